Background: an optimization exercise with open tools, aiming at small area, a short achievable clock period and few clock cycles per item. Do not read the settings as production practice. Where RTL was checked, it was by simulation tests only, not by an equivalence proof against the original. The runs stand in the order in which they began. Some may have run side by side, so a run need not build on the results above it, and the first need not be the original design. The series may have gaps, and a smaller design here may also do less where the tests do not look. No functional check of the RTL was part of runs 3 to 9, 15 and 16.

==> design/flow/design.v <==
`default_nettype none
package mexp_pkg;
    localparam int WIDTH = 32;
    localparam int CNT_W = $clog2(WIDTH);
    typedef logic [WIDTH-1:0] word_t;
    typedef logic [CNT_W-1:0] cnt_t;
    typedef logic [1:0]       cfg_index_t;
    localparam cnt_t CNT_LAST = cnt_t'(WIDTH - 1);
    localparam cfg_index_t REG_MODULUS  = 2'd0;
    localparam cfg_index_t REG_EXPONENT = 2'd1;
    localparam word_t MODULUS_RESET  = word_t'(3233);
    localparam word_t EXPONENT_RESET = word_t'(17);
    typedef enum logic [2:0] {
        ST_IDLE,
        ST_REDUCE,
        ST_MINIT,
        ST_MSTEP,
        ST_MCOMMIT,
        ST_FINISH
    } state_t;
    typedef struct packed {
        logic load;
        logic reduce_step;
        logic mul_init;
        logic mul_step;
        logic mul_commit;
        logic finish;
    } cmd_t;
    typedef struct packed {
        logic special;
    } status_t;
    function automatic word_t add_mod(input word_t x, input word_t y, input word_t m);
        logic [WIDTH:0] s;
        s = {1'b0, x} + {1'b0, y};
        if (s >= {1'b0, m})
        begin
            s = s - {1'b0, m};
        end
        add_mod = s[WIDTH-1:0];
    endfunction
endpackage
`default_nettype wire
`default_nettype none
module mexp_ctrl (
    input  wire logic               clk,
    input  wire logic               rst_n,
    input  wire logic               in_valid,
    output logic                    in_ready,
    output logic                    out_valid,
    input  wire logic               out_ready,
    input  wire mexp_pkg::status_t  status,
    output mexp_pkg::cmd_t          cmd
);
    mexp_pkg::state_t state_reg;
    mexp_pkg::state_t state_next;
    mexp_pkg::cnt_t   step_cnt_reg;
    mexp_pkg::cnt_t   step_cnt_next;
    mexp_pkg::cnt_t   bit_cnt_reg;
    mexp_pkg::cnt_t   bit_cnt_next;
    logic             out_valid_reg;
    logic             out_valid_next;
    logic             accept;
    logic             release_ok;
    assign accept     = in_valid && (state_reg == mexp_pkg::ST_IDLE);
    assign release_ok = !out_valid_reg || out_ready;
    always_comb
    begin
        state_next    = state_reg;
        step_cnt_next = step_cnt_reg;
        bit_cnt_next  = bit_cnt_reg;
        unique case (state_reg)
            mexp_pkg::ST_IDLE:
            begin
                step_cnt_next = '0;
                bit_cnt_next  = '0;
                if (accept)
                begin
                    state_next = status.special ? mexp_pkg::ST_FINISH : mexp_pkg::ST_REDUCE;
                end
            end
            mexp_pkg::ST_REDUCE:
            begin
                step_cnt_next = step_cnt_reg + 1'b1;
                if (step_cnt_reg == mexp_pkg::CNT_LAST)
                begin
                    state_next = mexp_pkg::ST_MINIT;
                end
            end
            mexp_pkg::ST_MINIT:
            begin
                step_cnt_next = '0;
                state_next    = mexp_pkg::ST_MSTEP;
            end
            mexp_pkg::ST_MSTEP:
            begin
                step_cnt_next = step_cnt_reg + 1'b1;
                if (step_cnt_reg == mexp_pkg::CNT_LAST)
                begin
                    state_next = mexp_pkg::ST_MCOMMIT;
                end
            end
            mexp_pkg::ST_MCOMMIT:
            begin
                bit_cnt_next = bit_cnt_reg + 1'b1;
                if (bit_cnt_reg == mexp_pkg::CNT_LAST)
                begin
                    state_next = mexp_pkg::ST_FINISH;
                end
                else
                begin
                    state_next = mexp_pkg::ST_MINIT;
                end
            end
            mexp_pkg::ST_FINISH:
            begin
                if (release_ok)
                begin
                    state_next = mexp_pkg::ST_IDLE;
                end
            end
            default:
            begin
                state_next = mexp_pkg::ST_IDLE;
            end
        endcase
    end
    always_comb
    begin
        cmd            = '0;
        out_valid_next = out_valid_reg && !out_ready;
        unique case (state_reg)
            mexp_pkg::ST_IDLE:    cmd.load        = accept;
            mexp_pkg::ST_REDUCE:  cmd.reduce_step = 1'b1;
            mexp_pkg::ST_MINIT:   cmd.mul_init    = 1'b1;
            mexp_pkg::ST_MSTEP:   cmd.mul_step    = 1'b1;
            mexp_pkg::ST_MCOMMIT: cmd.mul_commit  = 1'b1;
            mexp_pkg::ST_FINISH:
            begin
                cmd.finish = release_ok;
                if (release_ok)
                begin
                    out_valid_next = 1'b1;
                end
            end
            default:
            begin
                cmd = '0;
            end
        endcase
    end
    always_ff @(posedge clk or negedge rst_n)
    begin
        if (!rst_n)
        begin
            state_reg     <= mexp_pkg::ST_IDLE;
            step_cnt_reg  <= '0;
            bit_cnt_reg   <= '0;
            out_valid_reg <= 1'b0;
        end
        else
        begin
            state_reg     <= state_next;
            step_cnt_reg  <= step_cnt_next;
            bit_cnt_reg   <= bit_cnt_next;
            out_valid_reg <= out_valid_next;
        end
    end
    assign in_ready  = (state_reg == mexp_pkg::ST_IDLE);
    assign out_valid = out_valid_reg;
endmodule
`default_nettype wire
`default_nettype none
module mexp_datapath (
    input  wire logic                  clk,
    input  wire logic                  rst_n,
    input  wire logic                  cfg_write,
    input  wire mexp_pkg::cfg_index_t  cfg_index,
    input  wire mexp_pkg::word_t       cfg_data,
    input  wire mexp_pkg::word_t       message,
    input  wire mexp_pkg::cmd_t        cmd,
    output mexp_pkg::status_t          status,
    output mexp_pkg::word_t            power_result
);
    mexp_pkg::word_t modulus_reg;
    mexp_pkg::word_t modulus_next;
    mexp_pkg::word_t exponent_reg;
    mexp_pkg::word_t exponent_next;
    mexp_pkg::word_t msg_reg;
    mexp_pkg::word_t msg_next;
    mexp_pkg::word_t base_reg;
    mexp_pkg::word_t base_next;
    mexp_pkg::word_t acc_reg;
    mexp_pkg::word_t acc_next;
    mexp_pkg::word_t exp_reg;
    mexp_pkg::word_t exp_next;
    mexp_pkg::word_t bbits_reg;
    mexp_pkg::word_t bbits_next;
    mexp_pkg::word_t ma_reg;
    mexp_pkg::word_t ma_next;
    mexp_pkg::word_t mp_reg;
    mexp_pkg::word_t mp_next;
    mexp_pkg::word_t sa_reg;
    mexp_pkg::word_t sa_next;
    mexp_pkg::word_t sp_reg;
    mexp_pkg::word_t sp_next;
    mexp_pkg::word_t result_reg;
    mexp_pkg::word_t result_next;
    logic [mexp_pkg::WIDTH:0] rem_shift;
    always_comb
    begin
        modulus_next  = modulus_reg;
        exponent_next = exponent_reg;
        if (cfg_write)
        begin
            unique case (cfg_index)
                mexp_pkg::REG_MODULUS:  modulus_next  = cfg_data;
                mexp_pkg::REG_EXPONENT: exponent_next = cfg_data;
                default:
                begin
                    modulus_next = modulus_reg;
                end
            endcase
        end
    end
    assign status.special = (modulus_reg == '0) || (exponent_reg == '0);
    assign rem_shift = {base_reg, msg_reg[mexp_pkg::WIDTH-1]};
    always_comb
    begin
        msg_next    = msg_reg;
        base_next   = base_reg;
        acc_next    = acc_reg;
        exp_next    = exp_reg;
        bbits_next  = bbits_reg;
        ma_next     = ma_reg;
        mp_next     = mp_reg;
        sa_next     = sa_reg;
        sp_next     = sp_reg;
        result_next = result_reg;
        if (cmd.load)
        begin
            msg_next  = message;
            base_next = '0;
            acc_next  = (modulus_reg == mexp_pkg::word_t'(1)) ? '0 : mexp_pkg::word_t'(1);
            exp_next  = exponent_reg;
        end
        if (cmd.reduce_step)
        begin
            msg_next = {msg_reg[mexp_pkg::WIDTH-2:0], 1'b0};
            if (rem_shift >= {1'b0, modulus_reg})
            begin
                base_next = mexp_pkg::word_t'(rem_shift - {1'b0, modulus_reg});
            end
            else
            begin
                base_next = rem_shift[mexp_pkg::WIDTH-1:0];
            end
        end
        if (cmd.mul_init)
        begin
            ma_next    = acc_reg;
            mp_next    = '0;
            sa_next    = base_reg;
            sp_next    = '0;
            bbits_next = base_reg;
        end
        if (cmd.mul_step)
        begin
            if (bbits_reg[0])
            begin
                mp_next = mexp_pkg::add_mod(mp_reg, ma_reg, modulus_reg);
                sp_next = mexp_pkg::add_mod(sp_reg, sa_reg, modulus_reg);
            end
            ma_next    = mexp_pkg::add_mod(ma_reg, ma_reg, modulus_reg);
            sa_next    = mexp_pkg::add_mod(sa_reg, sa_reg, modulus_reg);
            bbits_next = {1'b0, bbits_reg[mexp_pkg::WIDTH-1:1]};
        end
        if (cmd.mul_commit)
        begin
            if (exp_reg[0])
            begin
                acc_next = mp_reg;
            end
            base_next = sp_reg;
            exp_next  = {1'b0, exp_reg[mexp_pkg::WIDTH-1:1]};
        end
        if (cmd.finish)
        begin
            if (modulus_reg == '0)
            begin
                result_next = '0;
            end
            else if (exponent_reg == '0)
            begin
                result_next = mexp_pkg::word_t'(1);
            end
            else
            begin
                result_next = acc_reg;
            end
        end
    end
    always_ff @(posedge clk or negedge rst_n)
    begin
        if (!rst_n)
        begin
            modulus_reg  <= mexp_pkg::MODULUS_RESET;
            exponent_reg <= mexp_pkg::EXPONENT_RESET;
        end
        else
        begin
            modulus_reg  <= modulus_next;
            exponent_reg <= exponent_next;
        end
    end
    always_ff @(posedge clk)
    begin
        msg_reg    <= msg_next;
        base_reg   <= base_next;
        acc_reg    <= acc_next;
        exp_reg    <= exp_next;
        bbits_reg  <= bbits_next;
        ma_reg     <= ma_next;
        mp_reg     <= mp_next;
        sa_reg     <= sa_next;
        sp_reg     <= sp_next;
        result_reg <= result_next;
    end
    assign power_result = result_reg;
endmodule
`default_nettype wire
`default_nettype none
module modular_exponentiation (
    input  wire logic                  clk,
    input  wire logic                  rst_n,
    input  wire logic                  in_valid,
    output logic                       in_ready,
    input  wire mexp_pkg::word_t       message,
    output logic                       out_valid,
    input  wire logic                  out_ready,
    output mexp_pkg::word_t            power_result,
    input  wire logic                  cfg_valid,
    output logic                       cfg_ready,
    input  wire mexp_pkg::cfg_index_t  cfg_index,
    input  wire mexp_pkg::word_t       cfg_data
);
    mexp_pkg::cmd_t    cmd;
    mexp_pkg::status_t status;
    assign cfg_ready = 1'b1;
    mexp_ctrl u_ctrl (
        .clk       (clk),
        .rst_n     (rst_n),
        .in_valid  (in_valid),
        .in_ready  (in_ready),
        .out_valid (out_valid),
        .out_ready (out_ready),
        .status    (status),
        .cmd       (cmd)
    );
    mexp_datapath u_datapath (
        .clk          (clk),
        .rst_n        (rst_n),
        .cfg_write    (cfg_valid && cfg_ready),
        .cfg_index    (cfg_index),
        .cfg_data     (cfg_data),
        .message      (message),
        .cmd          (cmd),
        .status       (status),
        .power_result (power_result)
    );
endmodule
`default_nettype wire
==> design/flow/run.sh <==
#!/bin/bash
# synth_recipe.tcl (not shown) runs the flow's synth.tcl, then flattens the netlist and writes it again
# the make line also repeats each setting of config.mk as NAME=value (left out here)
make -C /OpenROAD-flow-scripts/flow DESIGN_CONFIG=/design/flow/config.mk WORK_HOME=/design/flow/orfs CLKGATE_MAP_FILE= SYNTH_SCRIPT=/design/flow/synth_recipe.tcl finish
==> design/flow/config.mk <==
export PLATFORM = sky130hd
export DESIGN_NAME = modular_exponentiation
export DESIGN_NICKNAME = modular_exponentiation
export VERILOG_FILES = /design/flow/design.v
export SDC_FILE = /design/flow/constraint.sdc
export NUM_CORES = 4
export LEC_CHECK = 0
export CAP_MARGIN = 20
export CORE_MARGIN = 2
export CORE_UTILIZATION = 40
export SLEW_MARGIN = 20
==> design/flow/constraint.sdc <==
create_clock -name core_clock -period 6.5 [get_ports {clk}]
set_input_delay 1.3000 -clock core_clock [delete_from_list [all_inputs] [get_ports {clk}]]
set_output_delay 1.3000 -clock core_clock [all_outputs]
set_load 0.01 [all_outputs]
==> summary.txt, run 1 <==
- Nature of the critical path endpoint: flop
- Crit path arrival time: between 6000 and 7000 ps
- FF-to-FF End: u_datapath.mp_reg[22]
- Synth top area share: 24.1%
- Drt first-iter violations: 1779
- Slew @ Worst Pin: between 1000 and 1500 ps
- Clock tree buffer depth: 3
- Setup Buffers After CTS: 0
- Commonest cells post-synth: 467 x nand2_1, 278 x o21ai_0, 246 x a21oi_1
- Fin nets: between 3000 and 4000
- Hpwl dp: around 66000 um
- Largest net degree at the start of global routing: a little under 80
- Worst-path clk slew: approximately 60 ps
- WL final: 89400 um
- H-tree Lvls: 2
- Cts hold-fix bufs: 0
- Max Clock Skew: around 20 ps
- Top-count cell post-synth: nand2_1
- Slowest CP cell: a21oi_1
- Worst Path Max Fanout: 10
- Crit-path cells: ha_1 > fa_1 > a211oi_1 > nor4_1 > nor2_1 > a31oi_1 > a21oi_1 > o21bai_1 > a21oi_1 > o21ai_0 > xnor2_1 > ha_1 > a21oi_1 > o21ai_0 > a211oi_1 > nor2_1 > nor3_1 > nand3_1 > nand2_1 > nor2_1 > a221o_1
- Vias per inst: 5.87
- Starting Density: between 40% and 50%
- Mapped Nets: 3348
- Die Height: between 200 and 300 um
- Hold_sp: u_datapath.exp_reg[31]
- Kind of critical path: reg -> reg
- FF+latch count, synth: just under 400
- # IOs: ~110
- Syn Std Cell Area: around 28000 um^2
- Setup TNS: 0 ps
- Setup-failing EPs final: 0
- Flop2flop setup slack: 620 ps
- Vias in the first global route: 23184
- Worst setup SP type: flop
- Tot GR Track Use: between 20% and 30%
- Clk root buf: clkbuf_16
- Antenna viol nets, final: 0
- Status: complete, no violations
- Reg2reg path depth: 21
- Post-Synthesis Cells: around 3000
- Max_cap viols: 0
- Synth unique cells: slightly above 80
- CP Data Required Time: ~7000 ps
- Period Utilization, post-route: between 90% and 100%
- Routed WL per cell: approximately 22 um
- Cts bufs inserted: between 40 and 50
- Syn-to-layout area delta: 14.0%
- Drt drc: 0
- CTS-repair resized insts: 0
- Final min period: 5880 ps
- Sequential cell area fraction in the yosys report: 38.4%
- Final max-slew violation count: 0
- Hold crit path type: reg -> reg
- Grt ovf: 0
- DRT Pass-1 Iters: 5
- Final hold violations: 0
- GPL Wtd Cong: around 0.96
- Worst skew pair latency: 610 ps
- F_max: 170 MHz
- DIE AREA: between 70000 and 80000 um^2
- Core ar.: between 60000 and 70000 um^2
- Clock sinks: around 400
- Fraction of layout cells with a size suffix above 1: under 10%
- Syn Area/Cell: 9.07 um^2
- Crit path largest cell delay: approximately 520 ps
- Hold worst-path end: u_datapath.exp_reg[31]
- Slew margin rel.: between 20% and 30%
- Initial antenna violation count: 1
- Ys Warns: 2
- Final core occ: about 46%
- Routed vias: approximately 24000
- Buffers on Ports: between 100 and 150
- Die X: between 200 and 300 um
- R2r startpoint: u_datapath.ma_reg[0]
- Cells taking the most area after synthesis: edfxtp_1 24%, ha_1 10%, dfxtp_1 7.2%
- Top_reg_cell synth: edfxtp_1
- Async SR Flop Fraction: between 10% and 20%
- RSZ-0062 raised after global routing: no
- WHS Path Cells: 2
- EDFF count, synth: roughly 220
- Row count: between 90 and 100
- Cell taking the most area after synthesis: edfxtp_1
- First-pass GRT wire length: between 100000 and 150000 um
- CTS tree: done
worst max-delay path: cells and delay by family, from the launching register on:
kind            cells  cell delay (ps)
compound gates     10             2550
simple gates        7             1310
fa+ha+maj           3             1050
flops               1              440
xor+xnor            1              380
layout make-up:
| cell class | instances | area (um^2) |
|---|---|---|
| Antenna cell | 2 | 5.00 |
| Clock buffer | 67 | 1410 |
| Clock inverter | 25 | 404 |
| Fill cell | 6536 | 37000 |
| Inverter | 81 | 304 |
| Multi-Input combinational cell | 2451 | 16300 |
| Sequential cell | 398 | 10600 |
| Tap cell | 882 | 1100 |
| Timing Repair Buffer | 141 | 1330 |
through the flow:
| stage | std cells | instance area [um^2] | hold slack, ps | setup slack, ps |
|---|---|---|---|---|
| after CTS | 4045 | 31400 | 458 | 754 |
| after detailed placement | 3953 | 29600 | 450 | 757 |
| after global routing | 4045 | 31400 | 480 | 238 |
| after floorplan | 3042 | 27600 | 437 | 1510 |
| final | 4047 | 31400 | 458 | 616 |
| after global placement | 3952 | 29600 | 443 | 817 |
layout by cell type, fill, tap and decap left out, types with 71 or more instances in the layout:
| cell | synthesis | layout |
|---|---|---|
| a21o_1 | 117 | 117 |
| a21oi_1 | 246 | 246 |
| clkdlybuf4s50_1 | 0 | 103 |
| dfrtp_1 | 71 | 71 |
| dfxtp_1 | 99 | 99 |
| edfxtp_1 | 221 | 221 |
| ha_1 | 228 | 228 |
| inv_1 | 80 | 80 |
| mux2i_1 | 75 | 75 |
| nand2_1 | 467 | 466 |
| nor2_1 | 172 | 170 |
| o21ai_0 | 278 | 278 |
| xnor2_1 | 112 | 112 |
| xor2_1 | 72 | 72 |
logic make-up after synthesis:
logic type	synth area share [%]
AO/OA/AOI/OAI	22.5
AND/OR/NAND/NOR	15.6
flip-flops	38.4
adder cells (fa/ha/maj)	10.9
buffers and inverters	2.76
XOR/XNOR	5.84
multiplexers	4.07
other	0.0136
worst max path at each step:
stage / from / endpoint / slack [ps] / depth (start not counted)
2_1_floorplan: u_ctrl.state_reg[2] / u_datapath.sp_reg[20] / 1510 / 6
3_3_place_gp: u_datapath.ma_reg[0] / u_datapath.mp_reg[26] / 820 / 21
3_5_place_dp: u_datapath.ma_reg[0] / u_datapath.mp_reg[22] / 760 / 21
4_1_cts: u_datapath.ma_reg[0] / u_datapath.mp_reg[22] / 750 / 21
5_1_grt: u_datapath.ma_reg[0] / u_datapath.mp_reg[22] / 240 / 21
6_report: u_datapath.ma_reg[0] / u_datapath.mp_reg[22] / 620 / 21
routing by layer:
layer	wire length [um]	track usage [%]	vias to the layer above	part of all wire, %
met4	4520	12.2	0	5.1
met1	37400	30.9	11493	42
met2	42900	42.5	677	48
met5	0	0	-	0
li1	-	-	11380	-
met3	4720	3.23	197	5.3
Testbench counts, summed over its fixed seeds: cycles 215,432, items 192.
Power of run 1 is not shown: the default activity estimate is doubtful for this run.
==> run 2, diff against run 1 <==
==> design/flow/design.v (replaced) <==
`default_nettype none
package mexp_pkg;
    localparam int WIDTH = 32;
    localparam int CNT_W = $clog2(WIDTH);
    typedef logic [WIDTH-1:0] word_t;
    typedef logic [CNT_W-1:0] cnt_t;
    typedef logic [1:0]       cfg_index_t;
    localparam cfg_index_t REG_MODULUS  = 2'd0;
    localparam cfg_index_t REG_EXPONENT = 2'd1;
    localparam word_t MODULUS_RESET  = word_t'(3233);
    localparam word_t EXPONENT_RESET = word_t'(17);
    typedef enum logic [1:0] {
        ST_IDLE,
        ST_RED,
        ST_PASS,
        ST_DONE
    } state_t;
endpackage
`default_nettype wire
`default_nettype none
module mexp_ctrl (
    input  wire logic                clk,
    input  wire logic                rst_n,
    input  wire logic                in_valid,
    output logic                     in_ready,
    output logic                     out_valid,
    input  wire logic                out_ready,
    input  wire logic                special,
    input  wire logic                fast,
    output logic                     load,
    output logic                     load_special,
    output logic                     red,
    output logic                     pass,
    output logic                     last,
    output mexp_pkg::cnt_t           bit_idx,
    output mexp_pkg::cnt_t           pass_idx
);
    mexp_pkg::state_t state_reg;
    mexp_pkg::cnt_t   j_reg;
    mexp_pkg::cnt_t   k_reg;
    logic             accept;
    assign in_ready     = (state_reg == mexp_pkg::ST_IDLE);
    assign out_valid    = (state_reg == mexp_pkg::ST_DONE);
    assign accept       = in_valid && in_ready;
    assign load         = accept && !special;
    assign load_special = accept && special;
    assign red          = (state_reg == mexp_pkg::ST_RED);
    assign pass         = (state_reg == mexp_pkg::ST_PASS);
    assign last         = (j_reg == '0);
    assign bit_idx      = j_reg;
    assign pass_idx     = k_reg;
    always_ff @(posedge clk or negedge rst_n)
    begin
        if (!rst_n)
        begin
            state_reg <= mexp_pkg::ST_IDLE;
        end
        else
        begin
            unique case (state_reg)
                mexp_pkg::ST_IDLE:
                begin
                    if (accept)
                    begin
                        state_reg <= special ? mexp_pkg::ST_DONE : mexp_pkg::ST_RED;
                    end
                end
                mexp_pkg::ST_RED:
                begin
                    if (last)
                    begin
                        state_reg <= mexp_pkg::ST_PASS;
                    end
                end
                mexp_pkg::ST_PASS:
                begin
                    if (last && (k_reg == mexp_pkg::cnt_t'(mexp_pkg::WIDTH - 1)))
                    begin
                        state_reg <= mexp_pkg::ST_DONE;
                    end
                end
                mexp_pkg::ST_DONE:
                begin
                    if (out_ready)
                    begin
                        state_reg <= mexp_pkg::ST_IDLE;
                    end
                end
                default:
                begin
                    state_reg <= mexp_pkg::ST_IDLE;
                end
            endcase
        end
    end
    always_ff @(posedge clk)
    begin
        if (load)
        begin
            j_reg <= fast ? '0 : '1;
        end
        else
        begin
            j_reg <= j_reg - 1'b1;
        end
        if (red)
        begin
            k_reg <= '0;
        end
        else if (pass && last)
        begin
            k_reg <= k_reg + 1'b1;
        end
    end
endmodule
`default_nettype wire
`default_nettype none
module mexp_mulstep (
    input  wire logic [31:0] s,
    input  wire logic        a,
    input  wire logic [31:0] b,
    input  wire logic [31:0] m,
    output logic [31:0]      r
);
    logic [34:0] p;
    logic [34:0] q;
    logic [34:0] z1;
    logic [34:0] z2;
    logic [34:0] s1;
    logic [34:0] c1;
    logic [34:0] s2;
    logic [34:0] c2;
    logic [34:0] t0;
    logic [34:0] t1;
    logic [34:0] t2;
    assign p  = {2'b00, s, 1'b0};
    assign q  = {3'b000, b & {32{a}}};
    assign z1 = ~{3'b000, m};
    assign z2 = ~{2'b00, m, 1'b0};
    assign s1 = p ^ q ^ z1;
    assign c1 = (p & q) | (p & z1) | (q & z1);
    assign s2 = p ^ q ^ z2;
    assign c2 = (p & q) | (p & z2) | (q & z2);
    assign t0 = p + q;
    assign t1 = s1 + {c1[33:0], 1'b1};
    assign t2 = s2 + {c2[33:0], 1'b1};
    always_comb
    begin
        if (!t2[34])
        begin
            r = t2[31:0];
        end
        else if (!t1[34])
        begin
            r = t1[31:0];
        end
        else
        begin
            r = t0[31:0];
        end
    end
endmodule
`default_nettype wire
`default_nettype none
module modular_exponentiation (
    input  wire logic                  clk,
    input  wire logic                  rst_n,
    input  wire logic                  in_valid,
    output logic                       in_ready,
    input  wire mexp_pkg::word_t       message,
    output logic                       out_valid,
    input  wire logic                  out_ready,
    output mexp_pkg::word_t            power_result,
    input  wire logic                  cfg_valid,
    output logic                       cfg_ready,
    input  wire mexp_pkg::cfg_index_t  cfg_index,
    input  wire mexp_pkg::word_t       cfg_data
);
    mexp_pkg::word_t modulus_reg;
    mexp_pkg::word_t exponent_reg;
    mexp_pkg::word_t base_reg;
    mexp_pkg::word_t acc_reg;
    mexp_pkg::word_t sq_reg;
    mexp_pkg::word_t mul_reg;
    logic            sq_bit_reg;
    logic            mul_bit_reg;
    logic            special;
    logic            fast;
    logic            load;
    logic            load_special;
    logic            red;
    logic            pass;
    logic            last;
    mexp_pkg::cnt_t  bit_idx;
    mexp_pkg::cnt_t  pass_idx;
    mexp_pkg::cnt_t  next_idx;
    logic            exp_bit;
    mexp_pkg::word_t mcand;
    mexp_pkg::word_t sq_res;
    mexp_pkg::word_t mul_res;
    assign cfg_ready = 1'b1;
    always_ff @(posedge clk or negedge rst_n)
    begin
        if (!rst_n)
        begin
            modulus_reg  <= mexp_pkg::MODULUS_RESET;
            exponent_reg <= mexp_pkg::EXPONENT_RESET;
        end
        else if (cfg_valid)
        begin
            if (cfg_index == mexp_pkg::REG_MODULUS)
            begin
                modulus_reg <= cfg_data;
            end
            if (cfg_index == mexp_pkg::REG_EXPONENT)
            begin
                exponent_reg <= cfg_data;
            end
        end
    end
    assign special = (modulus_reg == '0) || (exponent_reg == '0);
    assign fast    = modulus_reg[mexp_pkg::WIDTH-1];
    mexp_ctrl u_ctrl (
        .clk          (clk),
        .rst_n        (rst_n),
        .in_valid     (in_valid),
        .in_ready     (in_ready),
        .out_valid    (out_valid),
        .out_ready    (out_ready),
        .special      (special),
        .fast         (fast),
        .load         (load),
        .load_special (load_special),
        .red          (red),
        .pass         (pass),
        .last         (last),
        .bit_idx      (bit_idx),
        .pass_idx     (pass_idx)
    );
    assign exp_bit  = exponent_reg[pass_idx];
    assign next_idx = bit_idx - 1'b1;
    assign mcand    = red ? mexp_pkg::word_t'(1) : base_reg;
    mexp_mulstep u_sq (
        .s (sq_reg),
        .a (sq_bit_reg),
        .b (mcand),
        .m (modulus_reg),
        .r (sq_res)
    );
    mexp_mulstep u_mul (
        .s (mul_reg),
        .a (mul_bit_reg),
        .b (base_reg),
        .m (modulus_reg),
        .r (mul_res)
    );
    always_ff @(posedge clk)
    begin
        if (load)
        begin
            base_reg    <= message;
            acc_reg     <= mexp_pkg::word_t'(1);
            sq_reg      <= fast ? {1'b0, message[mexp_pkg::WIDTH-1:1]} : '0;
            mul_reg     <= '0;
            sq_bit_reg  <= fast ? message[0] : message[mexp_pkg::WIDTH-1];
            mul_bit_reg <= 1'b0;
        end
        else if (load_special)
        begin
            acc_reg <= mexp_pkg::word_t'(modulus_reg != '0);
        end
        else if (last)
        begin
            sq_reg      <= '0;
            mul_reg     <= '0;
            if (red || pass)
            begin
                base_reg   <= sq_res;
                sq_bit_reg <= sq_res[mexp_pkg::WIDTH-1];
            end
            if (pass && exp_bit)
            begin
                acc_reg     <= mul_res;
                mul_bit_reg <= mul_res[mexp_pkg::WIDTH-1];
            end
            else
            begin
                mul_bit_reg <= acc_reg[mexp_pkg::WIDTH-1];
            end
        end
        else
        begin
            sq_reg      <= sq_res;
            mul_reg     <= mul_res;
            sq_bit_reg  <= base_reg[next_idx];
            mul_bit_reg <= acc_reg[next_idx];
        end
    end
    assign power_result = acc_reg;
endmodule
`default_nettype wire
==> run 2 against run 1 <==
  * Via count fell by 11%
  * Setup slack better by 490 ps
  * Critical path type unchanged
  * Register-to-register slack better by 490 ps
  * Highest routed layer unchanged
==> summary.txt, run 2 <==
- Flop2flop setup slack: 1110 ps (was 620 ps)
- Synth top area share: 11.3% (was 24.1%)
- Mux contribution to synthesized area: 5.31% (was 4.07%)
- Clock sinks: 206 (was 398)
- Worst Path Max Fanout: 27 (was 10)
- Nature of the critical path endpoint: flop (unchanged)
- Synth unique cells: 95 (was 82)
- Fraction of layout cells with a size suffix above 1: 6.75% (was 6.07%)
- Worst setup SP type: flop (unchanged)
- Most frequent cells in the layout: 246 x nand2_1, 217 x inv_1, 217 x a21oi_1 (was 466 x nand2_1, 278 x o21ai_0, 246 x a21oi_1)
- Antenna viol nets, final: 0 (unchanged)
- Final min period: 5390 ps (was 5880 ps)
- Worst skew pair latency: 550 ps (was 610 ps)
- Multi-input logic area: 16700 um^2 (was 16300 um^2)
- Synthesized-area fraction occupied by adder cells: 22.1% (was 10.9%)
- F_max: 185 MHz (was 170 MHz)
- Most common cell after layout, fill and taps aside: nand2_1 (unchanged)
- Post-Synthesis Cells: 2682 (was 3042)
- DP Worst Slack: 1180 ps (was 757 ps)
- Inst Count DP: 3477 (was 3953)
- Cts bufs inserted: 25 (was 49)
- Vias in the first global route: 20709 (was 23184)
- Initial antenna violation count: 1 (unchanged)
- Clk root buf: clkbuf_16 (unchanged)
- Mapped Nets: 3083 (was 3348)
- Max Clock Skew: 14.5 ps (was 20.1 ps)
- Final hold violations: 0 (unchanged)
- R2r startpoint: u_ctrl.state_reg[1] (was u_datapath.ma_reg[0])
- Setup-failing EPs final: 0 (unchanged)
- Ys Warns: 3 (was 2)
- Largest net degree at the start of global routing: 67 (was 79)
- GPL Wtd Cong: 0.962 (was 0.960)
- Post-synthesis simple-gate area fraction: 15.3% (was 15.6%)
- H-tree Lvls: 1 (was 2)
- Top-count cell post-synth: nand2_1 (unchanged)
- Fillers: 5543 (was 6536)
- Top_reg_cell synth: dfxtp_1 (was edfxtp_1)
- First-pass GRT wire length: 124000 um (was 136000 um)
- FF+latch count, synth: 206 (was 398)
- Largest family of logic cells by synthesized area: compound AO/OA/AOI/OAI gates (unchanged)
- Drt drc: 0 (unchanged)
- Crit path arrival time: 5670 ps (was 6370 ps)
- Setup TNS: 0 ps (unchanged)
- Slew margin rel.: 26.5% (was 27.7%)
- Routed WL per cell: 23.2 um (was 22.1 um)
- Syn-to-layout area delta: 11.3% (was 14.0%)
- Final Instance Count excl. Fillers: 3522 (was 4047)
- Clock tree buffer depth: 3 (unchanged)
- Vias per inst: 6.00 (was 5.87)
- Reg2reg path depth: 20 (was 21)
- Hold crit path type: reg -> reg (unchanged)
- RSZ-0062 raised after global routing: no (unchanged)
- FF-to-FF End: base_reg[2] (was u_datapath.mp_reg[22])
- Cts hold-fix bufs: 0 (unchanged)
- Max_cap viols: 0 (unchanged)
- WL final: 81900 um (was 89400 um)
- Buffers on Ports: 104 (unchanged)
- Fin nets: 3140 (was 3428)
- DRT Pass-1 Iters: 5 (unchanged)
- Hold_sp: acc_reg[30] (was u_datapath.exp_reg[31])
- Kind of critical path: reg -> reg (unchanged)
- Setup Buffers After CTS: 0 (unchanged)
- Cell taking the most area after synthesis: fa_1 (was edfxtp_1)
- Worst setup margin: 1110 ps (was 616 ps)
- CP Data Required Time: 6780 ps (was 6980 ps)
- Period Utilization, post-route: 82.9% (was 90.5%)
- Async SR Flop Fraction: 32.0% (was 19.6%)
- Syn Area/Cell: 8.60 um^2 (was 9.07 um^2)
- Hold worst-path end: acc_reg[30] (was u_datapath.exp_reg[31])
- # IOs: 106 (unchanged)
- Slew @ Worst Pin: 1100 ps (was 1080 ps)
- CTS tree: done (unchanged)
- Antenna diode count: 0 (was 2)
- Drt first-iter violations: 2159 (was 1779)
- Die X: 244 um (was 267 um)
- Core ar.: 57400 um^2 (was 68500 um^2)
- DIE AREA: 59600 um^2 (was 71100 um^2)
- Cells taking the most area after synthesis: fa_1 11%, ha_1 11%, edfxtp_1 8.5% (was edfxtp_1 24%, ha_1 10%, dfxtp_1 7.2%)
- Sequential cell area fraction in the yosys report: 22.2% (was 38.4%)
- Die Height: 244 um (was 267 um)
- Status: complete, no violations (unchanged)
- Row count: 88 (was 96)
- Syn Std Cell Area: 23100 um^2 (was 27600 um^2)
- Hpwl dp: 66100 um (was 66200 um)
- WHS Path Cells: 2 (unchanged)
- Xor and xnor area share after synthesis: 5.96% (was 5.84%)
- Final max-slew violation count: 0 (unchanged)
- Starting Density: 40.2% (was 40.3%)
- Compound-Gate Fraction of Synth Area: 23.7% (was 22.5%)
- Routed vias: 21127 (was 23747)
- Tot GR Track Use: 27.0% (was 24.8%)
- Worst-path clk slew: 70 ps (was 60 ps)
- CTS-repair resized insts: 0 (unchanged)
- Commonest cells post-synth: 246 x nand2_1, 218 x inv_1, 217 x a21oi_1 (was 467 x nand2_1, 278 x o21ai_0, 246 x a21oi_1)
- EDFF count, synth: 65 (was 221)
- Storage cell area: 5110 um^2 (was 10600 um^2)
- Grt ovf: 0 (unchanged)
-- run 2: logic make-up (layout without fill, tap and decap cells) --
family | after synthesis | count (layout)
flops | 206 | 206
xor+xnor | 157 | 157
other cells | 1 | 1
buf+inv | 319 | 394
compound gates | 834 | 834
simple gates | 748 | 748
fa+ha+maj | 330 | 330
mux | 87 | 87
-- run 2: stage by stage --
| stage | instance area (um^2) | hold slack [ps] | util (%) |
|---|---|---|---|
| after global placement | 24900 | 478 | 43.4 |
| after detailed placement | 24900 | 482 | 43.4 |
| after floorplan | 23100 | 466 | - |
| after CTS | 25700 | 491 | 44.8 |
| after global routing | 25700 | 503 | 44.8 |
| final | 25700 | 490 | 44.8 |
-- run 2: how the worst max path moves through the flow --
stage	startpoint	end	depth (start not counted)
after floorplan	u_ctrl.state_reg[1]	sq_bit_reg	20
after global placement	u_ctrl.state_reg[1]	sq_bit_reg	20
after detailed placement	u_ctrl.state_reg[1]	sq_bit_reg	20
after CTS	u_ctrl.state_reg[1]	sq_bit_reg	20
after global routing	u_ctrl.state_reg[1]	sq_bit_reg	20
final	u_ctrl.state_reg[1]	base_reg[2]	20
-- run 2: layout make-up --
class	instances	area share [%]
clock inverters	10	0.507
repair buffers	131	4.87
inverters	218	3.19
clock buffers	35	2.62
flip-flops and latches	206	19.9
well taps	765	3.73
multi-input cells	2157	65.2
-- run 2: worst max-delay path: stages, from the launching register on --
cell and delay [ps]:
dfrtp_1 390, inv_1 80, ha_1 200, nor2b_1 290, buf_4 370, and2_1 210
inv_1 80, fa_1 470, inv_1 40, ha_1 310, o21ai_0 130, a211oi_2 270
o211ai_1 190, a211oi_2 400, o2111ai_1 180, and2_1 240, o21ai_2 440, buf_4 370
a211oi_1 80, a31oi_1 250, a21oi_1 120
-- run 2: per-layer routing --
metal	vias up	GRT usage, %	wire length, um
met4	0	10.2	3270
met5	-	0	0
li1	9801	-	-
met3	155	3.15	5550
met2	823	44.5	37800
met1	10348	36.3	35300
Testbench counts for the RTL of run 2, summed over its fixed seeds: cycles 197,184, items 192.
Power of run 2 is not shown: the default activity estimate is doubtful for this run.
==> run 3, diff against run 2 <==
==> design/flow/design.v (replaced) <==
`default_nettype none
package mexp_pkg;
    localparam int WIDTH = 32;
    localparam int CNT_W = $clog2(WIDTH);
    localparam int SW    = WIDTH + 2;
    typedef logic [WIDTH-1:0] word_t;
    typedef logic [SW-1:0]    sword_t;
    typedef logic [CNT_W-1:0] cnt_t;
    typedef logic [1:0]       cfg_index_t;
    localparam cfg_index_t REG_MODULUS  = 2'd0;
    localparam cfg_index_t REG_EXPONENT = 2'd1;
    localparam word_t MODULUS_RESET  = word_t'(3233) << 20;
    localparam cnt_t  MSHIFT_RESET   = cnt_t'(20);
    localparam word_t EXPONENT_RESET = word_t'(17);
    typedef enum logic [2:0] {
        ST_IDLE,
        ST_RSTEP,
        ST_RCONV,
        ST_PSTEP,
        ST_PCONV,
        ST_FIN,
        ST_SHIFT,
        ST_DONE
    } state_t;
endpackage
`default_nettype wire
`default_nettype none
module mexp_ctrl (
    input  wire logic            clk,
    input  wire logic            rst_n,
    input  wire logic            in_valid,
    output logic                 in_ready,
    output logic                 out_valid,
    input  wire logic            out_ready,
    input  wire logic            busy,
    input  wire logic            special,
    input  wire mexp_pkg::cnt_t  mshift,
    output logic                 load,
    output logic                 load_special,
    output logic                 rstep,
    output logic                 conv,
    output logic                 pconv,
    output logic                 conv_d,
    output logic                 pconv_d,
    output logic                 shift,
    output mexp_pkg::cnt_t       bit_idx,
    output mexp_pkg::cnt_t       pass_idx
);
    mexp_pkg::state_t state_reg;
    mexp_pkg::cnt_t   j_reg;
    mexp_pkg::cnt_t   k_reg;
    logic             conv_d_reg;
    logic             pconv_d_reg;
    logic             accept;
    logic             rconv;
    logic             fin;
    logic             step_last;
    logic             pass_last;
    assign in_ready     = (state_reg == mexp_pkg::ST_IDLE) && !busy;
    assign out_valid    = (state_reg == mexp_pkg::ST_DONE);
    assign accept       = in_valid && in_ready;
    assign load         = accept && !special;
    assign load_special = accept && special;
    assign rstep        = (state_reg == mexp_pkg::ST_RSTEP);
    assign rconv        = (state_reg == mexp_pkg::ST_RCONV);
    assign pconv        = (state_reg == mexp_pkg::ST_PCONV);
    assign fin          = (state_reg == mexp_pkg::ST_FIN);
    assign shift        = (state_reg == mexp_pkg::ST_SHIFT);
    assign conv         = rconv || pconv;
    assign conv_d       = conv_d_reg;
    assign pconv_d      = pconv_d_reg;
    assign bit_idx      = j_reg;
    assign pass_idx     = k_reg;
    assign step_last    = (j_reg == (rstep ? '0 : mshift));
    assign pass_last    = (k_reg == '1);
    always_ff @(posedge clk or negedge rst_n)
    begin
        if (!rst_n)
        begin
            state_reg   <= mexp_pkg::ST_IDLE;
            conv_d_reg  <= 1'b0;
            pconv_d_reg <= 1'b0;
        end
        else
        begin
            conv_d_reg  <= conv;
            pconv_d_reg <= pconv;
            unique case (state_reg)
                mexp_pkg::ST_IDLE:
                begin
                    if (accept)
                    begin
                        state_reg <= special ? mexp_pkg::ST_DONE : mexp_pkg::ST_RSTEP;
                    end
                end
                mexp_pkg::ST_RSTEP:
                begin
                    if (step_last)
                    begin
                        state_reg <= mexp_pkg::ST_RCONV;
                    end
                end
                mexp_pkg::ST_RCONV:
                begin
                    state_reg <= mexp_pkg::ST_PSTEP;
                end
                mexp_pkg::ST_PSTEP:
                begin
                    if (step_last)
                    begin
                        state_reg <= mexp_pkg::ST_PCONV;
                    end
                end
                mexp_pkg::ST_PCONV:
                begin
                    state_reg <= pass_last ? mexp_pkg::ST_FIN : mexp_pkg::ST_PSTEP;
                end
                mexp_pkg::ST_FIN:
                begin
                    state_reg <= (mshift == '0) ? mexp_pkg::ST_DONE : mexp_pkg::ST_SHIFT;
                end
                mexp_pkg::ST_SHIFT:
                begin
                    if (j_reg == '0)
                    begin
                        state_reg <= mexp_pkg::ST_DONE;
                    end
                end
                mexp_pkg::ST_DONE:
                begin
                    if (out_ready)
                    begin
                        state_reg <= mexp_pkg::ST_IDLE;
                    end
                end
                default:
                begin
                    state_reg <= mexp_pkg::ST_IDLE;
                end
            endcase
        end
    end
    always_ff @(posedge clk)
    begin
        if (load)
        begin
            j_reg <= mshift;
        end
        else if (conv)
        begin
            j_reg <= '1;
        end
        else if (fin)
        begin
            j_reg <= mshift - 1'b1;
        end
        else
        begin
            j_reg <= j_reg - 1'b1;
        end
        if (rconv)
        begin
            k_reg <= '0;
        end
        else if (pconv_d_reg)
        begin
            k_reg <= k_reg + 1'b1;
        end
    end
endmodule
`default_nettype wire
`default_nettype none
module mexp_csstep (
    input  wire mexp_pkg::sword_t sa,
    input  wire mexp_pkg::sword_t sb,
    input  wire logic             a,
    input  wire mexp_pkg::word_t  b,
    input  wire mexp_pkg::word_t  n,
    output mexp_pkg::sword_t      sa_next,
    output mexp_pkg::sword_t      sb_next
);
    logic [34:0] p;
    logic [34:0] r;
    logic [34:0] t;
    logic [34:0] x;
    logic [34:0] y;
    logic [34:0] v;
    logic [34:0] s2;
    logic [34:0] c2;
    logic        cin;
    logic [6:0]  xt;
    logic [6:0]  yt;
    logic [3:0]  nt;
    logic [6:0]  d0;
    logic [6:0]  d1;
    logic [6:0]  d2;
    logic        ge0;
    logic        ge1;
    logic        ge2;
    assign p = {sa, 1'b0};
    assign r = {sb, 1'b0};
    assign t = {3'b000, b & {32{a}}};
    assign x = p ^ r ^ t;
    assign y = {((p[33:0] & r[33:0]) | (p[33:0] & t[33:0]) | (r[33:0] & t[33:0])), 1'b0};
    assign xt  = x[34:28];
    assign yt  = y[34:28];
    assign nt  = n[31:28];
    assign d0  = xt + yt + 7'd3;
    assign d1  = xt + yt + {3'b111, ~nt} + 7'd4;
    assign d2  = xt + yt + {2'b11, ~nt, 1'b1} + 7'd4;
    assign ge0 = !d0[6];
    assign ge1 = !d1[6];
    assign ge2 = !d2[6];
    always_comb
    begin
        if (ge2)
        begin
            v   = ~{2'b00, n, 1'b0};
            cin = 1'b1;
        end
        else if (ge1)
        begin
            v   = ~{3'b000, n};
            cin = 1'b1;
        end
        else if (ge0)
        begin
            v   = '0;
            cin = 1'b0;
        end
        else
        begin
            v   = {3'b000, n};
            cin = 1'b0;
        end
    end
    assign s2 = x ^ y ^ v;
    assign c2 = (x & y) | (x & v) | (y & v);
    assign sa_next = s2[mexp_pkg::SW-1:0];
    assign sb_next = {c2[mexp_pkg::SW-2:0], cin};
endmodule
module mexp_csconv (
    input  wire mexp_pkg::sword_t sa,
    input  wire mexp_pkg::sword_t sb,
    input  wire mexp_pkg::word_t  n,
    output mexp_pkg::word_t       res
);
    mexp_pkg::sword_t c0;
    mexp_pkg::sword_t c1;
    mexp_pkg::sword_t u;
    mexp_pkg::sword_t w;
    mexp_pkg::sword_t nn;
    assign nn = {2'b00, n};
    assign c0 = sa + sb;
    assign u  = sa ^ sb ^ nn;
    assign w  = {((sa[32:0] & sb[32:0]) | (sa[32:0] & nn[32:0]) | (sb[32:0] & nn[32:0])), 1'b0};
    assign c1 = u + w;
    assign res = c0[mexp_pkg::SW-1] ? c1[mexp_pkg::WIDTH-1:0] : c0[mexp_pkg::WIDTH-1:0];
endmodule
`default_nettype wire
`default_nettype none
module modular_exponentiation (
    input  wire logic                  clk,
    input  wire logic                  rst_n,
    input  wire logic                  in_valid,
    output logic                       in_ready,
    input  wire mexp_pkg::word_t       message,
    output logic                       out_valid,
    input  wire logic                  out_ready,
    output mexp_pkg::word_t            power_result,
    input  wire logic                  cfg_valid,
    output logic                       cfg_ready,
    input  wire mexp_pkg::cfg_index_t  cfg_index,
    input  wire mexp_pkg::word_t       cfg_data
);
    mexp_pkg::word_t  modulus_reg;
    mexp_pkg::cnt_t   mshift_reg;
    mexp_pkg::word_t  exponent_reg;
    mexp_pkg::word_t  base_reg;
    mexp_pkg::word_t  acc_reg;
    logic             acc_one_reg;
    mexp_pkg::sword_t sqa_reg;
    mexp_pkg::sword_t sqb_reg;
    mexp_pkg::sword_t mla_reg;
    mexp_pkg::sword_t mlb_reg;
    logic             sq_bit_reg;
    logic             ml_bit_reg;
    logic             busy;
    logic             special;
    logic             load;
    logic             load_special;
    logic             rstep;
    logic             conv;
    logic             pconv;
    logic             conv_d;
    logic             pconv_d;
    logic             shift;
    mexp_pkg::cnt_t   bit_idx;
    mexp_pkg::cnt_t   pass_idx;
    mexp_pkg::cnt_t   next_idx;
    logic             exp_bit;
    logic             copy;
    logic             take;
    mexp_pkg::sword_t sqa_next;
    mexp_pkg::sword_t sqb_next;
    mexp_pkg::sword_t mla_next;
    mexp_pkg::sword_t mlb_next;
    mexp_pkg::sword_t cva;
    mexp_pkg::sword_t cvb;
    mexp_pkg::word_t  cv_res;
    mexp_pkg::word_t  acc_new;
    assign cfg_ready = 1'b1;
    always_ff @(posedge clk or negedge rst_n)
    begin
        if (!rst_n)
        begin
            modulus_reg  <= mexp_pkg::MODULUS_RESET;
            mshift_reg   <= mexp_pkg::MSHIFT_RESET;
            exponent_reg <= mexp_pkg::EXPONENT_RESET;
        end
        else
        begin
            if (cfg_valid && (cfg_index == mexp_pkg::REG_MODULUS))
            begin
                modulus_reg <= cfg_data;
                mshift_reg  <= '0;
            end
            else if (busy)
            begin
                modulus_reg <= {modulus_reg[mexp_pkg::WIDTH-2:0], 1'b0};
                mshift_reg  <= mshift_reg + 1'b1;
            end
            if (cfg_valid && (cfg_index == mexp_pkg::REG_EXPONENT))
            begin
                exponent_reg <= cfg_data;
            end
        end
    end
    assign busy    = !modulus_reg[mexp_pkg::WIDTH-1] && (modulus_reg != '0);
    assign special = (modulus_reg == '0) || (exponent_reg == '0);
    mexp_ctrl u_ctrl (
        .clk          (clk),
        .rst_n        (rst_n),
        .in_valid     (in_valid),
        .in_ready     (in_ready),
        .out_valid    (out_valid),
        .out_ready    (out_ready),
        .busy         (busy),
        .special      (special),
        .mshift       (mshift_reg),
        .load         (load),
        .load_special (load_special),
        .rstep        (rstep),
        .conv         (conv),
        .pconv        (pconv),
        .conv_d       (conv_d),
        .pconv_d      (pconv_d),
        .shift        (shift),
        .bit_idx      (bit_idx),
        .pass_idx     (pass_idx)
    );
    assign exp_bit  = exponent_reg[pass_idx];
    assign next_idx = bit_idx - 1'b1;
    mexp_csstep u_sq (
        .sa      (sqa_reg),
        .sb      (sqb_reg),
        .a       (sq_bit_reg),
        .b       (base_reg),
        .n       (modulus_reg),
        .sa_next (sqa_next),
        .sb_next (sqb_next)
    );
    mexp_csstep u_ml (
        .sa      (mla_reg),
        .sb      (mlb_reg),
        .a       (ml_bit_reg),
        .b       (base_reg),
        .n       (modulus_reg),
        .sa_next (mla_next),
        .sb_next (mlb_next)
    );
    assign cva = pconv_d ? mla_reg : sqa_reg;
    assign cvb = pconv_d ? mlb_reg : sqb_reg;
    mexp_csconv u_conv (
        .sa  (cva),
        .sb  (cvb),
        .n   (modulus_reg),
        .res (cv_res)
    );
    assign copy    = pconv && exp_bit && acc_one_reg;
    assign take    = pconv_d && exp_bit && !acc_one_reg;
    assign acc_new = take ? cv_res : acc_reg;
    always_ff @(posedge clk)
    begin
        if (load)
        begin
            sqa_reg <= mexp_pkg::sword_t'(message[mexp_pkg::WIDTH-1:1]);
            sqb_reg <= '0;
        end
        else if (conv)
        begin
            sqa_reg <= '0;
            sqb_reg <= '0;
        end
        else
        begin
            sqa_reg <= sqa_next;
            sqb_reg <= sqb_next;
        end
        if (conv_d)
        begin
            mla_reg <= '0;
            mlb_reg <= '0;
        end
        else
        begin
            mla_reg <= mla_next;
            mlb_reg <= mlb_next;
        end
        if (load)
        begin
            base_reg <= mexp_pkg::word_t'(1);
        end
        else if (conv)
        begin
            base_reg <= cv_res;
        end
        if (load_special)
        begin
            acc_reg <= mexp_pkg::word_t'(modulus_reg != '0);
        end
        else if (copy)
        begin
            acc_reg <= base_reg;
        end
        else if (take)
        begin
            acc_reg <= cv_res;
        end
        else if (shift)
        begin
            acc_reg <= {1'b0, acc_reg[mexp_pkg::WIDTH-1:1]};
        end
        if (load)
        begin
            acc_one_reg <= 1'b1;
        end
        else if (pconv_d && exp_bit)
        begin
            acc_one_reg <= 1'b0;
        end
        if (load)
        begin
            sq_bit_reg <= message[0];
        end
        else if (conv)
        begin
            sq_bit_reg <= cv_res[mexp_pkg::WIDTH-1];
        end
        else if (rstep)
        begin
            sq_bit_reg <= 1'b0;
        end
        else
        begin
            sq_bit_reg <= base_reg[next_idx];
        end
        if (conv_d)
        begin
            ml_bit_reg <= acc_new[mexp_pkg::WIDTH-1];
        end
        else
        begin
            ml_bit_reg <= acc_reg[bit_idx];
        end
    end
    assign power_result = acc_reg;
endmodule
`default_nettype wire
==> run 3 against run 2 <==
  * Sequential share of layout area is 5.9 points higher
  * Critical path depth stayed put
  * Maximum frequency is 2.4% lower
  * Setup slack lost 130 ps
  * Via count shrank 16%
  * Clock skew increased by 15 ps
  * Sequential cell count increased by 81
  * Core utilization increased by 0.73 points
  * Largest cell class unchanged
  * Worst hold slack improved by 25 ps
==> summary.txt, run 3 <==
- Storage cell area: 6450 um^2 (was 5110 um^2)
- Post-Synthesis Cells: 2325 (was 2682)
- Initial antenna violation count: 0 (was 1)
- EDFF count, synth: 32 (was 65)
- Row count: 86 (was 88)
- Most common cell after layout, fill and taps aside: nand2_1 (unchanged)
- Fillers: 5301 (was 5543)
- Max_cap viols: 0 (unchanged)
- FF-to-FF End: mla_reg[29] (was base_reg[2])
- Mapped Nets: 2672 (was 3083)
- Top-count cell post-synth: nand2_1 (unchanged)
- RSZ-0062 raised after global routing: no (unchanged)
- Top_reg_cell synth: dfxtp_1 (unchanged)
- Buffers on Ports: 104 (unchanged)
- Flop2flop setup slack: 980 ps (was 1110 ps)
- Most frequent cells in the layout: 212 x nand2_1, 181 x dfxtp_1, 159 x fa_1 (was 246 x nand2_1, 217 x inv_1, 217 x a21oi_1)
- Hpwl dp: 54900 um (was 66100 um)
- Worst Path Max Fanout: 31 (was 27)
- Hold worst-path end: acc_one_reg (was acc_reg[30])
- Core ar.: 55000 um^2 (was 57400 um^2)
- Starting Density: 40.3% (was 40.2%)
- Die Height: 240 um (was 244 um)
- Cts bufs inserted: 36 (was 25)
- CTS-repair resized insts: 0 (unchanged)
- Worst skew pair latency: 570 ps (was 550 ps)
- Clk root buf: clkbuf_16 (unchanged)
- Drt first-iter violations: 1413 (was 2159)
- Vias per inst: 5.71 (was 6.00)
- WL met3: 5180 um (was 5550 um)
- Max Clock Skew: 29.2 ps (was 14.5 ps)
- Vias in the first global route: 17587 (was 20709)
- Fraction of layout cells with a size suffix above 1: 10.7% (was 6.75%)
- CP Data Required Time: 6900 ps (was 6780 ps)
- CTS tree: done (unchanged)
- Syn Area/Cell: 9.54 um^2 (was 8.60 um^2)
- Kind of critical path: reg -> reg (unchanged)
- FF+latch count, synth: 287 (was 206)
- Cells taking the most area after synthesis: dfxtp_1 16%, fa_1 14%, dfrtp_1 7.3% (was fa_1 11%, ha_1 11%, edfxtp_1 8.5%)
- # IOs: 106 (unchanged)
- Commonest cells post-synth: 212 x nand2_1, 181 x dfxtp_1, 159 x fa_1 (was 246 x nand2_1, 218 x inv_1, 217 x a21oi_1)
- Clock tree buffer depth: 3 (unchanged)
- Multi-input logic area: 14800 um^2 (was 16700 um^2)
- Final min period: 5520 ps (was 5390 ps)
- Synth top area share: 16.3% (was 11.3%)
- Sequential cell area fraction in the yosys report: 29.1% (was 22.2%)
- Drt drc: 0 (unchanged)
- Period Utilization, post-route: 84.9% (was 82.9%)
- R2r startpoint: ml_bit_reg (was u_ctrl.state_reg[1])
- Tot GR Track Use: 24.6% (was 27.0%)
- Routed WL per cell: 22.5 um (was 23.2 um)
- WHS Path Cells: 1 (was 2)
- Cell taking the most area after synthesis: dfxtp_1 (was fa_1)
- Final hold violations: 0 (unchanged)
- Wire length on met1: 32700 um (was 35300 um)
- Reg2reg path depth: 20 (unchanged)
- Synth unique cells: 85 (was 95)
- GPL Wtd Cong: 0.954 (was 0.962)
- WL final: 70000 um (was 81900 um)
- Syn Std Cell Area: 22200 um^2 (was 23100 um^2)
- Setup Buffers After CTS: 0 (unchanged)
- Nature of the critical path endpoint: flop (unchanged)
- Worst-path clk slew: 60 ps (was 70 ps)
- Slew margin rel.: 25.4% (was 26.5%)
- DIE AREA: 57400 um^2 (was 59600 um^2)
- Slew @ Worst Pin: 1110 ps (was 1100 ps)
- Clock sinks: 287 (was 206)
- Final max-slew violation count: 0 (unchanged)
- Die X: 240 um (was 244 um)
- Largest net degree at the start of global routing: 89 (was 67)
- Setup-failing EPs final: 0 (unchanged)
- First-pass GRT wire length: 107000 um (was 124000 um)
- Routed vias: 17758 (was 21127)
- Fin nets: 2681 (was 3140)
- Hold_sp: acc_one_reg (was acc_reg[30])
- Antenna viol nets, final: 0 (unchanged)
- Grt ovf: 0 (unchanged)
- Hold crit path type: reg -> reg (unchanged)
- F_max: 181 MHz (was 185 MHz)
- Ys Warns: 3 (unchanged)
- Cts hold-fix bufs: 0 (unchanged)
- Top layer used by detailed routing: met4 (unchanged)
- Setup TNS: 0 ps (unchanged)
- DRT Pass-1 Iters: 5 (unchanged)
- Syn-to-layout area delta: 12.8% (was 11.3%)
- Async SR Flop Fraction: 25.8% (was 32.0%)
- Status: complete, no violations (unchanged)
- Crit path arrival time: 5930 ps (was 5670 ps)
- Worst setup SP type: flop (unchanged)
- H-tree Lvls: 2 (was 1)
- Routed wl met2: 30300 um (was 37800 um)
run 3: cell count changes after synthesis, sizes merged, moves of 35 or more:
cell / previous run / this run
o22ai: 15 / 55
ha: 200 / 117
dfxtp: 75 / 181
a21oi: 222 / 140
clkbuf: 70 / 133
xnor2: 100 / 42
nand3: 67 / 22
o21ai: 211 / 159
mux2: 44 / 91
inv: 218 / 80
nor2: 167 / 109
nand2: 247 / 212
nor2b: 15 / 85
run 3: critical path, stage by stage, from the launching register on:
cell and delay (ps):
dfxtp_1 370, and2_1 200, fa_1 540, ha_1 190, inv_1 70, fa_1 450, inv_1 70, a21oi_1 70
o21bai_1 210, xor2_1 320, ha_1 300, ha_1 270, a21o_1 160, a21oi_1 380, or2_2 250, o221ai_1 130
o21a_1 160, buf_4 240, a221o_1 360, fa_1 480, nor2b_1 140
run 3: metal layers:
| layer | track usage, % | vias up |
|---|---|---|
| met2 | 37.2 | 607 |
| met4 | 7.20 | 0 |
| met1 | 35.6 | 8791 |
| met3 | 4.56 | 91 |
| li1 | - | 8269 |
| met5 | 0 | - |
run 3: area by class of cell:
type / instances / area share, %
Inverter: 80 / 1.20
Sequential cell: 287 / 25.8
Clock buffer: 45 / 3.82
Multi-Input combinational cell: 1795 / 59.4
Timing Repair Buffer: 134 / 5.20
Antenna cell: 1 / 0.0100
Clock inverter: 20 / 0.895
Tap cell: 748 / 3.74
run 3: logic make-up after synthesis:
family | count (synthesis) | synth area share, %
mux | 166 | 9.70
xor+xnor | 86 | 3.49
compound gates | 618 | 17.9
simple gates | 648 | 14.6
fa+ha+maj | 276 | 20.9
buf+inv | 243 | 4.33
flops | 287 | 29.1
other cells | 1 | 0.0169
run 3: per-stage QoR:
stage | setup slack [ps] | area, um^2 | hold WS (ps) | cells | util [%]
6_report | 978 | 25000 | 515 | 3110 | 45.5
3_3_place_gp | 1090 | 23800 | 486 | 3044 | 43.3
3_5_place_dp | 1010 | 23800 | 500 | 3044 | 43.3
5_1_grt | 625 | 25000 | 547 | 3109 | 45.5
2_1_floorplan | 1430 | 22200 | 450 | 2325 | -
4_1_cts | 982 | 25000 | 515 | 3109 | 45.5
run 3: worst max path at each step:
stage,slack [ps],to,from
after CTS,980,mla_reg[29],ml_bit_reg
after detailed placement,1010,mla_reg[29],ml_bit_reg
after global placement,1090,mla_reg[3],base_reg[28]
after floorplan,1430,mla_reg[10],ml_bit_reg
final,980,mla_reg[29],ml_bit_reg
after global routing,620,mla_reg[29],ml_bit_reg
Power of run 3 is left out: the tool's default activity adds up to more than one toggle a clock period on the data nets, which glitch-free logic cannot reach.
==> run 4, diff against run 3 <==
--- a/design/flow/config.mk
+++ b/design/flow/config.mk
@@ -8,4 +8,5 @@
 export CAP_MARGIN = 20
 export CORE_MARGIN = 2
 export CORE_UTILIZATION = 40
+export SETUP_SLACK_MARGIN = 2.0
 export SLEW_MARGIN = 20
==> run 4 against run 3 <==
  * Still clean on timing, DRC and antenna
  * Register-to-register slack improved by 570 ps
  * Synthesized cell count did not move
  * Sequential cell count did not move
  * Non-clock buffer count rose by 109
  * Setup slack improved by 570 ps
  * Critical path type unchanged
  * Critical endpoint is now mla_reg[21]
==> summary.txt, run 4 <==
- CTS tree: done (unchanged)
- WHS Path Cells: 1 (unchanged)
- Top-count cell post-synth: nand2_1 (unchanged)
- Crit-path cells: and2_4 > fa_1 > ha_2 > inv_2 > fa_2 > inv_2 > a21oi_2 > o21bai_2 > xor2_2 > ha_1 > ha_1 > a21o_1 > a21oi_4 > buf_4 > nor2b_1 > mux2i_4 > buf_12 > clkbuf_16 > o22ai_1 > a21o_1 > fa_1 > nor2b_1 (was and2_1 > fa_1 > ha_1 > inv_1 > fa_1 > inv_1 > a21oi_1 > o21bai_1 > xor2_1 > ha_1 > ha_1 > a21o_1 > a21oi_1 > or2_2 > o221ai_1 > o21a_1 > buf_4 > a221o_1 > fa_1 > nor2b_1)
- Cell taking the most area after synthesis: dfxtp_1 (unchanged)
- CP Data Required Time: 6940 ps (was 6900 ps)
- Setup TNS: 0 ps (unchanged)
- Buf/Inv on CP: 5 (was 3)
- Die Height: 240 um (unchanged)
- Slowest CP cell: fa_1 (unchanged)
- Flop2flop setup slack: 1540 ps (was 980 ps)
- Worst skew pair latency: 590 ps (was 570 ps)
- Commonest cells post-synth: 212 x nand2_1, 181 x dfxtp_1, 159 x fa_1 (unchanged)
- Syn Area/Cell: 9.54 um^2 (unchanged)
- Crit path from: ml_bit_reg (unchanged)
- Top_reg_cell synth: dfxtp_1 (unchanged)
- Crit path largest cell delay: 530 ps (was 540 ps)
- Hold crit path type: reg -> reg (unchanged)
- Final min period: 4960 ps (was 5520 ps)
- Mapped Nets: 2672 (unchanged)
- Slew @ Worst Pin: 1080 ps (was 1110 ps)
- Kind of critical path: reg -> reg (unchanged)
- Worst Path Max Fanout: 15 (was 31)
- Fin nets: 2793 (was 2681)
- Slew margin rel.: 27.7% (was 25.4%)
- Final core occ: 51.3% (was 45.5%)
- Worst setup margin: 1540 ps (was 978 ps)
- Inst Count DP: 3048 (was 3044)
- Period Utilization, post-route: 76.2% (was 84.9%)
- H-tree Lvls: 2 (unchanged)
- Vias in the first global route: 18687 (was 17587)
- Hold worst-path end: acc_one_reg (unchanged)
- Reg2reg path depth: 22 (was 20)
- RSZ-0062 raised after global routing: yes (was no)
- Nature of the critical path endpoint: flop (unchanged)
- FF-to-FF End: mla_reg[21] (was mla_reg[29])
- Syn Std Cell Area: 22200 um^2 (unchanged)
- Cts hold-fix bufs: 0 (unchanged)
- Crit path arrival time: 5400 ps (was 5930 ps)
- Synth unique cells: 85 (unchanged)
- Grt ovf: 0 (unchanged)
- Most common cell after layout, fill and taps aside: nand2_1 (unchanged)
- DIE AREA: 57400 um^2 (unchanged)
- Die X: 240 um (unchanged)
- GPL Wtd Cong: 0.971 (was 0.954)
- Vias per inst: 5.85 (was 5.71)
- DRT Pass-1 Iters: 5 (unchanged)
- Cells taking the most area after synthesis: dfxtp_1 16%, fa_1 14%, dfrtp_1 7.3% (unchanged)
- Clk root buf: clkbuf_16 (unchanged)
- Post-Synthesis Cells: 2325 (unchanged)
- Clock sinks: 287 (unchanged)
- Drt first-iter violations: 1780 (was 1413)
- Setup-failing EPs final: 0 (unchanged)
- FF+latch count, synth: 287 (unchanged)
- Syn-to-layout area delta: 27.1% (was 12.8%)
- Starting Density: 40.3% (unchanged)
- Sequential cell area fraction in the yosys report: 29.1% (unchanged)
- Routed WL per cell: 24.8 um (was 22.5 um)
- Status: complete, no violations (unchanged)
- Initial antenna violation count: 4 (was 0)
- R2r startpoint: ml_bit_reg (unchanged)
- Drt drc: 0 (unchanged)
- Final max-slew violation count: 0 (unchanged)
- Row count: 86 (unchanged)
- Synth top area share: 16.3% (unchanged)
- Largest net degree at the start of global routing: 86 (was 89)
- Most frequent cells in the layout: 207 x nand2_1, 176 x dfxtp_1, 105 x o21ai_0 (was 212 x nand2_1, 181 x dfxtp_1, 159 x fa_1)
- Core ar.: 55000 um^2 (unchanged)
- F_max: 202 MHz (was 181 MHz)
- Worst path top cell family by delay: adder cells (unchanged)
- Final Instance Count excl. Fillers: 3225 (was 3110)
- Antenna viol nets, final: 0 (unchanged)
- Max_cap viols: 0 (unchanged)
- Fraction of layout cells with a size suffix above 1: 26.9% (was 10.7%)
- Worst setup SP type: flop (unchanged)
- Cts bufs inserted: 37 (was 36)
- First-pass GRT wire length: 117000 um (was 107000 um)
- Buffers on Ports: 104 (unchanged)
- Hold_sp: acc_one_reg (unchanged)
- Async SR Flop Fraction: 25.8% (unchanged)
- Clock tree buffer depth: 3 (unchanged)
- Hpwl dp: 55000 um (was 54900 um)
- Max Clock Skew: 33.4 ps (was 29.2 ps)
- # IOs: 106 (unchanged)
- Worst-path clk slew: 60 ps (about the same)
- Final hold violations: 0 (unchanged)
- WL final: 79900 um (was 70000 um)
- Tot GR Track Use: 27.3% (was 24.6%)
- Ys Warns: 3 (unchanged)
- EDFF count, synth: 32 (unchanged)
- Routed vias: 18866 (was 17758)
- DP Worst Slack: 901 ps (was 1010 ps)
-- run 4: cell counts after synthesis --
No cell type changed its count.
-- run 4: worst max path at each step --
stage / to / cells past startpoint
global route: mla_reg[21] / 22
finish: mla_reg[21] / 22
floorplan: mla_reg[29] / 21
detailed placement: mla_reg[11] / 20
CTS: sqa_reg[8] / 24
global placement: mla_reg[9] / 21
-- run 4: through the flow --
stage,cell area (um^2),hold slack (ps)
6_report,28200,523
5_1_grt,28200,536
4_1_cts,27000,515
3_5_place_dp,23900,500
3_3_place_gp,23900,488
2_1_floorplan,22300,450
-- run 4: layout make-up --
class	instances	area (um^2)
antenna	2	5.00
inverter	80	309
tap	748	936
clock inverter	16	214
clock buffer	52	1060
timing repair buffer	243	2830
sequential	287	6470
fill	4831	26800
multi-input combinational	1797	16400
-- run 4: kinds of logic after synthesis --
group	count (synthesis)	synth area share [%]
simple gates	648	14.6
flops	287	29.1
xor+xnor	86	3.49
buf+inv	243	4.33
mux	166	9.70
compound gates	618	17.9
other cells	1	0.0169
fa+ha+maj	276	20.9
-- run 4: routing by layer --
layer	wire [um]	share of wire [%]	track usage, %
met3	6410	8.0	4.82
met2	36000	45	42.2
met4	3250	4.1	10.9
met1	34300	43	37.9
met5	0	0	0
-- run 4: what timing repair did --
item,in CTS,in global routing
setup buffers,65,23
pin swaps,81,64
gates cloned,15,4
resized for setup,221,234
setup endpoints to repair,202,192
Power of run 4 is left out for the same reason.
==> run 5, diff against run 4 <==
==> design/flow/design.v (replaced) <==
`default_nettype none
package mexp_pkg;
    localparam int WIDTH = 32;
    localparam int CNT_W = $clog2(WIDTH);
    localparam int SW    = WIDTH + 2;
    typedef logic [WIDTH-1:0] word_t;
    typedef logic [SW-1:0]    sword_t;
    typedef logic [CNT_W-1:0] cnt_t;
    typedef logic [1:0]       cfg_index_t;
    typedef logic [7:0]       est_t;
    localparam cfg_index_t REG_MODULUS  = 2'd0;
    localparam cfg_index_t REG_EXPONENT = 2'd1;
    localparam word_t MODULUS_RESET  = word_t'(3233) << 20;
    localparam cnt_t  MSHIFT_RESET   = cnt_t'(20);
    localparam word_t EXPONENT_RESET = word_t'(17);
    typedef enum logic [3:0] {
        ST_IDLE,
        ST_RSTEP,
        ST_RCV1,
        ST_RCV2,
        ST_PSTEP,
        ST_PCV1,
        ST_PCV2,
        ST_FIN,
        ST_SHIFT,
        ST_DONE
    } state_t;
endpackage
`default_nettype wire
`default_nettype none
module mexp_ctrl (
    input  wire logic            clk,
    input  wire logic            rst_n,
    input  wire logic            in_valid,
    output logic                 in_ready,
    output logic                 out_valid,
    input  wire logic            out_ready,
    input  wire logic            busy,
    input  wire logic            special,
    input  wire mexp_pkg::cnt_t  mshift,
    output logic                 load,
    output logic                 load_special,
    output logic                 rstep,
    output logic                 conv1,
    output logic                 conv2,
    output logic                 pconv2,
    output logic                 conv1_d,
    output logic                 conv2_d,
    output logic                 pconv1_d,
    output logic                 pconv2_d,
    output logic                 shift,
    output mexp_pkg::cnt_t       bit_idx,
    output mexp_pkg::cnt_t       pass_idx
);
    mexp_pkg::state_t state_reg;
    mexp_pkg::cnt_t   j_reg;
    mexp_pkg::cnt_t   k_reg;
    logic             conv1_d_reg;
    logic             conv2_d_reg;
    logic             pconv1_d_reg;
    logic             pconv2_d_reg;
    logic             accept;
    logic             pconv1;
    logic             fin;
    logic             step_last;
    logic             pass_last;
    assign in_ready     = (state_reg == mexp_pkg::ST_IDLE) && !busy;
    assign out_valid    = (state_reg == mexp_pkg::ST_DONE);
    assign accept       = in_valid && in_ready;
    assign load         = accept && !special;
    assign load_special = accept && special;
    assign rstep        = (state_reg == mexp_pkg::ST_RSTEP);
    assign pconv1       = (state_reg == mexp_pkg::ST_PCV1);
    assign pconv2       = (state_reg == mexp_pkg::ST_PCV2);
    assign conv1        = pconv1 || (state_reg == mexp_pkg::ST_RCV1);
    assign conv2        = pconv2 || (state_reg == mexp_pkg::ST_RCV2);
    assign fin          = (state_reg == mexp_pkg::ST_FIN);
    assign shift        = (state_reg == mexp_pkg::ST_SHIFT);
    assign conv1_d      = conv1_d_reg;
    assign conv2_d      = conv2_d_reg;
    assign pconv1_d     = pconv1_d_reg;
    assign pconv2_d     = pconv2_d_reg;
    assign bit_idx      = j_reg;
    assign pass_idx     = k_reg;
    assign step_last    = (j_reg == (rstep ? '1 : mshift));
    assign pass_last    = (k_reg == '1);
    always_ff @(posedge clk or negedge rst_n)
    begin
        if (!rst_n)
        begin
            state_reg    <= mexp_pkg::ST_IDLE;
            conv1_d_reg  <= 1'b0;
            conv2_d_reg  <= 1'b0;
            pconv1_d_reg <= 1'b0;
            pconv2_d_reg <= 1'b0;
        end
        else
        begin
            conv1_d_reg  <= conv1;
            conv2_d_reg  <= conv2;
            pconv1_d_reg <= pconv1;
            pconv2_d_reg <= pconv2;
            unique case (state_reg)
                mexp_pkg::ST_IDLE:
                begin
                    if (accept)
                    begin
                        state_reg <= special ? mexp_pkg::ST_DONE : mexp_pkg::ST_RSTEP;
                    end
                end
                mexp_pkg::ST_RSTEP:
                begin
                    if (step_last)
                    begin
                        state_reg <= mexp_pkg::ST_RCV1;
                    end
                end
                mexp_pkg::ST_RCV1:
                begin
                    state_reg <= mexp_pkg::ST_RCV2;
                end
                mexp_pkg::ST_RCV2:
                begin
                    state_reg <= mexp_pkg::ST_PSTEP;
                end
                mexp_pkg::ST_PSTEP:
                begin
                    if (step_last)
                    begin
                        state_reg <= mexp_pkg::ST_PCV1;
                    end
                end
                mexp_pkg::ST_PCV1:
                begin
                    state_reg <= mexp_pkg::ST_PCV2;
                end
                mexp_pkg::ST_PCV2:
                begin
                    state_reg <= pass_last ? mexp_pkg::ST_FIN : mexp_pkg::ST_PSTEP;
                end
                mexp_pkg::ST_FIN:
                begin
                    state_reg <= (mshift == '0) ? mexp_pkg::ST_DONE : mexp_pkg::ST_SHIFT;
                end
                mexp_pkg::ST_SHIFT:
                begin
                    if (j_reg == '0)
                    begin
                        state_reg <= mexp_pkg::ST_DONE;
                    end
                end
                mexp_pkg::ST_DONE:
                begin
                    if (out_ready)
                    begin
                        state_reg <= mexp_pkg::ST_IDLE;
                    end
                end
                default:
                begin
                    state_reg <= mexp_pkg::ST_IDLE;
                end
            endcase
        end
    end
    always_ff @(posedge clk)
    begin
        if (load)
        begin
            j_reg <= mshift;
        end
        else if (conv2)
        begin
            j_reg <= '1;
        end
        else if (fin)
        begin
            j_reg <= mshift - 1'b1;
        end
        else
        begin
            j_reg <= j_reg - 1'b1;
        end
        if (conv2 && !pconv2)
        begin
            k_reg <= '0;
        end
        else if (pconv2_d_reg)
        begin
            k_reg <= k_reg + 1'b1;
        end
    end
endmodule
`default_nettype wire
`default_nettype none
module mexp_csstep (
    input  wire mexp_pkg::sword_t     sa,
    input  wire mexp_pkg::sword_t     sb,
    input  wire mexp_pkg::est_t       rt,
    input  wire logic                 a,
    input  wire logic                 an,
    input  wire mexp_pkg::word_t      b,
    input  wire mexp_pkg::word_t      n,
    input  wire logic [2:0]           ge,
    output mexp_pkg::sword_t          sa_next,
    output mexp_pkg::sword_t          sb_next,
    output mexp_pkg::est_t            rt_next,
    output logic [2:0]                ge_next
);
    logic [34:0]        p;
    logic [34:0]        r;
    logic [34:0]        t;
    logic [34:0]        x;
    logic [34:0]        y;
    logic [34:0]        v;
    logic [34:0]        s2;
    logic [34:0]        c2;
    logic               cin;
    mexp_pkg::est_t     t3a;
    mexp_pkg::est_t     t3b;
    mexp_pkg::est_t     t4;
    mexp_pkg::est_t     es;
    mexp_pkg::est_t     ec;
    mexp_pkg::est_t     ds;
    mexp_pkg::est_t     dc;
    mexp_pkg::est_t     d0;
    assign p = {sa, 1'b0};
    assign r = {sb, 1'b0};
    assign t = {3'b000, b & {32{a}}};
    assign x = p ^ r ^ t;
    assign y = {((p[33:0] & r[33:0]) | (p[33:0] & t[33:0]) | (r[33:0] & t[33:0])), 1'b0};
    always_comb
    begin
        if (ge[2])
        begin
            v   = ~{2'b00, n, 1'b0};
            cin = 1'b1;
            t4  = ~{1'b0, n[31:25]};
        end
        else if (ge[1])
        begin
            v   = ~{3'b000, n};
            cin = 1'b1;
            t4  = ~{2'b00, n[31:26]};
        end
        else if (ge[0])
        begin
            v   = '0;
            cin = 1'b0;
            t4  = 8'd0;
        end
        else
        begin
            v   = {3'b000, n};
            cin = 1'b0;
            t4  = {2'b00, n[31:26]};
        end
    end
    assign s2 = x ^ y ^ v;
    assign c2 = (x & y) | (x & v) | (y & v);
    assign sa_next = s2[mexp_pkg::SW-1:0];
    assign sb_next = {c2[mexp_pkg::SW-2:0], cin};
    assign rt_next = sa_next[32:25] + sb_next[32:25] + 8'd6;
    assign t3a = a  ? {2'b00, b[31:26]} : 8'd0;
    assign t3b = an ? {3'b000, b[31:27]} : 8'd0;
    assign es  = rt ^ t3a ^ t3b;
    assign ec  = {((rt[6:0] & t3a[6:0]) | (rt[6:0] & t3b[6:0]) | (t3a[6:0] & t3b[6:0])), 1'b0};
    assign ds  = es ^ ec ^ t4;
    assign dc  = {((es[6:0] & ec[6:0]) | (es[6:0] & t4[6:0]) | (ec[6:0] & t4[6:0])), 1'b0};
    assign d0  = ds + dc;
    assign ge_next[0] = !d0[7];
    assign ge_next[1] = !sum3_sign(ds, dc, ~{3'b000, n[31:27]});
    assign ge_next[2] = !sum3_sign(ds, dc, ~{2'b00, n[31:27], 1'b0});
    function automatic logic sum3_sign(input mexp_pkg::est_t u, input mexp_pkg::est_t v3,
                                       input mexp_pkg::est_t w);
        mexp_pkg::est_t hs;
        mexp_pkg::est_t hc;
        mexp_pkg::est_t d;
        hs = u ^ v3 ^ w;
        hc = {((u[6:0] & v3[6:0]) | (u[6:0] & w[6:0]) | (v3[6:0] & w[6:0])), 1'b1};
        d  = hs + hc;
        sum3_sign = d[7];
    endfunction
endmodule
module mexp_csfix (
    input  wire mexp_pkg::sword_t c,
    input  wire mexp_pkg::word_t  n,
    output mexp_pkg::word_t       res
);
    mexp_pkg::sword_t c1;
    assign c1  = c + {2'b00, n};
    assign res = c[mexp_pkg::SW-1] ? c1[mexp_pkg::WIDTH-1:0] : c[mexp_pkg::WIDTH-1:0];
endmodule
`default_nettype wire
`default_nettype none
module modular_exponentiation (
    input  wire logic                  clk,
    input  wire logic                  rst_n,
    input  wire logic                  in_valid,
    output logic                       in_ready,
    input  wire mexp_pkg::word_t       message,
    output logic                       out_valid,
    input  wire logic                  out_ready,
    output mexp_pkg::word_t            power_result,
    input  wire logic                  cfg_valid,
    output logic                       cfg_ready,
    input  wire mexp_pkg::cfg_index_t  cfg_index,
    input  wire mexp_pkg::word_t       cfg_data
);
    mexp_pkg::word_t      modulus_reg;
    mexp_pkg::cnt_t       mshift_reg;
    mexp_pkg::word_t      exponent_reg;
    mexp_pkg::word_t      base_reg;
    mexp_pkg::word_t      acc_reg;
    logic                 acc_one_reg;
    mexp_pkg::sword_t     sqa_reg;
    mexp_pkg::sword_t     sqb_reg;
    mexp_pkg::est_t       sqr_reg;
    logic [2:0]           sqq_reg;
    mexp_pkg::sword_t     mla_reg;
    mexp_pkg::sword_t     mlb_reg;
    mexp_pkg::est_t       mlr_reg;
    logic [2:0]           mlq_reg;
    logic                 sq_bit_reg;
    logic                 sq_nbit_reg;
    logic                 ml_bit_reg;
    logic                 ml_nbit_reg;
    mexp_pkg::sword_t     cv_reg;
    mexp_pkg::sword_t     cva;
    mexp_pkg::sword_t     cvb;
    logic                 busy;
    logic                 special;
    logic                 load;
    logic                 load_special;
    logic                 rstep;
    logic                 conv1;
    logic                 conv2;
    logic                 pconv2;
    logic                 conv1_d;
    logic                 conv2_d;
    logic                 pconv1_d;
    logic                 pconv2_d;
    logic                 shift;
    mexp_pkg::cnt_t       bit_idx;
    mexp_pkg::cnt_t       pass_idx;
    mexp_pkg::cnt_t       next_idx;
    mexp_pkg::cnt_t       next2_idx;
    logic                 exp_bit;
    logic                 copy;
    logic                 take;
    mexp_pkg::sword_t     sqa_next;
    mexp_pkg::sword_t     sqb_next;
    mexp_pkg::est_t       sqr_next;
    logic [2:0]           sqq_next;
    mexp_pkg::sword_t     mla_next;
    mexp_pkg::sword_t     mlb_next;
    mexp_pkg::est_t       mlr_next;
    logic [2:0]           mlq_next;
    mexp_pkg::word_t      cv_res;
    mexp_pkg::word_t      acc_new;
    assign cfg_ready = 1'b1;
    always_ff @(posedge clk or negedge rst_n)
    begin
        if (!rst_n)
        begin
            modulus_reg  <= mexp_pkg::MODULUS_RESET;
            mshift_reg   <= mexp_pkg::MSHIFT_RESET;
            exponent_reg <= mexp_pkg::EXPONENT_RESET;
        end
        else
        begin
            if (cfg_valid && (cfg_index == mexp_pkg::REG_MODULUS))
            begin
                modulus_reg <= cfg_data;
                mshift_reg  <= '0;
            end
            else if (busy)
            begin
                modulus_reg <= {modulus_reg[mexp_pkg::WIDTH-2:0], 1'b0};
                mshift_reg  <= mshift_reg + 1'b1;
            end
            if (cfg_valid && (cfg_index == mexp_pkg::REG_EXPONENT))
            begin
                exponent_reg <= cfg_data;
            end
        end
    end
    assign busy    = !modulus_reg[mexp_pkg::WIDTH-1] && (modulus_reg != '0);
    assign special = (modulus_reg == '0) || (exponent_reg == '0);
    mexp_ctrl u_ctrl (
        .clk          (clk),
        .rst_n        (rst_n),
        .in_valid     (in_valid),
        .in_ready     (in_ready),
        .out_valid    (out_valid),
        .out_ready    (out_ready),
        .busy         (busy),
        .special      (special),
        .mshift       (mshift_reg),
        .load         (load),
        .load_special (load_special),
        .rstep        (rstep),
        .conv1        (conv1),
        .conv2        (conv2),
        .pconv2       (pconv2),
        .conv1_d      (conv1_d),
        .conv2_d      (conv2_d),
        .pconv1_d     (pconv1_d),
        .pconv2_d     (pconv2_d),
        .shift        (shift),
        .bit_idx      (bit_idx),
        .pass_idx     (pass_idx)
    );
    assign exp_bit   = exponent_reg[pass_idx];
    assign next_idx  = bit_idx - 1'b1;
    assign next2_idx = bit_idx - 2'd2;
    mexp_csstep u_sq (
        .sa      (sqa_reg),
        .sb      (sqb_reg),
        .rt      (sqr_reg),
        .a       (sq_bit_reg),
        .an      (sq_nbit_reg),
        .b       (base_reg),
        .n       (modulus_reg),
        .ge      (sqq_reg),
        .sa_next (sqa_next),
        .sb_next (sqb_next),
        .rt_next (sqr_next),
        .ge_next (sqq_next)
    );
    mexp_csstep u_ml (
        .sa      (mla_reg),
        .sb      (mlb_reg),
        .rt      (mlr_reg),
        .a       (ml_bit_reg),
        .an      (ml_nbit_reg),
        .b       (base_reg),
        .n       (modulus_reg),
        .ge      (mlq_reg),
        .sa_next (mla_next),
        .sb_next (mlb_next),
        .rt_next (mlr_next),
        .ge_next (mlq_next)
    );
    assign cva = pconv1_d ? mla_reg : sqa_reg;
    assign cvb = pconv1_d ? mlb_reg : sqb_reg;
    mexp_csfix u_fix (
        .c   (cv_reg),
        .n   (modulus_reg),
        .res (cv_res)
    );
    assign copy    = pconv2 && exp_bit && acc_one_reg;
    assign take    = pconv2_d && exp_bit && !acc_one_reg;
    assign acc_new = take ? cv_res : acc_reg;
    always_ff @(posedge clk)
    begin
        cv_reg <= cva + cvb;
        if (load)
        begin
            sqa_reg <= mexp_pkg::sword_t'(message[mexp_pkg::WIDTH-1:2]);
            sqb_reg <= '0;
            sqr_reg <= {3'b000, message[mexp_pkg::WIDTH-1:27]} + 8'd6;
            sqq_reg <= 3'b001;
        end
        else if (conv1 || conv2)
        begin
            sqa_reg <= '0;
            sqb_reg <= '0;
            sqr_reg <= 8'd6;
            sqq_reg <= 3'b001;
        end
        else
        begin
            sqa_reg <= sqa_next;
            sqb_reg <= sqb_next;
            sqr_reg <= sqr_next;
            sqq_reg <= sqq_next;
        end
        if (conv1_d || conv2_d)
        begin
            mla_reg <= '0;
            mlb_reg <= '0;
            mlr_reg <= 8'd6;
            mlq_reg <= 3'b001;
        end
        else
        begin
            mla_reg <= mla_next;
            mlb_reg <= mlb_next;
            mlr_reg <= mlr_next;
            mlq_reg <= mlq_next;
        end
        if (load)
        begin
            base_reg <= mexp_pkg::word_t'(1);
        end
        else if (conv2)
        begin
            base_reg <= cv_res;
        end
        if (load_special)
        begin
            acc_reg <= mexp_pkg::word_t'(modulus_reg != '0);
        end
        else if (copy)
        begin
            acc_reg <= base_reg;
        end
        else if (take)
        begin
            acc_reg <= cv_res;
        end
        else if (shift)
        begin
            acc_reg <= {1'b0, acc_reg[mexp_pkg::WIDTH-1:1]};
        end
        if (load)
        begin
            acc_one_reg <= 1'b1;
        end
        else if (pconv2_d && exp_bit)
        begin
            acc_one_reg <= 1'b0;
        end
        if (load)
        begin
            sq_bit_reg  <= message[1];
            sq_nbit_reg <= message[0];
        end
        else if (conv2)
        begin
            sq_bit_reg  <= cv_res[mexp_pkg::WIDTH-1];
            sq_nbit_reg <= cv_res[mexp_pkg::WIDTH-2];
        end
        else if (rstep)
        begin
            sq_bit_reg  <= sq_nbit_reg;
            sq_nbit_reg <= 1'b0;
        end
        else
        begin
            sq_bit_reg  <= sq_nbit_reg;
            sq_nbit_reg <= base_reg[next2_idx];
        end
        if (conv2_d)
        begin
            ml_bit_reg  <= acc_new[mexp_pkg::WIDTH-1];
            ml_nbit_reg <= acc_new[mexp_pkg::WIDTH-2];
        end
        else
        begin
            ml_bit_reg  <= ml_nbit_reg;
            ml_nbit_reg <= acc_reg[next_idx];
        end
    end
    assign power_result = acc_reg;
endmodule
`default_nettype wire
--- a/design/flow/config.mk
+++ b/design/flow/config.mk
@@ -8,5 +8,4 @@
 export CAP_MARGIN = 20
 export CORE_MARGIN = 2
 export CORE_UTILIZATION = 40
-export SETUP_SLACK_MARGIN = 2.0
 export SLEW_MARGIN = 20
==> run 5 against run 4 <==
  * Critical endpoint is now sqq_reg[2]
  * Critical path type unchanged
  * Setup slack better by 120 ps
  * Global-route usage shrank 2.2 points
  * Via count grew 2.0%
  * Clock skew fell by 17 ps
  * Die area rose by 10%
==> summary.txt, run 5 <==
- Grt ovf: 0 (unchanged)
- Commonest cells post-synth: 238 x dfxtp_1, 223 x a21oi_1, 212 x nor2_1 (was 212 x nand2_1, 181 x dfxtp_1, 159 x fa_1)
- F_max: 207 MHz (was 202 MHz)
- Top-count cell post-synth: dfxtp_1 (was nand2_1)
- Row count: 90 (was 86)
- Mapped Nets: 2979 (was 2672)
- Fin nets: 2984 (was 2793)
- Hold slack: 503 ps (was 523 ps)
- Clock sinks: 347 (was 287)
- Worst skew pair latency: 580 ps (was 590 ps)
- Most used cell, CP: o21a_1
- CTS tree: done (unchanged)
- Drt first-iter violations: 1344 (was 1780)
- Cell taking the most area after synthesis: dfxtp_1 (unchanged)
- Setup-failing EPs final: 0 (unchanged)
- Fillers: 5708 (was 4831)
- Antenna viol nets, final: 0 (unchanged)
- Ys Warns: 3 (unchanged)
- Synth unique cells: 78 (was 85)
- GPL Wtd Cong: 0.938 (was 0.971)
- Final hold violations: 0 (unchanged)
- Final Instance Count excl. Fillers: 3412 (was 3225)
- Fraction of layout cells with a size suffix above 1: 9.13% (was 26.9%)
- Synth top area share: 19.4% (was 16.3%)
- Cells taking the most area after synthesis: dfxtp_1 19%, fa_1 13%, ha_1 7.8% (was dfxtp_1 16%, fa_1 14%, dfrtp_1 7.3%)
- Cts bufs inserted: 41 (was 37)
- Max_cap viols: 0 (unchanged)
- Worst setup SP type: flop (unchanged)
- Slew @ Worst Pin: 1050 ps (was 1080 ps)
- Buffers on Ports: 104 (unchanged)
- Most frequent cells in the layout: 235 x dfxtp_1, 223 x a21oi_1, 206 x nor2_1 (was 207 x nand2_1, 176 x dfxtp_1, 105 x o21ai_0)
- Drt drc: 0 (unchanged)
- Period Utilization, post-route: 74.4% (was 76.2%)
- # IOs: 106 (unchanged)
- Largest net degree at the start of global routing: 70 (was 86)
- Inst Count DP: 3337 (was 3048)
- Worst-path clk slew: 60 ps (about the same)
- Top_reg_cell synth: dfxtp_1 (unchanged)
- Worst path top cell family by delay: compound AO/OA/AOI/OAI gates (was adder cells)
- Status: complete, no violations (unchanged)
- CP Data Required Time: 6940 ps (about the same)
- Syn Area/Cell: 9.46 um^2 (was 9.54 um^2)
- DRT Pass-1 Iters: 7 (was 5)
- Worst Path Max Fanout: 32 (was 15)
- Starting Density: 40.6% (was 40.3%)
- Crit path largest cell delay: 900 ps (was 530 ps)
- Most common cell after layout, fill and taps aside: dfxtp_1 (was nand2_1)
- Setup TNS: 0 ps (unchanged)
- Die X: 252 um (was 240 um)
- Slew margin rel.: 29.5% (was 27.7%)
- Vias per inst: 5.64 (was 5.85)
- Hold crit path type: reg -> reg (unchanged)
- Post-Synthesis Cells: 2593 (was 2325)
- Routed WL per cell: 23.1 um (was 24.8 um)
- Nature of the critical path endpoint: flop (unchanged)
- EDFF count, synth: 32 (unchanged)
- H-tree Lvls: 2 (unchanged)
- Routed vias: 19243 (was 18866)
- Kind of critical path: reg -> reg (unchanged)
- First-pass GRT wire length: 121000 um (was 117000 um)
- Buf/Inv on CP: 3 (was 5)
- Clock tree buffer depth: 3 (unchanged)
- Setup Buffers After CTS: 0 (was 65)
- Clk root buf: clkbuf_16 (unchanged)
- Tot GR Track Use: 25.1% (was 27.3%)
- Syn-to-layout area delta: 12.1% (was 27.1%)
- Cts hold-fix bufs: 0 (unchanged)
- Final max-slew violation count: 0 (unchanged)
- Initial antenna violation count: 3 (was 4)
- Max Clock Skew: 16.7 ps (was 33.4 ps)
- Hpwl dp: 60500 um (was 55000 um)
- FF+latch count, synth: 347 (was 287)
- Core ar.: 60500 um^2 (was 55000 um^2)
- Crit path arrival time: 5280 ps (was 5400 ps)
- Slowest CP cell: clkinv_1 (was fa_1)
- Crit-path cells: clkinv_1 > nor2_1 > a211oi_1 > a21oi_1 > fa_1 > inv_1 > fa_1 > inv_1 > ha_1 > nor2b_1 > o21a_1 > o21a_1 > o21a_1 > o21ai_0 > nand2b_1 > a21oi_1 > xor2_1 > nor2_1 (was and2_4 > fa_1 > ha_2 > inv_2 > fa_2 > inv_2 > a21oi_2 > o21bai_2 > xor2_2 > ha_1 > ha_1 > a21o_1 > a21oi_4 > buf_4 > nor2b_1 > mux2i_4 > buf_12 > clkbuf_16 > o22ai_1 > a21o_1 > fa_1 > nor2b_1)
- Die Height: 252 um (was 240 um)
- Final min period: 4840 ps (was 4960 ps)
- Async SR Flop Fraction: 22.2% (was 25.8%)
- Sequential cell area fraction in the yosys report: 31.3% (was 29.1%)
- Syn Std Cell Area: 24500 um^2 (was 22200 um^2)
- WL final: 78800 um (was 79900 um)
- Vias in the first global route: 19574 (was 18687)
- DIE AREA: 63300 um^2 (was 57400 um^2)
- CTS-repair resized insts: 0 (was 221)
- RSZ-0062 raised after global routing: no (was yes)
## run 5: cells by family after synthesis
family                   after synthesis  share of synthesized area (%)
adder cells (fa/ha/maj)              315                           21.0
buffers and inverters                351                           5.54
AO/OA/AOI/OAI                        630                           16.2
AND/OR/NAND/NOR                      671                           13.2
XOR/XNOR                             108                           3.86
other                                  1                         0.0153
multiplexers                         170                           8.90
flip-flops                           347                           31.3
## run 5: stage by stage
step                setup slack [ps]  cell area (um^2)  utilization (%)
floorplan                       1400             24500                -
finish                          1660             27500             45.5
global placement                2030             26100             43.2
global route                    1300             27500             45.5
CTS                             1970             27500             45.5
detailed placement              1970             26100             43.2
## run 5: routing by layer
metal | wire length [um] | global-route usage (%) | share of wire, % | up-vias
li1 | - | - | - | 9020
met1 | 31900 | 31.0 | 41 | 9524
met2 | 38500 | 43.2 | 49 | 555
met3 | 4360 | 3.67 | 5.5 | 144
met4 | 3990 | 11.8 | 5.1 | 0
met5 | 0 | 0 | 0 | -
## run 5: final timing paths
kind / startpoint / endpoint / slack [ps] / depth (start not counted)
min in group asynchronous: rst_n / exponent_reg[21] / 660 / 1
max in group asynchronous: rst_n / u_ctrl.pconv1_d_reg / 4810 / 2
setup / recovery: sqq_reg[1] / sqq_reg[2] / 1660 / 18
hold / removal: acc_one_reg / acc_one_reg / 500 / 2
setup reg to reg: sqq_reg[1] / sqq_reg[2] / 1660 / 18
hold reg to reg: acc_one_reg / acc_one_reg / 500 / 2
## run 5: final cells by class
class	instances	area (um^2)	area share [%]
flip-flops and latches	347	7670	27.9
inverters	182	683	2.48
clock inverters	11	156	0.569
repair buffers	131	1240	4.51
multi-input cells	1895	15600	56.6
clock buffers	62	1210	4.39
diodes	2	5.00	0.0182
well taps	782	978	3.56
## run 5: tightest hold or removal path, delay by kind of cell (launching register included)
| family | cells | cell delay, ps |
|---|---|---|
| flops | 1 | 350 |
| simple gates | 2 | 110 |
Power of run 5 is left out for the same reason.
==> run 6, diff against run 5 <==
--- a/design/flow/config.mk
+++ b/design/flow/config.mk
@@ -8,4 +8,5 @@
 export CAP_MARGIN = 20
 export CORE_MARGIN = 2
 export CORE_UTILIZATION = 40
+export SETUP_SLACK_MARGIN = 3.5
 export SLEW_MARGIN = 20
==> run 6 against run 5 <==
  * Still clean
  * Maximum frequency is 28% higher
  * Count of clock-buffer cells in the layout is 1 lower
  * Final area is 13% higher
  * Clock skew is 16 ps higher
  * Critical path type unchanged
==> summary.txt, run 6 <==
- Ys Warns: 3 (unchanged)
- Die Height: 252 um (unchanged)
- Crit path arrival time: 4240 ps (was 5280 ps)
- Max_cap viols: 0 (unchanged)
- Slew margin rel.: 34.2% (was 29.5%)
- Drt drc: 0 (unchanged)
- Top-count cell post-synth: dfxtp_1 (unchanged)
- Worst setup SP type: flop (unchanged)
- WHS Path Cells: 2 (unchanged)
- GPL Wtd Cong: 0.936 (was 0.938)
- Cts bufs inserted: 43 (was 41)
- Most common cell after layout, fill and taps aside: dfxtp_1 (unchanged)
- Grt ovf: 0 (unchanged)
- Drt first-iter violations: 1886 (was 1344)
- Fin area: 31100 um^2 (was 27500 um^2)
- Kind of critical path: reg -> reg (unchanged)
- Async SR Flop Fraction: 22.2% (unchanged)
- Syn Area/Cell: 9.46 um^2 (unchanged)
- Routed WL per cell: 23.4 um (was 23.1 um)
- Largest net degree at the start of global routing: 70 (unchanged)
- Setup-failing EPs final: 0 (unchanged)
- Crit-path cells: buf_12 > nor2_2 > a211oi_2 > a21o_1 > inv_1 > fa_1 > inv_2 > fa_1 > inv_1 > ha_1 > nor2b_1 > o21a_1 > o21a_1 > o21a_1 > o21ai_1 > nand2b_1 > a21oi_2 > xor2_1 > nor2_1 (was clkinv_1 > nor2_1 > a211oi_1 > a21oi_1 > fa_1 > inv_1 > fa_1 > inv_1 > ha_1 > nor2b_1 > o21a_1 > o21a_1 > o21a_1 > o21ai_0 > nand2b_1 > a21oi_1 > xor2_1 > nor2_1)
- Syn Std Cell Area: 24500 um^2 (unchanged)
- Top_reg_cell synth: dfxtp_1 (unchanged)
- Nature of the critical path endpoint: flop (unchanged)
- RSZ-0062 raised after global routing: yes (was no)
- H-tree Lvls: 2 (unchanged)
- Clock tree buffer depth: 3 (unchanged)
- Slowest CP cell: dfstp_4 (was clkinv_1)
- Crit path largest cell delay: 640 ps (was 900 ps)
- Core ar.: 60500 um^2 (unchanged)
- Reg2reg path depth: 19 (was 18)
- FF+latch count, synth: 347 (unchanged)
- Slew @ Worst Pin: 976 ps (was 1050 ps)
- Worst Path Max Fanout: 5 (was 32)
- Cells taking the most area after synthesis: dfxtp_1 19%, fa_1 13%, ha_1 7.8% (unchanged)
- Initial antenna violation count: 1 (was 3)
- Commonest cells post-synth: 238 x dfxtp_1, 223 x a21oi_1, 212 x nor2_1 (unchanged)
- Post-DP Area: 26300 um^2 (was 26100 um^2)
- Hold crit path type: reg -> reg (unchanged)
- Max Clock Skew: 33.1 ps (was 16.7 ps)
- Synth top area share: 19.4% (unchanged)
- Synth unique cells: 78 (unchanged)
- DIE AREA: 63300 um^2 (unchanged)
- Final min period: 3770 ps (was 4840 ps)
- Hpwl dp: 58100 um (was 60500 um)
- Tot GR Track Use: 25.9% (was 25.1%)
- Most used cell, CP: o21a_1 (unchanged)
- Final core occ: 51.4% (was 45.5%)
- Fin nets: 3137 (was 2984)
- Syn-to-layout area delta: 26.7% (was 12.1%)
- Flop2flop setup slack: 2730 ps (was 1660 ps)
- Worst-path clk slew: 60 ps (about the same)
- Buffers on Ports: 104 (unchanged)
- FF-to-FF End: mlq_reg[2] (was sqq_reg[2])
- Hold_sp: sqb_reg[32] (was acc_one_reg)
- Clk root buf: clkbuf_16 (unchanged)
- R2r startpoint: modulus_reg[27] (was sqq_reg[1])
- Setup TNS: 0 ps (unchanged)
- Final hold violations: 0 (unchanged)
- Routed vias: 20600 (was 19243)
- CP Data Required Time: 6970 ps (was 6940 ps)
- Post-Synthesis Cells: 2593 (unchanged)
- Mapped Nets: 2979 (unchanged)
- Cell taking the most area after synthesis: dfxtp_1 (unchanged)
- Vias in the first global route: 20796 (was 19574)
- First-pass GRT wire length: 125000 um (was 121000 um)
- Clock sinks: 347 (unchanged)
- Worst skew pair latency: 600 ps (was 580 ps)
- Fraction of layout cells with a size suffix above 1: 24.4% (was 9.13%)
- EDFF count, synth: 32 (unchanged)
- Most frequent cells in the layout: 218 x dfxtp_1, 195 x nor2_1, 184 x a21oi_1 (was 235 x dfxtp_1, 223 x a21oi_1, 206 x nor2_1)
- Hold worst-path end: sqa_reg[33] (was acc_one_reg)
- Cts hold-fix bufs: 0 (unchanged)
- Final max-slew violation count: 0 (unchanged)
- CTS tree: done (unchanged)
- Sequential cell area fraction in the yosys report: 31.3% (unchanged)
- Starting Density: 40.6% (unchanged)
- Die X: 252 um (unchanged)
- Status: complete, no violations (unchanged)
- F_max: 265 MHz (was 207 MHz)
- Vias per inst: 5.78 (was 5.64)
- DRT Pass-1 Iters: 6 (was 7)
- Row count: 90 (unchanged)
- WL final: 83600 um (was 78800 um)
- # IOs: 106 (unchanged)
- Period Utilization, post-route: 58.0% (was 74.4%)
- Antenna viol nets, final: 0 (unchanged)
## run 6: cell counts after synthesis
No cell type changed its count.
## run 6: worst max-delay path by stage
stage / start / to / slack (ps) / cells after the start
final: modulus_reg[27] / mlq_reg[2] / 2730 / 19
after global routing: modulus_reg[27] / mlq_reg[2] / 2570 / 19
after CTS: modulus_reg[27] / in_ready / 2720 / 7
after detailed placement: u_ctrl.pconv1_d_reg / cv_reg[24] / 2340 / 12
after global placement: sq_bit_reg / sqq_reg[2] / 2370 / 17
after floorplan: modulus_reg[27] / mlq_reg[2] / 2890 / 19
## run 6: critical path: cells and delay by family (launching register included)
| family | cells | cell delay [ps] |
|---|---|---|
| AOI/OAI and AO/OA | 7 | 1020 |
| xor gates and xnor gates | 1 | 150 |
| adders and majority gates | 3 | 1260 |
| buffers and inverters | 4 | 290 |
| DFF | 1 | 640 |
| and+or+nand+nor | 4 | 300 |
## run 6: area by class of cell
cell class / instances / area (um^2)
fillers: 5300 / 29400
well taps: 782 / 978
multi-input cells: 1897 / 17200
flip-flops and latches: 347 / 7760
diodes: 1 / 2.50
repair buffers: 279 / 2920
inverters: 182 / 717
repair inverters: 1 / 8.76
clock buffers: 61 / 1240
clock inverters: 17 / 275
## run 6: cell families after synthesis
group           count (synthesis)  synth area share, %
simple gates                  671                 13.2
mux                           170                 8.90
other cells                     1               0.0153
flops                         347                 31.3
buf+inv                       351                 5.54
xor+xnor                      108                 3.86
fa+ha+maj                     315                 21.0
compound gates                630                 16.2
## run 6: layer usage
metal	share of wire [%]	vias up	track usage [%]
met3	5.7	224	3.20
met2	49	785	44.1
met5	0	-	0
met4	5.4	0	12.6
li1	-	9341	-
met1	40	10250	32.4
## run 6: per-stage QoR
| stage | hold slack (ps) | std cells | setup slack [ps] |
|---|---|---|---|
| finish | 514 | 3567 | 2730 |
| global route | 527 | 3566 | 2570 |
| detailed placement | 492 | 3332 | 2340 |
| global placement | 486 | 3332 | 2370 |
| floorplan | 440 | 2593 | 2890 |
| CTS | 512 | 3514 | 2720 |
## run 6: repair_timing
item,in CTS,in global routing
pin swaps,108,64
setup buffers,96,46
setup endpoints to repair,205,138
gates resized for setup,274,166
gates cloned,8,6
Power of run 6 is left out for the same reason.
==> run 7, diff against run 6 <==
--- a/design/flow/config.mk
+++ b/design/flow/config.mk
@@ -7,6 +7,7 @@
 export LEC_CHECK = 0
 export CAP_MARGIN = 20
 export CORE_MARGIN = 2
-export CORE_UTILIZATION = 40
-export SETUP_SLACK_MARGIN = 3.5
+export CORE_UTILIZATION = 70
+export GPL_TIMING_DRIVEN = 1
+export SETUP_SLACK_MARGIN = 4.5
 export SLEW_MARGIN = 20
==> run 7 against run 6 <==
  * The run now fails in global routing
  * Synthesized cell count stayed put
  * Synthesized area stayed put
==> summary.txt, run 7 <==
- Row count: 68 (was 90)
- Mapped Nets: 2979 (unchanged)
- Cells taking the most area after synthesis: dfxtp_1 19%, fa_1 13%, ha_1 7.8% (unchanged)
- Cts hold-fix bufs: 0 (unchanged)
- Starting Density: 71.0% (was 40.6%)
- Commonest cells post-synth: 238 x dfxtp_1, 223 x a21oi_1, 212 x nor2_1 (unchanged)
- Syn Area/Cell: 9.46 um^2 (unchanged)
- Largest net degree at the start of global routing: 66
- Syn Std Cell Area: 24500 um^2 (unchanged)
- DP Worst Slack: 2280 ps (was 2340 ps)
- Ys Warns: 3 (unchanged)
- Vias in the first global route: 29165
- Synth unique cells: 78 (unchanged)
- Clock sinks: 347 (unchanged)
- GPL Wtd Cong: 1.04 (was 0.936)
- Cell taking the most area after synthesis: dfxtp_1 (unchanged)
- Grt ovf: 3
- EDFF count, synth: 32 (unchanged)
- Error: [ERROR GRT-0116] Global routing finished with congestion. Check the congestion regions in the DRC Viewer.
- Inst Count DP: 3001 (was 3332)
- Top_reg_cell synth: dfxtp_1 (unchanged)
- FF+latch count, synth: 347 (unchanged)
- Clock tree buffer depth: 3 (unchanged)
- Fail Step: global routing
- Sequential cell area fraction in the yosys report: 31.3% (unchanged)
- Cts bufs inserted: 38 (was 43)
- First-pass GRT wire length: approximately 190000 um
- Clk root buf: clkbuf_16 (unchanged)
- Die X: 191 um (was 252 um)
- Hpwl dp: 57400 um (was 58100 um)
- Top-count cell post-synth: dfxtp_1 (unchanged)
- Status: did not finish (was complete, no violations)
- Post-Synthesis Cells: 2593 (unchanged)
- H-tree Lvls: 2 (unchanged)
- Buffers on Ports: 104 (unchanged)
- Synth top area share: 19.4% (unchanged)
- # IOs: 106 (unchanged)
- Async SR Flop Fraction: 22.2% (unchanged)
- Die Height: 191 um (was 252 um)
- Tot GR Track Use: about 72%
-- run 7: cell counts after synthesis --
Identical to the previous run, type by type.
-- run 7: worst max path at each step --
stage,depth (start not counted),end,startpoint,slack [ps]
after detailed placement,17,sqq_reg[2],sq_bit_reg,2280
after floorplan,19,mlq_reg[2],modulus_reg[27],2890
after global placement,17,sqq_reg[2],sq_bit_reg,2430
after CTS,18,mlq_reg[2],modulus_reg[27],2710
-- run 7: cell families after synthesis --
| logic type | count (synthesis) | synth area share [%] |
|---|---|---|
| compound gates | 630 | 16.2 |
| xor+xnor | 108 | 3.86 |
| fa+ha+maj | 315 | 21.0 |
| buf+inv | 351 | 5.54 |
| flops | 347 | 31.3 |
| mux | 170 | 8.90 |
| other cells | 1 | 0.0153 |
| simple gates | 671 | 13.2 |
-- run 7: repair_timing --
item	4_1_cts
setup endpoints to repair	399
resized for setup	586
pin swaps	134
setup buffers	232
cloned	37
-- run 7: per-stage QoR --
| step | hold slack [ps] | area (um^2) |
|---|---|---|
| after floorplan | 456 | 26000 |
| after global placement | 489 | 26500 |
| after detailed placement | 500 | 26500 |
| after CTS | 533 | 32000 |
-- run 7: metal layers --
metal,track usage [%],overflow
met3,54.1,0
met4,70.5,3
met2,90.4,0
met1,74.0,0
met5,21.7,0
==> run 8, diff against run 7 <==
--- a/design/flow/config.mk
+++ b/design/flow/config.mk
@@ -7,7 +7,6 @@
 export LEC_CHECK = 0
 export CAP_MARGIN = 20
 export CORE_MARGIN = 2
-export CORE_UTILIZATION = 70
-export GPL_TIMING_DRIVEN = 1
-export SETUP_SLACK_MARGIN = 4.5
+export CORE_UTILIZATION = 65
+export SETUP_SLACK_MARGIN = 3.5
 export SLEW_MARGIN = 20
==> run 8 against run 7 <==
  * Now clean on timing, DRC and antenna
  * Synthesized cell count stayed put
  * Synthesized area unchanged
==> summary.txt, run 8 <==
- Worst-path clk slew: ~60 ps
- Xor and xnor area share after synthesis: 3.86% (unchanged)
- Worst skew pair latency: 580 ps
- FF+latch count, synth: 347 (unchanged)
- H-tree Lvls: 2 (unchanged)
- Starting Density: 65.6% (was 71.0%)
- RSZ-0062 raised after global routing: yes
- Max Clock Skew: roughly 32 ps
- Fraction of layout cells with a size suffix above 1: 24.4%
- Top-count cell post-synth: dfxtp_1 (unchanged)
- Initial antenna violation count: 0
- Max_cap viols: 0
- Kind of critical path: reg -> out
- Fin area: 30500 um^2
- WL final: 84900 um
- GPL Wtd Cong: 1.01 (was 1.04)
- Period Utilization, post-route: roughly three fifths
- First-pass GRT wire length: 124000 um
- Largest net degree at the start of global routing: 78
- Setup TNS: 0 ps
- Cts hold-fix bufs: 0 (unchanged)
- CTS tree: done
- Synth unique cells: 78 (unchanged)
- Syn Std Cell Area: 24500 um^2 (unchanged)
- Async SR Flop Fraction: 22.2% (unchanged)
- Final hold violations: 0
- Clock tree buffer depth: 3 (unchanged)
- Die Height: 198 um (was 191 um)
- Die X: 198 um (was 191 um)
- Crit path arrival time: roughly 2500 ps
- Grt ovf: 0
- Hpwl dp: 55400 um (was 57400 um)
- Synth top area share: 19.4% (unchanged)
- Compound-Gate Fraction of Synth Area: 16.2% (unchanged)
- Status: complete, no violations (was did not finish)
- Clk root buf: clkbuf_16 (unchanged)
- Most common cell after layout, fill and taps aside: dfxtp_1
- WHS Path Cells: 1
- Slew margin rel.: about 30%
- Worst setup SP type: flop
- Hold crit path type: reg -> reg
- Drt drc: 0
- Commonest cells post-synth: 238 x dfxtp_1, 223 x a21oi_1, 212 x nor2_1 (unchanged)
- Cells taking the most area after synthesis: dfxtp_1 19%, fa_1 13%, ha_1 7.8% (unchanged)
- Worst Path Max Fanout: 11
- F_max: 264 MHz
- Final min period: 3790 ps
- Reg2reg path depth: 18
- Routed WL per cell: between 20 and 30 um
- Final Instance Count excl. Fillers: between 3000 and 4000
- Buffers on Ports: 104 (unchanged)
- Largest family of logic cells by synthesized area: adder cells (unchanged)
- Synthesized-area fraction occupied by adder cells: 21.0% (unchanged)
- Routed wl met2: ~38000 um
- R2r startpoint: modulus_reg[27]
- WL met3: 8750 um
- Nature of the critical path endpoint: output pin
- Syn-to-layout area delta: 24.4%
- Crit path from: modulus_reg[25]
- Post-synthesis simple-gate area fraction: 13.2% (unchanged)
- Tot GR Track Use: 42.5%
- Top layer used by detailed routing: met4
- Sequential cell area fraction in the yosys report: 31.3% (unchanged)
- Cell taking the most area after synthesis: dfxtp_1 (unchanged)
- Inst Count DP: 3057 (was 3001)
- CP Data Required Time: ~5200 ps
- Drt first-iter violations: ~2300
- Clock sinks: 347 (unchanged)
- # IOs: 106 (unchanged)
- Routed vias: approximately 21000
- EDFF count, synth: 32 (unchanged)
- Mapped Nets: 2979 (unchanged)
- Top_reg_cell synth: dfxtp_1 (unchanged)
- Cts bufs inserted: 40 (was 38)
- Antenna diode count: 0
- Mux contribution to synthesized area: 8.90% (unchanged)
- Critical Path Sink: in_ready
- Final core occ: 81.6%
- Row count: 71 (was 68)
- Setup-failing EPs final: 0
- Post-Synthesis Cells: 2593 (unchanged)
- Post-DP Area: 25900 um^2 (was 26500 um^2)
- Most frequent cells in the layout: 218 x dfxtp_1, 196 x nor2_1, 183 x a21oi_1
- Vias per inst: 6.48
- Wire length on met1: between 30000 and 40000 um
- Syn Area/Cell: 9.46 um^2 (unchanged)
- Core ar.: 37400 um^2
- Antenna viol nets, final: 0
- DRT Pass-1 Iters: 6
- Ys Warns: 3 (unchanged)
- Vias in the first global route: ~21000
- Final max-slew violation count: 0
- Flop2flop setup slack: 2820 ps
- DIE AREA: roughly 40000 um^2
- FF-to-FF End: sqq_reg[2]
- Slew @ Worst Pin: 1050 ps
- Fin nets: between 3000 and 4000
[run 8: worst max-delay path, stage by stage (launching register included)]
cell	delay, ps
dfstp_4	490
nor4_1	340
nand4_1	250
o21ai_4	230
buf_12	180
and2_1	150
dlygate4sd2_1	270
[run 8: cell type report]
cell class	count	area (um^2)
flip-flops and latches	347	7770
well taps	511	639
inverters	182	719
repair inverters	2	15.0
clock buffers	57	1170
multi-input cells	1901	17100
clock inverters	14	104
fillers	2269	6900
repair buffers	295	3010
[run 8: kinds of logic after synthesis]
group                      count (synthesis)
and+or+nand+nor                          671
other                                      1
DFF                                      347
adders and majority gates                315
xor gates and xnor gates                 108
muxes                                    170
buffers and inverters                    351
AOI/OAI and AO/OA                        630
[run 8: how the worst min path moves through the flow]
stage                           startpoint                to
after floorplan                acc_one_reg       acc_one_reg
after global placement         acc_one_reg       acc_one_reg
after detailed placement       acc_one_reg       acc_one_reg
after CTS                 exponent_reg[14]  exponent_reg[14]
after global routing       exponent_reg[9]   exponent_reg[9]
final                      exponent_reg[8]   exponent_reg[8]
[run 8: metal layers]
layer  global-route usage (%)  vias up
met5                        0        -
met4                     30.2        0
met3                     7.17      364
met2                     66.4     1278
met1                     53.7    10411
li1                         -     9374
[run 8: repair_timing]
item	in CTS	in global routing
setup buffers	124	41
pin swaps	125	88
gates resized for setup	283	126
cloned	10	6
endpoints found under the hold margin	0	0
setup endpoints to repair	199	159
[run 8: per-stage QoR]
stage | hold WS (ps) | worst slack (ps)
final | 537 | 2710
after global routing | 552 | 2650
after CTS | 537 | 2800
after detailed placement | 501 | 2310
after global placement | 487 | 2420
after floorplan | 440 | 2890
Power of run 8 is left out for the same reason.
==> run 9, diff against run 8 <==
--- a/design/flow/design.v
+++ b/design/flow/design.v
@@ -39,7 +39,6 @@
     input  wire logic            special,
     input  wire mexp_pkg::cnt_t  mshift,
     output logic                 load,
-    output logic                 load_special,
     output logic                 rstep,
     output logic                 conv1,
     output logic                 conv2,
@@ -67,8 +66,7 @@
     assign in_ready     = (state_reg == mexp_pkg::ST_IDLE) && !busy;
     assign out_valid    = (state_reg == mexp_pkg::ST_DONE);
     assign accept       = in_valid && in_ready;
-    assign load         = accept && !special;
-    assign load_special = accept && special;
+    assign load         = (state_reg == mexp_pkg::ST_IDLE);
     assign rstep        = (state_reg == mexp_pkg::ST_RSTEP);
     assign pconv1       = (state_reg == mexp_pkg::ST_PCV1);
     assign pconv2       = (state_reg == mexp_pkg::ST_PCV2);
@@ -331,7 +329,6 @@
     logic                 busy;
     logic                 special;
     logic                 load;
-    logic                 load_special;
     logic                 rstep;
     logic                 conv1;
     logic                 conv2;
@@ -398,7 +395,6 @@
         .special      (special),
         .mshift       (mshift_reg),
         .load         (load),
-        .load_special (load_special),
         .rstep        (rstep),
         .conv1        (conv1),
         .conv2        (conv2),
@@ -498,7 +494,7 @@
         begin
             base_reg <= cv_res;
         end
-        if (load_special)
+        if (load)
         begin
             acc_reg <= mexp_pkg::word_t'(modulus_reg != '0);
         end
--- a/design/flow/config.mk
+++ b/design/flow/config.mk
@@ -7,6 +7,6 @@
 export LEC_CHECK = 0
 export CAP_MARGIN = 20
 export CORE_MARGIN = 2
-export CORE_UTILIZATION = 65
+export CORE_UTILIZATION = 60
 export SETUP_SLACK_MARGIN = 3.5
 export SLEW_MARGIN = 20
==> run 9 against run 8 <==
  * Still clean
  * Synthesized area increased by 0.15%
  * Final cell count is 0.60% lower
  * Count of clock-buffer cells in the layout is 3 higher
  * Non-clock buffer count is 35 lower
  * Synthesized cell count about the same
  * Critical path depth increased by 12
==> summary.txt, run 9 <==
- Cells taking the most area after synthesis: dfxtp_1 19%, fa_1 13%, ha_1 7.8% (unchanged)
- Crit path largest cell delay: 660 ps (was 490 ps)
- Worst Path Max Fanout: 5 (was 11)
- Cell taking the most area after synthesis: dfxtp_1 (unchanged)
- Largest net degree at the start of global routing: 70 (was 78)
- Period Utilization, post-route: 57.9% (was 58.3%)
- Async SR Flop Fraction: 22.2% (unchanged)
- Top-count cell post-synth: dfxtp_1 (unchanged)
- Kind of critical path: reg -> reg (was reg -> out)
- DIE AREA: 42600 um^2 (was 39300 um^2)
- EDFF count, synth: 32 (unchanged)
- Routed vias: 20406 (was 21427)
- Initial antenna violation count: 1 (was 0)
- Slew @ Worst Pin: 1090 ps (was 1050 ps)
- Drt first-iter violations: 2334 (was 2312)
- Synth top area share: 19.4% (about the same)
- Worst skew pair latency: 580 ps (about the same)
- Clock sinks: 347 (unchanged)
- Grt ovf: 0 (unchanged)
- Syn Std Cell Area: 24600 um^2 (was 24500 um^2)
- Sequential cell area fraction in the yosys report: 31.2% (was 31.3%)
- Crit-path cells: nor2_2 > a211oi_2 > a21o_1 > inv_1 > fa_1 > inv_2 > fa_1 > inv_1 > ha_1 > nor2b_1 > o21a_1 > o21a_1 > o21a_1 > o21ai_1 > nand2b_1 > a21oi_2 > xor2_1 > nor2_1 (was nor4_1 > nand4_1 > o21ai_4 > buf_12 > and2_1 > dlygate4sd2_1)
- Routed WL per cell: 24.2 um (was 25.6 um)
- Ys Warns: 3 (unchanged)
- Slew margin rel.: 26.9% (was 30.0%)
- Row count: 74 (was 71)
- Die Height: 206 um (was 198 um)
- Vias in the first global route: 19469 (was 21271)
- M3 GR Usage: 8.48% (was 7.17%)
- Fraction of layout cells with a size suffix above 1: 21.3% (was 24.4%)
- H-tree Lvls: 2 (unchanged)
- Syn Area/Cell: 9.48 um^2 (was 9.46 um^2)
- FF+latch count, synth: 347 (unchanged)
- Drt drc: 0 (unchanged)
- Hold slack: 532 ps (was 537 ps)
- Slowest CP cell: dfstp_4 (unchanged)
- Syn-to-layout area delta: 20.8% (was 24.4%)
- Hpwl dp: 57200 um (was 55400 um)
- Final min period: 3760 ps (was 3790 ps)
- Layer with the highest usage: met1 (was met2)
- DP Worst Slack: 2300 ps (was 2310 ps)
- # IOs: 106 (unchanged)
- Post-Synthesis Cells: 2591 (was 2593)
- Setup TNS: 0 ps (unchanged)
- Most common cell after layout, fill and taps aside: dfxtp_1 (unchanged)
- CTS tree: done (unchanged)
- Mapped Nets: 2977 (was 2979)
- Worst setup margin: 2740 ps (was 2710 ps)
- Worst setup SP type: flop (unchanged)
- Commonest cells post-synth: 238 x dfxtp_1, 218 x a21oi_1, 210 x nor2_1 (was 238 x dfxtp_1, 223 x a21oi_1, 212 x nor2_1)
- Most used cell, CP: o21a_1
- Most frequent cells in the layout: 218 x dfxtp_1, 197 x nor2_1, 187 x a21oi_1 (was 218 x dfxtp_1, 196 x nor2_1, 183 x a21oi_1)
- Met1 GRT Util: 54.1% (was 53.7%)
- Nature of the critical path endpoint: flop (was output pin)
- Clk root buf: clkbuf_16 (unchanged)
- Multi-input logic area: 16700 um^2 (was 17100 um^2)
- Synth unique cells: 78 (unchanged)
- Final hold violations: 0 (unchanged)
- Setup-failing EPs final: 0 (unchanged)
- Vias per inst: 6.20 (was 6.48)
- Fillers: 2975 (was 2269)
- Die X: 206 um (was 198 um)
- Starting Density: 60.4% (was 65.6%)
- Status: complete, no violations (unchanged)
- WL final: 79600 um (was 84900 um)
- Fin nets: 3111 (was 3155)
- CP Data Required Time: 6890 ps (was 5200 ps)
- Core ar.: 40600 um^2 (was 37400 um^2)
- F_max: 266 MHz (was 264 MHz)
- Tot GR Track Use: 37.1% (was 42.5%)
- First-pass GRT wire length: 117000 um (was 124000 um)
- Max_cap viols: 0 (unchanged)
- Max Clock Skew: 33.2 ps (was 32.1 ps)
- Top_reg_cell synth: dfxtp_1 (unchanged)
- Buffers on Ports: 104 (unchanged)
- Crit path arrival time: 4150 ps (was 2490 ps)
- Final max-slew violation count: 0 (unchanged)
- RSZ-0062 raised after global routing: yes (unchanged)
- DRT Pass-1 Iters: 6 (unchanged)
- Worst path top cell family by delay: adder cells (was simple AND/OR/NAND/NOR gates)
- Hold crit path type: reg -> reg (unchanged)
- GPL Wtd Cong: 0.985 (was 1.01)
- Buf/Inv on CP: 3 (was 2)
- Storage cell area: 7760 um^2 (was 7770 um^2)
- Met2 usage: 53.9% (was 66.4%)
- Worst-path clk slew: 60 ps (about the same)
- Clock tree buffer depth: 3 (unchanged)
- Antenna viol nets, final: 0 (unchanged)
- Cts bufs inserted: 40 (unchanged)
-- run 9: cell count changes after synthesis, moves of 6 or more --
cell / change
and2_1: +30
and3_1: -28
mux2i_1: +12
o21ai_0: -12
clkbuf_1: -11
inv_1: -9
o21ai_1: -9
xor2_1: +9
buf_1: +8
nand2_1: -6
o31ai_1: +6
-- run 9: cell families (layout without fill, tap and decap cells) --
| group | count (synthesis) | in the layout | synth area share [%] |
|---|---|---|---|
| buffers and inverters | 342 | 504 | 5.37 |
| and+or+nand+nor | 675 | 677 | 13.4 |
| AOI/OAI and AO/OA | 616 | 616 | 15.9 |
| other | 1 | 3 | 0.0153 |
| DFF | 347 | 347 | 31.2 |
| adders and majority gates | 315 | 315 | 21.0 |
| xor gates and xnor gates | 114 | 114 | 4.07 |
| muxes | 181 | 181 | 9.11 |
-- run 9: routing by layer --
metal | routed length, um | vias up
met5 | 0 | -
met4 | 2660 | 0
met3 | 8040 | 152
met2 | 34300 | 955
met1 | 34600 | 10052
li1 | - | 9247
-- run 9: tightest hold or removal path, delay by kind of cell, from the launching register on --
| kind | cells | cell delay, ps |
|---|---|---|
| AND/OR/NAND/NOR | 1 | 80 |
| XOR/XNOR | 1 | 80 |
| flip-flops | 1 | 330 |
-- run 9: repair_timing --
item,CTS,global route
endpoints found under the setup margin,120,92
hold buffers,0,0
pin swaps,52,80
setup buffers,81,55
cloned,2,2
resized for setup,183,126
-- run 9: path summary, 6_finish.rpt --
| path | endpoint | startpoint | slack (ps) | cells after the start |
|---|---|---|---|---|
| worst max-delay path | mlq_reg[2] | modulus_reg[27] | 2740 | 18 |
| min in group asynchronous | u_ctrl.state_reg[2] | rst_n | 710 | 1 |
| worst min register to register | sqa_reg[33] | sqb_reg[32] | 530 | 2 |
| worst max register to register | mlq_reg[2] | modulus_reg[27] | 2740 | 18 |
| max in group asynchronous | u_ctrl.pconv1_d_reg | rst_n | 4790 | 2 |
| worst min-delay path | sqa_reg[33] | sqb_reg[32] | 530 | 2 |
-- run 9: layout make-up --
type,instances,share of cell area (%)
diodes,2,0.0169
repair buffers,260,8.40
multi-input cells,1904,56.4
inverters,172,2.27
clock buffers,60,4.01
clock inverters,12,0.493
flip-flops and latches,347,26.1
well taps,532,2.24
-- run 9: metrics by stage --
step | utilization, % | area (um^2) | std cells
5_1_grt | 73.0 | 29700 | 3287
2_1_floorplan | - | 25000 | 2591
3_3_place_gp | 63.9 | 26000 | 3075
4_1_cts | 70.4 | 28600 | 3230
6_report | 73.0 | 29700 | 3289
3_5_place_dp | 63.9 | 26000 | 3075
Power of run 9 is left out for the same reason.
==> run 10, diff against run 9 <==
--- a/design/flow/design.v
+++ b/design/flow/design.v
@@ -7,7 +7,7 @@
     typedef logic [SW-1:0]    sword_t;
     typedef logic [CNT_W-1:0] cnt_t;
     typedef logic [1:0]       cfg_index_t;
-    typedef logic [7:0]       est_t;
+    typedef logic [6:0]       est_t;
     localparam cfg_index_t REG_MODULUS  = 2'd0;
     localparam cfg_index_t REG_EXPONENT = 2'd1;
     localparam word_t MODULUS_RESET  = word_t'(3233) << 20;
@@ -233,51 +233,51 @@
         begin
             v   = ~{2'b00, n, 1'b0};
             cin = 1'b1;
-            t4  = ~{1'b0, n[31:25]};
+            t4  = ~{1'b0, n[31:26]};
         end
         else if (ge[1])
         begin
             v   = ~{3'b000, n};
             cin = 1'b1;
-            t4  = ~{2'b00, n[31:26]};
+            t4  = ~{2'b00, n[31:27]};
         end
         else if (ge[0])
         begin
             v   = '0;
             cin = 1'b0;
-            t4  = 8'd0;
+            t4  = 7'd0;
         end
         else
         begin
             v   = {3'b000, n};
             cin = 1'b0;
-            t4  = {2'b00, n[31:26]};
+            t4  = {2'b00, n[31:27]};
         end
     end
     assign s2 = x ^ y ^ v;
     assign c2 = (x & y) | (x & v) | (y & v);
     assign sa_next = s2[mexp_pkg::SW-1:0];
     assign sb_next = {c2[mexp_pkg::SW-2:0], cin};
-    assign rt_next = sa_next[32:25] + sb_next[32:25] + 8'd6;
-    assign t3a = a  ? {2'b00, b[31:26]} : 8'd0;
-    assign t3b = an ? {3'b000, b[31:27]} : 8'd0;
+    assign rt_next = sa_next[32:26] + sb_next[32:26] + 7'd6;
+    assign t3a = a  ? {2'b00, b[31:27]} : 7'd0;
+    assign t3b = an ? {3'b000, b[31:28]} : 7'd0;
     assign es  = rt ^ t3a ^ t3b;
-    assign ec  = {((rt[6:0] & t3a[6:0]) | (rt[6:0] & t3b[6:0]) | (t3a[6:0] & t3b[6:0])), 1'b0};
+    assign ec  = {((rt[5:0] & t3a[5:0]) | (rt[5:0] & t3b[5:0]) | (t3a[5:0] & t3b[5:0])), 1'b0};
     assign ds  = es ^ ec ^ t4;
-    assign dc  = {((es[6:0] & ec[6:0]) | (es[6:0] & t4[6:0]) | (ec[6:0] & t4[6:0])), 1'b0};
+    assign dc  = {((es[5:0] & ec[5:0]) | (es[5:0] & t4[5:0]) | (ec[5:0] & t4[5:0])), 1'b0};
     assign d0  = ds + dc;
-    assign ge_next[0] = !d0[7];
-    assign ge_next[1] = !sum3_sign(ds, dc, ~{3'b000, n[31:27]});
-    assign ge_next[2] = !sum3_sign(ds, dc, ~{2'b00, n[31:27], 1'b0});
+    assign ge_next[0] = !d0[6];
+    assign ge_next[1] = !sum3_sign(ds, dc, ~{3'b000, n[31:28]});
+    assign ge_next[2] = !sum3_sign(ds, dc, ~{2'b00, n[31:28], 1'b0});
     function automatic logic sum3_sign(input mexp_pkg::est_t u, input mexp_pkg::est_t v3,
                                        input mexp_pkg::est_t w);
         mexp_pkg::est_t hs;
         mexp_pkg::est_t hc;
         mexp_pkg::est_t d;
         hs = u ^ v3 ^ w;
-        hc = {((u[6:0] & v3[6:0]) | (u[6:0] & w[6:0]) | (v3[6:0] & w[6:0])), 1'b1};
+        hc = {((u[5:0] & v3[5:0]) | (u[5:0] & w[5:0]) | (v3[5:0] & w[5:0])), 1'b1};
         d  = hs + hc;
-        sum3_sign = d[7];
+        sum3_sign = d[6];
     endfunction
 endmodule
 module mexp_csfix (
@@ -343,6 +343,7 @@
     mexp_pkg::cnt_t       next_idx;
     mexp_pkg::cnt_t       next2_idx;
     logic                 exp_bit;
+    logic                 exp_bit_reg;
     logic                 copy;
     logic                 take;
     mexp_pkg::sword_t     sqa_next;
@@ -407,7 +408,7 @@
         .bit_idx      (bit_idx),
         .pass_idx     (pass_idx)
     );
-    assign exp_bit   = exponent_reg[pass_idx];
+    assign exp_bit   = exp_bit_reg;
     assign next_idx  = bit_idx - 1'b1;
     assign next2_idx = bit_idx - 2'd2;
     mexp_csstep u_sq (
@@ -450,19 +451,20 @@
     assign acc_new = take ? cv_res : acc_reg;
     always_ff @(posedge clk)
     begin
+        exp_bit_reg <= exponent_reg[pass_idx];
         cv_reg <= cva + cvb;
         if (load)
         begin
             sqa_reg <= mexp_pkg::sword_t'(message[mexp_pkg::WIDTH-1:2]);
             sqb_reg <= '0;
-            sqr_reg <= {3'b000, message[mexp_pkg::WIDTH-1:27]} + 8'd6;
+            sqr_reg <= {3'b000, message[mexp_pkg::WIDTH-1:28]} + 7'd6;
             sqq_reg <= 3'b001;
         end
         else if (conv1 || conv2)
         begin
             sqa_reg <= '0;
             sqb_reg <= '0;
-            sqr_reg <= 8'd6;
+            sqr_reg <= 7'd6;
             sqq_reg <= 3'b001;
         end
         else
@@ -476,7 +478,7 @@
         begin
             mla_reg <= '0;
             mlb_reg <= '0;
-            mlr_reg <= 8'd6;
+            mlr_reg <= 7'd6;
             mlq_reg <= 3'b001;
         end
         else
==> run 10 against run 9 <==
  * Still clean
  * Final cell count fell by 4.0%
  * Clock skew decreased by 14 ps
  * Register-to-register slack better by 130 ps
  * Synthesized cell count decreased by 4.7%
  * Sequential cell count fell by 1
  * Setup slack better by 120 ps
  * Count of clock-buffer cells in the layout fell by 2
  * Maximum frequency increased by 3.2%
  * Critical path depth decreased by 11
  * Routed wire length shrank 0.69%
  * Global-route usage grew 0.88 points
  * Highest routed layer unchanged
==> summary.txt, run 10 <==
- Wire length on met1: 33000 um (was 34600 um)
- WL final: 79100 um (was 79600 um)
- Fillers: 2791 (was 2975)
- Final hold violations: 0 (unchanged)
- Syn Area/Cell: 9.70 um^2 (was 9.48 um^2)
- Kind of critical path: reg -> out (was reg -> reg)
- Cell taking the most area after synthesis: dfxtp_1 (unchanged)
- Vias in the first global route: 19602 (was 19469)
- Synth top area share: 19.8% (was 19.4%)
- Die X: 204 um (was 206 um)
- CP Data Required Time: 5200 ps (was 6890 ps)
- FF+latch count, synth: 346 (was 347)
- Clk root buf: clkbuf_16 (unchanged)
- Max Clock Skew: 19.5 ps (was 33.2 ps)
- EDFF count, synth: 32 (unchanged)
- Sequential cell area fraction in the yosys report: 31.9% (was 31.2%)
- Cts hold-fix bufs: 0 (unchanged)
- Top_reg_cell synth: dfxtp_1 (unchanged)
- Clock tree buffer depth: 3 (unchanged)
- Syn Std Cell Area: 23900 um^2 (was 24600 um^2)
- WHS Path Cells: 2 (unchanged)
- F_max: 274 MHz (was 266 MHz)
- Fin nets: 2966 (was 3111)
- Top-count cell post-synth: dfxtp_1 (unchanged)
- Worst skew pair latency: 580 ps (about the same)
- Most frequent cells in the layout: 222 x dfxtp_1, 188 x a21oi_1, 144 x fa_1 (was 218 x dfxtp_1, 197 x nor2_1, 187 x a21oi_1)
- Async SR Flop Fraction: 22.3% (was 22.2%)
- Worst-path clk slew: 60 ps (about the same)
- Top layer used by detailed routing: met4 (unchanged)
- Vias per inst: 6.29 (was 6.20)
- Cts bufs inserted: 41 (was 40)
- Routed vias: 19861 (was 20406)
- Storage cell area: 7730 um^2 (was 7760 um^2)
- Max_cap viols: 0 (unchanged)
- Hpwl dp: 55200 um (was 57200 um)
- Period Utilization, post-route: 56.1% (was 57.9%)
- Hold crit path type: reg -> reg (unchanged)
- Drt first-iter violations: 1778 (was 2334)
- # IOs: 106 (unchanged)
- Inst Count DP: 2950 (was 3075)
- Core ar.: 39500 um^2 (was 40600 um^2)
- Nature of the critical path endpoint: output pin (was flop)
- Crit path arrival time: 2340 ps (was 4150 ps)
- Syn-to-layout area delta: 23.1% (was 20.8%)
- Antenna viol nets, final: 0 (unchanged)
- DIE AREA: 41500 um^2 (was 42600 um^2)
- Worst Path Max Fanout: 2 (was 5)
- Starting Density: 60.5% (was 60.4%)
- RSZ-0062 raised after global routing: yes (unchanged)
- Setup-failing EPs final: 0 (unchanged)
- First-pass GRT wire length: 119000 um (was 117000 um)
- Routed wl met2: 35300 um (was 34300 um)
- Initial antenna violation count: 1 (unchanged)
- Die Height: 204 um (was 206 um)
- Routed WL per cell: 25.0 um (was 24.2 um)
- Slew margin rel.: 31.6% (was 26.9%)
- CTS tree: done (unchanged)
- Mapped Nets: 2837 (was 2977)
- Final core occ: 74.5% (was 73.0%)
- Commonest cells post-synth: 237 x dfxtp_1, 232 x a21oi_1, 157 x fa_1 (was 238 x dfxtp_1, 218 x a21oi_1, 210 x nor2_1)
- Multi-input logic area: 16500 um^2 (was 16700 um^2)
- WL met3: 6950 um (was 8040 um)
- Final max-slew violation count: 0 (unchanged)
- Status: complete, no violations (unchanged)
- Fraction of layout cells with a size suffix above 1: 24.4% (was 21.3%)
- Synth unique cells: 75 (was 78)
- GPL Wtd Cong: 1.01 (was 0.985)
- Post-Synthesis Cells: 2469 (was 2591)
- Worst setup SP type: flop (unchanged)
- Clock sinks: 346 (was 347)
- DRT Pass-1 Iters: 5 (was 6)
- Reg2reg path depth: 14 (was 18)
- Most common cell after layout, fill and taps aside: dfxtp_1 (unchanged)
- Hold slack: 510 ps (was 532 ps)
- Setup TNS: 0 ps (unchanged)
- Tot GR Track Use: 38.0% (was 37.1%)
- Ys Warns: 3 (unchanged)
- Grt ovf: 0 (unchanged)
- Row count: 73 (was 74)
- Final Instance Count excl. Fillers: 3156 (was 3289)
- Drt drc: 0 (unchanged)
- Slew @ Worst Pin: 1020 ps (was 1090 ps)
- Final min period: 3640 ps (was 3760 ps)
- H-tree Lvls: 2 (unchanged)
- Largest net degree at the start of global routing: 70 (unchanged)
- Buffers on Ports: 104 (unchanged)
- Cells taking the most area after synthesis: dfxtp_1 20%, fa_1 13%, ha_1 7.3% (was dfxtp_1 19%, fa_1 13%, ha_1 7.8%)
run 10: cell count changes in the layout (fill, tap and decap cells not counted), sizes merged, moves of 13 or more:
cell	change
o21a	-13
a21oi	+15
ha	-14
inv	-20
nor2	-90
nor2b	+58
run 10: area by class of cell:
class                      instances  area share (%)
multi-input combinational       1807            56.1
sequential                       346            26.2
timing repair buffer             253            8.93
clock buffer                      58            3.94
tap                              525            2.23
inverter                         149            1.93
clock inverter                    17           0.675
antenna                            1         0.00849
run 10: logic make-up after synthesis:
logic type | count (synthesis) | share of synthesized area [%]
mux | 184 | 9.74
xor+xnor | 107 | 3.91
buf+inv | 316 | 5.11
fa+ha+maj | 297 | 20.4
simple gates | 628 | 13.6
compound gates | 590 | 15.3
other cells | 1 | 0.0157
flops | 346 | 31.9
run 10: timing repair:
item,CTS,global route
pin swaps,70,82
gates cloned,6,2
setup buffers,91,31
endpoints found under the setup margin,183,103
resized for setup,214,148
run 10: critical path: stages (launching register included):
cell and delay (ps):
dfstp_4 520, nor4_2 280, nand4_1 290, nor2_4 270, or2_4 180, inv_4 40
nor2_2 60, buf_2 130
run 10: path summary, 6_finish.rpt:
check                                     from                to  slack, ps
max                            modulus_reg[31]          in_ready       2860
min                                acc_one_reg       acc_one_reg        510
max reg2reg                u_ctrl.pconv1_d_reg        cv_reg[28]       2870
min reg2reg                        acc_one_reg       acc_one_reg        510
max in group asynchronous                rst_n   modulus_reg[15]       4730
min in group asynchronous                rst_n  exponent_reg[30]        690
run 10: per-stage QoR:
step | setup WS, ps | area [um^2]
2_1_floorplan | 3220 | 24400
3_3_place_gp | 2280 | 25400
3_5_place_dp | 2150 | 25400
4_1_cts | 2890 | 28500
5_1_grt | 2790 | 29500
6_report | 2860 | 29500
run 10: metal layers:
metal  up-vias  GRT usage, %
met1      9900          52.6
met2       934          58.2
met3       205          6.97
li1       8822             -
met4         0          16.9
met5         -             0
Testbench counts for the RTL of run 10, summed over its fixed seeds: cycles 210,240, items 192.
Power of run 10 is left out for the same reason.
==> run 11, diff against run 10 <==
--- a/design/flow/config.mk
+++ b/design/flow/config.mk
@@ -8,5 +8,5 @@
 export CAP_MARGIN = 20
 export CORE_MARGIN = 2
 export CORE_UTILIZATION = 60
-export SETUP_SLACK_MARGIN = 3.5
+export SETUP_SLACK_MARGIN = 3.0
 export SLEW_MARGIN = 20
==> run 11 against run 10 <==
  * Final area shrank 4.7%
  * Count of clock-buffer cells in the layout grew 9
  * Maximum frequency grew 0.52%
  * First-iteration DRC count grew 5.0%
  * Critical path depth grew 6
  * Worst hold slack lost 5.4 ps
  * Register-to-register slack is essentially flat
  * Sequential cell count is the same
==> summary.txt, run 11 <==
- Slew margin rel.: 30.1% (was 31.6%)
- Reg2reg path depth: 13 (was 14)
- Most frequent cells in the layout: 223 x dfxtp_1, 211 x a21oi_1, 152 x fa_1 (was 222 x dfxtp_1, 188 x a21oi_1, 144 x fa_1)
- Row count: 73 (unchanged)
- GPL Wtd Cong: 0.962 (was 1.01)
- R2r startpoint: u_ctrl.pconv1_d_reg (unchanged)
- Initial antenna violation count: 6 (was 1)
- Worst setup SP type: flop (unchanged)
- Post-DP Area: 25200 um^2 (was 25400 um^2)
- Hold_sp: acc_one_reg (unchanged)
- Starting Density: 60.5% (unchanged)
- Die Height: 204 um (unchanged)
- Period Utilization, post-route: 55.8% (was 56.1%)
- Max_cap viols: 0 (unchanged)
- Antenna viol nets, final: 0 (unchanged)
- F_max: 276 MHz (was 274 MHz)
- FF-to-FF End: cv_reg[28] (unchanged)
- Final hold violations: 0 (unchanged)
- Hold slack: 505 ps (was 510 ps)
- Final max-slew violation count: 0 (unchanged)
- Worst-path clk slew: 60 ps (about the same)
- Final min period: 3630 ps (was 3640 ps)
- Antenna diode count: 0 (was 1)
- Kind of critical path: reg -> reg (was reg -> out)
- Routed WL per cell: 24.7 um (was 25.0 um)
- CP Data Required Time: 6970 ps (was 5200 ps)
- Cts hold-fix bufs: 0 (unchanged)
- Hpwl dp: 53500 um (was 55200 um)
- Cell taking the most area after synthesis: dfxtp_1 (unchanged)
- Syn Std Cell Area: 23900 um^2 (unchanged)
- Cts bufs inserted: 40 (was 41)
- DIE AREA: 41500 um^2 (unchanged)
- Setup TNS: 0 ps (unchanged)
- Synth top area share: 19.8% (unchanged)
- Most common cell after layout, fill and taps aside: dfxtp_1 (unchanged)
- Fraction of layout cells with a size suffix above 1: 17.5% (was 24.4%)
- FF+latch count, synth: 346 (unchanged)
- Clock tree buffer depth: 3 (unchanged)
- Core ar.: 39500 um^2 (unchanged)
- Status: complete, no violations (unchanged)
- Post-Synthesis Cells: 2469 (unchanged)
- Clk root buf: clkbuf_16 (unchanged)
- Routed vias: 19353 (was 19861)
- Largest net degree at the start of global routing: 70 (unchanged)
- Syn-to-layout area delta: 17.2% (was 23.1%)
- Syn Area/Cell: 9.70 um^2 (unchanged)
- RSZ-0062 raised after global routing: yes (unchanged)
- Vias in the first global route: 18767 (was 19602)
- Grt ovf: 0 (unchanged)
- Nature of the critical path endpoint: flop (was output pin)
- Hold worst-path end: acc_one_reg (unchanged)
- First-pass GRT wire length: 114000 um (was 119000 um)
- Hold crit path type: reg -> reg (unchanged)
- Crit path arrival time: 4100 ps (was 2340 ps)
- Setup-failing EPs final: 0 (unchanged)
- Drt drc: 0 (unchanged)
- Sequential cell area fraction in the yosys report: 31.9% (unchanged)
- Slew @ Worst Pin: 1050 ps (was 1020 ps)
- Drt first-iter violations: 1867 (was 1778)
- Mapped Nets: 2837 (unchanged)
- WL final: 76500 um (was 79100 um)
- Worst setup margin: 2870 ps (was 2860 ps)
- Crit path from: u_ctrl.pconv1_d_reg (was modulus_reg[31])
- Fin nets: 2913 (was 2966)
- EDFF count, synth: 32 (unchanged)
- H-tree Lvls: 2 (unchanged)
- Worst skew pair latency: 580 ps (about the same)
- Cells taking the most area after synthesis: dfxtp_1 20%, fa_1 13%, ha_1 7.3% (unchanged)
- Clock sinks: 346 (unchanged)
- Max Clock Skew: 33.0 ps (was 19.5 ps)
- DRT Pass-1 Iters: 6 (was 5)
- Die X: 204 um (unchanged)
- # IOs: 106 (unchanged)
- Async SR Flop Fraction: 22.3% (unchanged)
- Vias per inst: 6.24 (was 6.29)
- Buffers on Ports: 104 (unchanged)
- Fin area: 28100 um^2 (was 29500 um^2)
- Tot GR Track Use: 36.6% (was 38.0%)
- WHS Path Cells: 2 (unchanged)
- Ys Warns: 3 (unchanged)
- Commonest cells post-synth: 237 x dfxtp_1, 232 x a21oi_1, 157 x fa_1 (unchanged)
- DP Worst Slack: 2190 ps (was 2150 ps)
- Flop2flop setup slack: 2870 ps (about the same)
- Worst Path Max Fanout: 7 (was 2)
- Top-count cell post-synth: dfxtp_1 (unchanged)
- Synth unique cells: 75 (unchanged)
- CTS tree: done (unchanged)
- Top_reg_cell synth: dfxtp_1 (unchanged)
==> run 11: critical path: stages, from the launching register on <==
cell and delay, ps:
dfrtp_4 570, clkbuf_16 230, mux2_2 370, ha_4 250, and3_1 200, and3_1 200
o211ai_1 220, a21oi_2 100, buf_6 150, o31ai_4 280, a21oi_4 120, a311o_1 420
mux2_4 320, o2111ai_2 80
==> run 11: layout make-up <==
class | count | area, um^2
multi-input combinational | 1807 | 15700
fill | 2965 | 11500
inverter | 149 | 562
timing repair buffer | 201 | 2080
clock inverter | 6 | 70.1
tap | 525 | 657
sequential | 346 | 7730
clock buffer | 67 | 1230
==> run 11: what timing repair did <==
action	CTS	global route
cloned	2	5
setup buffers	46	24
setup endpoints to repair	44	32
gates resized for setup	90	118
pin swaps	13	42
==> run 11: kinds of logic after synthesis <==
logic type	Yosys count	share of synthesized area (%)
multiplexers	184	9.74
flip-flops	346	31.9
adder cells (fa/ha/maj)	297	20.4
AND/OR/NAND/NOR	628	13.6
XOR/XNOR	107	3.91
buffers and inverters	316	5.11
other	1	0.0157
AO/OA/AOI/OAI	590	15.3
==> run 11: metrics by stage <==
step	util (%)	instances
2_1_floorplan	-	2469
3_3_place_gp	63.7	2951
3_5_place_dp	63.7	2951
4_1_cts	68.9	3072
5_1_grt	71.0	3101
6_report	71.0	3101
==> run 11: how the worst max path moves through the flow <==
| stage | to | slack [ps] | depth (start not counted) |
|---|---|---|---|
| after CTS | in_ready | 2930 | 7 |
| after detailed placement | sqq_reg[1] | 2190 | 15 |
| after global routing | cv_reg[33] | 2760 | 12 |
| final | cv_reg[28] | 2870 | 13 |
| after global placement | sqq_reg[1] | 2330 | 15 |
| after floorplan | cv_reg[33] | 3060 | 13 |
==> run 11: per-layer routing <==
layer | GRT usage (%) | wire, um | up-vias
met5 | 0 | 13 | -
met4 | 14.3 | 3020 | 2
met3 | 5.43 | 6890 | 163
met2 | 55.0 | 33400 | 903
met1 | 53.3 | 33200 | 9573
li1 | - | - | 8712
Power of run 11 is left out for the same reason.
==> run 12, diff against run 11 <==
--- a/design/flow/config.mk
+++ b/design/flow/config.mk
@@ -8,5 +8,5 @@
 export CAP_MARGIN = 20
 export CORE_MARGIN = 2
 export CORE_UTILIZATION = 60
-export SETUP_SLACK_MARGIN = 3.0
+export SETUP_SLACK_MARGIN = 2.6
 export SLEW_MARGIN = 20
==> run 12 against run 11 <==
  * Still clean on timing, DRC and antenna
  * First-iteration DRC count shrank 11%
  * Synthesized cell count unchanged
  * Die area unchanged
  * Critical path depth decreased by 6
  * Worst hold slack worse by 8.4 ps
  * Sequential cell count is the same
  * Sequential share of layout area increased by 1.0 points
  * Critical path type is now reg -> out
  * Largest cell class unchanged
==> summary.txt, run 12 <==
- Cell taking the most area after synthesis: dfxtp_1 (unchanged)
- Flop2flop setup slack: 2750 ps (was 2870 ps)
- Hold crit path type: reg -> reg (unchanged)
- Slowest CP cell: dfstp_4 (was dfrtp_4)
- Syn-to-layout area delta: 12.5% (was 17.2%)
- Status: complete, no violations (unchanged)
- Nature of the critical path endpoint: output pin (was flop)
- FF-to-FF End: cv_reg[28] (unchanged)
- Top-count cell post-synth: dfxtp_1 (unchanged)
- Fillers: 3141 (was 2965)
- Final hold violations: 0 (unchanged)
- Sequential cell area fraction in the yosys report: 31.9% (unchanged)
- GPL Wtd Cong: 0.992 (was 0.962)
- WL final: 72300 um (was 76500 um)
- Initial antenna violation count: 9 (was 6)
- Clock tree buffer depth: 3 (unchanged)
- Final min period: 3810 ps (was 3630 ps)
- Vias in the first global route: 18525 (was 18767)
- Worst setup SP type: flop (unchanged)
- Final max-slew violation count: 0 (unchanged)
- Antenna diode count: 0 (unchanged)
- Worst path top cell family by delay: simple AND/OR/NAND/NOR gates (was compound AO/OA/AOI/OAI gates)
- Crit-path cells: nor4_2 > nand4_1 > nor2_4 > or2_2 > inv_1 > nor2_1 > clkdlybuf4s15_1 (was clkbuf_16 > mux2_2 > ha_4 > and3_1 > and3_1 > o211ai_1 > a21oi_2 > buf_6 > o31ai_4 > a21oi_4 > a311o_1 > mux2_4 > o2111ai_2)
- Syn Area/Cell: 9.70 um^2 (unchanged)
- Synth unique cells: 75 (unchanged)
- Tot GR Track Use: 35.1% (was 36.6%)
- Crit path largest cell delay: 530 ps (was 570 ps)
- WP depth: 7 (was 13)
- DIE AREA: 41500 um^2 (unchanged)
- Period Utilization, post-route: 58.6% (was 55.8%)
- Multi-input logic area: 15200 um^2 (was 15700 um^2)
- Drt drc: 0 (unchanged)
- Grt ovf: 0 (unchanged)
- CP Data Required Time: 5200 ps (was 6970 ps)
- Slew margin rel.: 31.0% (was 30.1%)
- Max_cap viols: 0 (unchanged)
- FF+latch count, synth: 346 (unchanged)
- Mapped Nets: 2837 (unchanged)
- Hold worst-path end: acc_one_reg (unchanged)
- Hold_sp: acc_one_reg (unchanged)
- Post-Synthesis Cells: 2469 (unchanged)
- Fraction of layout cells with a size suffix above 1: 12.2% (was 17.5%)
- F_max: 262 MHz (was 276 MHz)
- Vias per inst: 6.17 (was 6.24)
- Largest net degree at the start of global routing: 70 (unchanged)
- Clk root buf: clkbuf_16 (unchanged)
- Async SR Flop Fraction: 22.3% (unchanged)
- Buf/Inv on CP: 2 (unchanged)
- Starting Density: 60.5% (unchanged)
- EDFF count, synth: 32 (unchanged)
- Commonest cells post-synth: 237 x dfxtp_1, 232 x a21oi_1, 157 x fa_1 (unchanged)
- DRT Pass-1 Iters: 6 (unchanged)
- Cells taking the most area after synthesis: dfxtp_1 20%, fa_1 13%, ha_1 7.3% (unchanged)
- # IOs: 106 (unchanged)
- Crit path arrival time: 2510 ps (was 4100 ps)
- Worst Path Max Fanout: 9 (was 7)
- Final Instance Count excl. Fillers: 3054 (was 3101)
- R2r startpoint: u_ctrl.pconv1_d_reg (unchanged)
- H-tree Lvls: 2 (unchanged)
- RSZ-0062 raised after global routing: yes (unchanged)
- Buffers on Ports: 104 (unchanged)
- Hpwl dp: 53300 um (was 53500 um)
- Die Height: 204 um (unchanged)
- Max Clock Skew: 23.3 ps (was 33.0 ps)
- Most frequent cells in the layout: 229 x a21oi_1, 229 x dfxtp_1, 157 x fa_1 (was 223 x dfxtp_1, 211 x a21oi_1, 152 x fa_1)
- Routed WL per cell: 23.7 um (was 24.7 um)
- Syn Std Cell Area: 23900 um^2 (unchanged)
- Kind of critical path: reg -> out (was reg -> reg)
- First-pass GRT wire length: 110000 um (was 114000 um)
- Drt first-iter violations: 1665 (was 1867)
- Antenna viol nets, final: 0 (unchanged)
- WHS Path Cells: 2 (unchanged)
- Core ar.: 39500 um^2 (unchanged)
- CTS tree: done (unchanged)
- Top_reg_cell synth: dfxtp_1 (unchanged)
- Fin nets: 2866 (was 2913)
- Storage cell area: 7690 um^2 (was 7730 um^2)
- Inst Count DP: 2951 (unchanged)
- Routed vias: 18842 (was 19353)
- Setup TNS: 0 ps (unchanged)
- Row count: 73 (unchanged)
- Cts bufs inserted: 40 (unchanged)
- Worst skew pair latency: 600 ps (was 580 ps)
- Cts hold-fix bufs: 0 (unchanged)
- Die X: 204 um (unchanged)
- Ys Warns: 3 (unchanged)
- Worst-path clk slew: 60 ps (about the same)
- Reg2reg path depth: 14 (was 13)
- Clock sinks: 346 (unchanged)
- Setup-failing EPs final: 0 (unchanged)
- Synth top area share: 19.8% (unchanged)
- Slew @ Worst Pin: 1030 ps (was 1050 ps)
## run 12: cell counts after synthesis
No cell type changed its count.
## run 12: worst min-delay path: stages (launching register included)
cell     delay, ps
dfxtp_1        340
nand2_1         70
nand2_1         50
## run 12: what timing repair did
item / CTS / global route
pin swaps: 2 / 6
resized for setup: 25 / 16
setup buffers: 6 / 24
endpoints found under the setup margin: 18 / 14
## run 12: cells by family (layout without fill, tap and decap cells)
| group | Yosys count | after routing | synth area share [%] |
|---|---|---|---|
| other | 1 | 1 | 0.0157 |
| adders and majority gates | 297 | 297 | 20.4 |
| and+or+nand+nor | 628 | 628 | 13.6 |
| xor gates and xnor gates | 107 | 107 | 3.91 |
| buffers and inverters | 316 | 376 | 5.11 |
| muxes | 184 | 184 | 9.74 |
| AOI/OAI and AO/OA | 590 | 590 | 15.3 |
| DFF | 346 | 346 | 31.9 |
## run 12: how the worst max path moves through the flow
stage / startpoint / endpoint
floorplan: u_ctrl.pconv1_d_reg / cv_reg[33]
global placement: sqq_reg[1] / sqq_reg[1]
detailed placement: sqq_reg[1] / sqq_reg[1]
CTS: modulus_reg[30] / in_ready
global route: u_ctrl.pconv1_d_reg / cv_reg[28]
finish: modulus_reg[30] / in_ready
## run 12: metrics by stage
stage | util [%] | setup WS, ps | hold slack [ps] | area [um^2]
after detailed placement | 63.7 | 2240 | 487 | 25200
after floorplan | - | 2920 | 447 | 23900
after CTS | 67.4 | 2620 | 499 | 26700
after global placement | 63.7 | 2320 | 476 | 25200
after global routing | 68.1 | 2510 | 545 | 26900
final | 68.1 | 2690 | 496 | 26900
## run 12: final cells by class
| cell class | count | share of cell area, % |
|---|---|---|
| timing repair buffer | 154 | 5.56 |
| clock buffer | 59 | 4.40 |
| tap | 525 | 2.44 |
| sequential | 346 | 28.5 |
| clock inverter | 14 | 0.566 |
| inverter | 149 | 2.08 |
| multi-input combinational | 1807 | 56.4 |
## run 12: metal layers
layer / global-route usage (%) / up-vias / wire (um)
met3: 6.44 / 144 / 6600
met2: 53.5 / 816 / 31900
met5: 0 / - / 35
met1: 50.9 / 9269 / 31400
li1: - / 8607 / -
met4: 11.2 / 6 / 2390
Power of run 12 is left out for the same reason.
==> run 13, diff against run 12 <==
--- a/design/flow/config.mk
+++ b/design/flow/config.mk
@@ -8,5 +8,5 @@
 export CAP_MARGIN = 20
 export CORE_MARGIN = 2
 export CORE_UTILIZATION = 60
-export SETUP_SLACK_MARGIN = 2.6
+export SETUP_SLACK_MARGIN = 2.85
 export SLEW_MARGIN = 20
==> run 13 against run 12 <==
  * Still clean
  * Final cell count rose by 0.56%
  * Sequential share of layout area fell by 0.39 points
  * Setup slack improved by 150 ps
  * Via count rose by 1.9%
  * Final area rose by 1.7%
==> summary.txt, run 13 <==
- Worst Path Max Fanout: 11 (was 9)
- Slew @ Worst Pin: 1020 ps (was 1030 ps)
- Mapped Nets: 2837 (unchanged)
- Storage cell area: 7720 um^2 (was 7690 um^2)
- Crit-path cells: buf_12 > mux2_2 > ha_2 > a21o_1 > and4b_1 > a2111o_1 > or3_1 > o22a_4 > a311oi_4 > o31ai_2 > a21oi_2 > xnor2_1 (was nor4_2 > nand4_1 > nor2_4 > or2_2 > inv_1 > nor2_1 > clkdlybuf4s15_1)
- GPL Wtd Cong: 0.992 (unchanged)
- Clk root buf: clkbuf_16 (unchanged)
- First-pass GRT wire length: 113000 um (was 110000 um)
- Fraction of layout cells with a size suffix above 1: 14.8% (was 12.2%)
- CTS tree: done (unchanged)
- Ys Warns: 3 (unchanged)
- Commonest cells post-synth: 237 x dfxtp_1, 232 x a21oi_1, 157 x fa_1 (unchanged)
- Final hold violations: 0 (unchanged)
- Starting Density: 60.5% (unchanged)
- Max Clock Skew: 22.6 ps (was 23.3 ps)
- Largest net degree at the start of global routing: 70 (unchanged)
- # IOs: 106 (unchanged)
- Hold crit path type: reg -> reg (unchanged)
- Flop2flop setup slack: 2840 ps (was 2750 ps)
- Drt first-iter violations: 1877 (was 1665)
- Routed WL per cell: 24.2 um (was 23.7 um)
- F_max: 273 MHz (was 262 MHz)
- Kind of critical path: reg -> reg (was reg -> out)
- Cts bufs inserted: 40 (unchanged)
- Xor and xnor area share after synthesis: 3.91% (unchanged)
- Most frequent cells in the layout: 223 x dfxtp_1, 220 x a21oi_1, 156 x fa_1 (was 229 x a21oi_1, 229 x dfxtp_1, 157 x fa_1)
- Crit path arrival time: 4160 ps (was 2510 ps)
- H-tree Lvls: 2 (unchanged)
- Antenna viol nets, final: 0 (unchanged)
- Setup-failing EPs final: 0 (unchanged)
- Die Height: 204 um (unchanged)
- Fillers: 3070 (was 3141)
- FF-to-FF End: cv_reg[33] (was cv_reg[28])
- Core ar.: 39500 um^2 (unchanged)
- Grt ovf: 0 (unchanged)
- Clock sinks: 346 (unchanged)
- Cells taking the most area after synthesis: dfxtp_1 20%, fa_1 13%, ha_1 7.3% (unchanged)
- Synth unique cells: 75 (unchanged)
- Row count: 73 (unchanged)
- Worst skew pair latency: 590 ps (was 600 ps)
- Cell taking the most area after synthesis: dfxtp_1 (unchanged)
- Hpwl dp: 53300 um (unchanged)
- Fin nets: 2883 (was 2866)
- FF+latch count, synth: 346 (unchanged)
- Antenna diode count: 0 (unchanged)
- Post-Synthesis Cells: 2469 (unchanged)
- Final core occ: 69.3% (was 68.1%)
- Drt drc: 0 (unchanged)
- WL final: 74400 um (was 72300 um)
- Cts hold-fix bufs: 0 (unchanged)
- RSZ-0062 raised after global routing: yes (unchanged)
- Critical Path Sink: cv_reg[33] (was in_ready)
- CP Data Required Time: 6990 ps (was 5200 ps)
- Async SR Flop Fraction: 22.3% (unchanged)
- Crit path largest cell delay: 550 ps (was 530 ps)
- Final min period: 3660 ps (was 3810 ps)
- Syn Area/Cell: 9.70 um^2 (unchanged)
- Largest family of logic cells by synthesized area: adder cells (unchanged)
- Clock tree buffer depth: 3 (unchanged)
- Status: complete, no violations (unchanged)
- Synth top area share: 19.8% (unchanged)
- Top-count cell post-synth: dfxtp_1 (unchanged)
- Die X: 204 um (unchanged)
- Nature of the critical path endpoint: flop (was output pin)
- DIE AREA: 41500 um^2 (unchanged)
- Buffers on Ports: 104 (unchanged)
- Multi-input logic area: 15400 um^2 (was 15200 um^2)
- DRT Pass-1 Iters: 6 (unchanged)
- Vias per inst: 6.25 (was 6.17)
- R2r startpoint: u_ctrl.pconv1_d_reg (unchanged)
- Period Utilization, post-route: 56.4% (was 58.6%)
- Crit path from: u_ctrl.pconv1_d_reg (was modulus_reg[30])
- Slew margin rel.: 31.6% (was 31.0%)
- Compound-Gate Fraction of Synth Area: 15.3% (unchanged)
- Max_cap viols: 0 (unchanged)
- Synthesized-area fraction occupied by adder cells: 20.4% (unchanged)
- Syn Std Cell Area: 23900 um^2 (unchanged)
- Post-synthesis simple-gate area fraction: 13.6% (unchanged)
- EDFF count, synth: 32 (unchanged)
- Vias in the first global route: 18694 (was 18525)
- Worst-path clk slew: 60 ps (about the same)
- Mux contribution to synthesized area: 9.74% (unchanged)
- Initial antenna violation count: 12 (was 9)
- Final max-slew violation count: 0 (unchanged)
- Slowest CP cell: dfrtp_4 (was dfstp_4)
- Setup TNS: 0 ps (unchanged)
- Reg2reg path depth: 12 (was 14)
- Sequential cell area fraction in the yosys report: 31.9% (unchanged)
- Routed vias: 19209 (was 18842)
- Top_reg_cell synth: dfxtp_1 (unchanged)
- Syn-to-layout area delta: 14.5% (was 12.5%)
- Most common cell after layout, fill and taps aside: dfxtp_1
- Worst setup SP type: flop (unchanged)
- Tot GR Track Use: 36.0% (was 35.1%)
==> run 13: cell types whose count changed in the layout (fill, tap and decap cells not counted), sizes merged <==
cell	before	now
buf	50	66
clkbuf	60	62
clkdlybuf4s15	1	0
==> run 13: stage by stage <==
stage	hold slack (ps)	setup slack [ps]	instances	area, um^2
5_1_grt	545	2770	3071	27400
6_report	497	2840	3071	27400
3_5_place_dp	487	2240	2951	25200
3_3_place_gp	476	2320	2951	25200
4_1_cts	499	2830	3049	26900
2_1_floorplan	447	2920	2469	23900
==> run 13: final cells by class <==
type	count	area share [%]
clock buffer	59	4.32
clock inverter	14	0.557
inverter	149	2.05
multi-input combinational	1807	56.3
sequential	346	28.2
tap	525	2.40
timing repair buffer	171	6.19
==> run 13: how the worst min path moves through the flow <==
stage | start | cells after the start | slack, ps | to
detailed placement | acc_one_reg | 2 | 490 | acc_one_reg
CTS | acc_one_reg | 2 | 500 | acc_one_reg
floorplan | u_ctrl.conv1_d_reg | 1 | 450 | mlr_reg[1]
global route | exponent_reg[21] | 1 | 550 | exponent_reg[21]
finish | acc_one_reg | 2 | 500 | acc_one_reg
global placement | acc_one_reg | 2 | 480 | acc_one_reg
==> run 13: routing by layer <==
| metal | up-vias | global-route usage (%) | share of wire (%) |
|---|---|---|---|
| met5 | - | 0 | 0.13 |
| met4 | 14 | 12.4 | 3.1 |
| met3 | 148 | 6.39 | 8.8 |
| met2 | 860 | 54.9 | 44 |
| met1 | 9539 | 51.7 | 44 |
| li1 | 8648 | - | - |
==> run 13: timing repair <==
action                     CTS  global route
gates resized for setup     47            70
pin swaps                    5            15
gates cloned                 0             2
setup buffers               25            20
setup endpoints to repair   35            20
==> run 13: cell families after synthesis <==
| family | Yosys count |
|---|---|
| simple gates | 628 |
| xor+xnor | 107 |
| mux | 184 |
| buf+inv | 316 |
| compound gates | 590 |
| flops | 346 |
| fa+ha+maj | 297 |
| other cells | 1 |
==> run 13: critical path: cells and delay by family, from the launching register on <==
| kind | cells | cell delay [ps] |
|---|---|---|
| AO/OA/AOI/OAI | 6 | 1490 |
| XOR/XNOR | 1 | 120 |
| adder cells (fa/ha/maj) | 1 | 330 |
| buffers and inverters | 1 | 190 |
| flip-flops | 1 | 550 |
| multiplexers | 1 | 360 |
| AND/OR/NAND/NOR | 2 | 520 |
Power of run 13 is left out for the same reason.
==> run 14, diff against run 13 <==
--- a/design/flow/config.mk
+++ b/design/flow/config.mk
@@ -5,8 +5,9 @@
 export SDC_FILE = /design/flow/constraint.sdc
 export NUM_CORES = 4
 export LEC_CHECK = 0
+export ABC_AREA = 1
 export CAP_MARGIN = 20
 export CORE_MARGIN = 2
 export CORE_UTILIZATION = 60
-export SETUP_SLACK_MARGIN = 2.85
+export SETUP_SLACK_MARGIN = 3.0
 export SLEW_MARGIN = 20
==> run 14 against run 13 <==
  * Via count grew 22%
  * Register-to-register slack gained 240 ps
  * Count of clock-buffer cells in the layout shrank 4
  * Synthesized area grew 5.7%
  * Setup slack gained 170 ps
  * First-iteration DRC count grew 34%
  * Worst hold slack lost 1.9 ps
  * Critical path depth shrank 6
  * Sequential share of layout area shrank 1.4 points
  * Critical endpoint is now in_ready
  * Largest cell class unchanged
==> summary.txt, run 14 <==
- Setup TNS: 0 ps (unchanged)
- Syn Area/Cell: 7.69 um^2 (was 9.70 um^2)
- Flop2flop setup slack: 3080 ps (was 2840 ps)
- Antenna viol nets, final: 0 (unchanged)
- Drt first-iter violations: 2524 (was 1877)
- Clk root buf: clkbuf_16 (unchanged)
- Final max-slew violation count: 0 (unchanged)
- Vias per inst: 5.93 (was 6.25)
- Syn Std Cell Area: 25300 um^2 (was 23900 um^2)
- Xor and xnor area share after synthesis: 2.70% (was 3.91%)
- Antenna diode count: 0 (unchanged)
- Clock tree buffer depth: 3 (unchanged)
- WHS Path Cells: 2 (unchanged)
- Largest net degree at the start of global routing: 78 (was 70)
- H-tree Lvls: 2 (unchanged)
- Worst path top cell family by delay: simple AND/OR/NAND/NOR gates (was compound AO/OA/AOI/OAI gates)
- Row count: 75 (was 73)
- Synth unique cells: 60 (was 75)
- FF-to-FF End: mlq_reg[1] (was cv_reg[33])
- Worst setup SP type: flop (unchanged)
- First-pass GRT wire length: 132000 um (was 113000 um)
- Cells taking the most area after synthesis: dfxtp_1 19%, fa_1 12%, nand2_1 9.1% (was dfxtp_1 20%, fa_1 13%, ha_1 7.3%)
- R2r startpoint: modulus_reg[30] (was u_ctrl.pconv1_d_reg)
- Nature of the critical path endpoint: output pin (was flop)
- Slew margin rel.: 26.0% (was 31.6%)
- Synthesized-area fraction occupied by adder cells: 19.3% (was 20.4%)
- # IOs: 106 (unchanged)
- Max_cap viols: 0 (unchanged)
- Cell taking the most area after synthesis: dfxtp_1 (unchanged)
- Worst skew pair latency: 590 ps (about the same)
- Crit-path cells: nor4_2 > nand3_2 > o21ai_4 > inv_2 > nor2_4 > buf_2 (was buf_12 > mux2_2 > ha_2 > a21o_1 > and4b_1 > a2111o_1 > or3_1 > o22a_4 > a311oi_4 > o31ai_2 > a21oi_2 > xnor2_1)
- Commonest cells post-synth: 615 x nand2_1, 585 x inv_1, 263 x nor2_1 (was 237 x dfxtp_1, 232 x a21oi_1, 157 x fa_1)
- Grt ovf: 0 (unchanged)
- Initial antenna violation count: 1 (was 12)
- Mapped Nets: 3656 (was 2837)
- Crit path largest cell delay: 560 ps (was 550 ps)
- Mux contribution to synthesized area: 2.31% (was 9.74%)
- Cts hold-fix bufs: 0 (unchanged)
- Worst setup margin: 3010 ps (was 2840 ps)
- Cts bufs inserted: 41 (was 40)
- Status: complete, no violations (unchanged)
- Most frequent cells in the layout: 614 x nand2_1, 580 x inv_1, 258 x nor2_1 (was 223 x dfxtp_1, 220 x a21oi_1, 156 x fa_1)
- Starting Density: 60.6% (was 60.5%)
- Tot GR Track Use: 39.7% (was 36.0%)
- DRT Pass-1 Iters: 6 (unchanged)
- Ys Warns: 3 (unchanged)
- DP Worst Slack: 1410 ps (was 2240 ps)
- Crit path arrival time: 2190 ps (was 4160 ps)
- Fin nets: 3757 (was 2883)
- RSZ-0062 raised after global routing: yes (unchanged)
- Slew @ Worst Pin: 1100 ps (was 1020 ps)
- Slowest CP cell: dfrtp_1 (was dfrtp_4)
- Period Utilization, post-route: 53.7% (was 56.4%)
- Buf/Inv on CP: 2 (was 1)
- Fillers: 3465 (was 3070)
- Worst Path Max Fanout: 8 (was 11)
- Sequential cell area fraction in the yosys report: 30.2% (was 31.9%)
- EDFF count, synth: 32 (unchanged)
- Clock sinks: 346 (unchanged)
- Reg2reg path depth: 14 (was 12)
- Vias in the first global route: 22856 (was 18694)
- CP Data Required Time: 5200 ps (was 6990 ps)
- Worst-path clk slew: 60 ps (about the same)
- Post-Synthesis Cells: 3288 (was 2469)
- Compound-Gate Fraction of Synth Area: 16.6% (was 15.3%)
- Post-synthesis simple-gate area fraction: 17.8% (was 13.6%)
- Routed WL per cell: 22.1 um (was 24.2 um)
- Final hold violations: 0 (unchanged)
- Routed vias: 23458 (was 19209)
- Final min period: 3490 ps (was 3660 ps)
- Hold crit path type: reg -> reg (unchanged)
- Setup-failing EPs final: 0 (unchanged)
- Drt drc: 0 (unchanged)
- Die Height: 209 um (was 204 um)
- Syn-to-layout area delta: 14.2% (was 14.5%)
- Hold_sp: exponent_reg[5] (was acc_one_reg)
- Largest family of logic cells by synthesized area: adder cells (unchanged)
- FF+latch count, synth: 346 (unchanged)
- Top-count cell post-synth: nand2_1 (was dfxtp_1)
- Synth top area share: 18.8% (was 19.8%)
- Hold worst-path end: exponent_reg[5] (was acc_one_reg)
- Top_reg_cell synth: dfxtp_1 (unchanged)
- CTS tree: done (unchanged)
- Max Clock Skew: 23.8 ps (was 22.6 ps)
- Async SR Flop Fraction: 22.3% (unchanged)
- F_max: 287 MHz (was 273 MHz)
- Buffers on Ports: 104 (unchanged)
- WL final: 87500 um (was 74400 um)
- DIE AREA: 43800 um^2 (was 41500 um^2)
- Fraction of layout cells with a size suffix above 1: 10.4% (was 14.8%)
- GPL Wtd Cong: 1.02 (was 0.992)
- Most common cell after layout, fill and taps aside: nand2_1 (was dfxtp_1)
- Core ar.: 41800 um^2 (was 39500 um^2)
- Die X: 209 um (was 204 um)
- Hpwl dp: 65200 um (was 53300 um)
- Kind of critical path: reg -> out (was reg -> reg)
[run 14: through the flow]
step                cell area, um^2  std cells  hold WS, ps  util (%)
finish                        28900       3957          495      69.2
global route                  28900       3957          521      69.2
CTS                           28400       3933          503      68.1
detailed placement            26600       3827          489      63.8
global placement              26600       3826          474      63.7
floorplan                     25300       3288          453         -
[run 14: how the worst max path moves through the flow]
stage	startpoint	end	slack, ps	cells past startpoint
finish	modulus_reg[3]	in_ready	3010	6
global route	mlq_reg[2]	mlr_reg[6]	2940	19
CTS	mlq_reg[2]	mlr_reg[6]	3010	19
detailed placement	sqq_reg[2]	sqr_reg[5]	1410	13
global placement	sqq_reg[2]	sqr_reg[5]	1750	13
floorplan	sq_bit_reg	sqq_reg[2]	3080	16
[run 14: tightest hold or removal path: stages (launching register included)]
cell and delay [ps]:
dfrtp_1 350, nand2_1 50, o21ai_0 60
[run 14: repair_timing]
item | CTS | global route
pin swaps | 5 | 5
setup endpoints to repair | 94 | 14
setup buffers | 32 | 20
gates resized for setup | 71 | 59
gates cloned | 2 | 2
[run 14: cells by family (layout without fill, tap and decap cells)]
family	Yosys count	in the layout
and+or+nand+nor	1094	1094
buffers and inverters	721	851
AOI/OAI and AO/OA	699	699
DFF	346	346
adders and majority gates	297	297
xor gates and xnor gates	78	78
muxes	52	52
other	1	1
[run 14: area by class of cell]
class | instances | area [um^2] | share of cell area, %
well taps | 539 | 674 | 2.33
repair inverters | 1 | 5.00 | 0.0173
multi-input cells | 2221 | 15100 | 52.1
inverters | 600 | 2300 | 7.97
clock inverters | 17 | 243 | 0.840
flip-flops and latches | 346 | 7730 | 26.8
repair buffers | 178 | 1730 | 5.98
clock buffers | 55 | 1150 | 3.98
[run 14: per-layer routing]
metal	track usage [%]	share of wire (%)	up-vias
met5	0	0	-
met4	21.8	6.2	0
met3	9.20	10	265
li1	-	-	10818
met2	61.7	44	1253
met1	51.4	40	11122
Power of run 14 is not shown: the default activity estimate is doubtful for this run.
==> run 15, diff against run 14 <==
--- a/design/flow/design.v
+++ b/design/flow/design.v
@@ -87,17 +87,9 @@
         if (!rst_n)
         begin
             state_reg    <= mexp_pkg::ST_IDLE;
-            conv1_d_reg  <= 1'b0;
-            conv2_d_reg  <= 1'b0;
-            pconv1_d_reg <= 1'b0;
-            pconv2_d_reg <= 1'b0;
         end
         else
         begin
-            conv1_d_reg  <= conv1;
-            conv2_d_reg  <= conv2;
-            pconv1_d_reg <= pconv1;
-            pconv2_d_reg <= pconv2;
             unique case (state_reg)
                 mexp_pkg::ST_IDLE:
                 begin
@@ -163,6 +155,10 @@
     end
     always_ff @(posedge clk)
     begin
+        conv1_d_reg  <= conv1;
+        conv2_d_reg  <= conv2;
+        pconv1_d_reg <= pconv1;
+        pconv2_d_reg <= pconv2;
         if (load)
         begin
             j_reg <= mshift;
@@ -199,6 +195,7 @@
     input  wire logic                 an,
     input  wire mexp_pkg::word_t      b,
     input  wire mexp_pkg::word_t      n,
+    input  wire logic [5:0]           nq,
     input  wire logic [2:0]           ge,
     output mexp_pkg::sword_t          sa_next,
     output mexp_pkg::sword_t          sb_next,
@@ -233,13 +230,13 @@
         begin
             v   = ~{2'b00, n, 1'b0};
             cin = 1'b1;
-            t4  = ~{1'b0, n[31:26]};
+            t4  = ~{1'b0, nq[5:0]};
         end
         else if (ge[1])
         begin
             v   = ~{3'b000, n};
             cin = 1'b1;
-            t4  = ~{2'b00, n[31:27]};
+            t4  = ~{2'b00, nq[5:1]};
         end
         else if (ge[0])
         begin
@@ -251,7 +248,7 @@
         begin
             v   = {3'b000, n};
             cin = 1'b0;
-            t4  = {2'b00, n[31:27]};
+            t4  = {2'b00, nq[5:1]};
         end
     end
     assign s2 = x ^ y ^ v;
@@ -267,8 +264,8 @@
     assign dc  = {((es[5:0] & ec[5:0]) | (es[5:0] & t4[5:0]) | (ec[5:0] & t4[5:0])), 1'b0};
     assign d0  = ds + dc;
     assign ge_next[0] = !d0[6];
-    assign ge_next[1] = !sum3_sign(ds, dc, ~{3'b000, n[31:28]});
-    assign ge_next[2] = !sum3_sign(ds, dc, ~{2'b00, n[31:28], 1'b0});
+    assign ge_next[1] = !sum3_sign(ds, dc, ~{3'b000, nq[5:2]});
+    assign ge_next[2] = !sum3_sign(ds, dc, ~{2'b00, nq[5:2], 1'b0});
     function automatic logic sum3_sign(input mexp_pkg::est_t u, input mexp_pkg::est_t v3,
                                        input mexp_pkg::est_t w);
         mexp_pkg::est_t hs;
@@ -327,6 +324,9 @@
     mexp_pkg::sword_t     cva;
     mexp_pkg::sword_t     cvb;
     logic                 busy;
+    logic                 hold;
+    logic [5:0]           nq_reg;
+    logic                 nq_ok_reg;
     logic                 special;
     logic                 load;
     logic                 rstep;
@@ -384,6 +384,22 @@
         end
     end
     assign busy    = !modulus_reg[mexp_pkg::WIDTH-1] && (modulus_reg != '0);
+    always_ff @(posedge clk or negedge rst_n)
+    begin
+        if (!rst_n)
+        begin
+            nq_ok_reg <= 1'b0;
+        end
+        else
+        begin
+            nq_ok_reg <= !busy && !(cfg_valid && (cfg_index == mexp_pkg::REG_MODULUS));
+        end
+    end
+    always_ff @(posedge clk)
+    begin
+        nq_reg <= modulus_reg[31:26];
+    end
+    assign hold    = busy || !nq_ok_reg;
     assign special = (modulus_reg == '0) || (exponent_reg == '0);
     mexp_ctrl u_ctrl (
         .clk          (clk),
@@ -392,7 +408,7 @@
         .in_ready     (in_ready),
         .out_valid    (out_valid),
         .out_ready    (out_ready),
-        .busy         (busy),
+        .busy         (hold),
         .special      (special),
         .mshift       (mshift_reg),
         .load         (load),
@@ -419,6 +435,7 @@
         .an      (sq_nbit_reg),
         .b       (base_reg),
         .n       (modulus_reg),
+        .nq      (nq_reg),
         .ge      (sqq_reg),
         .sa_next (sqa_next),
         .sb_next (sqb_next),
@@ -433,6 +450,7 @@
         .an      (ml_nbit_reg),
         .b       (base_reg),
         .n       (modulus_reg),
+        .nq      (nq_reg),
         .ge      (mlq_reg),
         .sa_next (mla_next),
         .sb_next (mlb_next),
--- a/design/flow/config.mk
+++ b/design/flow/config.mk
@@ -5,9 +5,8 @@
 export SDC_FILE = /design/flow/constraint.sdc
 export NUM_CORES = 4
 export LEC_CHECK = 0
-export ABC_AREA = 1
 export CAP_MARGIN = 20
 export CORE_MARGIN = 2
 export CORE_UTILIZATION = 60
-export SETUP_SLACK_MARGIN = 3.0
+export SETUP_SLACK_MARGIN = 2.85
 export SLEW_MARGIN = 20
==> run 15 against run 14 <==
  * Still clean on timing, DRC and antenna
  * Non-clock buffer count fell by 12
  * First-iteration DRC count fell by 20%
  * Final cell count fell by 20%
  * Core utilization fell by 0.70 points
  * Clock skew rose by 4.8 ps
  * Largest cell class unchanged
==> summary.txt, run 15 <==
- Crit path arrival time: 2290 ps (was 2190 ps)
- Post-Synthesis Cells: 2575 (was 3288)
- Final max-slew violation count: 0 (unchanged)
- CP Data Required Time: 5200 ps (about the same)
- Ys Warns: 3 (unchanged)
- Setup TNS: 0 ps (unchanged)
- RSZ-0062 raised after global routing: yes (unchanged)
- Hold crit path type: reg -> reg (unchanged)
- Syn-to-layout area delta: 13.1% (was 14.2%)
- Kind of critical path: reg -> out (unchanged)
- Synth unique cells: 85 (was 60)
- Largest net degree at the start of global routing: 72 (was 78)
- Final hold violations: 0 (unchanged)
- Commonest cells post-synth: 247 x dfxtp_1, 223 x a21oi_1, 154 x fa_1 (was 615 x nand2_1, 585 x inv_1, 263 x nor2_1)
- EDFF count, synth: 32 (unchanged)
- Row count: 74 (was 75)
- # IOs: 106 (unchanged)
- Cts bufs inserted: 41 (unchanged)
- Worst setup SP type: flop (unchanged)
- H-tree Lvls: 2 (unchanged)
- CTS tree: done (unchanged)
- Synth top area share: 20.0% (was 18.8%)
- Syn Std Cell Area: 24700 um^2 (was 25300 um^2)
- DIE AREA: 42800 um^2 (was 43800 um^2)
- Top-count cell post-synth: dfxtp_1 (was nand2_1)
- Async SR Flop Fraction: 21.0% (was 22.3%)
- Slew margin rel.: 23.6% (was 26.0%)
- Worst Path Max Fanout: 10 (was 8)
- WL final: 76600 um (was 87500 um)
- Clock tree buffer depth: 3 (unchanged)
- DRT Pass-1 Iters: 6 (unchanged)
- Grt ovf: 0 (unchanged)
- Final min period: 3590 ps (was 3490 ps)
- Top_reg_cell synth: dfxtp_1 (unchanged)
- F_max: 279 MHz (was 287 MHz)
- Starting Density: 60.6% (about the same)
- Initial antenna violation count: 3 (was 1)
- Sequential cell area fraction in the yosys report: 31.5% (was 30.2%)
- Slew @ Worst Pin: 1140 ps (was 1100 ps)
- Setup-failing EPs final: 0 (unchanged)
- Drt drc: 0 (unchanged)
- Routed WL per cell: 24.2 um (was 22.1 um)
- Cells taking the most area after synthesis: dfxtp_1 20%, fa_1 12%, ha_1 7.2% (was dfxtp_1 19%, fa_1 12%, nand2_1 9.1%)
- Drt first-iter violations: 2015 (was 2524)
- Buffers on Ports: 104 (unchanged)
- Hpwl dp: 56800 um (was 65200 um)
- Die Height: 207 um (was 209 um)
- Fin nets: 2974 (was 3757)
- GPL Wtd Cong: 0.976 (was 1.02)
- Vias per inst: 6.25 (was 5.93)
- Worst skew pair latency: 570 ps (was 590 ps)
- Max Clock Skew: 28.6 ps (was 23.8 ps)
- Most frequent cells in the layout: 233 x dfxtp_1, 218 x a21oi_1, 154 x fa_1 (was 614 x nand2_1, 580 x inv_1, 258 x nor2_1)
- Core ar.: 40700 um^2 (was 41800 um^2)
- Clk root buf: clkbuf_16 (unchanged)
- Period Utilization, post-route: 55.2% (was 53.7%)
- Most common cell after layout, fill and taps aside: dfxtp_1 (was nand2_1)
- Routed vias: 19808 (was 23458)
- Syn Area/Cell: 9.58 um^2 (was 7.69 um^2)
- Status: complete, no violations (unchanged)
- Fraction of layout cells with a size suffix above 1: 13.1% (was 10.4%)
- Cell taking the most area after synthesis: dfxtp_1 (unchanged)
- Tot GR Track Use: 36.2% (was 39.7%)
- Cts hold-fix bufs: 0 (unchanged)
- Nature of the critical path endpoint: output pin (unchanged)
- Vias in the first global route: 19242 (was 22856)
- Max_cap viols: 0 (unchanged)
- Mapped Nets: 2941 (was 3656)
- Die X: 207 um (was 209 um)
- Antenna viol nets, final: 0 (unchanged)
- FF+latch count, synth: 353 (was 346)
- First-pass GRT wire length: 115000 um (was 132000 um)
- Worst-path clk slew: 60 ps (about the same)
- Clock sinks: 353 (was 346)
[run 15: cell count changes after synthesis, moves of 37 or more]
cell / before / now
inv_1: 585 / 143
nor2b_1: 0 / 78
xnor2_1: 28 / 65
a211oi_1: 2 / 77
mux2_2: 52 / 96
o21ai_0: 259 / 122
a21o_1: 7 / 52
mux2i_1: 0 / 59
nand2_1: 615 / 153
nand3_1: 130 / 31
nor2_1: 263 / 140
and2_1: 2 / 140
clkbuf_1: 83 / 140
[run 15: layout make-up]
type | count | area (um^2)
Multi-Input combinational cell | 1903 | 15900
Fill cell | 3256 | 12800
Sequential cell | 353 | 7840
Timing Repair Buffer | 166 | 1730
Clock buffer | 65 | 1170
Tap cell | 532 | 666
Inverter | 143 | 537
Clock inverter | 7 | 91.3
Antenna cell | 2 | 5.00
[run 15: kinds of logic after synthesis]
logic type	Yosys count	share of synthesized area, %
AO/OA/AOI/OAI	634	16.3
AND/OR/NAND/NOR	686	14.4
adder cells (fa/ha/maj)	296	19.7
XOR/XNOR	101	3.59
buffers and inverters	319	5.03
other	1	0.0152
flip-flops	353	31.5
multiplexers	185	9.51
[run 15: path summary, 6_finish.rpt]
check	end	startpoint	depth (start not counted)	slack (ps)
worst max register to register	acc_reg[31]	modulus_reg[18]	10	2950
worst max-delay path	in_ready	modulus_reg[5]	6	2910
worst min-delay path	acc_one_reg	acc_one_reg	2	500
min in group asynchronous	u_ctrl.state_reg[2]	rst_n	1	530
max in group asynchronous	modulus_reg[15]	rst_n	2	4820
worst min register to register	acc_one_reg	acc_one_reg	2	500
[run 15: worst max-delay path, stage by stage, from the launching register on]
cell and delay, ps:
dfrtp_2 510, nor4_1 260, nand4_1 240, nor2_4 240, or2_4 190, and3_1 160, clkbuf_2 120
[run 15: metal layers]
metal  GRT usage [%]  vias to the layer above  share of wire, %
li1                -                     9077                 -
met1            52.1                     9725                43
met2            55.6                      868                44
met3            6.80                      136               9.3
met4            11.2                        2               3.3
met5               0                        -             0.010
[run 15: metrics by stage]
step / utilization, % / setup slack (ps) / hold slack, ps / instances / cell area, um^2
after floorplan: - / 2920 / 372 / 2575 / 24700
after global placement: 63.6 / 2550 / 475 / 3061 / 25900
after detailed placement: 63.6 / 2560 / 486 / 3061 / 25900
after CTS: 67.7 / 2840 / 506 / 3156 / 27600
after global routing: 68.5 / 2790 / 524 / 3169 / 27900
final: 68.5 / 2910 / 503 / 3171 / 27900
[run 15: repair_timing]
action / CTS / global route
pin swaps: 3 / 9
cloned: 2 / 4
setup buffers: 21 / 9
resized for setup: 59 / 49
endpoints found under the setup margin: 19 / 19
Power of run 15 is left out: the tool's default activity adds up to more than one toggle a clock period on the data nets, which glitch-free logic cannot reach.
==> run 16, diff against run 15 <==
--- a/design/flow/config.mk
+++ b/design/flow/config.mk
@@ -5,8 +5,9 @@
 export SDC_FILE = /design/flow/constraint.sdc
 export NUM_CORES = 4
 export LEC_CHECK = 0
+export ABC_AREA = 1
 export CAP_MARGIN = 20
 export CORE_MARGIN = 2
 export CORE_UTILIZATION = 60
-export SETUP_SLACK_MARGIN = 2.85
+export SETUP_SLACK_MARGIN = 3.0
 export SLEW_MARGIN = 20
==> run 16 against run 15 <==
  * Critical endpoint unchanged
  * Via count grew 22%
  * Clock skew decreased by 9.6 ps
  * Count of clock-buffer cells in the layout down 2
  * Sequential cell count stayed put
  * Maximum frequency is 3.4% higher
  * Register-to-register slack better by 90 ps
==> summary.txt, run 16 <==
- Most frequent cells in the layout: 634 x nand2_1, 554 x inv_1, 321 x o21ai_0 (was 233 x dfxtp_1, 218 x a21oi_1, 154 x fa_1)
- Largest family of logic cells by synthesized area: adder cells (unchanged)
- Starting Density: 60.8% (was 60.6%)
- # IOs: 106 (unchanged)
- Synthesized-area fraction occupied by adder cells: 19.0% (was 19.7%)
- Buffers on Ports: 104 (unchanged)
- Clock sinks: 353 (unchanged)
- DRT Pass-1 Iters: 8 (was 6)
- Worst skew pair latency: 580 ps (was 570 ps)
- Hpwl dp: 68200 um (was 56800 um)
- R2r startpoint: modulus_reg[30] (was modulus_reg[18])
- Reg2reg path depth: 12 (was 10)
- Core ar.: 42000 um^2 (was 40700 um^2)
- WHS Path Cells: 0 (was 2)
- Tot GR Track Use: 41.2% (was 36.2%)
- Row count: 75 (was 74)
- Die X: 210 um (was 207 um)
- Fin nets: 3807 (was 2974)
- Storage cell area: 7840 um^2 (unchanged)
- Worst Path Max Fanout: 6 (was 10)
- Most common cell after layout, fill and taps aside: nand2_1 (was dfxtp_1)
- Syn Area/Cell: 7.62 um^2 (was 9.58 um^2)
- Crit path arrival time: 2170 ps (was 2290 ps)
- Setup TNS: 0 ps (unchanged)
- Vias per inst: 6.02 (was 6.25)
- Status: complete, no violations (unchanged)
- Met2 usage: 64.6% (was 55.6%)
- Drt first-iter violations: 2942 (was 2015)
- Drt drc: 0 (unchanged)
- Cells taking the most area after synthesis: dfxtp_1 19%, fa_1 12%, nand2_1 9.3% (was dfxtp_1 20%, fa_1 12%, ha_1 7.2%)
- Synth top area share: 19.3% (was 20.0%)
- Top_reg_cell synth: dfxtp_1 (unchanged)
- Crit path from: modulus_reg[12] (was modulus_reg[5])
- Layer with the highest usage: met2 (unchanged)
- Hold_sp: modulus_reg[30] (was acc_one_reg)
- Die Height: 210 um (was 207 um)
- Mapped Nets: 3721 (was 2941)
- Period Utilization, post-route: 53.4% (was 55.2%)
- Routed vias: 24164 (was 19808)
- Final max-slew violation count: 0 (unchanged)
- Max_cap viols: 0 (unchanged)
- CTS tree: done (unchanged)
- Clock tree buffer depth: 3 (unchanged)
- Clk root buf: clkbuf_16 (unchanged)
- Antenna viol nets, final: 0 (unchanged)
- GPL Wtd Cong: 1.01 (was 0.976)
- Kind of critical path: reg -> out (unchanged)
- Initial antenna violation count: 1 (was 3)
- Post-Synthesis Cells: 3355 (was 2575)
- H-tree Lvls: 2 (unchanged)
- Sequential cell area fraction in the yosys report: 30.4% (was 31.5%)
- Worst setup SP type: flop (unchanged)
- Syn-to-layout area delta: 13.2% (was 13.1%)
- Cell taking the most area after synthesis: dfxtp_1 (unchanged)
- Xor and xnor area share after synthesis: 2.81% (was 3.59%)
- RSZ-0062 raised after global routing: yes (unchanged)
- Mux contribution to synthesized area: 2.33% (was 9.51%)
- Met1 GRT Util: 53.2% (was 52.1%)
- Routed WL per cell: 22.8 um (was 24.2 um)
- Multi-input logic area: 15200 um^2 (was 15900 um^2)
- Vias in the first global route: 23577 (was 19242)
- Grt ovf: 0 (unchanged)
- Cts bufs inserted: 41 (unchanged)
- CP Data Required Time: 5200 ps (about the same)
- Worst-path clk slew: 60 ps (about the same)
- Largest net degree at the start of global routing: 75 (was 72)
- EDFF count, synth: 32 (unchanged)
- Hold crit path type: reg -> reg (unchanged)
- Setup-failing EPs final: 0 (unchanged)
- Fillers: 3501 (was 3256)
- Final Instance Count excl. Fillers: 4012 (was 3171)
- Slew margin rel.: 17.1% (was 23.6%)
- Slew @ Worst Pin: 1240 ps (was 1140 ps)
- Nature of the critical path endpoint: output pin (unchanged)
- Compound-Gate Fraction of Synth Area: 16.7% (was 16.3%)
- F_max: 288 MHz (was 279 MHz)
- Final hold violations: 0 (unchanged)
- Async SR Flop Fraction: 21.0% (unchanged)
- Synth unique cells: 59 (was 85)
- First-pass GRT wire length: 137000 um (was 115000 um)
- FF+latch count, synth: 353 (unchanged)
- Inst Count DP: 3888 (was 3061)
- Syn Std Cell Area: 25600 um^2 (was 24700 um^2)
- Fraction of layout cells with a size suffix above 1: 9.39% (was 13.1%)
- Post-synthesis simple-gate area fraction: 17.9% (was 14.4%)
- M3 GR Usage: 9.58% (was 6.80%)
- Ys Warns: 3 (unchanged)
- Max Clock Skew: 19.0 ps (was 28.6 ps)
- Commonest cells post-synth: 635 x nand2_1, 568 x inv_1, 327 x o21ai_0 (was 247 x dfxtp_1, 223 x a21oi_1, 154 x fa_1)
- DIE AREA: 44300 um^2 (was 42800 um^2)
- Top-count cell post-synth: nand2_1 (was dfxtp_1)
- WL final: 91600 um (was 76600 um)
- Final min period: 3470 ps (was 3590 ps)
[run 16: cell count changes in the layout (fill, tap and decap cells not counted), sizes merged, moves of 43 or more]
cell    before  now
o21ai      128  366
o211ai       9   56
a211oi      77    1
nand3       31  129
nand2      153  637
inv        144  581
nor2       140  284
and2       142    0
mux2i       59    0
nor2b       78    0
mux2        96   53
[run 16: repair_timing]
item,in CTS,in global routing
gates resized for setup,60,67
endpoints found under the setup margin,62,20
cloned,3,2
setup buffers,13,30
pin swaps,4,8
hold buffers,0,0
[run 16: logic make-up (layout without fill, tap and decap cells)]
kind of cell,after synthesis,in the layout
AOI/OAI and AO/OA,739,739
and+or+nand+nor,1121,1123
buffers and inverters,711,826
adders and majority gates,295,295
DFF,353,353
muxes,53,53
other,1,2
xor gates and xnor gates,82,82
[run 16: critical path: stages, from the launching register on]
cell and delay [ps]:
dfrtp_2 530, nor4_4 290, nand3_1 190, o21ai_4 240
nand2_1 70, nor2_1 120, buf_2 150
[run 16: through the flow]
stage,utilization [%],hold slack [ps],area (um^2),setup WS [ps]
after floorplan,-,402,25600,3050
after detailed placement,63.9,476,26900,1890
after CTS,67.8,457,28500,2860
after global placement,63.9,475,26900,2050
final,68.9,511,29000,3030
after global routing,68.9,504,29000,2960
[run 16: per-layer routing]
layer / vias up / wire [um]
met5: - / 0
met4: 0 / 5590
met3: 316 / 10300
met2: 1402 / 40400
met1: 11413 / 35300
li1: 11033 / -
[run 16: final timing paths]
check	to	slack [ps]
min reg2reg	nq_reg[4]	510
max	in_ready	3030
min in group asynchronous	exponent_reg[10]	870
max reg2reg	sqr_reg[6]	3040
min	nq_reg[4]	510
max in group asynchronous	modulus_reg[9]	4920
[run 16: cell type report]
cell class                      count  area share (%)
Timing Repair Buffer              168            5.64
Antenna cell                        1         0.00864
Inverter                          583            7.78
Multi-Input combinational cell   2293            52.5
Tap cell                          539            2.33
Timing Repair inverter              1          0.0173
Sequential cell                   353            27.1
Clock buffer                       63            4.17
Clock inverter                     11           0.454
Power of run 16 is left out for the same reason.
==> run 17, diff against run 16 <==
--- a/design/flow/design.v
+++ b/design/flow/design.v
@@ -399,7 +399,7 @@
     begin
         nq_reg <= modulus_reg[31:26];
     end
-    assign hold    = busy || !nq_ok_reg;
+    assign hold    = !nq_ok_reg;
     assign special = (modulus_reg == '0) || (exponent_reg == '0);
     mexp_ctrl u_ctrl (
         .clk          (clk),
--- a/design/flow/config.mk
+++ b/design/flow/config.mk
@@ -5,9 +5,8 @@
 export SDC_FILE = /design/flow/constraint.sdc
 export NUM_CORES = 4
 export LEC_CHECK = 0
-export ABC_AREA = 1
 export CAP_MARGIN = 20
 export CORE_MARGIN = 2
 export CORE_UTILIZATION = 60
-export SETUP_SLACK_MARGIN = 3.0
+export SETUP_SLACK_MARGIN = 2.85
 export SLEW_MARGIN = 20
==> run 17 against run 16 <==
  * Register-to-register slack worse by 40 ps
  * Worst hold slack got worse by 12 ps
  * Core utilization fell by 0.14 points
  * Final cell count shrank 22%
  * Clock skew up 11 ps
  * Critical path type is now reg -> reg
  * Highest routed layer unchanged
==> summary.txt, run 17 <==
- Most common cell after layout, fill and taps aside: dfxtp_1 (was nand2_1)
- Grt ovf: 0 (unchanged)
- Worst-path clk slew: 60 ps (about the same)
- Crit path from: modulus_reg[26] (was modulus_reg[12])
- Setup-failing EPs final: 0 (unchanged)
- F_max: 286 MHz (was 288 MHz)
- Reg2reg path depth: 9 (was 12)
- EDFF count, synth: 32 (unchanged)
- FF-to-FF End: mshift_reg[3] (was sqr_reg[6])
- Fin nets: 2944 (was 3807)
- Routed vias: 19499 (was 24164)
- Syn Std Cell Area: 24400 um^2 (was 25600 um^2)
- Drt first-iter violations: 1878 (was 2942)
- GPL Wtd Cong: 0.961 (was 1.01)
- Vias in the first global route: 19069 (was 23577)
- Max_cap viols: 0 (unchanged)
- Final max-slew violation count: 0 (unchanged)
- Mapped Nets: 2928 (was 3721)
- RSZ-0062 raised after global routing: no (was yes)
- Status: complete, no violations (unchanged)
- Setup TNS: 0 ps (unchanged)
- Vias per inst: 6.22 (was 6.02)
- Fraction of layout cells with a size suffix above 1: 11.5% (was 9.39%)
- CTS tree: done (unchanged)
- Sequential cell area fraction in the yosys report: 31.8% (was 30.4%)
- Slew margin rel.: 34.1% (was 17.1%)
- WL final: 73700 um (was 91600 um)
- Drt drc: 0 (unchanged)
- Clock tree buffer depth: 3 (unchanged)
- Hold crit path type: reg -> reg (unchanged)
- R2r startpoint: modulus_reg[26] (was modulus_reg[30])
- H-tree Lvls: 2 (unchanged)
- Cell taking the most area after synthesis: dfxtp_1 (unchanged)
- Starting Density: 61.2% (was 60.8%)
- Period Utilization, post-route: 53.8% (was 53.4%)
- Commonest cells post-synth: 247 x dfxtp_1, 219 x a21oi_1, 184 x nor2_1 (was 635 x nand2_1, 568 x inv_1, 327 x o21ai_0)
- Slowest CP cell: dfrtp_1 (was dfrtp_2)
- Top_reg_cell synth: dfxtp_1 (unchanged)
- Largest net degree at the start of global routing: 77 (was 75)
- Antenna viol nets, final: 0 (unchanged)
- Crit path arrival time: 3920 ps (was 2170 ps)
- # IOs: 106 (unchanged)
- Kind of critical path: reg -> reg (was reg -> out)
- Syn Area/Cell: 9.53 um^2 (was 7.62 um^2)
- WHS Path Cells: 2 (was 0)
- First-pass GRT wire length: 112000 um (was 137000 um)
- Core ar.: 39900 um^2 (was 42000 um^2)
- Post-Synthesis Cells: 2562 (was 3355)
- Cts hold-fix bufs: 0 (unchanged)
- Worst skew pair latency: 580 ps (about the same)
- Nature of the critical path endpoint: flop (was output pin)
- Most frequent cells in the layout: 231 x dfxtp_1, 213 x a21oi_1, 179 x nor2_1 (was 634 x nand2_1, 554 x inv_1, 321 x o21ai_0)
- Slew @ Worst Pin: 986 ps (was 1240 ps)
- Max Clock Skew: 30.3 ps (was 19.0 ps)
- Final min period: 3500 ps (was 3470 ps)
- FF+latch count, synth: 353 (unchanged)
- Ys Warns: 3 (unchanged)
- Worst setup SP type: flop (unchanged)
- Synth unique cells: 85 (was 59)
- DRT Pass-1 Iters: 5 (was 8)
- Buffers on Ports: 104 (unchanged)
- Syn-to-layout area delta: 12.4% (was 13.2%)
- Final hold violations: 0 (unchanged)
- Worst Path Max Fanout: 34 (was 6)
- Synth top area share: 20.3% (was 19.3%)
- Top-count cell post-synth: dfxtp_1 (was nand2_1)
- Die X: 206 um (was 210 um)
- Hpwl dp: 54200 um (was 68200 um)
- Flop2flop setup slack: 3000 ps (was 3040 ps)
- Async SR Flop Fraction: 21.0% (unchanged)
- CP Data Required Time: 6920 ps (was 5200 ps)
- Clk root buf: clkbuf_16 (unchanged)
- Clock sinks: 353 (unchanged)
- Critical Path Sink: mshift_reg[3] (was in_ready)
- Tot GR Track Use: 35.2% (was 41.2%)
- Cts bufs inserted: 41 (unchanged)
- DIE AREA: 42300 um^2 (was 44300 um^2)
- Cells taking the most area after synthesis: dfxtp_1 20%, fa_1 13%, ha_1 7.2% (was dfxtp_1 19%, fa_1 12%, nand2_1 9.3%)
- Routed WL per cell: 23.5 um (was 22.8 um)
- Initial antenna violation count: 4 (was 1)
- Crit path largest cell delay: 660 ps (was 530 ps)
- Crit-path cells: nor4_1 > nand4_1 > nor2_1 > or2_2 > buf_4 > inv_1 > nand4_1 > xor2_1 > nor2_1 (was nor4_4 > nand3_1 > o21ai_4 > nand2_1 > nor2_1 > buf_2)
- Row count: 73 (was 75)
- Die Height: 206 um (was 210 um)
-- run 17: changes by cell type after synthesis, sizes merged, moves of 40 or more --
cell	before	now
nand2	637	155
inv	580	154
o21ai	366	119
and2	0	145
nand3	129	22
nor2	282	184
a211oi	1	82
mux2i	0	62
clkbuf	80	138
nor2b	0	45
o211ai	56	15
mux2	53	93
-- run 17: worst max-delay path: cells and delay by family (launching register included) --
kind | cells | cell delay, ps
xor+xnor | 1 | 160
flops | 1 | 660
simple gates | 6 | 1580
buf+inv | 2 | 900
-- run 17: area by class of cell --
cell class                 count  area, um^2
tap                          525         657
multi-input combinational   1881       15500
fill                        3134       12500
clock inverter                17         173
timing repair buffer         146        1540
inverter                     155         586
sequential                   353        7810
antenna                        3        7.51
clock buffer                  57        1140
-- run 17: logic make-up (layout without fill, tap and decap cells) --
kind of cell               count (synthesis)  in the layout  share of synthesized area, %
xor gates and xnor gates                 105            105                          3.77
AOI/OAI and AO/OA                        621            621                          16.1
adders and majority gates                296            296                          19.9
buffers and inverters                    328            375                          5.12
muxes                                    185            185                          9.60
and+or+nand+nor                          673            673                          13.7
DFF                                      353            353                          31.8
other                                      1              4                        0.0154
-- run 17: timing repair --
item	4_1_cts	5_1_grt
setup endpoints to repair	15	16
gates resized for setup	20	51
setup buffers	1	11
pin swaps	0	4
cloned	1	3
-- run 17: metrics by stage --
step | setup slack, ps | cells | utilization (%) | hold slack (ps) | cell area [um^2]
2_1_floorplan | 2940 | 2562 | - | 368 | 24400
3_3_place_gp | 2630 | 3043 | 64.4 | 479 | 25700
3_5_place_dp | 2480 | 3043 | 64.4 | 492 | 25700
4_1_cts | 2840 | 3119 | 67.9 | 500 | 27100
5_1_grt | 2850 | 3134 | 68.7 | 558 | 27400
6_report | 3000 | 3137 | 68.7 | 499 | 27400
-- run 17: worst min path at each step --
stage                     slack, ps             start               end
after global routing            560  exponent_reg[21]  exponent_reg[21]
after floorplan                 370   modulus_reg[29]         nq_reg[3]
final                           500       acc_one_reg       acc_one_reg
after global placement          480       acc_one_reg       acc_one_reg
after detailed placement        490       acc_one_reg       acc_one_reg
after CTS                       500       acc_one_reg       acc_one_reg
-- run 17: per-layer routing --
layer | up-vias | wire length, um | track usage (%)
met5 | - | 0 | 0
met4 | 0 | 2090 | 11.1
met3 | 137 | 7030 | 7.32
met2 | 877 | 31600 | 52.4
met1 | 9523 | 33000 | 51.3
li1 | 8962 | - | -
Testbench counts for the RTL of run 17, summed over its fixed seeds: cycles 210,240, items 192.
Power of run 17 is not shown: the default activity estimate is doubtful for this run.
==> run 18, diff against run 17 <==
--- a/design/flow/config.mk
+++ b/design/flow/config.mk
@@ -7,6 +7,6 @@
 export LEC_CHECK = 0
 export CAP_MARGIN = 20
 export CORE_MARGIN = 2
-export CORE_UTILIZATION = 60
-export SETUP_SLACK_MARGIN = 2.85
+export CORE_UTILIZATION = 50
+export SETUP_SLACK_MARGIN = 2.7
 export SLEW_MARGIN = 20
==> run 18 against run 17 <==
  * Critical endpoint is now sqq_reg[2]
  * Still clean on timing, DRC and antenna
  * Sequential cell count is the same
  * Core utilization is 12 points lower
  * Synthesized area unchanged
  * Synthesized cell count did not move
==> summary.txt, run 18 <==
- Max Clock Skew: 30.2 ps (was 30.3 ps)
- Worst-path clk slew: 60 ps (about the same)
- Vias per inst: 5.98 (was 6.22)
- DRT Pass-1 Iters: 7 (was 5)
- Synth unique cells: 85 (unchanged)
- Final max-slew violation count: 0 (unchanged)
- Max_cap viols: 0 (unchanged)
- Nature of the critical path endpoint: flop (unchanged)
- # IOs: 106 (unchanged)
- Die Height: 225 um (was 206 um)
- Top-count cell post-synth: dfxtp_1 (unchanged)
- Post-Synthesis Cells: 2562 (unchanged)
- Syn-to-layout area delta: 12.1% (was 12.4%)
- Cts bufs inserted: 42 (was 41)
- Sequential cell area fraction in the yosys report: 31.8% (unchanged)
- Vias in the first global route: 18718 (was 19069)
- Setup TNS: 0 ps (unchanged)
- Cts hold-fix bufs: 0 (unchanged)
- Hold slack: 508 ps (was 499 ps)
- EDFF count, synth: 32 (unchanged)
- Final min period: 3640 ps (was 3500 ps)
- Slew @ Worst Pin: 956 ps (was 986 ps)
- Slew margin rel.: 36.1% (was 34.1%)
- Async SR Flop Fraction: 21.0% (unchanged)
- Clock sinks: 353 (unchanged)
- Die X: 225 um (was 206 um)
- Antenna viol nets, final: 0 (unchanged)
- Syn Std Cell Area: 24400 um^2 (unchanged)
- Status: complete, no violations (unchanged)
- Clock tree buffer depth: 3 (unchanged)
- Cell taking the most area after synthesis: dfxtp_1 (unchanged)
- Cells taking the most area after synthesis: dfxtp_1 20%, fa_1 13%, ha_1 7.2% (unchanged)
- Kind of critical path: reg -> reg (unchanged)
- Routed vias: 19254 (was 19499)
- WL final: 73700 um (about the same)
- Worst setup SP type: flop (unchanged)
- Top_reg_cell synth: dfxtp_1 (unchanged)
- Buffers on Ports: 104 (unchanged)
- FF+latch count, synth: 353 (unchanged)
- H-tree Lvls: 2 (unchanged)
- CTS tree: done (unchanged)
- Clk root buf: clkbuf_16 (unchanged)
- Tot GR Track Use: 29.1% (was 35.2%)
- RSZ-0062 raised after global routing: yes (was no)
- Starting Density: 50.9% (was 61.2%)
- Commonest cells post-synth: 247 x dfxtp_1, 219 x a21oi_1, 184 x nor2_1 (unchanged)
- DP Worst Slack: 2350 ps (was 2480 ps)
- Worst Path Max Fanout: 16 (was 34)
- Final core occ: 57.1% (was 68.7%)
- Fraction of layout cells with a size suffix above 1: 10.6% (was 11.5%)
- Largest net degree at the start of global routing: 75 (was 77)
- Synth top area share: 20.3% (unchanged)
- Hpwl dp: 55300 um (was 54200 um)
- GPL Wtd Cong: 0.923 (was 0.961)
- DIE AREA: 50600 um^2 (was 42300 um^2)
- Grt ovf: 0 (unchanged)
- Setup-failing EPs final: 0 (unchanged)
- Period Utilization, post-route: 55.9% (was 53.8%)
- Drt drc: 0 (unchanged)
- Worst setup margin: 2860 ps (was 3000 ps)
- Fillers: 4291 (was 3134)
- F_max: 275 MHz (was 286 MHz)
- Most frequent cells in the layout: 237 x dfxtp_1, 215 x a21oi_1, 179 x nor2_1 (was 231 x dfxtp_1, 213 x a21oi_1, 179 x nor2_1)
- Most common cell after layout, fill and taps aside: dfxtp_1 (unchanged)
- Ys Warns: 3 (unchanged)
- CP Data Required Time: 6910 ps (was 6920 ps)
- Routed WL per cell: 22.9 um (was 23.5 um)
- Worst skew pair latency: 580 ps (about the same)
- Fin nets: 2936 (was 2944)
- Flop2flop setup slack: 2860 ps (was 3000 ps)
- Initial antenna violation count: 3 (was 4)
- First-pass GRT wire length: 112000 um (about the same)
- Hold crit path type: reg -> reg (unchanged)
- Row count: 80 (was 73)
- Drt first-iter violations: 1621 (was 1878)
- Crit path arrival time: 4050 ps (was 3920 ps)
- Syn Area/Cell: 9.53 um^2 (unchanged)
- Final hold violations: 0 (unchanged)
- Core ar.: 47900 um^2 (was 39900 um^2)
- Mapped Nets: 2928 (unchanged)
==> run 18: cell counts after synthesis <==
Identical to the previous run, type by type.
==> run 18: cell families (layout without fill, tap and decap cells) <==
kind of cell	Yosys count	after routing	synth area share, %
AOI/OAI and AO/OA	621	621	16.1
DFF	353	353	31.8
and+or+nand+nor	673	673	13.7
xor gates and xnor gates	105	105	3.77
adders and majority gates	296	296	19.9
muxes	185	185	9.60
buffers and inverters	328	368	5.12
other	1	4	0.0154
==> run 18: final timing paths <==
path                             startpoint                to  cells past startpoint
max in group asynchronous             rst_n         nq_ok_reg                      1
worst max-delay path             sq_bit_reg        sqq_reg[2]                     14
worst max register to register   sq_bit_reg        sqq_reg[2]                     14
worst min register to register  acc_one_reg       acc_one_reg                      2
min in group asynchronous             rst_n  exponent_reg[14]                      1
worst min-delay path            acc_one_reg       acc_one_reg                      2
==> run 18: critical path, stage by stage, from the launching register on <==
cell	delay (ps)
dfxtp_4	420
buf_12	190
nand2_1	150
fa_1	490
fa_1	540
inv_1	80
fa_1	440
ha_1	270
nor2b_1	130
o21a_1	170
o21ai_1	120
nand2b_1	90
a21oi_2	180
xnor2_1	140
nor2_1	50
==> run 18: per-stage QoR <==
stage	std cells	instance area, um^2
2_1_floorplan	2562	24400
3_3_place_gp	3133	25800
3_5_place_dp	3133	25800
4_1_cts	3209	27200
5_1_grt	3217	27400
6_report	3220	27400
==> run 18: layer usage <==
layer  GRT usage [%]  part of all wire [%]  up-vias
li1                -                     -     8949
met1            44.2                    47     9443
met2            42.4                    42      753
met3            5.14                   8.8      109
met4            7.97                   2.7        0
met5               0                     0        -
==> run 18: repair_timing <==
item / in CTS / in global routing
pin swaps: 0 / 1
setup buffers: 0 / 5
endpoints found under the setup margin: 18 / 14
resized for setup: 9 / 35
cloned: 0 / 3
==> run 18: cell type report <==
class,count,area [um^2],share of cell area [%]
clock buffers,67,1270,4.62
multi-input cells,1881,15500,56.5
inverters,155,586,2.14
flip-flops and latches,353,7790,28.5
diodes,3,7.51,0.0274
clock inverters,9,60.1,0.219
repair buffers,137,1430,5.22
well taps,615,769,2.81
Power of run 18 is not shown: the default activity estimate is doubtful for this run.
==> run 19, diff against run 18 <==
--- a/design/flow/design.v
+++ b/design/flow/design.v
@@ -278,13 +278,13 @@
     endfunction
 endmodule
 module mexp_csfix (
-    input  wire mexp_pkg::sword_t c,
+    input  wire logic [32:0]      c,
     input  wire mexp_pkg::word_t  n,
     output mexp_pkg::word_t       res
 );
-    mexp_pkg::sword_t c1;
-    assign c1  = c + {2'b00, n};
-    assign res = c[mexp_pkg::SW-1] ? c1[mexp_pkg::WIDTH-1:0] : c[mexp_pkg::WIDTH-1:0];
+    logic [32:0] c1;
+    assign c1  = c + {1'b0, n};
+    assign res = c[32] ? c1[mexp_pkg::WIDTH-1:0] : c[mexp_pkg::WIDTH-1:0];
 endmodule
 `default_nettype wire
 `default_nettype none
@@ -320,9 +320,9 @@
     logic                 sq_nbit_reg;
     logic                 ml_bit_reg;
     logic                 ml_nbit_reg;
-    mexp_pkg::sword_t     cv_reg;
-    mexp_pkg::sword_t     cva;
-    mexp_pkg::sword_t     cvb;
+    logic [32:0]          cv_reg;
+    logic [32:0]          cva;
+    logic [32:0]          cvb;
     logic                 busy;
     logic                 hold;
     logic [5:0]           nq_reg;
@@ -457,8 +457,8 @@
         .rt_next (mlr_next),
         .ge_next (mlq_next)
     );
-    assign cva = pconv1_d ? mla_reg : sqa_reg;
-    assign cvb = pconv1_d ? mlb_reg : sqb_reg;
+    assign cva = sqa_reg[32:0] | (mla_reg[32:0] & {33{pconv1_d}});
+    assign cvb = sqb_reg[32:0] | (mlb_reg[32:0] & {33{pconv1_d}});
     mexp_csfix u_fix (
         .c   (cv_reg),
         .n   (modulus_reg),
--- a/design/flow/config.mk
+++ b/design/flow/config.mk
@@ -7,6 +7,6 @@
 export LEC_CHECK = 0
 export CAP_MARGIN = 20
 export CORE_MARGIN = 2
-export CORE_UTILIZATION = 50
-export SETUP_SLACK_MARGIN = 2.7
+export CORE_UTILIZATION = 60
+export SETUP_SLACK_MARGIN = 2.85
 export SLEW_MARGIN = 20
==> run 19 against run 18 <==
  * Final cell count fell by 3.9%
  * Core utilization rose by 11 points
  * Sequential cell count fell by 4
  * Worst hold slack improved by 0.77 ps
  * Critical path type unchanged
==> summary.txt, run 19 <==
- Final hold violations: 0 (unchanged)
- Vias in the first global route: 18832 (was 18718)
- Clk root buf: clkbuf_16 (unchanged)
- Worst setup SP type: flop (unchanged)
- Slew @ Worst Pin: 872 ps (was 956 ps)
- Multi-input logic area: 15300 um^2 (was 15500 um^2)
- Nature of the critical path endpoint: flop (unchanged)
- Storage cell area: 7730 um^2 (was 7790 um^2)
- Largest net degree at the start of global routing: 75 (unchanged)
- Setup TNS: 0 ps (unchanged)
- DRT Pass-1 Iters: 6 (was 7)
- Vias per inst: 6.30 (was 5.98)
- Synth top area share: 20.3% (about the same)
- Initial antenna violation count: 4 (was 3)
- Worst Path Max Fanout: 18 (was 16)
- Row count: 73 (was 80)
- WL final: 73700 um (about the same)
- Cts hold-fix bufs: 0 (unchanged)
- Syn Std Cell Area: 24000 um^2 (was 24400 um^2)
- Post-DP Area: 25300 um^2 (was 25800 um^2)
- Tot GR Track Use: 35.5% (was 29.1%)
- Routed vias: 19502 (was 19254)
- Syn-to-layout area delta: 12.9% (was 12.1%)
- Fraction of layout cells with a size suffix above 1: 9.89% (was 10.6%)
- Slew margin rel.: 41.8% (was 36.1%)
- Period Utilization, post-route: 54.3% (was 55.9%)
- Cells taking the most area after synthesis: dfxtp_1 20%, fa_1 13%, ha_1 7.2% (unchanged)
- # IOs: 106 (unchanged)
- Buffers on Ports: 104 (unchanged)
- Worst-path clk slew: 60 ps (about the same)
- Final Instance Count excl. Fillers: 3096 (was 3220)
- EDFF count, synth: 32 (unchanged)
- GPL Wtd Cong: 0.955 (was 0.923)
- Grt ovf: 0 (unchanged)
- Die X: 204 um (was 225 um)
- RSZ-0062 raised after global routing: yes (unchanged)
- Most common cell after layout, fill and taps aside: dfxtp_1 (unchanged)
- Ys Warns: 3 (unchanged)
- Worst skew pair latency: 570 ps (was 580 ps)
- Synth unique cells: 87 (was 85)
- Mapped Nets: 2882 (was 2928)
- Clock tree buffer depth: 3 (unchanged)
- H-tree Lvls: 2 (unchanged)
- Setup-failing EPs final: 0 (unchanged)
- Top_reg_cell synth: dfxtp_1 (unchanged)
- Most frequent cells in the layout: 228 x dfxtp_1, 213 x a21oi_1, 154 x nand2_1, 154 x nor2_1, 151 x fa_1 (was 237 x dfxtp_1, 215 x a21oi_1, 179 x nor2_1)
- F_max: 283 MHz (was 275 MHz)
- First-pass GRT wire length: 112000 um (about the same)
- Fillers: 3112 (was 4291)
- Post-Synthesis Cells: 2521 (was 2562)
- Status: complete, no violations (unchanged)
- DIE AREA: 41600 um^2 (was 50600 um^2)
- CP Data Required Time: 6940 ps (was 6910 ps)
- Final max-slew violation count: 0 (unchanged)
- Drt first-iter violations: 1974 (was 1621)
- Final core occ: 68.4% (was 57.1%)
- Async SR Flop Fraction: 21.2% (was 21.0%)
- Inst Count DP: 3003 (was 3133)
- Fin nets: 2902 (was 2936)
- Kind of critical path: reg -> reg (unchanged)
- Routed WL per cell: 23.8 um (was 22.9 um)
- Crit path arrival time: 3970 ps (was 4050 ps)
- Core ar.: 39600 um^2 (was 47900 um^2)
- Top-count cell post-synth: dfxtp_1 (unchanged)
- Final min period: 3530 ps (was 3640 ps)
- Hold crit path type: reg -> reg (unchanged)
- Max Clock Skew: 19.4 ps (was 30.2 ps)
- Die Height: 204 um (was 225 um)
- Drt drc: 0 (unchanged)
- Sequential cell area fraction in the yosys report: 32.0% (was 31.8%)
- Clock sinks: 349 (was 353)
- FF+latch count, synth: 349 (was 353)
- Cts bufs inserted: 40 (was 42)
- Cell taking the most area after synthesis: dfxtp_1 (unchanged)
- CTS tree: done (unchanged)
- Syn Area/Cell: 9.52 um^2 (was 9.53 um^2)
- Max_cap viols: 0 (unchanged)
- Antenna viol nets, final: 0 (unchanged)
- Fin area: 27100 um^2 (was 27400 um^2)
- Commonest cells post-synth: 243 x dfxtp_1, 218 x a21oi_1, 158 x nor2_1 (was 247 x dfxtp_1, 219 x a21oi_1, 184 x nor2_1)
- Starting Density: 60.6% (was 50.9%)
- Hpwl dp: 53600 um (was 55300 um)
## run 19: cell count changes after synthesis, moves of 17 or more
cell and change:
mux2_2 -54, inv_1 -24, a21o_1 +60, nor2b_1 +29
o21ai_0 -17, nor2_1 -26
## run 19: kinds of logic after synthesis
family | synth area share [%]
other cells | 0.0156
compound gates | 17.7
mux | 7.33
xor+xnor | 3.87
buf+inv | 4.86
simple gates | 14.4
flops | 32.0
fa+ha+maj | 19.9
## run 19: worst max-delay path, cell delays in order (launching register included)
cell,delay (ps)
dfxtp_4,400
buf_12,150
nor2_4,50
buf_12,160
a211oi_2,220
a21oi_1,90
fa_1,520
inv_1,80
fa_1,490
inv_1,50
ha_1,260
a21o_1,150
a21oi_1,130
nor2b_1,60
o21ai_1,120
nand2b_1,110
a21oi_2,160
xnor2_1,150
nor2_1,60
## run 19: final timing paths
check | from | endpoint | slack (ps) | cells after the start
min in group asynchronous | rst_n | nq_ok_reg | 540 | 1
max in group asynchronous | rst_n | modulus_reg[0] | 4830 | 2
worst min-delay path | acc_one_reg | acc_one_reg | 510 | 2
worst max-delay path | mlq_reg[1] | mlq_reg[1] | 2970 | 18
worst min register to register | acc_one_reg | acc_one_reg | 510 | 2
worst max register to register | mlq_reg[1] | mlq_reg[1] | 2970 | 18
## run 19: timing repair
| item | CTS | global route |
|---|---|---|
| hold endpoints to repair | 0 | 0 |
| setup endpoints to repair | 11 | 15 |
| gates cloned | 3 | 4 |
| pin swaps | 0 | 5 |
| setup buffers | 5 | 9 |
| resized for setup | 31 | 41 |
## run 19: stage by stage
step                      setup WS [ps]  hold WS, ps
after floorplan                    2990          372
after global placement             2690          474
after detailed placement           2640          484
after CTS                          2830          505
after global routing               2780          531
final                              2970          509
## run 19: per-layer routing
metal	vias to the layer above	track usage [%]	part of all wire [%]	wire [um]
met2	922	53.1	43	31800
met5	-	0	0.018	13
li1	8824	-	-	-
met1	9622	53.7	45	33000
met4	2	9.42	2.6	1940
met3	132	5.42	9.5	7010
## run 19: cell type report
type	count	share of cell area, %
Antenna cell	2	0.0185
Clock buffer	59	4.41
Clock inverter	11	0.476
Inverter	131	1.81
Multi-Input combinational cell	1868	56.3
Sequential cell	349	28.5
Tap cell	525	2.42
Timing Repair Buffer	151	6.02
Testbench counts for the RTL of run 19, summed over its fixed seeds: cycles 210,240, items 192.
Power of run 19 is left out: the tool's default activity adds up to more than one toggle a clock period on the data nets, which glitch-free logic cannot reach.
==> run 20, diff against run 19 <==
--- a/design/flow/design.v
+++ b/design/flow/design.v
@@ -282,9 +282,7 @@
     input  wire mexp_pkg::word_t  n,
     output mexp_pkg::word_t       res
 );
-    logic [32:0] c1;
-    assign c1  = c + {1'b0, n};
-    assign res = c[32] ? c1[mexp_pkg::WIDTH-1:0] : c[mexp_pkg::WIDTH-1:0];
+    assign res = c[mexp_pkg::WIDTH-1:0] + (n & {mexp_pkg::WIDTH{c[32]}});
 endmodule
 `default_nettype wire
 `default_nettype none
==> run 20 against run 19 <==
  * Synthesized area shrank 1.1%
  * Worst hold slack lost 6.5 ps
  * Count of clock-buffer cells in the layout shrank 4
  * Die area shrank 1.1%
  * Critical path type unchanged
  * Largest cell class unchanged
  * Highest routed layer is now met4
==> summary.txt, run 20 <==
- Fraction of layout cells with a size suffix above 1: 9.54% (was 9.89%)
- Routed WL per cell: 22.8 um (was 23.8 um)
- Hold crit path type: reg -> reg (unchanged)
- WP depth: 11 (was 18)
- Most common cell after layout, fill and taps aside: dfxtp_1 (unchanged)
- Commonest cells post-synth: 243 x dfxtp_1, 175 x a21oi_1, 174 x and2_1 (was 243 x dfxtp_1, 218 x a21oi_1, 158 x nor2_1)
- Nature of the critical path endpoint: flop (unchanged)
- Row count: 72 (was 73)
- Period Utilization, post-route: 54.7% (was 54.3%)
- DIE AREA: 41200 um^2 (was 41600 um^2)
- Fin nets: 2845 (was 2902)
- Max_cap viols: 0 (unchanged)
- Vias per inst: 6.20 (was 6.30)
- Clock tree buffer depth: 3 (unchanged)
- WL final: 69300 um (was 73700 um)
- Multi-input logic area: 15000 um^2 (was 15300 um^2)
- Reg2reg path depth: 11 (was 18)
- Ys Warns: 3 (unchanged)
- Die X: 203 um (was 204 um)
- Flop2flop setup slack: 2950 ps (was 2970 ps)
- Slew @ Worst Pin: 1110 ps (was 872 ps)
- Drt drc: 0 (unchanged)
- Worst setup SP type: flop (unchanged)
- Kind of critical path: reg -> reg (unchanged)
- Setup-failing EPs final: 0 (unchanged)
- Post-Synthesis Cells: 2476 (was 2521)
- CTS tree: done (unchanged)
- R2r startpoint: modulus_reg[27] (was mlq_reg[1])
- First-pass GRT wire length: 108000 um (was 112000 um)
- Core ar.: 38800 um^2 (was 39600 um^2)
- Crit path from: modulus_reg[27] (was mlq_reg[1])
- Initial antenna violation count: 6 (was 4)
- Hold_sp: acc_one_reg (unchanged)
- Critical Path Sink: mlr_reg[5] (was mlq_reg[1])
- Tot GR Track Use: 34.4% (was 35.5%)
- Setup TNS: 0 ps (unchanged)
- GPL Wtd Cong: 0.941 (was 0.955)
- Cts bufs inserted: 41 (was 40)
- Syn Std Cell Area: 23700 um^2 (was 24000 um^2)
- FF-to-FF End: mlr_reg[5] (was mlq_reg[1])
- Clock sinks: 349 (unchanged)
- Grt ovf: 0 (unchanged)
- Syn-to-layout area delta: 12.0% (was 12.9%)
- Final core occ: 68.5% (was 68.4%)
- Top-count cell post-synth: dfxtp_1 (unchanged)
- RSZ-0062 raised after global routing: yes (unchanged)
- Crit-path cells: mux2_2 > o21ai_0 > fa_1 > ha_1 > inv_1 > ha_1 > fa_1 > a21o_1 > a21oi_1 > xor2_1 > nor2_1 (was buf_12 > nor2_4 > buf_12 > a211oi_2 > a21oi_1 > fa_1 > inv_1 > fa_1 > inv_1 > ha_1 > a21o_1 > a21oi_1 > nor2b_1 > o21ai_1 > nand2b_1 > a21oi_2 > xnor2_1 > nor2_1)
- DRT Pass-1 Iters: 5 (was 6)
- Worst path top cell family by delay: adder cells (unchanged)
- Worst-path clk slew: 60 ps (about the same)
- Async SR Flop Fraction: 21.2% (unchanged)
- Drt first-iter violations: 1608 (was 1974)
- Top_reg_cell synth: dfxtp_1 (unchanged)
- Cts hold-fix bufs: 0 (unchanged)
- Buffers on Ports: 104 (unchanged)
- Vias in the first global route: 18586 (was 18832)
- Synth top area share: 20.5% (was 20.3%)
- Routed vias: 18835 (was 19502)
- Crit path arrival time: 4010 ps (was 3970 ps)
- Final min period: 3550 ps (was 3530 ps)
- Storage cell area: 7720 um^2 (was 7730 um^2)
- Clk root buf: clkbuf_16 (unchanged)
- Synth unique cells: 80 (was 87)
- Buf/Inv on CP: 1 (was 4)
- Syn Area/Cell: 9.59 um^2 (was 9.52 um^2)
- Cell taking the most area after synthesis: dfxtp_1 (unchanged)
- CP Data Required Time: 6960 ps (was 6940 ps)
- F_max: 281 MHz (was 283 MHz)
- H-tree Lvls: 2 (unchanged)
- Status: complete, no violations (unchanged)
- Slew margin rel.: 26.0% (was 41.8%)
- Antenna viol nets, final: 0 (unchanged)
- Final max-slew violation count: 0 (unchanged)
- # IOs: 106 (unchanged)
- Worst skew pair latency: 580 ps (was 570 ps)
- Die Height: 203 um (was 204 um)
- Final hold violations: 0 (unchanged)
- Sequential cell area fraction in the yosys report: 32.4% (was 32.0%)
- FF+latch count, synth: 349 (unchanged)
- Max Clock Skew: 20.4 ps (was 19.4 ps)
- Slowest CP cell: dfstp_2 (was fa_1)
- Crit path largest cell delay: 760 ps (was 520 ps)
- Largest net degree at the start of global routing: 75 (unchanged)
- Cells taking the most area after synthesis: dfxtp_1 20%, fa_1 13%, ha_1 7.3% (was dfxtp_1 20%, fa_1 13%, ha_1 7.2%)
- Starting Density: 61.2% (was 60.6%)
- Hpwl dp: 51700 um (was 53600 um)
- Fillers: 3107 (was 3112)
- Most frequent cells in the layout: 230 x dfxtp_1, 172 x a21oi_1, 170 x and2_1 (was 228 x dfxtp_1, 213 x a21oi_1, 154 x nand2_1, 154 x nor2_1, 151 x fa_1)
- Mapped Nets: 2837 (was 2882)
- Worst Path Max Fanout: 10 (was 18)
- EDFF count, synth: 32 (unchanged)
==> run 20: cells by family (layout without fill, tap and decap cells) <==
family                     Yosys count  after routing  share of synthesized area (%)
AOI/OAI and AO/OA                  628            628                           17.1
xor gates and xnor gates           116            116                           4.31
adders and majority gates          290            290                           20.1
buffers and inverters              294            335                           4.76
DFF                                349            349                           32.4
muxes                              114            114                           6.61
other                                1              2                         0.0158
and+or+nand+nor                    684            684                           14.7
==> run 20: worst min path at each step <==
stage | endpoint | slack, ps | depth (start not counted)
floorplan | nq_reg[2] | 340 | 0
global placement | acc_one_reg | 460 | 2
detailed placement | acc_one_reg | 480 | 2
CTS | acc_one_reg | 500 | 2
global route | acc_one_reg | 520 | 2
finish | acc_one_reg | 500 | 2
==> run 20: metrics by stage <==
stage	std cells	instance area [um^2]	setup slack [ps]	hold WS, ps
2_1_floorplan	2476	23700	2960	342
3_3_place_gp	2956	25000	2750	464
3_5_place_dp	2956	25000	2670	481
4_1_cts	3032	26400	2810	501
5_1_grt	3035	26600	2730	522
6_report	3036	26600	2950	502
==> run 20: timing repair <==
item | in CTS | in global routing
pin swaps | 0 | 1
endpoints found under the setup margin | 8 | 15
gates cloned | 0 | 1
resized for setup | 6 | 42
setup buffers | 0 | 1
hold endpoints to repair | 0 | 0
==> run 20: cell type report <==
| type | instances | area share (%) |
|---|---|---|
| Antenna cell | 1 | 0.00941 |
| Clock buffer | 55 | 4.32 |
| Clock inverter | 21 | 0.917 |
| Inverter | 128 | 1.81 |
| Multi-Input combinational cell | 1833 | 56.5 |
| Sequential cell | 349 | 29.0 |
| Tap cell | 518 | 2.44 |
| Timing Repair Buffer | 131 | 4.99 |
==> run 20: routing by layer <==
metal | up-vias | GRT usage [%] | share of wire [%]
li1 | 8617 | - | -
met1 | 9257 | 51.0 | 45
met2 | 833 | 49.8 | 42
met3 | 128 | 7.64 | 10
met4 | 0 | 11.9 | 3.0
met5 | - | 0 | 0
==> run 20: worst register-to-register path: stages, from the launching register on <==
cell     delay, ps
dfstp_2        760
mux2_2         380
o21ai_0        240
fa_1           460
ha_1           290
inv_1           40
ha_1           200
fa_1           460
a21o_1         200
a21oi_1        180
xor2_1         180
nor2_1          50
Testbench counts for the RTL of run 20, summed over its fixed seeds: cycles 210,240, items 192.
Power of run 20 is not shown: the default activity estimate is doubtful for this run.
==> run 21, diff against run 20 <==
--- a/design/flow/config.mk
+++ b/design/flow/config.mk
@@ -5,6 +5,7 @@
 export SDC_FILE = /design/flow/constraint.sdc
 export NUM_CORES = 4
 export LEC_CHECK = 0
+export ABC_AREA = 1
 export CAP_MARGIN = 20
 export CORE_MARGIN = 2
 export CORE_UTILIZATION = 60
==> run 21 against run 20 <==
  * Core utilization decreased by 0.62 points
  * Routed wire length up 19%
  * Sequential cell count stayed put
  * Count of clock-buffer cells in the layout shrank 8
  * Non-clock buffer count shrank 2
  * Global-route usage increased by 3.6 points
  * Sequential share of layout area is 1.3 points lower
  * Setup slack gained 4.0 ps
  * Clock skew is 5.3 ps lower
  * Maximum frequency grew 0.11%
  * Highest routed layer is now met5
==> summary.txt, run 21 <==
- Status: complete, no violations (unchanged)
- Vias per inst: 5.87 (was 6.20)
- Clock sinks: 349 (unchanged)
- Syn Std Cell Area: 24900 um^2 (was 23700 um^2)
- Routed WL per cell: 20.9 um (was 22.8 um)
- Fin area: 27800 um^2 (was 26600 um^2)
- Flop2flop setup slack: 2960 ps (was 2950 ps)
- Most frequent cells in the layout: 669 x nand2_1, 571 x inv_1, 340 x o21ai_0 (was 230 x dfxtp_1, 172 x a21oi_1, 170 x and2_1)
- Buffers on Ports: 104 (unchanged)
- Crit-path cells: nor2_1 > inv_1 > nor2_4 > buf_12 > inv_8 > nor2_1 > dlygate4sd2_1 (was mux2_2 > o21ai_0 > fa_1 > ha_1 > inv_1 > ha_1 > fa_1 > a21o_1 > a21oi_1 > xor2_1 > nor2_1)
- Antenna viol nets, final: 0 (unchanged)
- Largest net degree at the start of global routing: 75 (unchanged)
- Syn Area/Cell: 7.46 um^2 (was 9.59 um^2)
- Commonest cells post-synth: 669 x nand2_1, 571 x inv_1, 343 x o21ai_0 (was 243 x dfxtp_1, 175 x a21oi_1, 174 x and2_1)
- Kind of critical path: reg -> out (was reg -> reg)
- Die Height: 208 um (was 203 um)
- Reg2reg path depth: 11 (unchanged)
- Top-count cell post-synth: nand2_1 (was dfxtp_1)
- R2r startpoint: u_ctrl.j_reg[0] (was modulus_reg[27])
- Tot GR Track Use: 38.0% (was 34.4%)
- Ys Warns: 3 (unchanged)
- Layer with the highest usage: met2 (was met1)
- Sequential cell area fraction in the yosys report: 30.9% (was 32.4%)
- H-tree Lvls: 2 (unchanged)
- Mapped Nets: 3698 (was 2837)
- Hold worst-path end: nq_reg[5] (was acc_one_reg)
- Post-Synthesis Cells: 3337 (was 2476)
- Buf/Inv on CP: 4 (was 1)
- Row count: 74 (was 72)
- Synth unique cells: 56 (was 80)
- Final max-slew violation count: 0 (unchanged)
- GPL Wtd Cong: 0.976 (was 0.941)
- Nature of the critical path endpoint: output pin (was flop)
- Core ar.: 40900 um^2 (was 38800 um^2)
- Slew margin rel.: 27.9% (was 26.0%)
- Worst-path clk slew: 60 ps (about the same)
- Max_cap viols: 0 (unchanged)
- Fin nets: 3743 (was 2845)
- RSZ-0062 raised after global routing: yes (unchanged)
- Slowest CP cell: dfrtp_2 (was dfstp_2)
- CTS tree: done (unchanged)
- Worst setup SP type: flop (unchanged)
- Crit path arrival time: 2250 ps (was 4010 ps)
- Routed vias: 23138 (was 18835)
- Worst skew pair latency: 560 ps (was 580 ps)
- Storage cell area: 7700 um^2 (was 7720 um^2)
- Hold crit path type: reg -> reg (unchanged)
- M3 GR Usage: 8.15% (was 7.64%)
- Vias in the first global route: 22650 (was 18586)
- Cts bufs inserted: 39 (was 41)
- F_max: 282 MHz (was 281 MHz)
- Most used cell, CP: nor2_1
- Die X: 208 um (was 203 um)
- Most common cell after layout, fill and taps aside: nand2_1 (was dfxtp_1)
- Worst path top cell family by delay: buffers and inverters (was adder cells)
- Initial antenna violation count: 4 (was 6)
- CP Data Required Time: 5200 ps (was 6960 ps)
- Top_reg_cell synth: dfxtp_1 (unchanged)
- Cell taking the most area after synthesis: dfxtp_1 (unchanged)
- Synth top area share: 19.5% (was 20.5%)
- Met1 GRT Util: 48.7% (was 51.0%)
- Fraction of layout cells with a size suffix above 1: 4.43% (was 9.54%)
- Multi-input logic area: 14500 um^2 (was 15000 um^2)
- Clk root buf: clkbuf_16 (unchanged)
- WHS Path Cells: 0 (was 2)
- Slew @ Worst Pin: 1080 ps (was 1110 ps)
- Period Utilization, post-route: 54.6% (was 54.7%)
- DIE AREA: 43100 um^2 (was 41200 um^2)
- Final hold violations: 0 (unchanged)
- Drt drc: 0 (unchanged)
- FF+latch count, synth: 349 (unchanged)
- Clock tree buffer depth: 3 (unchanged)
- # IOs: 106 (unchanged)
- Starting Density: 60.8% (was 61.2%)
- Setup TNS: 0 ps (unchanged)
- Async SR Flop Fraction: 21.2% (unchanged)
- First-pass GRT wire length: 127000 um (was 108000 um)
- Crit path largest cell delay: 470 ps (was 760 ps)
- WL final: 82300 um (was 69300 um)
- Hpwl dp: 63700 um (was 51700 um)
- DRT Pass-1 Iters: 7 (was 5)
- Final min period: 3550 ps (about the same)
- Grt ovf: 0 (unchanged)
- Drt first-iter violations: 2391 (was 1608)
- Met2 usage: 60.9% (was 49.8%)
- FF-to-FF End: ml_nbit_reg (was mlr_reg[5])
- Post-DP Area: 26200 um^2 (was 25000 um^2)
- Syn-to-layout area delta: 11.6% (was 12.0%)
- EDFF count, synth: 32 (unchanged)
- Worst Path Max Fanout: 44 (was 10)
- Cells taking the most area after synthesis: dfxtp_1 20%, fa_1 12%, nand2_1 10% (was dfxtp_1 20%, fa_1 13%, ha_1 7.3%)
- Hold_sp: modulus_reg[31] (was acc_one_reg)
- Setup-failing EPs final: 0 (unchanged)
- Max Clock Skew: 15.1 ps (was 20.4 ps)
- Fillers: 3537 (was 3107)
-- run 21: worst register-to-register path, cell delays in order (launching register included) --
cell	delay, ps
dfxtp_1	310
buf_4	360
clkinv_1	770
ha_1	920
inv_1	260
a21oi_1	190
o21ai_0	130
nand3_1	120
nand3_1	80
nand3_1	130
a21oi_1	80
a21oi_1	130
-- run 21: cell families (layout without fill, tap and decap cells) --
kind of cell	after synthesis	count (layout)	share of synthesized area [%]
compound gates	772	772	17.8
xor+xnor	75	75	2.64
fa+ha+maj	290	290	19.2
buf+inv	718	793	11.1
flops	349	349	30.9
mux	1	1	0.0452
other cells	1	2	0.0151
simple gates	1131	1131	18.4
-- run 21: layer usage --
metal / routed length, um / up-vias
met5: 33 / -
met4: 4690 / 4
met3: 8450 / 257
met1: 32100 / 10889
li1: - / 10804
met2: 37000 / 1184
-- run 21: area by class of cell --
type	instances	share of cell area [%]
multi-input combinational	2270	52.2
sequential	349	27.7
inverter	593	8.09
timing repair buffer	129	4.72
clock buffer	47	3.69
tap	532	2.40
clock inverter	24	1.15
antenna	1	0.00901
-- run 21: how the worst max path moves through the flow --
stage / endpoint / start / slack, ps / cells past startpoint
global route: sqr_reg[6] / sqq_reg[1] / 2810 / 17
global placement: mshift_reg[3] / cfg_valid / 2430 / 9
CTS: mshift_reg[3] / cfg_valid / 2870 / 9
floorplan: sqr_reg[5] / sqq_reg[2] / 3270 / 16
finish: in_ready / u_ctrl.state_reg[0] / 2950 / 7
detailed placement: mshift_reg[3] / cfg_valid / 2330 / 9
-- run 21: through the flow --
step	std cells	util [%]	setup slack, ps	hold slack [ps]
global route	3944	67.9	2810	469
global placement	3864	64.1	2430	456
detailed placement	3864	64.1	2330	453
floorplan	3337	-	3270	342
finish	3945	67.9	2950	464
CTS	3939	67.6	2870	463
-- run 21: what timing repair did --
action	CTS	global route
pin swaps	1	2
resized for setup	13	20
hold endpoints to repair	0	0
hold buffers	0	0
endpoints found under the setup margin	10	9
gates cloned	2	0
setup buffers	2	4
Power of run 21 is not shown: the default activity estimate is doubtful for this run.
==> run 22, diff against run 21 <==
--- a/design/flow/config.mk
+++ b/design/flow/config.mk
@@ -5,9 +5,8 @@
 export SDC_FILE = /design/flow/constraint.sdc
 export NUM_CORES = 4
 export LEC_CHECK = 0
-export ABC_AREA = 1
 export CAP_MARGIN = 20
 export CORE_MARGIN = 2
 export CORE_UTILIZATION = 60
-export SETUP_SLACK_MARGIN = 2.85
+export SETUP_SLACK_MARGIN = 3.3
 export SLEW_MARGIN = 20
==> run 22 against run 21 <==
  * Still clean on timing, DRC and antenna
  * Setup slack improved by 170 ps
  * Final cell count decreased by 21%
  * Count of clock-buffer cells in the layout increased by 15
  * Critical path depth increased by 8
  * Via count decreased by 16%
  * Routed wire length decreased by 11%
  * Sequential cell count unchanged
  * Die area decreased by 4.5%
  * Core utilization increased by 4.2 points
  * Clock skew increased by 1.6 ps
  * Synthesized cell count decreased by 26%
  * Critical path type is now reg -> reg
==> summary.txt, run 22 <==
- First-pass GRT wire length: 112000 um (was 127000 um)
- Crit-path cells: buf_6 > and2_4 > inv_2 > fa_1 > fa_1 > inv_2 > fa_1 > ha_1 > nor2b_1 > o21a_1 > o21ai_1 > nand2b_1 > a21oi_2 > xnor2_1 > nor2_1 (was nor2_1 > inv_1 > nor2_4 > buf_12 > inv_8 > nor2_1 > dlygate4sd2_1)
- Die X: 203 um (was 208 um)
- Top_reg_cell synth: dfxtp_1 (unchanged)
- CP Data Required Time: 6940 ps (was 5200 ps)
- Vias per inst: 6.23 (was 5.87)
- Setup TNS: 0 ps (unchanged)
- Setup-failing EPs final: 0 (unchanged)
- Buf/Inv on CP: 3 (was 4)
- DRT Pass-1 Iters: 6 (was 7)
- Starting Density: 61.2% (was 60.8%)
- Row count: 72 (was 74)
- Buffers on Ports: 104 (unchanged)
- Crit path from: sq_bit_reg (was u_ctrl.state_reg[0])
- CTS tree: done (unchanged)
- FF+latch count, synth: 349 (unchanged)
- Final max-slew violation count: 0 (unchanged)
- Commonest cells post-synth: 243 x dfxtp_1, 175 x a21oi_1, 174 x and2_1 (was 669 x nand2_1, 571 x inv_1, 343 x o21ai_0)
- Reg2reg path depth: 15 (was 11)
- Mapped Nets: 2837 (was 3698)
- GPL Wtd Cong: 0.924 (was 0.976)
- WL final: 73500 um (was 82300 um)
- Critical Path Sink: sqq_reg[2] (was in_ready)
- Nature of the critical path endpoint: flop (was output pin)
- F_max: 296 MHz (was 282 MHz)
- Clk root buf: clkbuf_16 (unchanged)
- Fraction of layout cells with a size suffix above 1: 16.7% (was 4.43%)
- EDFF count, synth: 32 (unchanged)
- Largest net degree at the start of global routing: 77 (was 75)
- Status: complete, no violations (unchanged)
- Tot GR Track Use: 35.7% (was 38.0%)
- Ys Warns: 3 (unchanged)
- Clock sinks: 349 (unchanged)
- Worst Path Max Fanout: 4 (was 44)
- Syn Area/Cell: 9.59 um^2 (was 7.46 um^2)
- Crit path arrival time: 3820 ps (was 2250 ps)
- Synth top area share: 20.5% (was 19.5%)
- Synth unique cells: 80 (was 56)
- DIE AREA: 41200 um^2 (was 43100 um^2)
- WP depth: 15 (was 7)
- Kind of critical path: reg -> reg (was reg -> out)
- Cell taking the most area after synthesis: dfxtp_1 (unchanged)
- Final min period: 3380 ps (was 3550 ps)
- Final hold violations: 0 (unchanged)
- Max Clock Skew: 16.7 ps (was 15.1 ps)
- Clock tree buffer depth: 3 (unchanged)
- Worst setup SP type: flop (unchanged)
- Worst path top cell family by delay: adder cells (was buffers and inverters)
- Syn-to-layout area delta: 17.8% (was 11.6%)
- Drt drc: 0 (unchanged)
- FF-to-FF End: sqq_reg[2] (was ml_nbit_reg)
- Fin nets: 2936 (was 3743)
- Most frequent cells in the layout: 226 x dfxtp_1, 169 x and2_1, 155 x a21oi_1, 155 x nand2_1, 142 x fa_1 (was 669 x nand2_1, 571 x inv_1, 340 x o21ai_0)
- Max_cap viols: 0 (unchanged)
- Slew margin rel.: 28.6% (was 27.9%)
- Vias in the first global route: 18732 (was 22650)
- Hold_sp: acc_one_reg (was modulus_reg[31])
- Most common cell after layout, fill and taps aside: dfxtp_1 (was nand2_1)
- Most used cell, CP: fa_1 (was nor2_1)
- Period Utilization, post-route: 52.0% (was 54.6%)
- Post-Synthesis Cells: 2476 (was 3337)
- RSZ-0062 raised after global routing: yes (unchanged)
- Worst-path clk slew: 60 ps (about the same)
- Top-count cell post-synth: dfxtp_1 (was nand2_1)
- Hold crit path type: reg -> reg (unchanged)
- # IOs: 106 (unchanged)
- Async SR Flop Fraction: 21.2% (unchanged)
- H-tree Lvls: 2 (unchanged)
- Core ar.: 38800 um^2 (was 40900 um^2)
- Crit path largest cell delay: 510 ps (was 470 ps)
- Syn Std Cell Area: 23700 um^2 (was 24900 um^2)
- Antenna viol nets, final: 0 (unchanged)
- Cts bufs inserted: 41 (was 39)
- Drt first-iter violations: 1966 (was 2391)
- Routed WL per cell: 23.5 um (was 20.9 um)
- Initial antenna violation count: 1 (was 4)
- Grt ovf: 0 (unchanged)
- Slowest CP cell: fa_1 (was dfrtp_2)
- Fillers: 2916 (was 3537)
- Sequential cell area fraction in the yosys report: 32.4% (was 30.9%)
- Worst skew pair latency: 560 ps (about the same)
- Flop2flop setup slack: 3120 ps (was 2960 ps)
- Routed vias: 19500 (was 23138)
- Cells taking the most area after synthesis: dfxtp_1 20%, fa_1 13%, ha_1 7.3% (was dfxtp_1 20%, fa_1 12%, nand2_1 10%)
- Slew @ Worst Pin: 1070 ps (was 1080 ps)
- Hpwl dp: 50100 um (was 63700 um)
- Die Height: 203 um (was 208 um)
- R2r startpoint: sq_bit_reg (was u_ctrl.j_reg[0])
[run 22: final cells by class]
class	instances	area [um^2]	share of cell area (%)
Multi-Input combinational cell	1834	15600	55.6
Sequential cell	349	7770	27.8
Timing Repair Buffer	221	2160	7.74
Clock buffer	62	1170	4.20
Tap cell	518	648	2.32
Inverter	128	480	1.72
Clock inverter	11	158	0.564
Antenna cell	5	12.5	0.0447
[run 22: cell families after synthesis]
group	Yosys count	share of synthesized area (%)
AO/OA/AOI/OAI	628	17.1
flip-flops	349	32.4
AND/OR/NAND/NOR	684	14.7
other	1	0.0158
adder cells (fa/ha/maj)	290	20.1
XOR/XNOR	116	4.31
multiplexers	114	6.61
buffers and inverters	294	4.76
[run 22: what timing repair did]
item	CTS	global route
pin swaps	36	45
cloned	6	0
hold buffers	0	0
setup buffers	63	32
setup endpoints to repair	133	43
resized for setup	102	89
[run 22: per-layer routing]
metal	up-vias	track usage, %	wire (um)
li1	8793	-	-
met1	9612	52.3	31200
met2	932	53.1	32100
met3	163	6.95	7770
met4	0	12.1	2490
met5	-	0	0
[run 22: worst min path at each step]
stage	endpoint	cells past startpoint	slack (ps)
2_1_floorplan	nq_reg[2]	0	340
3_3_place_gp	acc_one_reg	2	470
3_5_place_dp	acc_one_reg	2	470
4_1_cts	acc_one_reg	2	480
5_1_grt	acc_one_reg	2	530
6_report	acc_one_reg	2	480
[run 22: through the flow]
step                      worst slack (ps)  cell area [um^2]  hold WS (ps)  util, %  cells
final                                 3120             28000           482     72.0   3128
after global routing                  3010             28000           528     72.0   3123
after CTS                             3100             27300           480     70.4   3091
after detailed placement              2410             25000           470     64.4   2949
after global placement                2520             25000           466     64.4   2949
after floorplan                       3080             23900           342        -   2476
[run 22: tightest hold or removal path: cells and delay by family (launching register included)]
kind	cells	cell delay, ps
flip-flops	1	330
AND/OR/NAND/NOR	2	100
Power of run 22 is not shown: the default activity estimate is doubtful for this run.
==> run 23, diff against run 22 <==
--- a/design/flow/config.mk
+++ b/design/flow/config.mk
@@ -8,5 +8,5 @@
 export CAP_MARGIN = 20
 export CORE_MARGIN = 2
 export CORE_UTILIZATION = 60
-export SETUP_SLACK_MARGIN = 3.3
+export SETUP_SLACK_MARGIN = 3.1
 export SLEW_MARGIN = 20
==> run 23 against run 22 <==
  * Routed wire length is 3.2% lower
  * Maximum frequency is 1.0% lower
  * Non-clock buffer count is 46 lower
  * Die area stayed put
  * Final cell count is 1.4% lower
  * Worst hold slack better by 11 ps
==> summary.txt, run 23 <==
- Die Height: 203 um (unchanged)
- Worst skew pair latency: 570 ps (was 560 ps)
- Crit path largest cell delay: 560 ps (was 510 ps)
- Cell taking the most area after synthesis: dfxtp_1 (unchanged)
- GPL Wtd Cong: 0.961 (was 0.924)
- Antenna viol nets, final: 0 (unchanged)
- Buf/Inv on CP: 3 (unchanged)
- Sequential cell area fraction in the yosys report: 32.4% (unchanged)
- DIE AREA: 41200 um^2 (unchanged)
- Syn Area/Cell: 9.59 um^2 (unchanged)
- F_max: 293 MHz (was 296 MHz)
- Largest net degree at the start of global routing: 77 (unchanged)
- Core ar.: 38800 um^2 (unchanged)
- Most frequent cells in the layout: 228 x dfxtp_1, 169 x and2_1, 164 x a21oi_1 (was 226 x dfxtp_1, 169 x and2_1, 155 x a21oi_1, 155 x nand2_1, 142 x fa_1)
- CP Data Required Time: 6930 ps (was 6940 ps)
- Final max-slew violation count: 0 (unchanged)
- Commonest cells post-synth: 243 x dfxtp_1, 175 x a21oi_1, 174 x and2_1 (unchanged)
- Synth top area share: 20.5% (unchanged)
- Starting Density: 61.2% (unchanged)
- DRT Pass-1 Iters: 7 (was 6)
- R2r startpoint: mlq_reg[1] (was sq_bit_reg)
- Async SR Flop Fraction: 21.2% (unchanged)
- Worst setup SP type: flop (unchanged)
- Clock tree buffer depth: 3 (unchanged)
- Mapped Nets: 2837 (unchanged)
- First-pass GRT wire length: 107000 um (was 112000 um)
- Slew @ Worst Pin: 1070 ps (about the same)
- Syn Std Cell Area: 23700 um^2 (unchanged)
- Vias in the first global route: 17955 (was 18732)
- Kind of critical path: reg -> reg (unchanged)
- Post-Synthesis Cells: 2476 (unchanged)
- Setup-failing EPs final: 0 (unchanged)
- Worst-path clk slew: 70 ps (was 60 ps)
- Buffers on Ports: 104 (unchanged)
- Worst Path Max Fanout: 6 (was 4)
- Cells taking the most area after synthesis: dfxtp_1 20%, fa_1 13%, ha_1 7.3% (unchanged)
- Crit path arrival time: 3840 ps (was 3820 ps)
- Hold crit path type: reg -> reg (unchanged)
- Tot GR Track Use: 34.1% (was 35.7%)
- # IOs: 106 (unchanged)
- Clk root buf: clkbuf_16 (unchanged)
- Slowest CP cell: fa_1 (unchanged)
- Fin nets: 2888 (was 2936)
- H-tree Lvls: 2 (unchanged)
- Cts bufs inserted: 40 (was 41)
- Grt ovf: 0 (unchanged)
- Status: complete, no violations (unchanged)
- Fraction of layout cells with a size suffix above 1: 12.4% (was 16.7%)
- Vias per inst: 6.18 (was 6.23)
- Final hold violations: 0 (unchanged)
- Top-count cell post-synth: dfxtp_1 (unchanged)
- Ys Warns: 3 (unchanged)
- Die X: 203 um (unchanged)
- WL final: 71100 um (was 73500 um)
- Inst Count DP: 2956 (was 2949)
- Max_cap viols: 0 (unchanged)
- Period Utilization, post-route: 52.5% (was 52.0%)
- FF+latch count, synth: 349 (unchanged)
- Drt first-iter violations: 1582 (was 1966)
- Setup TNS: 0 ps (unchanged)
- EDFF count, synth: 32 (unchanged)
- Most common cell after layout, fill and taps aside: dfxtp_1 (unchanged)
- Row count: 72 (unchanged)
- Routed vias: 19048 (was 19500)
- Nature of the critical path endpoint: flop (unchanged)
- RSZ-0062 raised after global routing: yes (unchanged)
- Slew margin rel.: 28.7% (was 28.6%)
- Synth unique cells: 80 (unchanged)
- Crit path from: mlq_reg[1] (was sq_bit_reg)
- CTS tree: done (unchanged)
- Crit-path cells: buf_12 > nor2_4 > buf_6 > mux2i_1 > nor2_1 > a21oi_2 > fa_1 > inv_2 > fa_1 > ha_1 > nor2b_1 > o21a_1 > o21ai_1 > nand2b_1 > a21oi_2 > xnor2_1 > nor2_1 (was buf_6 > and2_4 > inv_2 > fa_1 > fa_1 > inv_2 > fa_1 > ha_1 > nor2b_1 > o21a_1 > o21ai_1 > nand2b_1 > a21oi_2 > xnor2_1 > nor2_1)
- Drt drc: 0 (unchanged)
- Final Instance Count excl. Fillers: 3083 (was 3128)
- Hpwl dp: 50800 um (was 50100 um)
- Top_reg_cell synth: dfxtp_1 (unchanged)
- Syn-to-layout area delta: 14.4% (was 17.8%)
- Initial antenna violation count: 5 (was 1)
- Clock sinks: 349 (unchanged)
- Final min period: 3410 ps (was 3380 ps)
- Routed WL per cell: 23.1 um (was 23.5 um)
- Worst path top cell family by delay: adder cells (unchanged)
- Hold_sp: acc_one_reg (unchanged)
- Max Clock Skew: 23.0 ps (was 16.7 ps)
run 23: cell counts after synthesis:
No cell type changed its count.
run 23: worst paths after layout:
| kind | endpoint | slack [ps] | cells after the start |
|---|---|---|---|
| hold reg to reg | acc_one_reg | 490 | 2 |
| setup / recovery | mlq_reg[2] | 3090 | 17 |
| max in group asynchronous | u_ctrl.state_reg[3] | 4840 | 1 |
| hold / removal | acc_one_reg | 490 | 2 |
| setup reg to reg | mlq_reg[2] | 3090 | 17 |
| min in group asynchronous | exponent_reg[20] | 910 | 1 |
run 23: tightest hold or removal path, cell delays in order (launching register included):
cell and delay (ps):
dfxtp_1 340, nand2_1 70, nand2_1 40
run 23: through the flow:
step	utilization (%)	hold slack, ps	setup slack [ps]	instance area, um^2
after global routing	69.9	515	2930	27100
after detailed placement	64.4	479	2690	25000
after floorplan	-	342	3010	23800
final	69.9	493	3090	27200
after CTS	68.7	488	3070	26700
after global placement	64.4	464	2740	25000
run 23: logic make-up (layout without fill, tap and decap cells):
| logic type | count (synthesis) | count (layout) | share of synthesized area [%] |
|---|---|---|---|
| AND/OR/NAND/NOR | 684 | 684 | 14.7 |
| AO/OA/AOI/OAI | 628 | 628 | 17.1 |
| flip-flops | 349 | 349 | 32.4 |
| buffers and inverters | 294 | 375 | 4.76 |
| adder cells (fa/ha/maj) | 290 | 290 | 20.1 |
| XOR/XNOR | 116 | 116 | 4.31 |
| multiplexers | 114 | 114 | 6.61 |
| other | 1 | 9 | 0.0158 |
run 23: repair_timing:
action | in CTS | in global routing
resized for setup | 66 | 44
gates cloned | 4 | 3
setup buffers | 13 | 26
pin swaps | 7 | 35
endpoints found under the setup margin | 36 | 30
hold buffers | 0 | 0
run 23: final cells by class:
type                    instances  area, um^2
multi-input cells            1833       15100
fillers                      3055       11700
flip-flops and latches        349        7750
repair buffers                175        1880
clock buffers                  55        1170
well taps                     518         648
inverters                     128         480
clock inverters                17        93.8
diodes                          8        20.0
run 23: metal layers:
metal / vias up / share of wire (%) / track usage, %
met5: - / 0 / 0
met4: 0 / 3.1 / 10.9
met3: 115 / 10 / 9.23
met2: 875 / 43 / 50.5
met1: 9344 / 43 / 48.7
li1: 8714 / - / -
Power of run 23 is not shown: the default activity estimate is doubtful for this run.

re-timing with driven ports:
The results above use ideal ports. As a check the final layouts listed here were re-extracted and re-timed, cells and wires unchanged.
Step 1 assumes that a clkbuf_16 drives the clock port and a buf_2 every other input.
Step 2 also shifts input and output timing later by t, the mid clock arrival at the registers, as if the neighbouring blocks saw the same clock.
Three values: no drivers, after step 1, after step 2; two values: the first two.
run | shift t [ns] | setup slack, ns | worst hold slack (ns) | worst data-port slew with drivers (ns)
run 1 | 0.661 | 0.616 / 0.616 / 0.616 | 0.458 / 0.458 / 0.458 | 0.06
run 2 | 0.599 | 1.108 / 1.108 / 1.108 | 0.490 / 0.490 / 0.490 | 0.06
run 3 | 0.611 | 0.978 / 0.978 / 0.978 | 0.515 / 0.515 / 0.515 | 0.06
run 4 | 0.639 | 1.545 / 1.545 / 1.545 | 0.523 / 0.519 / 0.523 | 0.04
run 5 | 0.633 | 1.665 / 1.665 / 1.665 | 0.503 / 0.503 / 0.503 | 0.05
run 6 | 0.641 | 2.730 / 2.730 / 2.730 | 0.514 / 0.492 / 0.514 | 0.06
run 8 | 0.622 | 2.711 / 2.658 / 2.824 | 0.537 / 0.537 / 0.537 | 0.06
run 9 | 0.617 | 2.738 / 2.738 / 2.738 | 0.532 / 0.532 / 0.532 | 0.06
run 10 | 0.630 | 2.856 / 2.794 / 2.869 | 0.510 / 0.510 / 0.510 | 0.05
run 11 | 0.621 | 2.875 / 2.850 / 2.875 | 0.505 / 0.505 / 0.505 | 0.04
run 12 | 0.643 | 2.689 / 2.630 / 2.747 | 0.496 / 0.496 / 0.496 | 0.05
run 13 | 0.636 | 2.836 / 2.836 / 2.836 | 0.497 / 0.497 / 0.497 | 0.05
run 14 | 0.632 | 3.010 / 2.951 / 2.872 | 0.495 / 0.495 / 0.495 | 0.05
run 15 | 0.617 | 2.914 / 2.857 / 2.947 | 0.503 / 0.495 / 0.503 | 0.04
run 16 | 0.636 | 3.031 / 2.969 / 3.040 | 0.511 / 0.511 / 0.511 | 0.05
run 17 | 0.623 | 3.000 / 2.972 / 3.000 | 0.499 / 0.499 / 0.499 | 0.05
run 18 | 0.625 | 2.864 / 2.864 / 2.864 | 0.508 / 0.508 / 0.508 | 0.05
run 19 | 0.621 | 2.970 / 2.960 / 2.970 | 0.509 / 0.509 / 0.509 | 0.06
run 20 | 0.623 | 2.946 / 2.946 / 2.946 | 0.502 / 0.502 / 0.502 | 0.05
run 21 | 0.615 | 2.950 / 2.891 / 2.622 | 0.464 / 0.464 / 0.464 | 0.04
run 22 | 0.613 | 3.121 / 3.121 / 3.121 | 0.482 / 0.482 / 0.482 | 0.05
run 23 | 0.617 | 3.087 / 3.087 / 3.087 | 0.493 / 0.493 / 0.493 | 0.05
After both steps every run listed still meets setup and hold. The setup slack of run 21, which loses most, moves by -0.059 ns with the drivers and by -0.328 ns with both steps.
